Background: an optimization exercise with open tools, aiming at small area, a short achievable clock period and few clock cycles. Do not read the settings as production practice. At most, simulation tests tie the RTL to the original design; equivalence was not proved. Order is by start time. A run may have started before the one above it ended, and the first run may already hold edits. The series may have gaps, and a smaller design here may also do less where the tests do not look. Only the layout flow was run in runs 2 and 3; the RTL was not checked for function there.

==> flow/design.v <==
package isa_pkg;
    localparam logic [6:0] opc_op     = 7'b0110011;
    localparam logic [6:0] opc_op_imm = 7'b0010011;
    localparam logic [2:0] f3_add_sub = 3'b000;
    localparam logic [2:0] f3_mul     = 3'b000;
    localparam logic [2:0] f3_sll     = 3'b001;
    localparam logic [2:0] f3_xor     = 3'b100;
    localparam logic [2:0] f3_srl_sra = 3'b101;
    localparam logic [2:0] f3_or      = 3'b110;
    localparam logic [2:0] f3_and     = 3'b111;
    localparam logic [6:0] f7_base   = 7'b0000000;
    localparam logic [6:0] f7_alt    = 7'b0100000;
    localparam logic [6:0] f7_muldiv = 7'b0000001;
    typedef struct packed {
        logic [6:0] funct7;
        logic [4:0] rs2;
        logic [4:0] rs1;
        logic [2:0] funct3;
        logic [4:0] rd;
        logic [6:0] opcode;
    } r_fmt_t;
    typedef struct packed {
        logic [11:0] imm12;
        logic [4:0]  rs1;
        logic [2:0]  funct3;
        logic [4:0]  rd;
        logic [6:0]  opcode;
    } i_fmt_t;
    typedef union packed {
        r_fmt_t r_fmt;
        i_fmt_t i_fmt;
    } instr_word_u;
endpackage
package uop_pkg;
    typedef enum logic [3:0] {
        uop_add,
        uop_sub,
        uop_and,
        uop_or,
        uop_xor,
        uop_sll,
        uop_srl,
        uop_beq,
        uop_bne,
        uop_nop
    } uop_op_t;
    typedef enum logic [1:0] {
        opk_reg,
        opk_trap_src1,
        opk_trap_src2,
        opk_trap_dst
    } operand_kind_t;
    typedef logic [4:0] reg_idx_t;
    localparam reg_idx_t reg_x0   = 5'd0;
    localparam reg_idx_t reg_tmp0 = 5'd16;
    localparam reg_idx_t reg_tmp1 = 5'd17;
    localparam reg_idx_t reg_tmp2 = 5'd18;
    localparam reg_idx_t reg_tmp3 = 5'd19;
    localparam reg_idx_t reg_tmp4 = 5'd20;
    localparam int num_arch_regs = 16;
    localparam int num_regs      = 24;
    typedef logic [4:0]        rom_addr_t;
    typedef logic signed [4:0] br_off_t;
    localparam int        ucode_rom_rows = 32;
    localparam rom_addr_t rom_ent_mul    = 5'd0;
endpackage
module uop_frontend #(
    parameter int xlen = 32
) (
    input  logic                 clk,
    input  logic                 reset,
    input  logic                 instr_valid,
    input  isa_pkg::instr_word_u instr,
    output logic                 instr_ready,
    output logic                 wb_valid,
    output uop_pkg::reg_idx_t    wb_reg,
    output logic [xlen-1:0]      wb_data
);
    localparam int MB = 16;             
    localparam int NS = 32 / MB;        
    localparam int ND = MB / 2;         
    logic [31:0] rf [1:15];
    logic [31:0] opa, opb;              
    logic        ex_wr;                 
    logic        ex_mul;                
    logic        ex_cap;                
    logic [1:0]  ex_step;
    logic        ex_add, ex_sub, ex_and, ex_or, ex_xor, ex_sll, ex_srl;
    logic        fwd_a, fwd_b;          
    logic [3:0]  ex_rd;
    logic        ready_q;
    assign instr_ready = ready_q;
    logic [31:0] w;
    assign w = instr;
    logic [6:0] d_opc, d_f7;
    logic [2:0] d_f3;
    logic [4:0] d_rd, d_rs1, d_rs2;
    assign d_opc = w[6:0];
    assign d_rd  = w[11:7];
    assign d_f3  = w[14:12];
    assign d_rs1 = w[19:15];
    assign d_rs2 = w[24:20];
    assign d_f7  = w[31:25];
    logic d_rtype, d_itype;
    logic d_add, d_sub, d_and, d_or, d_xor, d_mul, d_sll, d_srl, d_any, d_wr;
    always_comb begin
        d_rtype = d_opc == 7'b0110011 && !d_rd[4] && !d_rs1[4] && !d_rs2[4];
        d_itype = d_opc == 7'b0010011 && !d_rd[4] && !d_rs1[4];
        d_add = (d_rtype && d_f7 == 7'b0000000 && d_f3 == 3'b000) || (d_itype && d_f3 == 3'b000);
        d_sub = d_rtype && d_f7 == 7'b0100000 && d_f3 == 3'b000;
        d_and = d_rtype && d_f7 == 7'b0000000 && d_f3 == 3'b111;
        d_or  = d_rtype && d_f7 == 7'b0000000 && d_f3 == 3'b110;
        d_xor = d_rtype && d_f7 == 7'b0000000 && d_f3 == 3'b100;
        d_mul = d_rtype && d_f7 == 7'b0000001 && d_f3 == 3'b000;
        d_sll = d_itype && d_f7 == 7'b0000000 && d_f3 == 3'b001;
        d_srl = d_itype && d_f7 == 7'b0000000 && d_f3 == 3'b101;
        d_any = d_add | d_sub | d_and | d_or | d_xor | d_mul | d_sll | d_srl;
        d_wr  = d_any && d_rd[3:0] != 4'd0;
    end
    logic acc;
    assign acc = instr_valid & ready_q;
    logic [31:0] rd1, rd2;
    always_comb begin
        rd1 = '0;
        rd2 = '0;
        for (int i = 1; i < 16; i++) begin
            rd1 = rd1 | ({32{d_rs1[3:0] == 4'(i)}} & rf[i]);
            rd2 = rd2 | ({32{d_rs2[3:0] == 4'(i)}} & rf[i]);
        end
    end
    logic byp_a, byp_b;    
    logic nfw_a, nfw_b;    
    assign byp_a = wb_valid && wb_reg[3:0] == d_rs1[3:0];
    assign byp_b = wb_valid && wb_reg[3:0] == d_rs2[3:0];
    assign nfw_a = ex_wr && ex_rd == d_rs1[3:0] && d_rs1[3:0] != 4'd0;
    assign nfw_b = ex_wr && ex_rd == d_rs2[3:0] && d_rs2[3:0] != 4'd0 && !d_itype;
    logic [31:0] a, b, bx, sum, lres, sres, res;
    assign a  = fwd_a ? wb_data : opa;
    assign b  = fwd_b ? wb_data : opb;
    assign bx = b ^ {32{ex_sub}};
    assign sum = a + bx + {31'd0, ex_sub};
    assign lres = ({32{ex_and}} & (a & b)) | ({32{ex_or}} & (a | b)) | ({32{ex_xor}} & (a ^ b));
    assign sres = ({32{ex_sll}} & (a << opb[4:0])) | ({32{ex_srl}} & (a >> opb[4:0]));
    assign res  = ({32{ex_add | ex_sub}} & sum) | lres | sres;
    logic [MB-1:0] chunk;
    logic          below;
    assign chunk = opb[31:32-MB];
    assign below = (ex_step != 2'(NS - 1)) ? opb[31-MB] : 1'b0;
    logic [ND+1:0][31:0] rows;
    logic [MB:0]         bx3;
    logic [ND-1:0]       bneg, bone, btwo;
    logic [ND-1:0][31:0] bm;
    assign bx3 = {chunk, below};
    always_comb begin
        for (int j = 0; j < ND; j++) begin
            bneg[j] = bx3[2*j+2] & ~(bx3[2*j+1] & bx3[2*j]);
            bone[j] = bx3[2*j+1] ^ bx3[2*j];
            btwo[j] = (bx3[2*j+2] & ~bx3[2*j+1] & ~bx3[2*j]) | (~bx3[2*j+2] & bx3[2*j+1] & bx3[2*j]);
            bm[j]   = (({32{bone[j]}} & opa) | ({32{btwo[j]}} & {opa[30:0], 1'b0})) ^ {32{bneg[j]}};
            rows[j] = bm[j] << (2 * j);
        end
        rows[ND] = wb_data << MB;
        rows[ND+1] = opb << MB;
        for (int j = 0; j < ND; j++) rows[ND+1][2*j] = bneg[j];
    end
    logic [31:0] ms, mc;
    generate
        if (ND + 2 == 10) begin : g_t10
            csa_tree10 t (.r(rows), .s(ms), .c(mc));
        end else begin : g_t6
            csa_tree6 t (.r(rows), .s(ms), .c(mc));
        end
    endgenerate
    logic [31:0] b_step;
    always_comb begin
        for (int i = 0; i < 32; i++) begin
            b_step[i] = (i < MB * (int'(ex_step) + 1)) ? mc[i] : ((i >= MB) ? opb[i-MB] : 1'b0);
        end
    end
    logic last_step;
    assign last_step = ex_mul && !ex_cap && ex_step == 2'(NS - 1);
    always_ff @(posedge clk) begin
        if (acc) begin
            opa <= byp_a ? wb_data : rd1;
            opb <= d_itype ? {{20{w[31]}}, w[31:20]} : (byp_b ? wb_data : rd2);
        end else if (ex_mul) begin
            if (ex_cap) begin
                if (fwd_a) opa <= wb_data;
                if (fwd_b) opb <= wb_data;
            end else begin
                opb <= b_step;
            end
        end
    end
    always_ff @(posedge clk) begin
        if (reset) begin
            ex_wr   <= 1'b0;
            ex_mul  <= 1'b0;
            ex_cap  <= 1'b0;
            ready_q <= 1'b1;
        end else if (acc) begin
            ex_wr   <= d_wr;
            ex_mul  <= d_wr & d_mul;
            ex_cap  <= d_wr & d_mul & (nfw_a | nfw_b);
            ready_q <= !(d_wr & d_mul);
        end else if (ex_mul) begin
            ex_cap <= 1'b0;
            if (last_step) begin
                ex_mul  <= 1'b0;
                ready_q <= 1'b1;
            end
        end else begin
            ex_wr <= 1'b0;
        end
    end
    always_ff @(posedge clk) begin
        if (acc) begin
            ex_rd   <= d_rd[3:0];
            ex_add  <= d_add;
            ex_sub  <= d_sub;
            ex_and  <= d_and;
            ex_or   <= d_or;
            ex_xor  <= d_xor;
            ex_sll  <= d_sll;
            ex_srl  <= d_srl;
            fwd_a   <= nfw_a;
            fwd_b   <= nfw_b;
            ex_step <= '0;
        end else if (ex_mul) begin
            if (ex_cap) begin
                fwd_a <= 1'b0;
                fwd_b <= 1'b0;
            end else begin
                ex_step <= ex_step + 2'd1;
                if (last_step) begin
                    ex_add <= 1'b1;
                    fwd_a  <= 1'b1;
                    fwd_b  <= 1'b0;
                end
            end
        end
    end
    always_ff @(posedge clk) begin
        if (reset) begin
            wb_valid <= 1'b0;
        end else begin
            wb_valid <= ex_wr & ~ex_mul;
        end
    end
    always_ff @(posedge clk) begin
        wb_reg  <= {1'b0, ex_rd};
        wb_data <= (ex_mul & ~ex_cap) ? ms : res;
    end
    always_ff @(posedge clk) begin
        for (int i = 1; i < 16; i++) begin
            if (wb_valid && wb_reg[3:0] == 4'(i)) rf[i] <= wb_data;
        end
    end
endmodule
module csa_row (
    input  logic [31:0] x,
    input  logic [31:0] y,
    input  logic [31:0] z,
    output logic [31:0] s,
    output logic [31:0] c
);
    logic [31:0] m;
    assign s = x ^ y ^ z;
    assign m = (x & y) | (x & z) | (y & z);
    assign c = {m[30:0], 1'b0};
endmodule
module csa_tree6 (
    input  logic [5:0][31:0] r,
    output logic [31:0] s,
    output logic [31:0] c
);
    logic [31:0] s0, c0, s1, c1, s2, c2;
    csa_row l1a (.x(r[4]), .y(r[5]), .z(r[0]), .s(s0), .c(c0));
    csa_row l1b (.x(r[1]), .y(r[2]), .z(r[3]), .s(s1), .c(c1));
    csa_row l2  (.x(s0), .y(c0), .z(s1), .s(s2), .c(c2));
    csa_row l3  (.x(s2), .y(c2), .z(c1), .s(s), .c(c));
endmodule
module csa_tree10 (
    input  logic [9:0][31:0] r,
    output logic [31:0] s,
    output logic [31:0] c
);
    logic [31:0] s0, c0, s1, c1, s2, c2, s3, c3, s4, c4, s5, c5, s6, c6;
    csa_row l1a (.x(r[8]), .y(r[9]), .z(r[0]), .s(s0), .c(c0));
    csa_row l1b (.x(r[1]), .y(r[2]), .z(r[3]), .s(s1), .c(c1));
    csa_row l1c (.x(r[4]), .y(r[5]), .z(r[6]), .s(s2), .c(c2));
    csa_row l2a (.x(s0), .y(c0), .z(s1), .s(s3), .c(c3));
    csa_row l2b (.x(c1), .y(s2), .z(c2), .s(s4), .c(c4));
    csa_row l3  (.x(s3), .y(c3), .z(s4), .s(s5), .c(c5));
    csa_row l4  (.x(s5), .y(c5), .z(c4), .s(s6), .c(c6));
    csa_row l5  (.x(s6), .y(c6), .z(r[7]), .s(s), .c(c));
endmodule
==> flow/run.sh <==
#!/bin/bash
# synth_recipe.tcl (not shown) runs the flow's synth.tcl, then flattens the netlist and writes it again
# the make line also repeats each setting of config.mk as NAME=value (left out here)
make -C /OpenROAD-flow-scripts/flow DESIGN_CONFIG=/design/flow/config.mk WORK_HOME=/design/flow/orfs CLKGATE_MAP_FILE= SYNTH_SCRIPT=/design/flow/synth_recipe.tcl finish
==> flow/config.mk <==
export PLATFORM = sky130hd
export DESIGN_NAME = uop_frontend
export DESIGN_NICKNAME = uop_frontend
export VERILOG_FILES = /design/flow/design.v
export SDC_FILE = /design/flow/constraint.sdc
export NUM_CORES = 4
export LEC_CHECK = 0
export CAP_MARGIN = 20
export CORE_MARGIN = 2
export CORE_UTILIZATION = 40
export SLEW_MARGIN = 20
==> flow/constraint.sdc <==
create_clock -name core_clock -period 8.5 [get_ports {clk}]
set_input_delay 1.7000 -clock core_clock [delete_from_list [all_inputs] [get_ports {clk}]]
set_output_delay 1.7000 -clock core_clock [all_outputs]
set_load 0.01 [all_outputs]
==> results of run 1 <==
[worst max-delay path: cells and delay by family (launching register included)]
family | cells | cell delay [ns]
flops | 1 | 0.54
simple gates | 3 | 0.83
fa+ha+maj | 6 | 3.68
buf+inv | 3 | 0.17
xor+xnor | 1 | 0.22
compound gates | 2 | 0.53
[stage by stage]
step	utilization [%]	setup slack (ns)	area, µm²	hold WS [ns]
after floorplan	-	3.13	41800	0.409
after global placement	42.9	2.60	44400	0.436
after detailed placement	42.9	2.56	44400	0.438
after CTS	45.0	2.54	46600	0.462
after global routing	45.0	2.33	46600	0.481
final	45.0	2.44	46600	0.463
[final timing paths]
kind / from / end / slack, ns / cells after the start
worst max-delay path: opb[21]$_DFFE_PP_ / wb_data[30]$_DFF_P_ / 2.44 / 15
worst min-delay path: ex_rd[2]$_DFFE_PP_ / wb_reg[2]$_DFF_P_ / 0.46 / 0
worst max register to register: opb[21]$_DFFE_PP_ / wb_data[30]$_DFF_P_ / 2.44 / 15
worst min register to register: ex_rd[2]$_DFFE_PP_ / wb_reg[2]$_DFF_P_ / 0.46 / 0
[metal layers]
| metal | part of all wire, % | track usage [%] | vias to the layer above |
|---|---|---|---|
| met1 | 37 | 44.2 | 17600 |
| met2 | 41 | 46.5 | 3160 |
| met5 | 0.038 | 0 | - |
| li1 | - | - | 14300 |
| met4 | 6.3 | 17.7 | 12 |
| met3 | 16 | 11.9 | 644 |
[synth_stat cells (11+ instances only)]
master,count,area (µm²)
sky130_fd_sc_hd__nand2_1,156,586
sky130_fd_sc_hd__nor3_1,29,145
sky130_fd_sc_hd__nand2b_1,24,150
sky130_fd_sc_hd__nor2_1,196,736
sky130_fd_sc_hd__ha_1,148,1850
sky130_fd_sc_hd__a22oi_1,515,3870
sky130_fd_sc_hd__buf_1,41,154
sky130_fd_sc_hd__a221oi_1,56,490
sky130_fd_sc_hd__fa_1,166,3320
sky130_fd_sc_hd__a21oi_1,148,741
sky130_fd_sc_hd__nor2b_1,27,169
sky130_fd_sc_hd__a211oi_1,38,285
sky130_fd_sc_hd__a222oi_1,64,641
sky130_fd_sc_hd__a2bb2oi_1,14,123
sky130_fd_sc_hd__nand4_1,40,250
sky130_fd_sc_hd__o22ai_1,22,138
sky130_fd_sc_hd__xnor2_1,133,1160
sky130_fd_sc_hd__a31oi_1,11,68.8
sky130_fd_sc_hd__edfxtp_1,557,16700
sky130_fd_sc_hd__dfxtp_1,43,861
sky130_fd_sc_hd__inv_1,187,702
sky130_fd_sc_hd__inv_2,12,45.0
sky130_fd_sc_hd__mux4_2,50,1130
sky130_fd_sc_hd__mux2i_2,11,151
sky130_fd_sc_hd__o21ai_0,83,415
sky130_fd_sc_hd__nor4b_1,11,96.3
sky130_fd_sc_hd__a221o_1,13,130
sky130_fd_sc_hd__o211ai_1,28,210
sky130_fd_sc_hd__o2111ai_1,13,114
sky130_fd_sc_hd__a21o_1,15,113
sky130_fd_sc_hd__and3_1,17,106
sky130_fd_sc_hd__a22o_1,42,368
sky130_fd_sc_hd__buf_2,34,170
sky130_fd_sc_hd__mux2_2,25,282
sky130_fd_sc_hd__mux2i_1,124,1240
sky130_fd_sc_hd__nor3b_1,13,97.6
sky130_fd_sc_hd__xor2_1,150,1310
sky130_fd_sc_hd__nand3_1,107,536
sky130_fd_sc_hd__clkbuf_1,247,927
[cells by family after synthesis]
| group | after synthesis | share of synthesized area [%] |
|---|---|---|
| compound gates | 1133 | 19.9 |
| simple gates | 668 | 7.78 |
| flops | 600 | 42.1 |
| buf+inv | 534 | 5.08 |
| fa+ha+maj | 314 | 12.4 |
| xor+xnor | 283 | 5.93 |
| mux | 213 | 6.83 |
| other cells | 1 | 0.00897 |
[cell type report]
class / instances / share of cell area, %
Multi-Input combinational cell: 2612 / 48.3
Antenna cell: 1 / 0.00537
Clock buffer: 78 / 3.64
Inverter: 200 / 1.61
Clock inverter: 42 / 1.01
Timing Repair Buffer: 221 / 3.97
Tap cell: 1380 / 3.70
Sequential cell: 600 / 37.7
==> impl_results.md, run 1 <==
- Proportion of layout cells with a drive suffix above 1: 11.4%
- Syn-to-layout area delta: 11.5%
- Type of element launching the critical path: flip-flop
- Average wire per standard cell: 35.2 µm
- Critical Path Fanout Max: 26
- Drt pass-1 iters: 12
- Count of state elements after synthesis: 600
- Worst Tran Pin Value: 1.17 ns
- Final count of negative-setup-slack endpoints: 0
- Initial core utilization: 40.3%
- Post-synth top flop: sky130_fd_sc_hd__edfxtp_1
- Number of distinct library cells after synthesis: 84
- DR vias: roughly 36000
- Antenna violation net count after detailed routing: 0
- Total GRT Usage: 33.0%
- Register area share after synthesis: 42.1%
- Rel. slew slack: just under 20%
- Cell chosen for the clock root: sky130_fd_sc_hd__clkbuf_16
- CP cell instances: ha_1, a22oi_1, xor2_1, fa_1, inv_1, fa_1, inv_1, fa_1, fa_1, inv_1, fa_1, nor2_1, or4b_2, o32a_1, nand3_1
- Maximum number of pins on one net before global-route repair: 63
- IO Pins: 74
- Commonest non-fill, non-tap cell in the layout: sky130_fd_sc_hd__edfxtp_1
- Total congestion overflow: 0
- Final Cycle Share: 71.3%
- Gate count of the mapped netlist: 3746
- TritonCTS clock tree: done
- Via density per instance: 6.95
- Count of input and output buffers: ~70
- Number of inserted filler cells in the final layout: 9638
- Number of nets at the end of the flow: 4050
- Final critical path time including I/O delays and setup: 6.06 ns
- Critical path start-end classification: flip-flop to flip-flop
- Number of enable flip-flop cells after synthesis: roughly 560
- HP Class: flip-flop to flip-flop
- Worst Path Arrival: 6.63 ns
- Footprint of the flip-flops and latches: approximately 18000 µm²
- Largest buffer count on any clock path: 3
- Max Transition Viols Final: 0
- WP data required: approximately 9.1 ns
- Total count of hold-check failures in the final report: 0
- Wire length of the first global-routing pass: 254000 µm
- TritonCTS sink count: 600
- CTS resizes: 0
- Instance count after placement with tap cells included: between 5000 and 6000
- Number of remaining DRC errors: 0
- Most frequent cells in the layout: sky130_fd_sc_hd__edfxtp_1, sky130_fd_sc_hd__a22oi_1, sky130_fd_sc_hd__inv_1, sky130_fd_sc_hd__nor2_1, sky130_fd_sc_hd__fa_1
- Detailed Place HPWL: 114000 µm
- Async SR Flop Fraction: 0%
- Overall routed net length: 181000 µm
- # Post-CTS Setup Buffers: 0
- Highest Clock Rate: between 0.15 and 0.2 GHz
- Count of non-filler cells in the finished layout: 5134
- Net count after synthesis: around 4000
- Total area of multi-input combinational cells: 22500 µm²
- Synthesized cell area: between 40000 and 50000 µm²
- Number of warnings printed during yosys synthesis: 2
- CTS Hold Bufs: 0
- Clock transition at the registers of the reported paths: 0.06 ns
- Vias in the first global route: between 30000 and 40000
- Clock skew: approximately 0.064 ns
- Fin Setup TNS: 0 ns
- Die height: ~330 µm
- Outcome: timing/DRC/antenna clean
- CTS buffer count: 66
- Insertion delay of the later-clocked pin in the worst-skew pair: between 0.6 and 0.7 ns
- Flip-flop count of the largest register, all copies and words added: 480
- Average cell area after synthesis: ~11 µm²
- Std cell rows: 118
- Kind of end point of the critical path: flip-flop
- RSZ-0062 raised after global routing: no
- Most used cell, CP: sky130_fd_sc_hd__fa_1
- Core region area: just over 100000 µm²
- Area of the die: approximately 110000 µm²
- Routability Congestion: 1.02
- CP max stage cell: sky130_fd_sc_hd__ha_1
- Count of maximum capacitance violations: 0
- Horizontal extent of the die: 327 µm
- Stage delay of the slowest cell on the critical path: 1.01 ns
- Top reg by flops: rf
- Violation count after the first detailed-route iteration: ~7000
- Maximum level of the CTS H-tree: 3
- Antenna violations before repair: 8
Testbench counts, summed over its fixed seeds: cycles 14,504.
Power of run 1 is not shown: the default activity estimate is doubtful for this run.
==> inputs of run 2 (changes only) <==
--- a/flow/design.v
+++ b/flow/design.v
@@ -77,6 +77,5 @@
     output logic [xlen-1:0]      wb_data
 );
-    localparam int MB = 16;             
-    localparam int NS = 32 / MB;        
+    localparam int MB = 8;              
     localparam int ND = MB / 2;         
     logic [31:0] rf [1:15];
@@ -85,5 +84,5 @@
     logic        ex_mul;                
     logic        ex_cap;                
-    logic [1:0]  ex_step;
+    logic [2:0]  ex_step;
     logic        ex_add, ex_sub, ex_and, ex_or, ex_xor, ex_sll, ex_srl;
     logic        fwd_a, fwd_b;          
@@ -135,5 +134,5 @@
     assign nfw_a = ex_wr && ex_rd == d_rs1[3:0] && d_rs1[3:0] != 4'd0;
     assign nfw_b = ex_wr && ex_rd == d_rs2[3:0] && d_rs2[3:0] != 4'd0 && !d_itype;
-    logic [31:0] a, b, bx, sum, lres, sres, res;
+    logic [31:0] a, b, bx, sum, lres, shin, shr, shrev, sres, res;
     assign a  = fwd_a ? wb_data : opa;
     assign b  = fwd_b ? wb_data : opb;
@@ -141,43 +140,47 @@
     assign sum = a + bx + {31'd0, ex_sub};
     assign lres = ({32{ex_and}} & (a & b)) | ({32{ex_or}} & (a | b)) | ({32{ex_xor}} & (a ^ b));
-    assign sres = ({32{ex_sll}} & (a << opb[4:0])) | ({32{ex_srl}} & (a >> opb[4:0]));
+    always_comb begin
+        for (int i = 0; i < 32; i++) shin[i] = ex_sll ? a[31-i] : a[i];
+        shr = shin >> opb[4:0];
+        for (int i = 0; i < 32; i++) shrev[i] = shr[31-i];
+    end
+    assign sres = ({32{ex_sll}} & shrev) | ({32{ex_srl}} & shr);
     assign res  = ({32{ex_add | ex_sub}} & sum) | lres | sres;
-    logic [MB-1:0] chunk;
-    logic          below;
-    assign chunk = opb[31:32-MB];
-    assign below = (ex_step != 2'(NS - 1)) ? opb[31-MB] : 1'b0;
-    logic [ND+1:0][31:0] rows;
+    logic [31:0]         pc;         
+    logic                bprev;      
+    logic                negc;       
     logic [MB:0]         bx3;
     logic [ND-1:0]       bneg, bone, btwo;
     logic [ND-1:0][31:0] bm;
-    assign bx3 = {chunk, below};
-    always_comb begin
+    logic [31:0]         mask;       
+    logic [5:0][31:0]    rows;
+    logic                first;
+    assign first = ex_step == 3'd0;
+    assign bx3 = {opb[MB-1:0], bprev & ~first};
+    always_comb begin
+        for (int i = 0; i < 32; i++) mask[i] = 3'(i / MB) >= ex_step;
         for (int j = 0; j < ND; j++) begin
             bneg[j] = bx3[2*j+2] & ~(bx3[2*j+1] & bx3[2*j]);
             bone[j] = bx3[2*j+1] ^ bx3[2*j];
             btwo[j] = (bx3[2*j+2] & ~bx3[2*j+1] & ~bx3[2*j]) | (~bx3[2*j+2] & bx3[2*j+1] & bx3[2*j]);
-            bm[j]   = (({32{bone[j]}} & opa) | ({32{btwo[j]}} & {opa[30:0], 1'b0})) ^ {32{bneg[j]}};
+            bm[j]   = (({32{bone[j]}} & opa) | ({32{btwo[j]}} & {opa[30:0], 1'b0})) ^ ({32{bneg[j]}} & mask);
             rows[j] = bm[j] << (2 * j);
         end
-        rows[ND] = wb_data << MB;
-        rows[ND+1] = opb << MB;
-        for (int j = 0; j < ND; j++) rows[ND+1][2*j] = bneg[j];
+        for (int s = 0; s < 5; s++) begin
+            for (int j = 0; j < ND - 1; j++) begin
+                if (MB * s + 2 * j < 32)
+                    rows[j+1][MB*s+2*j] = rows[j+1][MB*s+2*j] | (bneg[j] & (ex_step == 3'(s)));
+            end
+            if (s > 0 && MB * s - 2 < 32)
+                rows[0][MB*s-2] = rows[0][MB*s-2] | (negc & (ex_step == 3'(s)));
+        end
+        rows[ND]   = first ? 32'd0 : wb_data;
+        rows[ND+1] = first ? 32'd0 : pc;
     end
     logic [31:0] ms, mc;
-    generate
-        if (ND + 2 == 10) begin : g_t10
-            csa_tree10 t (.r(rows), .s(ms), .c(mc));
-        end else begin : g_t6
-            csa_tree6 t (.r(rows), .s(ms), .c(mc));
-        end
-    endgenerate
-    logic [31:0] b_step;
-    always_comb begin
-        for (int i = 0; i < 32; i++) begin
-            b_step[i] = (i < MB * (int'(ex_step) + 1)) ? mc[i] : ((i >= MB) ? opb[i-MB] : 1'b0);
-        end
-    end
-    logic last_step;
-    assign last_step = ex_mul && !ex_cap && ex_step == 2'(NS - 1);
+    csa_tree6 t (.r(rows), .s(ms), .c(mc));
+    logic last_step, mdone;
+    assign mdone = (opb[31:MB-1] == '0 || opb[31:MB-1] == '1) && !bneg[ND-1];
+    assign last_step = ex_mul && !ex_cap && mdone;
     always_ff @(posedge clk) begin
         if (acc) begin
@@ -189,7 +192,13 @@
                 if (fwd_b) opb <= wb_data;
             end else begin
-                opb <= b_step;
-            end
-        end
+                opa <= opa << MB;
+                opb <= mdone ? mc : {{MB{opb[31]}}, opb[31:MB]};
+            end
+        end
+    end
+    always_ff @(posedge clk) begin
+        pc    <= mc;
+        bprev <= opb[MB-1];
+        negc  <= bneg[ND-1];
     end
     always_ff @(posedge clk) begin
@@ -232,5 +241,5 @@
                 fwd_b <= 1'b0;
             end else begin
-                ex_step <= ex_step + 2'd1;
+                ex_step <= ex_step + 3'd1;
                 if (last_step) begin
                     ex_add <= 1'b1;
@@ -281,17 +290,2 @@
     csa_row l3  (.x(s2), .y(c2), .z(c1), .s(s), .c(c));
 endmodule
-module csa_tree10 (
-    input  logic [9:0][31:0] r,
-    output logic [31:0] s,
-    output logic [31:0] c
-);
-    logic [31:0] s0, c0, s1, c1, s2, c2, s3, c3, s4, c4, s5, c5, s6, c6;
-    csa_row l1a (.x(r[8]), .y(r[9]), .z(r[0]), .s(s0), .c(c0));
-    csa_row l1b (.x(r[1]), .y(r[2]), .z(r[3]), .s(s1), .c(c1));
-    csa_row l1c (.x(r[4]), .y(r[5]), .z(r[6]), .s(s2), .c(c2));
-    csa_row l2a (.x(s0), .y(c0), .z(s1), .s(s3), .c(c3));
-    csa_row l2b (.x(c1), .y(s2), .z(c2), .s(s4), .c(c4));
-    csa_row l3  (.x(s3), .y(c3), .z(s4), .s(s5), .c(c5));
-    csa_row l4  (.x(s5), .y(c5), .z(c4), .s(s6), .c(c6));
-    csa_row l5  (.x(s6), .y(c6), .z(r[7]), .s(s), .c(c));
-endmodule
--- a/flow/config.mk
+++ b/flow/config.mk
@@ -9,3 +9,4 @@
 export CORE_MARGIN = 2
 export CORE_UTILIZATION = 40
+export SETUP_SLACK_MARGIN = 5
 export SLEW_MARGIN = 20
==> run 2 against run 1 <==
Clock skew fell by 0.027 ns. Non-clock buffer count grew 218. Global-route usage grew 1.8 points. Die area down 3.6%. Fmax rose by 47%. Area after synthesis down 3.7%. Setup slack better by 1.9 ns. Flip-flop and latch count grew 33. Core utilization rose by 5.7 points. Final area increased by 8.7%. Wire length grew 2.5%. Hold slack lost 0.018 ns.
==> impl_results.md, run 2 <==
- Outcome: timing/DRC/antenna clean
- TritonCTS sink count: 633
- Startpoint of the worst register-to-register path: ex_step[0]$_SDFFE_PP0P_
- Antenna violation net count after detailed routing: 0
- Largest buffer count on any clock path: 3
- Critical Path Fanout Max: 6
- Post-synth top flop: sky130_fd_sc_hd__edfxtp_1
- Die height: approximately 320 µm
- Register area share after synthesis: 45.3%
- Number of distinct library cells after synthesis: 77
- CTS Hold Bufs: 0
- Violation count after the first detailed-route iteration: around 7400
- Horizontal extent of the die: between 300 and 400 µm
- Average wire per standard cell: 35.2 µm
- Maximum number of pins on one net before global-route repair: 79
- IO Pins: 74
- Detailed Place HPWL: 110000 µm
- CP max stage cell: sky130_fd_sc_hd__fa_2
- Top-area cell type share of the netlist area: 41.5%
- Number of nets at the end of the flow: about 4200
- Top reg by flops: rf
- Number of remaining DRC errors: 0
- Kind of end point of the critical path: flip-flop
- Synthesized cell area: 40300 µm²
- Commonest non-fill, non-tap cell in the layout: sky130_fd_sc_hd__edfxtp_1
- Average cell area after synthesis: 10.9 µm²
- Vias in the first global route: roughly 35000
- Final critical path time including I/O delays and setup: 4.12 ns
- Final count of negative-setup-slack endpoints: 0
- WP depth: 19
- Worst Path Arrival: 4.46 ns
- Wire length of the first global-routing pass: 257000 µm
- Critical path destination: opb[23]$_DFFE_PP_
- Max Transition Viols Final: 0
- Total congestion overflow: 0
- Number of enable flip-flop cells after synthesis: 557
- HP Class: flip-flop to flip-flop
- Top Family by Delay on Critical Path: adder cells
- Highest Clock Rate: 0.243 GHz
- WP data required: 8.85 ns
- Routability Congestion: 1.01
- Gate count of the mapped netlist: 3680
- Count of input and output buffers: 72
- Total count of hold-check failures in the final report: 0
- Area of the die: 103000 µm²
- Net count after synthesis: 3937
- Initial core utilization: between 40% and 50%
- Core region area: about 100000 µm²
- Maximum level of the CTS H-tree: 3
- Clock transition at the registers of the reported paths: 0.06 ns
- Overall routed net length: 185000 µm
- CP cell instances: clkinv_4, ha_4, nand2b_4, nand2_4, buf_6, o22ai_4, buf_12, buf_12, a22oi_2, xnor2_1, o31ai_2, fa_1, inv_2, fa_2, inv_2, fa_2, a211oi_4, a21oi_2, a2bb2oi_1
- Stage delay of the slowest cell on the critical path: 0.56 ns
- Drt pass-1 iters: 10
- Depth of the most critical reg-to-reg path: 19
- Most frequent cells in the layout: sky130_fd_sc_hd__edfxtp_1, sky130_fd_sc_hd__a22oi_1, sky130_fd_sc_hd__buf_4, sky130_fd_sc_hd__inv_1, sky130_fd_sc_hd__nand2_1
- Std cell rows: 116
- CTS buffer count: 71
- Number of warnings printed during yosys synthesis: 2
- TritonCTS clock tree: done
- Cell chosen for the clock root: sky130_fd_sc_hd__clkbuf_16
- Start point of the critical path: ex_step[0]$_SDFFE_PP0P_
- DR vias: 36800
- Most repeated cell in the gate-level netlist after synthesis: sky130_fd_sc_hd__edfxtp_1
- Count of maximum capacitance violations: 0
- Type of element launching the critical path: flip-flop
- Crit Reg-Reg Endpoint: opb[23]$_DFFE_PP_
- Flip-flop count of the largest register, all copies and words added: 480
- Final Cycle Share: 48.4%
- Cell type with the largest total area after synthesis: sky130_fd_sc_hd__edfxtp_1
- Top cells by instance count after synthesis: sky130_fd_sc_hd__edfxtp_1, sky130_fd_sc_hd__a22oi_1, sky130_fd_sc_hd__clkbuf_1
- Proportion of layout cells with a drive suffix above 1: between 20 and 30%
- Via density per instance: 6.99
- Biggest area contributors in the synthesized netlist: sky130_fd_sc_hd__edfxtp_1, sky130_fd_sc_hd__a22oi_1, sky130_fd_sc_hd__fa_1
- Clock skew: 0.0366 ns
- Worst path buffer plus inverter count: 6
- Syn-to-layout area delta: 25.9%
- Critical path start-end classification: flip-flop to flip-flop
- Total GRT Usage: between 30% and 40%
- Count of state elements after synthesis: ~630
- RSZ-0062 raised after global routing: yes
- Insertion delay of the later-clocked pin in the worst-skew pair: 0.65 ns
- Fin Setup TNS: 0 ns
- Async SR Flop Fraction: 0%
- Reg2reg setup slack: 4.38 ns
- Worst Tran Pin Value: between 1 and 1.5 ns
- Antenna violations before repair: 11
- Rel. slew slack: 18.0%
==> run 2: cell count changes in the layout (fill, tap and decap cells not counted), moves of 52 or more <==
cell,change
sky130_fd_sc_hd__a22oi_1,-148
sky130_fd_sc_hd__a22oi_2,+53
sky130_fd_sc_hd__a21oi_1,-63
sky130_fd_sc_hd__fa_1,-85
sky130_fd_sc_hd__and2_1,+61
sky130_fd_sc_hd__buf_12,+64
sky130_fd_sc_hd__nand2_1,+52
sky130_fd_sc_hd__buf_4,+73
sky130_fd_sc_hd__xor2_1,-75
==> run 2: worst min path at each step <==
stage | start | endpoint | slack [ns] | cells after the start
after floorplan | ex_rd[2]$_DFFE_PP_ | wb_reg[2]$_DFF_P_ | 0.41 | 0
after detailed placement | ex_rd[1]$_DFFE_PP_ | wb_reg[1]$_DFF_P_ | 0.44 | 0
after global routing | ex_rd[2]$_DFFE_PP_ | wb_reg[2]$_DFF_P_ | 0.48 | 0
final | ex_rd[1]$_DFFE_PP_ | wb_reg[1]$_DFF_P_ | 0.45 | 0
after global placement | ex_rd[1]$_DFFE_PP_ | wb_reg[1]$_DFF_P_ | 0.45 | 0
after CTS | ex_rd[1]$_DFFE_PP_ | wb_reg[1]$_DFF_P_ | 0.45 | 0
==> run 2: stage by stage <==
step	area [µm²]	cells	utilization [%]	setup slack, ns	hold slack (ns)
4_1_cts	49400	5200	49.4	4.47	0.452
3_5_place_dp	43300	4901	43.3	3.08	0.439
3_3_place_gp	43300	4901	43.3	3.13	0.445
2_1_floorplan	40800	3680	-	4.47	0.407
6_report	50700	5264	50.7	4.38	0.445
5_1_grt	50700	5257	50.7	4.29	0.477
==> run 2: repair_timing <==
item                                    CTS  global route
pin swaps                               115            90
cloned                                   23             7
setup buffers                           147            50
endpoints found under the setup margin  163           106
resized for setup                       475           162
==> run 2: cell type report <==
| type | instances | area, µm² |
|---|---|---|
| antenna | 7 | 17.5 |
| multi-input combinational | 2526 | 22300 |
| tap | 1298 | 1620 |
| timing repair inverter | 1 | 8.76 |
| inverter | 231 | 915 |
| clock buffer | 95 | 1970 |
| sequential | 633 | 18300 |
| fill | 8601 | 49300 |
| timing repair buffer | 439 | 5080 |
| clock inverter | 34 | 428 |
==> run 2: cells by family (layout without fill, tap and decap cells) <==
kind of cell	Yosys count	in the layout	share of synthesized area, %
buffers and inverters	524	800	5.03
DFF	633	633	45.3
xor gates and xnor gates	195	195	4.24
adders and majority gates	222	222	8.99
other	1	8	0.00931
AOI/OAI and AO/OA	1076	1076	19.3
and+or+nand+nor	789	792	9.38
muxes	240	240	7.69
==> run 2: routing by layer <==
metal  share of wire, %  vias to the layer above  wire [µm]  track usage (%)
li1                   -                    14500          -                -
met1                 36                    18000      65700             44.8
met2                 41                     3426      75400             49.4
met3                 16                      825      29700             13.4
met4                7.6                       10      14100             20.6
met5              0.044                        -         81                0
Power of run 2 is not shown: the default activity estimate is doubtful for this run.
==> inputs of run 3 (changes only) <==
--- a/flow/config.mk
+++ b/flow/config.mk
@@ -9,4 +9,4 @@
 export CORE_MARGIN = 2
 export CORE_UTILIZATION = 40
-export SETUP_SLACK_MARGIN = 5
+export SETUP_SLACK_MARGIN = 4
 export SLEW_MARGIN = 20
==> run 3 against run 2 <==
Flip-flop and latch count stayed put. Critical path depth is 8 lower. Via count is 4.7% lower. Register-to-register slack worse by 0.33 ns. Die area stayed put. Non-clock buffer count is 195 lower. Sequential share of layout area is 3.7 points higher.
==> impl_results.md, run 3 <==
- Worst Path Arrival: about 4.8 ns
- Number of nets at the end of the flow: slightly below 4000
- Outcome: timing/DRC/antenna clean
- CP max stage cell: sky130_fd_sc_hd__clkdlybuf4s50_1
- Count of maximum capacitance violations: 0
- Net count after synthesis: 3937
- Proportion of layout cells with a drive suffix above 1: roughly an eighth
- Routability Congestion: 1.01
- Vias in the first global route: 33200
- Top reg by flops: rf
- Post-synth top flop: sky130_fd_sc_hd__edfxtp_1
- Register area share after synthesis: 45.3%
- Number of remaining DRC errors: 0
- Type of element launching the critical path: input pin
- Most repeated cell in the gate-level netlist after synthesis: sky130_fd_sc_hd__edfxtp_1
- Synthesized cell area: 40300 µm²
- Average cell area after synthesis: approximately 11 µm²
- Number of enable flip-flop cells after synthesis: 557
- Detailed Place HPWL: 114000 µm
- Syn-to-layout area delta: 14.0%
- Via density per instance: 6.92
- Worst path buffer plus inverter count: 2
- Stage delay of the slowest cell on the critical path: 0.74 ns
- Worst Tran Pin Value: 1.15 ns
- Critical path start-end classification: input pin to flip-flop
- Insertion delay of the later-clocked pin in the worst-skew pair: ~0.65 ns
- Maximum level of the CTS H-tree: 3
- Highest Clock Rate: 0.223 GHz
- Top Family by Delay on Critical Path: buffers and inverters
- Flip-flop count of the largest register, all copies and words added: 480
- Maximum number of pins on one net before global-route repair: 65
- Antenna violations before repair: 11
- Drt pass-1 iters: 9
- Cell chosen for the clock root: sky130_fd_sc_hd__clkbuf_16
- Wire length of the first global-routing pass: 247000 µm
- Count of input and output buffers: between 70 and 80
- Number of warnings printed during yosys synthesis: 2
- CP cell instances: clkdlybuf4s50_1, nand2_1, nor2_4, buf_4, a22o_1, a221oi_1, nand3_1, nor2_1, nand2_1, o211ai_1, o21ai_0
- DR vias: around 35000
- Largest buffer count on any clock path: 3
- Core region area: approximately 100000 µm²
- Top-area cell type share of the netlist area: about two fifths
- IO Pins: 74
- Rel. slew slack: 23.3%
- Critical Path Fanout Max: 32
- Final Cycle Share: 52.7%
- HP Class: flip-flop to flip-flop
- Most used cell, CP: sky130_fd_sc_hd__nand2_1
- Commonest non-fill, non-tap cell in the layout: sky130_fd_sc_hd__edfxtp_1
- Clock transition at the registers of the reported paths: 0.06 ns
- Total GRT Usage: 33.4%
- Horizontal extent of the die: 321 µm
- Gate count of the mapped netlist: about 3700
- Final count of negative-setup-slack endpoints: 0
- Die height: 321 µm
- Total count of hold-check failures in the final report: 0
- Overall routed net length: 177000 µm
- Antenna violation net count after detailed routing: 0
- Violation count after the first detailed-route iteration: 6748
- Biggest area contributors in the synthesized netlist: sky130_fd_sc_hd__edfxtp_1, sky130_fd_sc_hd__a22oi_1, sky130_fd_sc_hd__fa_1
- Cell type with the largest total area after synthesis: sky130_fd_sc_hd__edfxtp_1
- Area of the die: 103000 µm²
- TritonCTS clock tree: done
- Count of state elements after synthesis: 633
- RSZ-0062 raised after global routing: yes
- Most frequent cells in the layout: sky130_fd_sc_hd__edfxtp_1, sky130_fd_sc_hd__a22oi_1, sky130_fd_sc_hd__inv_1, sky130_fd_sc_hd__nand2_1, sky130_fd_sc_hd__nor2_1
- Async SR Flop Fraction: 0%
- Final critical path time including I/O delays and setup: 4.48 ns
- Max Transition Viols Final: 0
- Average wire per standard cell: ~35 µm
- Initial core utilization: 40.3%
- Std cell rows: 116
- WP data required: 8.86 ns
- Total congestion overflow: 0
- Fin Setup TNS: 0 ns
- TritonCTS sink count: 633
- Number of distinct library cells after synthesis: 77
- Top cells by instance count after synthesis: sky130_fd_sc_hd__edfxtp_1, sky130_fd_sc_hd__a22oi_1, sky130_fd_sc_hd__clkbuf_1
- Clock skew: 0.0309 ns
- Kind of end point of the critical path: flip-flop
- CTS buffer count: between 70 and 80
run 3: cell counts after synthesis:
No cell type changed its count.
run 3: path summary, 6_finish.rpt:
kind / startpoint / end / slack (ns) / cells past startpoint
worst min-delay path: ex_rd[2]$_DFFE_PP_ / wb_reg[2]$_DFF_P_ / 0.44 / 0
worst min register to register: ex_rd[2]$_DFFE_PP_ / wb_reg[2]$_DFF_P_ / 0.44 / 0
worst max register to register: ex_sll$_DFFE_PP_ / wb_data[30]$_DFF_P_ / 4.05 / 10
worst max-delay path: instr[17] / opa[9]$_DFFE_PP_ / 4.02 / 11
run 3: area by class of cell:
| type | count | area, µm² |
|---|---|---|
| clock buffer | 83 | 1890 |
| clock inverter | 46 | 508 |
| antenna | 6 | 15.0 |
| inverter | 231 | 881 |
| fill | 9117 | 54100 |
| sequential | 633 | 18300 |
| timing repair buffer | 244 | 2150 |
| tap | 1298 | 1620 |
| multi-input combinational | 2526 | 20600 |
run 3: logic make-up (layout without fill, tap and decap cells):
| family | count (synthesis) | in the layout | share of synthesized area, % |
|---|---|---|---|
| multiplexers | 240 | 240 | 7.69 |
| other | 1 | 7 | 0.00931 |
| XOR/XNOR | 195 | 195 | 4.24 |
| adder cells (fa/ha/maj) | 222 | 222 | 8.99 |
| AO/OA/AOI/OAI | 1076 | 1076 | 19.3 |
| flip-flops | 633 | 633 | 45.3 |
| buffers and inverters | 524 | 604 | 5.03 |
| AND/OR/NAND/NOR | 789 | 792 | 9.38 |
run 3: metrics by stage:
stage	util [%]	worst slack [ns]	instance area, µm²	std cells	hold WS, ns
6_report	45.9	4.02	45900	5067	0.439
5_1_grt	45.9	3.96	45900	5062	0.466
4_1_cts	45.6	3.99	45600	5048	0.445
3_5_place_dp	43.0	2.51	43000	4908	0.432
3_3_place_gp	43.0	2.60	43000	4908	0.430
2_1_floorplan	-	4.00	40300	3680	0.407
run 3: what timing repair did:
| action | in CTS | in global routing |
|---|---|---|
| hold buffers | 0 | 0 |
| setup buffers | 8 | 13 |
| gates cloned | 3 | 0 |
| endpoints found under the setup margin | 100 | 47 |
| pin swaps | 6 | 6 |
| gates resized for setup | 37 | 44 |
run 3: routing by layer:
layer	global-route usage (%)	wire length [µm]	part of all wire (%)
met1	44.5	65200	37
met2	48.1	74000	42
met3	11.3	26200	15
met4	17.6	11100	6.3
met5	0	47	0.027
Power of run 3 is not shown: the default activity estimate is doubtful for this run.
==> inputs of run 4 (changes only) <==
--- a/flow/design.v
+++ b/flow/design.v
@@ -81,8 +81,10 @@
     logic [31:0] rf [1:15];
     logic [31:0] opa, opb;              
+    logic [31:0] pc;                    
     logic        ex_wr;                 
     logic        ex_mul;                
     logic        ex_cap;                
-    logic [2:0]  ex_step;
+    logic [4:0]  ex_step;               
+    logic [3:0]  ex_mbyte;              
     logic        ex_add, ex_sub, ex_and, ex_or, ex_xor, ex_sll, ex_srl;
     logic        fwd_a, fwd_b;          
@@ -135,6 +137,7 @@
     assign nfw_b = ex_wr && ex_rd == d_rs2[3:0] && d_rs2[3:0] != 4'd0 && !d_itype;
     logic [31:0] a, b, bx, sum, lres, shin, shr, shrev, sres, res;
+    logic        fin;                  
     assign a  = fwd_a ? wb_data : opa;
-    assign b  = fwd_b ? wb_data : opb;
+    assign b  = ({32{fwd_b}} & wb_data) | ({32{fin}} & pc) | ({32{~fwd_b & ~fin}} & opb);
     assign bx = b ^ {32{ex_sub}};
     assign sum = a + bx + {31'd0, ex_sub};
@@ -146,6 +149,5 @@
     end
     assign sres = ({32{ex_sll}} & shrev) | ({32{ex_srl}} & shr);
-    assign res  = ({32{ex_add | ex_sub}} & sum) | lres | sres;
-    logic [31:0]         pc;         
+    assign res  = (ex_add | ex_sub) ? sum : (lres | sres);
     logic                bprev;      
     logic                negc;       
@@ -156,8 +158,8 @@
     logic [5:0][31:0]    rows;
     logic                first;
-    assign first = ex_step == 3'd0;
+    assign first = ex_step[0];
     assign bx3 = {opb[MB-1:0], bprev & ~first};
     always_comb begin
-        for (int i = 0; i < 32; i++) mask[i] = 3'(i / MB) >= ex_step;
+        for (int i = 0; i < 32; i++) mask[i] = ex_mbyte[i / MB];
         for (int j = 0; j < ND; j++) begin
             bneg[j] = bx3[2*j+2] & ~(bx3[2*j+1] & bx3[2*j]);
@@ -170,8 +172,8 @@
             for (int j = 0; j < ND - 1; j++) begin
                 if (MB * s + 2 * j < 32)
-                    rows[j+1][MB*s+2*j] = rows[j+1][MB*s+2*j] | (bneg[j] & (ex_step == 3'(s)));
+                    rows[j+1][MB*s+2*j] = rows[j+1][MB*s+2*j] | (bneg[j] & ex_step[s]);
             end
             if (s > 0 && MB * s - 2 < 32)
-                rows[0][MB*s-2] = rows[0][MB*s-2] | (negc & (ex_step == 3'(s)));
+                rows[0][MB*s-2] = rows[0][MB*s-2] | (negc & ex_step[s]);
         end
         rows[ND]   = first ? 32'd0 : wb_data;
@@ -184,5 +186,5 @@
     assign last_step = ex_mul && !ex_cap && mdone;
     always_ff @(posedge clk) begin
-        if (acc) begin
+        if (ready_q) begin
             opa <= byp_a ? wb_data : rd1;
             opb <= d_itype ? {{20{w[31]}}, w[31:20]} : (byp_b ? wb_data : rd2);
@@ -193,5 +195,5 @@
             end else begin
                 opa <= opa << MB;
-                opb <= mdone ? mc : {{MB{opb[31]}}, opb[31:MB]};
+                opb <= {{MB{opb[31]}}, opb[31:MB]};
             end
         end
@@ -224,5 +226,6 @@
     end
     always_ff @(posedge clk) begin
-        if (acc) begin
+        if (ready_q) begin
+            fin     <= 1'b0;
             ex_rd   <= d_rd[3:0];
             ex_add  <= d_add;
@@ -235,5 +238,6 @@
             fwd_a   <= nfw_a;
             fwd_b   <= nfw_b;
-            ex_step <= '0;
+            ex_step  <= 5'b00001;
+            ex_mbyte <= 4'b1111;
         end else if (ex_mul) begin
             if (ex_cap) begin
@@ -241,9 +245,11 @@
                 fwd_b <= 1'b0;
             end else begin
-                ex_step <= ex_step + 3'd1;
+                ex_step  <= {ex_step[3:0], 1'b0};
+                ex_mbyte <= {ex_mbyte[2:0], 1'b0};
                 if (last_step) begin
                     ex_add <= 1'b1;
                     fwd_a  <= 1'b1;
                     fwd_b  <= 1'b0;
+                    fin    <= 1'b1;
                 end
             end
--- a/flow/config.mk
+++ b/flow/config.mk
@@ -9,4 +9,4 @@
 export CORE_MARGIN = 2
 export CORE_UTILIZATION = 40
-export SETUP_SLACK_MARGIN = 4
+export SETUP_SLACK_MARGIN = 5
 export SLEW_MARGIN = 20
==> run 4 against run 3 <==
Clock skew up 0.023 ns. Core utilization up 5.5 points. Setup slack better by 0.56 ns. Non-clock buffer count up 217. Final cell count up 4.8%. Area after synthesis up 0.77%. Via count up 9.2%. Die area up 0.76%. Count of clock-buffer cells in the layout up 2. Hold slack better by 0.031 ns. Wire length up 13%. Critical endpoint is now wb_data[31]$_DFF_P_. Highest routed layer unchanged.
==> impl_results.md, run 4 <==
- Outcome: timing/DRC/antenna clean
- Final critical path time including I/O delays and setup: slightly below 4 ns
- Worst Hold Path Cells: 2
- Die height: 322 µm
- Met2 Usage GRT: 51.5%
- GR Util met1: between 40% and 50%
- Total count of hold-check failures in the final report: 0
- Worst path buffer plus inverter count: 3
- Count of state elements after synthesis: 639
- Routability Congestion: 1.03
- Number of warnings printed during yosys synthesis: 2
- Final count of negative-setup-slack endpoints: 0
- Total congestion overflow: 0
- Core region area: 100000 µm²
- TritonCTS clock tree: done
- Number of distinct library cells after synthesis: 84
- RSZ-0062 raised after global routing: yes
- Max Transition Viols Final: 0
- Cell area after placement: ~43000 µm²
- Cell chosen for the clock root: sky130_fd_sc_hd__clkbuf_16
- Synthesized cell area: 40600 µm²
- Drt pass-1 iters: 16
- Flip-flop count of the largest register, all copies and words added: 480
- Average cell area after synthesis: 11.1 µm²
- TritonCTS sink count: 639
- Proportion of layout cells with a drive suffix above 1: 24.1%
- Register area share after synthesis: 45.3%
- HP Class: flip-flop to flip-flop
- Share of the core filled with cells in the final layout: between 50% and 60%
- Std cell rows: 116
- Top-area cell type share of the netlist area: 41.2%
- Post-synth top flop: sky130_fd_sc_hd__edfxtp_1
- Maximum number of pins on one net before global-route repair: 51
- Commonest non-fill, non-tap cell in the layout: sky130_fd_sc_hd__edfxtp_1
- Net count after synthesis: between 3000 and 4000
- CP max stage cell: sky130_fd_sc_hd__edfxtp_1
- Stage delay of the slowest cell on the critical path: 0.82 ns
- CTS buffer count: 72
- Average wire per standard cell: 37.6 µm
- Type of element launching the critical path: flip-flop
- Count of non-filler cells in the finished layout: ~5300
- WP depth: 13
- Cell type with the largest total area after synthesis: sky130_fd_sc_hd__edfxtp_1
- IO Pins: 74
- Clock skew: 0.0542 ns
- Clock transition at the registers of the reported paths: 0.06 ns
- Via density per instance: 7.21
- Gate count of the mapped netlist: approximately 3700
- Async SR Flop Fraction: 0%
- Overall routed net length: about 200000 µm
- Worst Tran Pin Value: about 1.3 ns
- Initial core utilization: 40.5%
- Final Cycle Share: 46.1%
- Critical path start-end classification: flip-flop to flip-flop
- Violation count after the first detailed-route iteration: between 8000 and 9000
- WP data required: 9.03 ns
- Most repeated cell in the gate-level netlist after synthesis: sky130_fd_sc_hd__edfxtp_1
- Maximum level of the CTS H-tree: 3
- Number of remaining DRC errors: 0
- Highest Clock Rate: 0.255 GHz
- Count of maximum capacitance violations: 0
- Rel. slew slack: between 10% and 20%
- Biggest area contributors in the synthesized netlist: sky130_fd_sc_hd__edfxtp_1, sky130_fd_sc_hd__a22oi_1, sky130_fd_sc_hd__fa_1
- Largest buffer count on any clock path: 3
- Horizontal extent of the die: 322 µm
- Top Family by Delay on Critical Path: compound AO/OA/AOI/OAI gates
- Count of input and output buffers: just over 70
- Final std cell area, no fill: ~50000 µm²
- Busiest grt layer: met2
- Number of nets at the end of the flow: 4134
- Detailed Place HPWL: around 110000 µm
- DR vias: between 30000 and 40000
- Number of enable flip-flop cells after synthesis: around 560
- Fin Setup TNS: 0 ns
- Critical Path Fanout Max: 13
- Kind of end point of the critical path: flip-flop
- CP cell instances: mux2i_4, inv_2, ha_1, buf_4, o21ai_0, a21oi_1, nand4bb_1, buf_4, a211oi_2, o21bai_4, a211oi_2, mux2i_1, a211oi_1
- Worst Path Arrival: 4.45 ns
- Total GRT Usage: 36.8%
- Syn-to-layout area delta: 27.0%
- Number of inserted filler cells in the final layout: around 8500
- Top cells by instance count after synthesis: sky130_fd_sc_hd__edfxtp_1, sky130_fd_sc_hd__a22oi_1, sky130_fd_sc_hd__clkbuf_1
- Most frequent cells in the layout: sky130_fd_sc_hd__edfxtp_1, sky130_fd_sc_hd__a22oi_1, sky130_fd_sc_hd__buf_4, sky130_fd_sc_hd__inv_1, sky130_fd_sc_hd__nor2_1
- Antenna violation net count after detailed routing: 0
- Instance count after placement with tap cells included: 4920
- Top reg by flops: rf
- Wire length of the first global-routing pass: 271000 µm
- Area of the die: 104000 µm²
- Vias in the first global route: around 36000
- Met3 demand-to-capacity share in global routing: 14.6%
- Depth of the most critical reg-to-reg path: 13
- Insertion delay of the later-clocked pin in the worst-skew pair: 0.68 ns
- Antenna violations before repair: 13
run 4: layout make-up:
| class | count | area (µm²) | share of cell area [%] |
|---|---|---|---|
| diodes | 12 | 30.0 | 0.0583 |
| inverters | 217 | 827 | 1.61 |
| multi-input cells | 2491 | 22300 | 43.3 |
| clock buffers | 85 | 1880 | 3.65 |
| well taps | 1357 | 1700 | 3.30 |
| flip-flops and latches | 639 | 18400 | 35.8 |
| repair buffers | 461 | 5810 | 11.3 |
| clock inverters | 49 | 544 | 1.06 |
run 4: repair_timing:
item,in CTS,in global routing
gates cloned,38,9
gates resized for setup,496,150
setup buffers,142,56
endpoints found under the setup margin,169,109
pin swaps,109,103
hold buffers,0,0
run 4: path summary, 6_finish.rpt:
check | endpoint | slack (ns) | from
setup reg to reg | wb_data[31]$_DFF_P_ | 4.58 | opa[8]$_DFFE_PP_
hold / removal | ex_step[4]$_SDFFE_PP0P_ | 0.47 | ex_step[4]$_SDFFE_PP0P_
setup / recovery | wb_data[31]$_DFF_P_ | 4.58 | opa[8]$_DFFE_PP_
hold reg to reg | ex_step[4]$_SDFFE_PP0P_ | 0.47 | ex_step[4]$_SDFFE_PP0P_
run 4: tightest hold or removal path, stage by stage, from the launching register on:
cell,delay [ns]
sky130_fd_sc_hd__dfxtp_1,0.32
sky130_fd_sc_hd__nand2_1,0.05
sky130_fd_sc_hd__a21oi_1,0.05
run 4: per-stage QoR:
| stage | setup WS (ns) | hold WS [ns] |
|---|---|---|
| detailed placement | 3.15 | 0.451 |
| global placement | 3.25 | 0.447 |
| CTS | 4.70 | 0.458 |
| finish | 4.58 | 0.470 |
| floorplan | 4.97 | 0.409 |
| global route | 4.55 | 0.494 |
run 4: routing by layer:
layer / vias up / share of wire, %
met5: - / 0.11
li1: 14700 / -
met2: 3964 / 40
met4: 14 / 9.2
met3: 1079 / 17
met1: 18600 / 34
run 4: cell families (layout without fill, tap and decap cells):
logic type / after synthesis / in the layout / share of synthesized area (%)
other cells: 1 / 13 / 0.00924
fa+ha+maj: 217 / 217 / 8.75
compound gates: 1139 / 1140 / 20.4
xor+xnor: 194 / 194 / 4.22
mux: 189 / 189 / 6.87
flops: 639 / 639 / 45.3
buf+inv: 541 / 812 / 5.33
simple gates: 745 / 750 / 9.11
Testbench counts for the RTL of run 4, summed over its fixed seeds: cycles 15,585.
Power of run 4 is not shown: the default activity estimate is doubtful for this run.
==> inputs of run 5 (changes only) <==
--- a/flow/config.mk
+++ b/flow/config.mk
@@ -8,5 +8,6 @@
 export CAP_MARGIN = 20
 export CORE_MARGIN = 2
-export CORE_UTILIZATION = 40
+export CORE_UTILIZATION = 55
+export CTS_BUF_LIST = sky130_fd_sc_hd__clkbuf_4 sky130_fd_sc_hd__clkbuf_8
 export SETUP_SLACK_MARGIN = 5
 export SLEW_MARGIN = 20
==> run 5 against run 4 <==
Clock skew decreased by 0.0070 ns. Core utilization increased by 18 points. First-iteration DRC count increased by 4.9%. Hold slack improved by 0.028 ns. Register-to-register slack improved by 0.07 ns. Fmax increased by 1.8%. Sequential share of layout area increased by 0.89 points. Final cell count decreased by 6.4%. Die area decreased by 27%. Setup slack improved by 0.069 ns. Synthesized cell count unchanged.
==> impl_results.md, run 5 <==
- Outcome: timing/DRC/antenna clean
- Number of remaining DRC errors: 0
- Largest buffer count on any clock path: 3
- Cell area after placement: 42700 µm²
- Maximum level of the CTS H-tree: 3
- Count of state elements after synthesis: 639
- Number of nets at the end of the flow: ~4200
- Number of warnings printed during yosys synthesis: 2
- Maximum number of pins on one net before global-route repair: 77
- IO Pins: 74
- HP Class: flip-flop to flip-flop
- Antenna violations before repair: 12
- CTS Hold Bufs: 0
- TritonCTS sink count: 639
- Type of element launching the critical path: flip-flop
- Fraction of synthesized cell area in xor and xnor cells: 4.22%
- Fin Setup TNS: 0 ns
- Share of the core filled with cells in the final layout: 69.0%
- Number of enable flip-flop cells after synthesis: 557
- Drt pass-1 iters: 12
- Die height: about 280 µm
- Kind of end point of the critical path: flip-flop
- Initial core utilization: between 50% and 60%
- Gate count of the mapped netlist: around 3700
- Flip-flop count of the largest register, all copies and words added: 480
- Horizontal extent of the die: 276 µm
- Worst Tran Pin Value: approximately 1.3 ns
- Wire length of the first global-routing pass: 266000 µm
- Net count after synthesis: 3917
- Average cell area after synthesis: 11.1 µm²
- Reg2reg setup slack: 4.65 ns
- WP data required: around 9.1 ns
- DR vias: 39300
- Post-synth top flop: sky130_fd_sc_hd__edfxtp_1
- Most frequent cells in the layout: sky130_fd_sc_hd__edfxtp_1, sky130_fd_sc_hd__a22oi_1, sky130_fd_sc_hd__buf_4, sky130_fd_sc_hd__inv_1, sky130_fd_sc_hd__nor2_1
- Register area share after synthesis: 45.3%
- Count of maximum capacitance violations: 0
- Complex-gate fraction of the synthesized area: 20.4%
- Violation count after the first detailed-route iteration: 8570
- Adder and majority gate portion of the synthesized area: 8.75%
- Number of distinct library cells after synthesis: 84
- Area of the die: about 76000 µm²
- Instance count after placement with tap cells included: 4501
- Rel. slew slack: 10.9%
- Total count of hold-check failures in the final report: 0
- Top-area cell type share of the netlist area: 41.2%
- Top cells by instance count after synthesis: sky130_fd_sc_hd__edfxtp_1, sky130_fd_sc_hd__a22oi_1, sky130_fd_sc_hd__clkbuf_1
- TritonCTS clock tree: done
- Via density per instance: 7.90
- Final Cycle Share: approximately 45%
- Average wire per standard cell: 39.6 µm
- Insertion delay of the later-clocked pin in the worst-skew pair: between 0.7 and 0.8 ns
- Clock skew: 0.0472 ns
- Async SR Flop Fraction: 0%
- Final count of negative-setup-slack endpoints: 0
- Cell type with the largest total area after synthesis: sky130_fd_sc_hd__edfxtp_1
- CTS buffer count: 104
- Commonest non-fill, non-tap cell in the layout: sky130_fd_sc_hd__edfxtp_1
- Proportion of layout cells with a drive suffix above 1: 25.0%
- Multiplexer area fraction after synthesis: roughly 7%
- Count of non-filler cells in the finished layout: 4972
- Overall routed net length: 197000 µm
- Highest Clock Rate: between 0.2 and 0.3 GHz
- Start point of the critical path: fwd_a$_DFFE_PP_
- CP max stage cell: sky130_fd_sc_hd__edfxtp_1
- RSZ-0062 raised after global routing: yes
- Synthesized cell area: 40600 µm²
- Final std cell area, no fill: 50300 µm²
- Final critical path time including I/O delays and setup: 3.85 ns
- Simple-gate portion of the synthesized area: a little under a tenth
- Syn-to-layout area delta: 24.1%
- Startpoint of the worst register-to-register path: fwd_a$_DFFE_PP_
- Count of input and output buffers: a little over 70
- Routability Congestion: 1.04
- Stage delay of the slowest cell on the critical path: 0.47 ns
- Number of inserted filler cells in the final layout: 5211
- Source of the worst hold timing path: ex_step[4]$_SDFFE_PP0P_
- Most repeated cell in the gate-level netlist after synthesis: sky130_fd_sc_hd__edfxtp_1
- Cell chosen for the clock root: sky130_fd_sc_hd__clkbuf_8
- Total congestion overflow: 0
- Vias in the first global route: 36600
- Biggest area contributors in the synthesized netlist: sky130_fd_sc_hd__edfxtp_1, sky130_fd_sc_hd__a22oi_1, sky130_fd_sc_hd__fa_1
- Worst Path Arrival: 4.48 ns
- Antenna violation net count after detailed routing: 0
- Critical Path Fanout Max: 4
- CP cell instances: buf_12, buf_6, mux2i_2, buf_4, inv_1, ha_1, a21oi_4, o21ai_4, a2111oi_4, o31a_1, a221oi_2, o211ai_1, buf_4, mux2i_2, nor3_2
- Top reg by flops: rf
- Max Transition Viols Final: 0
- Clock transition at the registers of the reported paths: around 0.06 ns
- Detailed Place HPWL: 111000 µm
- Total GRT Usage: 49.9%
- Std cell rows: 99
- Largest family of logic cells by synthesized area: compound AO/OA/AOI/OAI gates
- Critical path start-end classification: flip-flop to flip-flop
- Core region area: approximately 73000 µm²
==> run 5: cell counts after synthesis <==
Identical to the previous run, type by type.
==> run 5: cells by family after synthesis <==
kind of cell             Yosys count
AO/OA/AOI/OAI                   1139
AND/OR/NAND/NOR                  745
flip-flops                       639
buffers and inverters            541
adder cells (fa/ha/maj)          217
XOR/XNOR                         194
multiplexers                     189
other                              1
==> run 5: final cells by class <==
type                    count  area, µm²  share of cell area, %
repair buffers            462       5580                   11.1
well taps                 959       1200                   2.38
multi-input cells        2486      22100                   43.9
diodes                     15       37.5                 0.0746
flip-flops and latches    639      18500                   36.7
clock buffers             125       1590                   3.16
inverters                 217        821                   1.63
clock inverters            69        556                   1.10
==> run 5: stage by stage <==
step	setup slack, ns	hold slack (ns)
2_1_floorplan	4.97	0.409
3_3_place_gp	2.93	0.464
3_5_place_dp	2.95	0.466
4_1_cts	4.75	0.486
5_1_grt	4.54	0.530
6_report	4.65	0.498
==> run 5: critical path: cells and delay by family (launching register included) <==
family                     cells  cell delay [ns]
AOI/OAI and AO/OA              6             1.44
buffers and inverters          5             0.82
muxes                          2             0.51
DFF                            1             0.47
adders and majority gates      1             0.38
and+or+nand+nor                1             0.06
==> run 5: worst paths after layout <==
kind / to / cells after the start
worst max-delay path: wb_data[24]$_DFF_P_ / 15
worst min-delay path: ex_step[4]$_SDFFE_PP0P_ / 2
worst max register to register: wb_data[24]$_DFF_P_ / 15
worst min register to register: ex_step[4]$_SDFFE_PP0P_ / 2
==> run 5: what timing repair did <==
item,CTS,global route
cloned,25,6
pin swaps,179,146
setup endpoints to repair,167,88
setup buffers,148,81
resized for setup,513,147
==> run 5: per-layer routing <==
layer / up-vias / GRT usage [%] / share of wire (%)
met3: 1052 / 25.1 / 19
met1: 19000 / 65.6 / 34
met2: 4425 / 65.9 / 39
met4: 18 / 28.7 / 7.7
li1: 14700 / - / -
met5: - / 0 / 0.093
Power of run 5 is not shown: the default activity estimate is doubtful for this run.
==> inputs of run 6 (changes only) <==
--- a/flow/design.v
+++ b/flow/design.v
@@ -87,5 +87,5 @@
     logic [4:0]  ex_step;               
     logic [3:0]  ex_mbyte;              
-    logic        ex_add, ex_sub, ex_and, ex_or, ex_xor, ex_sll, ex_srl;
+    logic        ex_arith, ex_sub, ex_and, ex_or, ex_xor, ex_sll, ex_srl;
     logic        fwd_a, fwd_b;          
     logic [3:0]  ex_rd;
@@ -136,10 +136,12 @@
     assign nfw_a = ex_wr && ex_rd == d_rs1[3:0] && d_rs1[3:0] != 4'd0;
     assign nfw_b = ex_wr && ex_rd == d_rs2[3:0] && d_rs2[3:0] != 4'd0 && !d_itype;
-    logic [31:0] a, b, bx, sum, lres, shin, shr, shrev, sres, res;
+    logic [31:0] a, b, bx, sum, lres, shin, shr, shrev, sres;
     logic        fin;                  
     assign a  = fwd_a ? wb_data : opa;
     assign b  = ({32{fwd_b}} & wb_data) | ({32{fin}} & pc) | ({32{~fwd_b & ~fin}} & opb);
+    logic [32:0] sum33;
     assign bx = b ^ {32{ex_sub}};
-    assign sum = a + bx + {31'd0, ex_sub};
+    assign sum33 = {a, 1'b1} + {bx, ex_sub};
+    assign sum = sum33[32:1];
     assign lres = ({32{ex_and}} & (a & b)) | ({32{ex_or}} & (a | b)) | ({32{ex_xor}} & (a ^ b));
     always_comb begin
@@ -149,9 +151,7 @@
     end
     assign sres = ({32{ex_sll}} & shrev) | ({32{ex_srl}} & shr);
-    assign res  = (ex_add | ex_sub) ? sum : (lres | sres);
-    logic                bprev;      
     logic                negc;       
-    logic [MB:0]         bx3;
-    logic [ND-1:0]       bneg, bone, btwo;
+    logic [MB:0]         bsrc;       
+    logic [ND-1:0]       bneg, bone, btwo;    
     logic [ND-1:0][31:0] bm;
     logic [31:0]         mask;       
@@ -159,11 +159,7 @@
     logic                first;
     assign first = ex_step[0];
-    assign bx3 = {opb[MB-1:0], bprev & ~first};
     always_comb begin
         for (int i = 0; i < 32; i++) mask[i] = ex_mbyte[i / MB];
         for (int j = 0; j < ND; j++) begin
-            bneg[j] = bx3[2*j+2] & ~(bx3[2*j+1] & bx3[2*j]);
-            bone[j] = bx3[2*j+1] ^ bx3[2*j];
-            btwo[j] = (bx3[2*j+2] & ~bx3[2*j+1] & ~bx3[2*j]) | (~bx3[2*j+2] & bx3[2*j+1] & bx3[2*j]);
             bm[j]   = (({32{bone[j]}} & opa) | ({32{btwo[j]}} & {opa[30:0], 1'b0})) ^ ({32{bneg[j]}} & mask);
             rows[j] = bm[j] << (2 * j);
@@ -185,8 +181,22 @@
     assign mdone = (opb[31:MB-1] == '0 || opb[31:MB-1] == '1) && !bneg[ND-1];
     assign last_step = ex_mul && !ex_cap && mdone;
+    logic [31:0] opb_ld;
+    assign opb_ld = d_itype ? {{20{w[31]}}, w[31:20]} : (byp_b ? wb_data : rd2);
+    always_comb begin
+        if (ready_q)     bsrc = {opb_ld[MB-1:0], 1'b0};
+        else if (ex_cap) bsrc = {fwd_b ? wb_data[MB-1:0] : opb[MB-1:0], 1'b0};
+        else             bsrc = opb[2*MB-1:MB-1];
+    end
+    always_ff @(posedge clk) begin
+        for (int j = 0; j < ND; j++) begin
+            bneg[j] <= bsrc[2*j+2] & ~(bsrc[2*j+1] & bsrc[2*j]);
+            bone[j] <= bsrc[2*j+1] ^ bsrc[2*j];
+            btwo[j] <= (bsrc[2*j+2] & ~bsrc[2*j+1] & ~bsrc[2*j]) | (~bsrc[2*j+2] & bsrc[2*j+1] & bsrc[2*j]);
+        end
+    end
     always_ff @(posedge clk) begin
         if (ready_q) begin
             opa <= byp_a ? wb_data : rd1;
-            opb <= d_itype ? {{20{w[31]}}, w[31:20]} : (byp_b ? wb_data : rd2);
+            opb <= opb_ld;
         end else if (ex_mul) begin
             if (ex_cap) begin
@@ -201,5 +211,4 @@
     always_ff @(posedge clk) begin
         pc    <= mc;
-        bprev <= opb[MB-1];
         negc  <= bneg[ND-1];
     end
@@ -226,32 +235,23 @@
     end
     always_ff @(posedge clk) begin
+        fin      <= ~ready_q & last_step;
+        ex_arith <= ready_q ? (d_add | d_sub) : last_step;
+        ex_sub   <= ready_q & d_sub;
+        ex_and   <= ready_q & d_and;
+        ex_or    <= ready_q & d_or;
+        ex_xor   <= ready_q & d_xor;
+        ex_sll   <= ready_q & d_sll;
+        ex_srl   <= ready_q & d_srl;
+        fwd_a    <= ready_q ? nfw_a : 1'b1;
+        fwd_b    <= ready_q & nfw_b;
+    end
+    always_ff @(posedge clk) begin
         if (ready_q) begin
-            fin     <= 1'b0;
-            ex_rd   <= d_rd[3:0];
-            ex_add  <= d_add;
-            ex_sub  <= d_sub;
-            ex_and  <= d_and;
-            ex_or   <= d_or;
-            ex_xor  <= d_xor;
-            ex_sll  <= d_sll;
-            ex_srl  <= d_srl;
-            fwd_a   <= nfw_a;
-            fwd_b   <= nfw_b;
+            ex_rd    <= d_rd[3:0];
             ex_step  <= 5'b00001;
             ex_mbyte <= 4'b1111;
-        end else if (ex_mul) begin
-            if (ex_cap) begin
-                fwd_a <= 1'b0;
-                fwd_b <= 1'b0;
-            end else begin
-                ex_step  <= {ex_step[3:0], 1'b0};
-                ex_mbyte <= {ex_mbyte[2:0], 1'b0};
-                if (last_step) begin
-                    ex_add <= 1'b1;
-                    fwd_a  <= 1'b1;
-                    fwd_b  <= 1'b0;
-                    fin    <= 1'b1;
-                end
-            end
+        end else if (ex_mul && !ex_cap) begin
+            ex_step  <= {ex_step[3:0], 1'b0};
+            ex_mbyte <= {ex_mbyte[2:0], 1'b0};
         end
     end
@@ -265,5 +265,5 @@
     always_ff @(posedge clk) begin
         wb_reg  <= {1'b0, ex_rd};
-        wb_data <= (ex_mul & ~ex_cap) ? ms : res;
+        wb_data <= ({32{ex_mul & ~ex_cap}} & ms) | ({32{ex_arith}} & sum) | lres | sres;
     end
     always_ff @(posedge clk) begin
--- a/flow/config.mk
+++ b/flow/config.mk
@@ -8,6 +8,5 @@
 export CAP_MARGIN = 20
 export CORE_MARGIN = 2
-export CORE_UTILIZATION = 55
-export CTS_BUF_LIST = sky130_fd_sc_hd__clkbuf_4 sky130_fd_sc_hd__clkbuf_8
+export CORE_UTILIZATION = 40
 export SETUP_SLACK_MARGIN = 5
 export SLEW_MARGIN = 20
==> run 6 against run 5 <==
Non-clock buffer count shrank 49. Via count shrank 7.8%. Sequential share of layout area grew 0.43 points. Largest cell class unchanged. Area after synthesis is essentially flat. Final area shrank 0.54%. Synthesized cell count shrank 0.19%. Clock skew shrank 0.014 ns. Critical endpoint is now wb_data[20].
==> impl_results.md, run 6 <==
- Number of remaining DRC errors: 0
- Cell area after placement: 43200 µm²
- Biggest area contributors in the synthesized netlist: sky130_fd_sc_hd__edfxtp_1, sky130_fd_sc_hd__a22oi_1, sky130_fd_sc_hd__fa_1
- Footprint of the flip-flops and latches: roughly 19000 µm²
- Antenna violations before repair: 4
- Total congestion overflow: 0
- Gate count of the mapped netlist: 3658
- Count of state elements after synthesis: 650
- Final critical path time including I/O delays and setup: 3.51 ns
- Std cell rows: 116
- DR vias: around 36000
- Maximum level of the CTS H-tree: 3
- Number of distinct library cells after synthesis: 93
- Rel. slew slack: 21.7%
- Kind of end point of the critical path: output pin
- Most frequent cells in the layout: sky130_fd_sc_hd__edfxtp_1, sky130_fd_sc_hd__a22oi_1, sky130_fd_sc_hd__buf_4, sky130_fd_sc_hd__nand2_1, sky130_fd_sc_hd__nor2_1
- RSZ-0062 raised after global routing: yes
- Number of enable flip-flop cells after synthesis: 548
- Top-area cell type share of the netlist area: 40.6%
- WHS: 0.470 ns
- Critical path start-end classification: flip-flop to output pin
- Final Cycle Share: 41.3%
- Syn-to-layout area delta: 23.4%
- Fin Setup TNS: 0 ns
- Antenna violation net count after detailed routing: 0
- CTS buffer count: 73
- Startpoint of the worst register-to-register path: fwd_b$_DFF_P_
- Vias in the first global route: around 34000
- Start point of the critical path: wb_data[20]$_DFF_P_
- Overall routed net length: 180000 µm
- Post-synth top flop: sky130_fd_sc_hd__edfxtp_1
- Clock transition at the registers of the reported paths: ~0.07 ns
- Async SR Flop Fraction: 0%
- Core region area: 100000 µm²
- Depth of the most critical reg-to-reg path: 15
- Worst Tran Pin Value: 1.17 ns
- Average cell area after synthesis: 11.1 µm²
- Horizontal extent of the die: 322 µm
- Final count of negative-setup-slack endpoints: 0
- Count of maximum capacitance violations: 0
- Net count after synthesis: 3910
- Initial core utilization: a little over 40%
- Crit Reg-Reg Endpoint: wb_data[31]$_DFF_P_
- Largest buffer count on any clock path: 3
- Reg2reg setup slack: 4.99 ns
- Number of inserted filler cells in the final layout: 8755
- Proportion of layout cells with a drive suffix above 1: 21.8%
- Outcome: timing/DRC/antenna clean
- Source of the worst hold timing path: ex_step[4]$_SDFFE_PP0P_
- Stage delay of the slowest cell on the critical path: 0.49 ns
- Number of nets at the end of the flow: 4067
- Critical Path Fanout Max: 25
- Detailed Place HPWL: 104000 µm
- Max Transition Viols Final: 0
- Most repeated cell in the gate-level netlist after synthesis: sky130_fd_sc_hd__edfxtp_1
- Flip-flop count of the largest register, all copies and words added: 480
- Drt pass-1 iters: 9
- TritonCTS clock tree: done
- CTS Hold Bufs: 0
- Number of warnings printed during yosys synthesis: 2
- Worst Path Arrival: 1.81 ns
- CP max stage cell: sky130_fd_sc_hd__dlygate4sd2_1
- Wire length of the first global-routing pass: 246000 µm
- Die height: 322 µm
- Synthesized cell area: 40600 µm²
- HP Class: flip-flop to flip-flop
- Clock skew: approximately 0.033 ns
- Area of the die: 104000 µm²
- Register area share after synthesis: 45.6%
- Count of input and output buffers: 72
- Type of element launching the critical path: flip-flop
- Cell type with the largest total area after synthesis: sky130_fd_sc_hd__edfxtp_1
- Total count of hold-check failures in the final report: 0
- Routability Congestion: approximately 1
- Average wire per standard cell: 34.4 µm
- Violation count after the first detailed-route iteration: 6404
- Final std cell area, no fill: roughly 50000 µm²
- Cell chosen for the clock root: sky130_fd_sc_hd__clkbuf_16
- Via density per instance: 6.92
- Total GRT Usage: 32.9%
- Slack of the critical path: ~5 ns
- Commonest non-fill, non-tap cell in the layout: sky130_fd_sc_hd__edfxtp_1
- Highest Clock Rate: 0.285 GHz
- Insertion delay of the later-clocked pin in the worst-skew pair: approximately 0.65 ns
- WP data required: about 6.8 ns
- Top reg by flops: rf
- IO Pins: 74
- Top cells by instance count after synthesis: sky130_fd_sc_hd__edfxtp_1, sky130_fd_sc_hd__a22oi_1, sky130_fd_sc_hd__clkbuf_1
- TritonCTS sink count: between 600 and 700
- Critical path destination: wb_data[20]
- Worst slack after detailed placement: 3.37 ns
- CP cell instances: buf_4, dlygate4sd2_1
- Total area of multi-input combinational cells: around 22000 µm²
- Maximum number of pins on one net before global-route repair: 67
run 6: cell count changes after synthesis, moves of 20 or more:
| cell | delta |
|---|---|
| sky130_fd_sc_hd__a22oi_1 | -63 |
| sky130_fd_sc_hd__inv_1 | -57 |
| sky130_fd_sc_hd__nand2_1 | +37 |
| sky130_fd_sc_hd__mux2_2 | +34 |
| sky130_fd_sc_hd__o211ai_1 | -31 |
| sky130_fd_sc_hd__a221o_1 | +29 |
| sky130_fd_sc_hd__nand3_1 | -23 |
| sky130_fd_sc_hd__dfxtp_1 | +20 |
run 6: critical path: cells and delay by family, from the launching register on:
kind	cells	cell delay, ns
buffers and inverters	2	0.82
DFF	1	0.31
run 6: layout make-up:
cell class                 instances  share of cell area [%]
multi-input combinational       2533                    43.9
sequential                       650                    37.1
clock inverter                    39                   0.792
clock buffer                      92                    3.88
tap                             1357                    3.39
inverter                         144                    1.09
antenna                            4                  0.0200
timing repair buffer             413                    9.85
run 6: worst min-delay path by stage:
stage,to,depth (start not counted)
final,ex_step[4]$_SDFFE_PP0P_,2
after detailed placement,ex_step[4]$_SDFFE_PP0P_,2
after floorplan,negc$_DFF_P_,0
after global routing,negc$_DFF_P_,0
after global placement,ex_step[4]$_SDFFE_PP0P_,2
after CTS,ex_step[4]$_SDFFE_PP0P_,2
run 6: logic make-up after synthesis:
group,share of synthesized area (%)
other,0.00924
DFF,45.6
buffers and inverters,4.60
muxes,7.05
adders and majority gates,8.73
xor gates and xnor gates,4.23
and+or+nand+nor,9.81
AOI/OAI and AO/OA,20.0
run 6: stage by stage:
stage | util [%] | instances
5_1_grt | 49.9 | 5228
3_5_place_dp | 43.1 | 4886
3_3_place_gp | 43.1 | 4886
4_1_cts | 48.2 | 5144
2_1_floorplan | - | 3658
6_report | 49.9 | 5232
run 6: repair_timing:
action,in CTS,in global routing
cloned,12,12
setup buffers,115,72
endpoints found under the hold margin,0,0
gates resized for setup,355,202
endpoints found under the setup margin,143,103
pin swaps,28,70
run 6: routing by layer:
metal | track usage (%) | part of all wire [%] | vias to the layer above
met5 | 0.185 | 0.016 | -
met4 | 20.3 | 7.4 | 4
met3 | 9.80 | 15 | 704
met2 | 47.4 | 41 | 3261
met1 | 43.2 | 37 | 17800
li1 | - | - | 14500
Testbench counts for the RTL of run 6, summed over its fixed seeds: cycles 15,585.
Power of run 6 is not shown: the default activity estimate is doubtful for this run.
==> inputs of run 7 (changes only) <==
--- a/flow/design.v
+++ b/flow/design.v
@@ -121,17 +121,19 @@
     logic acc;
     assign acc = instr_valid & ready_q;
-    logic [31:0] rd1, rd2;
-    always_comb begin
-        rd1 = '0;
-        rd2 = '0;
-        for (int i = 1; i < 16; i++) begin
-            rd1 = rd1 | ({32{d_rs1[3:0] == 4'(i)}} & rf[i]);
-            rd2 = rd2 | ({32{d_rs2[3:0] == 4'(i)}} & rf[i]);
-        end
-    end
     logic byp_a, byp_b;    
     logic nfw_a, nfw_b;    
     assign byp_a = wb_valid && wb_reg[3:0] == d_rs1[3:0];
     assign byp_b = wb_valid && wb_reg[3:0] == d_rs2[3:0];
+    logic [15:1] wen;
+    always_comb for (int i = 1; i < 16; i++) wen[i] = wb_valid && wb_reg[3:0] == 4'(i);
+    logic [31:0] rd1, rd2;
+    always_comb begin
+        rd1 = {32{byp_a}} & wb_data;
+        rd2 = {32{byp_b}} & wb_data;
+        for (int i = 1; i < 16; i++) begin
+            rd1 = rd1 | ({32{d_rs1[3:0] == 4'(i) && !wen[i]}} & rf[i]);
+            rd2 = rd2 | ({32{d_rs2[3:0] == 4'(i) && !wen[i]}} & rf[i]);
+        end
+    end
     assign nfw_a = ex_wr && ex_rd == d_rs1[3:0] && d_rs1[3:0] != 4'd0;
     assign nfw_b = ex_wr && ex_rd == d_rs2[3:0] && d_rs2[3:0] != 4'd0 && !d_itype;
@@ -182,5 +184,5 @@
     assign last_step = ex_mul && !ex_cap && mdone;
     logic [31:0] opb_ld;
-    assign opb_ld = d_itype ? {{20{w[31]}}, w[31:20]} : (byp_b ? wb_data : rd2);
+    assign opb_ld = d_itype ? {{20{w[31]}}, w[31:20]} : rd2;
     always_comb begin
         if (ready_q)     bsrc = {opb_ld[MB-1:0], 1'b0};
@@ -197,5 +199,5 @@
     always_ff @(posedge clk) begin
         if (ready_q) begin
-            opa <= byp_a ? wb_data : rd1;
+            opa <= rd1;
             opb <= opb_ld;
         end else if (ex_mul) begin
@@ -269,5 +271,5 @@
     always_ff @(posedge clk) begin
         for (int i = 1; i < 16; i++) begin
-            if (wb_valid && wb_reg[3:0] == 4'(i)) rf[i] <= wb_data;
+            if (wen[i]) rf[i] <= wb_data;
         end
     end
--- a/flow/config.mk
+++ b/flow/config.mk
@@ -8,5 +8,6 @@
 export CAP_MARGIN = 20
 export CORE_MARGIN = 2
-export CORE_UTILIZATION = 40
+export CORE_UTILIZATION = 55
+export CTS_BUF_LIST = sky130_fd_sc_hd__clkbuf_4 sky130_fd_sc_hd__clkbuf_8
 export SETUP_SLACK_MARGIN = 5
 export SLEW_MARGIN = 20
==> run 7 against run 6 <==
First-iteration DRC count fell by 2.1%. Die area fell by 27%. Still clean on timing, DRC and antenna. Non-clock buffer count fell by 40. Wire length fell by 0.16%. Core utilization rose by 17 points. Flip-flop and latch count did not move. Highest routed layer unchanged. Hold slack improved by 0.0019 ns. Area after synthesis fell by 0.62%.
==> impl_results.md, run 7 <==
- Biggest area contributors in the synthesized netlist: sky130_fd_sc_hd__edfxtp_1, sky130_fd_sc_hd__a22oi_1, sky130_fd_sc_hd__fa_1
- Worst Tran Pin Value: roughly 1.2 ns
- DR vias: 36200
- Cell chosen for the clock root: sky130_fd_sc_hd__clkbuf_8
- Worst slack after detailed placement: 2.43 ns
- Total count of hold-check failures in the final report: 0
- Core region area: 72700 µm²
- Worst Path Arrival: roughly 4.4 ns
- Number of nets at the end of the flow: 3987
- Slack of the critical path: between 4 and 5 ns
- Startpoint of the worst register-to-register path: fwd_a$_SDFF_PN1_
- TritonCTS clock tree: done
- Async SR Flop Fraction: 0%
- Worst Hold Path Cells: 2
- Top Family by Delay on Critical Path: compound AO/OA/AOI/OAI gates
- RSZ-0062 raised after global routing: yes
- Overall routed net length: 180000 µm
- Max Transition Viols Final: 0
- Antenna violations before repair: 6
- Maximum number of pins on one net before global-route repair: 63
- Number of remaining DRC errors: 0
- Average cell area after synthesis: 11.3 µm²
- Post-synth top flop: sky130_fd_sc_hd__edfxtp_1
- Worst Hold End: ex_step[4]$_SDFFE_PP0P_
- TritonCTS sink count: between 600 and 700
- Kind of end point of the critical path: flip-flop
- Number of warnings printed during yosys synthesis: 2
- Antenna violation net count after detailed routing: 0
- Highest Clock Rate: 0.267 GHz
- Commonest non-fill, non-tap cell in the layout: sky130_fd_sc_hd__edfxtp_1
- Number of inserted filler cells in the final layout: 5484
- Total GRT Usage: between 40% and 50%
- Depth of the most critical reg-to-reg path: 12
- Synthesized cell area: around 40000 µm²
- Wire length of the first global-routing pass: between 200000 and 300000 µm
- Count of state elements after synthesis: between 600 and 700
- WP data required: just over 9 ns
- Final count of negative-setup-slack endpoints: 0
- Register area share after synthesis: between 40% and 50%
- Critical Path Fanout Max: 5
- Most frequent cells in the layout: sky130_fd_sc_hd__edfxtp_1, sky130_fd_sc_hd__a22oi_1, sky130_fd_sc_hd__nand2_1, sky130_fd_sc_hd__buf_4, sky130_fd_sc_hd__inv_1
- Area of the die: 75500 µm²
- Clock skew: 0.0724 ns
- Detailed Place HPWL: 104000 µm
- Count of input and output buffers: 72
- Critical path start-end classification: flip-flop to flip-flop
- Stage delay of the slowest cell on the critical path: 0.53 ns
- Most repeated cell in the gate-level netlist after synthesis: sky130_fd_sc_hd__edfxtp_1
- Number of enable flip-flop cells after synthesis: 548
- Via density per instance: 7.56
- Count of maximum capacitance violations: 0
- Number of distinct library cells after synthesis: between 80 and 90
- Average wire per standard cell: 37.6 µm
- Largest buffer count on any clock path: 3
- Worst path buffer plus inverter count: 2
- Violation count after the first detailed-route iteration: 6269
- CP cell instances: buf_4, mux2i_2, inv_1, ha_2, o211ai_1, o21a_2, a211oi_4, o2111a_2, o211ai_1, a21boi_1, mux2i_1, a221o_1
- Flip-flop count of the largest register, all copies and words added: 480
- Final Cycle Share: 44.0%
- Insertion delay of the later-clocked pin in the worst-skew pair: 0.79 ns
- Source of the worst hold timing path: ex_step[4]$_SDFFE_PP0P_
- Proportion of layout cells with a drive suffix above 1: 22.7%
- Net count after synthesis: roughly 3800
- Die height: roughly 270 µm
- Initial core utilization: between 50% and 60%
- CP max stage cell: sky130_fd_sc_hd__mux2i_2
- IO Pins: 74
- Routability Congestion: 1.02
- Type of element launching the critical path: flip-flop
- Clock transition at the registers of the reported paths: 0.06 ns
- Std cell rows: 99
- Outcome: timing/DRC/antenna clean
- Most used cell, CP: sky130_fd_sc_hd__o211ai_1
- Rel. slew slack: 20.6%
- Vias in the first global route: 35300
- Total congestion overflow: 0
- Top cells by instance count after synthesis: sky130_fd_sc_hd__edfxtp_1, sky130_fd_sc_hd__a22oi_1, sky130_fd_sc_hd__clkbuf_1
- Top reg by flops: rf
- CTS Hold Bufs: 0
- Top-area cell type share of the netlist area: 40.8%
- Crit Reg-Reg Endpoint: wb_data[30]$_DFF_P_
- CTS buffer count: 107
- Gate count of the mapped netlist: 3578
- Fin Setup TNS: 0 ns
- Reg2reg setup slack: 4.76 ns
- Syn-to-layout area delta: 19.9%
- Maximum level of the CTS H-tree: 3
- Drt pass-1 iters: 9
- HP Class: flip-flop to flip-flop
- Cell type with the largest total area after synthesis: sky130_fd_sc_hd__edfxtp_1
- Final critical path time including I/O delays and setup: ~3.7 ns
- Horizontal extent of the die: between 200 and 300 µm
-- run 7: changes by cell type after synthesis, sizes merged, moves of 21 or more --
| cell | previous run | this run |
|---|---|---|
| nor2 | 172 | 109 |
| a22o | 81 | 122 |
| clkbuf | 261 | 231 |
| a221oi | 65 | 94 |
| a222oi | 56 | 27 |
| mux2i | 123 | 96 |
| nand4 | 38 | 64 |
| buf | 72 | 95 |
| nand3 | 116 | 95 |
-- run 7: cells by family after synthesis --
kind of cell / Yosys count / share of synthesized area [%]
and+or+nand+nor: 687 / 8.54
buffers and inverters: 483 / 4.89
muxes: 186 / 6.53
DFF: 650 / 45.9
xor gates and xnor gates: 194 / 4.21
adders and majority gates: 217 / 8.78
other: 1 / 0.00930
AOI/OAI and AO/OA: 1160 / 21.1
-- run 7: worst max path at each step --
stage                                start                   to  slack, ns  cells past startpoint
after global placement           instr[22]      bone[1]$_DFF_P_       2.60                     10
final                     fwd_a$_SDFF_PN1_  wb_data[30]$_DFF_P_       4.76                     12
after detailed placement         instr[22]      bone[1]$_DFF_P_       2.43                     10
after global routing      fwd_a$_SDFF_PN1_  wb_data[30]$_DFF_P_       4.72                     12
after floorplan                  instr[21]    opb[27]$_DFFE_PP_       4.83                     12
after CTS                        instr[15]    opa[11]$_DFFE_PP_       4.83                      9
-- run 7: worst min-delay path, stage by stage, from the launching register on --
cell and delay, ns:
sky130_fd_sc_hd__dfxtp_1 0.32, sky130_fd_sc_hd__nand2_1 0.05, sky130_fd_sc_hd__a21oi_1 0.05
-- run 7: per-stage QoR --
step | hold WS (ns) | instance area (µm²) | cells | utilization (%)
final | 0.472 | 48300 | 4786 | 66.5
after global routing | 0.491 | 48300 | 4785 | 66.5
after CTS | 0.470 | 47400 | 4730 | 65.2
after detailed placement | 0.461 | 42300 | 4401 | 58.1
after global placement | 0.455 | 42300 | 4401 | 58.1
after floorplan | 0.329 | 40900 | 3578 | -
-- run 7: final cells by class --
| class | count | area (µm²) | area share, % |
|---|---|---|---|
| clock inverter | 54 | 508 | 1.05 |
| antenna | 2 | 5.00 | 0.0104 |
| timing repair buffer | 373 | 4100 | 8.49 |
| sequential | 650 | 18600 | 38.5 |
| timing repair inverter | 1 | 5.00 | 0.0104 |
| tap | 959 | 1200 | 2.48 |
| inverter | 157 | 593 | 1.23 |
| multi-input combinational | 2445 | 21500 | 44.5 |
| clock buffer | 145 | 1810 | 3.74 |
-- run 7: per-layer routing --
metal / vias up / routed length (µm) / share of wire [%] / track usage (%)
li1: 14300 / - / - / -
met1: 17600 / 61900 / 34 / 58.7
met2: 3390 / 75900 / 42 / 68.7
met3: 929 / 26200 / 15 / 16.0
met4: 6 / 15600 / 8.7 / 32.7
met5: - / 147 / 0.082 / 0
-- run 7: repair_timing --
action,in CTS,in global routing
setup buffers,114,53
pin swaps,64,39
gates cloned,16,1
setup endpoints to repair,150,82
resized for setup,427,92
Testbench counts for the RTL of run 7, summed over its fixed seeds: cycles 15,585.
Power of run 7 is not shown: the default activity estimate is doubtful for this run.
==> inputs of run 8 (changes only) <==
--- a/flow/config.mk
+++ b/flow/config.mk
@@ -6,4 +6,5 @@
 export NUM_CORES = 4
 export LEC_CHECK = 0
+export ABC_AREA = 1
 export CAP_MARGIN = 20
 export CORE_MARGIN = 2
==> run 8 against run 7 <==
Still clean. Via count increased by 18%. Final cell count up 29%. Area after synthesis grew 2.9%. Fmax increased by 2.5%. Critical endpoint is now wb_data[22]$_DFF_P_.
==> impl_results.md, run 8 <==
- Outcome: timing/DRC/antenna clean
- Clock skew: 0.0717 ns
- Cell type with the largest total area after synthesis: sky130_fd_sc_hd__edfxtp_1
- IO Pins: between 70 and 80
- Count of state elements after synthesis: 650
- Worst Tran Pin Value: roughly 1.3 ns
- TritonCTS clock tree: done
- Detailed Place HPWL: 134000 µm
- Number of inserted filler cells in the final layout: 6412
- Rel. slew slack: 14.4%
- Largest buffer count on any clock path: 3
- Insertion delay of the later-clocked pin in the worst-skew pair: around 0.80 ns
- Total count of hold-check failures in the final report: 0
- Count of input and output buffers: 72
- TritonCTS sink count: 650
- Worst Hold Path Cells: 0
- RSZ-0062 raised after global routing: yes
- Wire length of the first global-routing pass: 278000 µm
- Cell chosen for the clock root: sky130_fd_sc_hd__clkbuf_8
- Maximum number of pins on one net before global-route repair: 63
- Maximum level of the CTS H-tree: 3
- Gate count of the mapped netlist: 4952
- WP data required: 9.08 ns
- DR vias: 42800
- Die height: 279 µm
- Antenna violation net count after detailed routing: 0
- Horizontal extent of the die: 279 µm
- Highest Clock Rate: about 0.27 GHz
- Via density per instance: 6.92
- Drt pass-1 iters: 11
- Number of distinct library cells after synthesis: 49
- Max Transition Viols Final: 0
- Source of the worst hold timing path: ex_rd[3]$_DFFE_PP_
- Routability Congestion: 1.08
- Count of maximum capacitance violations: 0
- Syn-to-layout area delta: 16.6%
- Top cells by instance count after synthesis: sky130_fd_sc_hd__nand2_1, sky130_fd_sc_hd__inv_1, sky130_fd_sc_hd__edfxtp_1
- Number of enable flip-flop cells after synthesis: 548
- CP cell instances: clkinvlp_4, o22ai_1, xor2_1, fa_1, inv_1, fa_1, fa_1, nand2_1, nand2_1, nor2_4, nand3_2
- Startpoint of the worst register-to-register path: opa[15]$_DFFE_PP_
- Synthesized cell area: roughly 41000 µm²
- Total area of multi-input combinational cells: 20600 µm²
- HP Class: flip-flop to flip-flop
- CTS Hold Bufs: 0
- Area of the die: 77700 µm²
- Total GRT Usage: between 50% and 60%
- Fin Setup TNS: 0 ns
- Depth of the most critical reg-to-reg path: 11
- Commonest non-fill, non-tap cell in the layout: sky130_fd_sc_hd__nand2_1
- Violation count after the first detailed-route iteration: 8499
- Biggest area contributors in the synthesized netlist: sky130_fd_sc_hd__edfxtp_1, sky130_fd_sc_hd__nand2_1, sky130_fd_sc_hd__nand3_1
- Final critical path time including I/O delays and setup: 3.65 ns
- Critical path start-end classification: flip-flop to flip-flop
- Post-synth top flop: sky130_fd_sc_hd__edfxtp_1
- Crit Reg-Reg Endpoint: wb_data[22]$_DFF_P_
- Register area share after synthesis: 44.6%
- Overall routed net length: just over 200000 µm
- Stage delay of the slowest cell on the critical path: 0.57 ns
- Flip-flop count of the largest register, all copies and words added: 480
- Final count of negative-setup-slack endpoints: 0
- Clock transition at the registers of the reported paths: ~0.06 ns
- Final Cycle Share: between 40% and 50%
- Vias in the first global route: 39300
- Total congestion overflow: 0
- CP max stage cell: sky130_fd_sc_hd__fa_1
- CTS buffer count: about 110
- Reg2reg setup slack: 4.85 ns
- Most used cell, CP: sky130_fd_sc_hd__fa_1
- Std cell rows: 100
- Initial core utilization: 55.6%
- Kind of end point of the critical path: flip-flop
- Number of nets at the end of the flow: 5377
- Net count after synthesis: 5204
- Antenna violations before repair: 10
- Top-area cell type share of the netlist area: 39.7%
- Average wire per standard cell: 32.6 µm
- Worst Path Arrival: 4.23 ns
- Top reg by flops: rf
- Async SR Flop Fraction: 0%
- Number of remaining DRC errors: 0
- Type of element launching the critical path: flip-flop
- Worst Hold End: wb_reg[3]$_DFF_P_
- Most repeated cell in the gate-level netlist after synthesis: sky130_fd_sc_hd__nand2_1
- Critical Path Fanout Max: 8
- Core region area: 74600 µm²
- Number of warnings printed during yosys synthesis: 2
- Most frequent cells in the layout: sky130_fd_sc_hd__nand2_1, sky130_fd_sc_hd__inv_1, sky130_fd_sc_hd__edfxtp_1, sky130_fd_sc_hd__nand3_1, sky130_fd_sc_hd__nor2_1
- Proportion of layout cells with a drive suffix above 1: 13.6%
- Average cell area after synthesis: 8.38 µm²
- Footprint of the flip-flops and latches: 18600 µm²
[run 8: changes by cell type after synthesis, sizes merged, moves of 294 or more]
cell,delta
nor2,+303
a22oi,-347
nand3,+417
o22ai,+294
nand2,+819
inv,+517
[run 8: what timing repair did]
action                                  CTS  global route
pin swaps                                18            35
endpoints found under the setup margin  160           107
gates cloned                              6             5
endpoints found under the hold margin     0             0
gates resized for setup                 364           188
setup buffers                            62            34
[run 8: worst max-delay path by stage]
stage | to | cells past startpoint | startpoint
floorplan | wb_data[10]$_DFF_P_ | 12 | btwo[1]$_DFF_P_
global placement | bone[3]$_DFF_P_ | 12 | instr[22]
detailed placement | opa[11]$_DFFE_PP_ | 12 | instr[18]
CTS | wb_data[22]$_DFF_P_ | 15 | fin$_DFF_P_
global route | wb_data[22]$_DFF_P_ | 16 | fwd_a$_SDFF_PN1_
finish | wb_data[22]$_DFF_P_ | 11 | opa[15]$_DFFE_PP_
[run 8: logic make-up after synthesis]
group                      share of synthesized area [%]
other                                            0.00904
DFF                                                 44.6
adders and majority gates                           8.53
and+or+nand+nor                                     21.6
AOI/OAI and AO/OA                                   13.7
buffers and inverters                               8.43
muxes                                             0.0241
xor gates and xnor gates                            3.06
[run 8: worst max-delay path: cells and delay by family (launching register included)]
| kind | cells | cell delay, ns |
|---|---|---|
| AO/OA/AOI/OAI | 1 | 0.28 |
| adder cells (fa/ha/maj) | 3 | 1.56 |
| XOR/XNOR | 1 | 0.13 |
| AND/OR/NAND/NOR | 4 | 0.70 |
| buffers and inverters | 2 | 0.36 |
| flip-flops | 1 | 0.42 |
[run 8: final cells by class]
type | instances | area share (%)
well taps | 969 | 2.51
multi-input cells | 3404 | 42.6
flip-flops and latches | 650 | 38.4
clock inverters | 42 | 0.887
inverters | 686 | 5.66
repair inverters | 4 | 0.0647
diodes | 7 | 0.0362
clock buffers | 149 | 3.79
repair buffers | 271 | 6.06
[run 8: per-layer routing]
| layer | GRT usage [%] | routed length [µm] | vias to the layer above |
|---|---|---|---|
| li1 | - | - | 17400 |
| met5 | 0.750 | 213 | - |
| met3 | 21.4 | 38300 | 1104 |
| met4 | 29.6 | 16400 | 14 |
| met2 | 67.3 | 76100 | 4492 |
| met1 | 67.5 | 70500 | 19800 |
[run 8: stage by stage]
| stage | util, % | std cells | setup WS, ns | hold WS, ns | cell area, µm² |
|---|---|---|---|---|---|
| floorplan | - | 4952 | 5.26 | 0.329 | 41500 |
| global placement | 58.1 | 5876 | 3.42 | 0.401 | 43300 |
| detailed placement | 58.1 | 5877 | 3.41 | 0.409 | 43400 |
| CTS | 63.5 | 6136 | 4.78 | 0.426 | 47400 |
| global route | 64.8 | 6176 | 4.85 | 0.436 | 48300 |
| finish | 64.9 | 6182 | 4.85 | 0.426 | 48400 |
Power of run 8 is not shown: the default activity estimate is doubtful for this run.
==> inputs of run 9 (changes only) <==
--- a/flow/design.v
+++ b/flow/design.v
@@ -138,5 +138,5 @@
     assign nfw_a = ex_wr && ex_rd == d_rs1[3:0] && d_rs1[3:0] != 4'd0;
     assign nfw_b = ex_wr && ex_rd == d_rs2[3:0] && d_rs2[3:0] != 4'd0 && !d_itype;
-    logic [31:0] a, b, bx, sum, lres, shin, shr, shrev, sres;
+    logic [31:0] a, b, bx, sum, lres, shl, shr, sres;
     logic        fin;                  
     assign a  = fwd_a ? wb_data : opa;
@@ -147,10 +147,7 @@
     assign sum = sum33[32:1];
     assign lres = ({32{ex_and}} & (a & b)) | ({32{ex_or}} & (a | b)) | ({32{ex_xor}} & (a ^ b));
-    always_comb begin
-        for (int i = 0; i < 32; i++) shin[i] = ex_sll ? a[31-i] : a[i];
-        shr = shin >> opb[4:0];
-        for (int i = 0; i < 32; i++) shrev[i] = shr[31-i];
-    end
-    assign sres = ({32{ex_sll}} & shrev) | ({32{ex_srl}} & shr);
+    assign shl = a << opb[4:0];
+    assign shr = a >> opb[4:0];
+    assign sres = ({32{ex_sll}} & shl) | ({32{ex_srl}} & shr);
     logic                negc;       
     logic [MB:0]         bsrc;       
==> run 9 against run 8 <==
Still clean on timing, DRC and antenna. Area after synthesis rose by 1.8%. Fmax decreased by 1.8%. Count of clock-buffer cells in the layout shrank 3. Global-route usage is 0.23 points lower. Critical path type unchanged. Largest cell class unchanged. Highest routed layer unchanged.
==> impl_results.md, run 9 <==
- Outcome: timing/DRC/antenna clean
- Cell area after placement: 44500 µm²
- Complex-gate fraction of the synthesized area: a little over an eighth
- Commonest non-fill, non-tap cell in the layout: sky130_fd_sc_hd__nand2_1
- Antenna violation net count after detailed routing: 0
- Biggest area contributors in the synthesized netlist: sky130_fd_sc_hd__edfxtp_1, sky130_fd_sc_hd__nand2_1, sky130_fd_sc_hd__nand3_1
- Drt pass-1 iters: 9
- Reg2reg setup slack: 4.79 ns
- Max Transition Viols Final: 0
- Worst Path Arrival: 4.35 ns
- Antenna violations before repair: 12
- Number of inserted filler cells in the final layout: 6527
- Top sig layer: met5
- Average cell area after synthesis: 8.12 µm²
- Gate count of the mapped netlist: 5200
- Vias in the first global route: 39800
- Final std cell area, no fill: about 49000 µm²
- Post-synth top flop: sky130_fd_sc_hd__edfxtp_1
- Largest family of logic cells by synthesized area: simple AND/OR/NAND/NOR gates
- Fin Setup TNS: 0 ns
- Routability Congestion: roughly 1.0
- Critical path start-end classification: flip-flop to flip-flop
- Detailed Place HPWL: between 100000 and 150000 µm
- Startpoint of the worst register-to-register path: opa[18]$_DFFE_PP_
- Total congestion overflow: 0
- Total met2 wirelength after detailed routing: 75400 µm
- Std cell rows: 101
- Maximum number of pins on one net before global-route repair: 69
- Overall routed net length: 201000 µm
- Fraction of synthesized cell area in xor and xnor cells: 3.03%
- Horizontal extent of the die: 281 µm
- Number of enable flip-flop cells after synthesis: 548
- Clock transition at the registers of the reported paths: 0.07 ns
- Total area of multi-input combinational cells: about 21000 µm²
- WL met1: about 70000 µm
- Sum of met3 wire segment lengths after detailed routing: 37400 µm
- Number of distinct library cells after synthesis: 48
- Worst Hold Path Cells: 0
- Adder and majority gate portion of the synthesized area: 8.38%
- Net count after synthesis: 5452
- WP data required: 9.14 ns
- Maximum level of the CTS H-tree: 3
- Top-area cell type share of the netlist area: between 30 and 40%
- Footprint of the flip-flops and latches: 18600 µm²
- CP max stage cell: sky130_fd_sc_hd__edfxtp_1
- Number of nets at the end of the flow: 5626
- Most used cell, CP: sky130_fd_sc_hd__fa_1
- Number of remaining DRC errors: 0
- Total count of hold-check failures in the final report: 0
- Total GRT Usage: 50.1%
- Area of the die: between 70000 and 80000 µm²
- Flip-flop count of the largest register, all copies and words added: 480
- Average wire per standard cell: roughly 30 µm
- Number of warnings printed during yosys synthesis: 2
- CTS Hold Bufs: 0
- Largest buffer count on any clock path: 3
- Initial core utilization: 55.6%
- Cell type with the largest total area after synthesis: sky130_fd_sc_hd__edfxtp_1
- Cell chosen for the clock root: sky130_fd_sc_hd__clkbuf_8
- Final count of negative-setup-slack endpoints: 0
- Slack of the critical path: between 4 and 5 ns
- TritonCTS sink count: 650
- Wire length of the first global-routing pass: 280000 µm
- DR vias: between 40000 and 50000
- Clock skew: between 0.06 and 0.07 ns
- CP cell instances: clkinvlp_4, o22ai_1, xor2_1, fa_1, inv_1, fa_1, fa_1, a221oi_2, nand2_1, a21oi_1, nand3_1
- Count of input and output buffers: 72
- Multiplexer area fraction after synthesis: 0.0237%
- Rel. slew slack: 21.6%
- Most frequent cells in the layout: sky130_fd_sc_hd__nand2_1, sky130_fd_sc_hd__inv_1, sky130_fd_sc_hd__edfxtp_1, sky130_fd_sc_hd__nand3_1, sky130_fd_sc_hd__nor2_1
- Worst slack after detailed placement: 2.94 ns
- Insertion delay of the later-clocked pin in the worst-skew pair: 0.80 ns
- Source of the worst hold timing path: ex_rd[3]$_DFFE_PP_
- Critical Path Fanout Max: 5
- Via density per instance: 6.68
- Depth of the most critical reg-to-reg path: 11
- Highest Clock Rate: 0.269 GHz
- Kind of end point of the critical path: flip-flop
- HP Class: flip-flop to flip-flop
- Final critical path time including I/O delays and setup: 3.71 ns
- Most repeated cell in the gate-level netlist after synthesis: sky130_fd_sc_hd__nand2_1
- Simple-gate portion of the synthesized area: 22.8%
- Proportion of layout cells with a drive suffix above 1: 12.4%
- TritonCTS clock tree: done
- IO Pins: 74
- Final Cycle Share: around 44%
- Synthesized cell area: around 42000 µm²
- Worst Hold End: wb_reg[3]$_DFF_P_
- Stage delay of the slowest cell on the critical path: 0.60 ns
- Async SR Flop Fraction: 0%
- CTS buffer count: 110
- Count of maximum capacitance violations: 0
- Syn-to-layout area delta: 16.4%
- Type of element launching the critical path: flip-flop
- Count of state elements after synthesis: 650
- WHS: 0.400 ns
- RSZ-0062 raised after global routing: yes
- Violation count after the first detailed-route iteration: 8243
- Top cells by instance count after synthesis: sky130_fd_sc_hd__nand2_1, sky130_fd_sc_hd__inv_1, sky130_fd_sc_hd__edfxtp_1
- Crit Reg-Reg Endpoint: wb_data[21]$_DFF_P_
- Worst Tran Pin Value: 1.17 ns
- Register area share after synthesis: between 40% and 50%
- Core region area: approximately 76000 µm²
- Top reg by flops: rf
- Die height: roughly 280 µm
==> run 9: repair_timing <==
item / 4_1_cts / 5_1_grt
resized for setup: 377 / 106
setup buffers: 63 / 14
setup endpoints to repair: 146 / 104
pin swaps: 36 / 24
gates cloned: 5 / 4
==> run 9: how the worst max path moves through the flow <==
| stage | startpoint | to | slack [ns] | cells after the start |
|---|---|---|---|---|
| after floorplan | bone[0]$_DFF_P_ | wb_data[21]$_DFF_P_ | 5.24 | 12 |
| after global placement | instr[20] | bone[3]$_DFF_P_ | 3.01 | 13 |
| after detailed placement | instr[20] | bone[3]$_DFF_P_ | 2.94 | 13 |
| after CTS | bone[0]$_DFF_P_ | wb_data[21]$_DFF_P_ | 4.89 | 13 |
| after global routing | bone[0]$_DFF_P_ | wb_data[23]$_DFF_P_ | 4.74 | 13 |
| final | opa[18]$_DFFE_PP_ | wb_data[21]$_DFF_P_ | 4.79 | 11 |
==> run 9: area by class of cell <==
type / instances / area share (%)
clock buffer: 146 / 3.64
tap: 1030 / 2.62
clock inverter: 52 / 1.04
sequential: 650 / 37.8
multi-input combinational: 3629 / 42.9
timing repair inverter: 1 / 0.0153
timing repair buffer: 288 / 6.31
antenna: 10 / 0.0509
inverter: 694 / 5.63
==> run 9: stage by stage <==
| stage | utilization, % | std cells |
|---|---|---|
| 6_report | 64.8 | 6500 |
| 5_1_grt | 64.7 | 6491 |
| 4_1_cts | 64.1 | 6472 |
| 3_5_place_dp | 58.5 | 6206 |
| 3_3_place_gp | 58.5 | 6205 |
| 2_1_floorplan | - | 5200 |
==> run 9: cell families after synthesis <==
logic type	after synthesis
AOI/OAI and AO/OA	949
xor gates and xnor gates	146
adders and majority gates	217
buffers and inverters	921
DFF	650
muxes	1
other	1
and+or+nand+nor	2315
==> run 9: layer usage <==
| metal | up-vias | global-route usage, % |
|---|---|---|
| met3 | 939 | 23.4 |
| li1 | 18000 | - |
| met2 | 4314 | 66.1 |
| met1 | 20100 | 65.9 |
| met4 | 10 | 30.6 |
| met5 | - | 0.938 |
==> run 9: worst max-delay path: cells and delay by family (launching register included) <==
kind	cells	cell delay [ns]
flip-flops	1	0.60
AO/OA/AOI/OAI	3	0.77
buffers and inverters	2	0.38
adder cells (fa/ha/maj)	3	1.49
XOR/XNOR	1	0.11
AND/OR/NAND/NOR	2	0.22
Testbench counts for the RTL of run 9, summed over its fixed seeds: cycles 15,585.
Power of run 9 is not shown: the default activity estimate is doubtful for this run.
==> inputs of run 10 (changes only) <==
==> flow/design.v: back to that of run 6 <==
--- a/flow/config.mk
+++ b/flow/config.mk
@@ -6,9 +6,9 @@
 export NUM_CORES = 4
 export LEC_CHECK = 0
-export ABC_AREA = 1
 export CAP_MARGIN = 20
 export CORE_MARGIN = 2
-export CORE_UTILIZATION = 55
+export CORE_UTILIZATION = 40
 export CTS_BUF_LIST = sky130_fd_sc_hd__clkbuf_4 sky130_fd_sc_hd__clkbuf_8
+export PLACE_DENSITY = 0.75
 export SETUP_SLACK_MARGIN = 5
 export SLEW_MARGIN = 20
==> run 10 against run 9 <==
Clock skew down 0.018 ns. Sequential share of layout area fell by 0.17 points. Global-route usage is 18 points lower. Final area increased by 0.38%. First-iteration DRC count rose by 4.4%. Final cell count fell by 19%. Die area is 32% higher. Critical path type unchanged. Register-to-register slack improved by 0.03 ns. Count of clock-buffer cells in the layout up 2. Critical path depth grew 5. Synthesized cell count decreased by 30%. Fmax increased by 0.82%. Highest routed layer unchanged.
==> impl_results.md, run 10 <==
- Synthesized cell area: a little over 40000 µm²
- Syn-to-layout area delta: 21.7%
- Drt pass-1 iters: 13
- Violation count after the first detailed-route iteration: 8602
- Worst Path Arrival: 4.29 ns
- Number of inserted filler cells in the final layout: 8474
- Net count after synthesis: 3910
- Antenna violation net count after detailed routing: 0
- Biggest area contributors in the synthesized netlist: sky130_fd_sc_hd__edfxtp_1, sky130_fd_sc_hd__a22oi_1, sky130_fd_sc_hd__fa_1
- Maximum number of pins on one net before global-route repair: 86
- TritonCTS clock tree: done
- Antenna violations before repair: 10
- Routability Congestion: 1.04
- Flip-flop count of the largest register, all copies and words added: 480
- Highest Clock Rate: 0.271 GHz
- Top-area cell type share of the netlist area: 40.6%
- Count of maximum capacitance violations: 0
- Core region area: 100000 µm²
- Detailed Place HPWL: 97500 µm
- Critical Path Fanout Max: 9
- CTS buffer count: between 100 and 150
- Die height: around 320 µm
- Outcome: timing/DRC/antenna clean
- Fin Setup TNS: 0 ns
- Number of nets at the end of the flow: 4098
- Async SR Flop Fraction: 0%
- Clock transition at the registers of the reported paths: around 0.06 ns
- Total congestion overflow: 0
- Maximum level of the CTS H-tree: 3
- HP Class: flip-flop to flip-flop
- Number of remaining DRC errors: 0
- Top cells by instance count after synthesis: sky130_fd_sc_hd__edfxtp_1, sky130_fd_sc_hd__a22oi_1, sky130_fd_sc_hd__clkbuf_1
- Commonest non-fill, non-tap cell in the layout: sky130_fd_sc_hd__edfxtp_1
- Area of the die: 104000 µm²
- Most frequent cells in the layout: sky130_fd_sc_hd__edfxtp_1, sky130_fd_sc_hd__a22oi_1, sky130_fd_sc_hd__buf_4, sky130_fd_sc_hd__nand2_1, sky130_fd_sc_hd__nor2_1
- TritonCTS sink count: 650
- Total GRT Usage: between 30% and 40%
- Proportion of layout cells with a drive suffix above 1: 22.3%
- Horizontal extent of the die: 322 µm
- Clock skew: about 0.043 ns
- Final Cycle Share: between 40% and 50%
- IO Pins: 74
- Cell chosen for the clock root: sky130_fd_sc_hd__clkbuf_8
- Number of distinct library cells after synthesis: 93
- Post-synth top flop: sky130_fd_sc_hd__edfxtp_1
- Count of input and output buffers: 72
- Final critical path time including I/O delays and setup: 3.68 ns
- Average wire per standard cell: 32.7 µm
- Top reg by flops: rf
- WP data required: 9.10 ns
- Worst Tran Pin Value: 1.15 ns
- Vias in the first global route: 35000
- Total count of hold-check failures in the final report: 0
- Overall routed net length: about 170000 µm
- RSZ-0062 raised after global routing: yes
- Cell type with the largest total area after synthesis: sky130_fd_sc_hd__edfxtp_1
- Initial core utilization: 40.4%
- Rel. slew slack: 23.1%
- Number of enable flip-flop cells after synthesis: 548
- Count of state elements after synthesis: 650
- Final count of negative-setup-slack endpoints: 0
- Number of warnings printed during yosys synthesis: 2
- Average cell area after synthesis: ~11 µm²
- Type of element launching the critical path: flip-flop
- Wire length of the first global-routing pass: 241000 µm
- Via density per instance: just over 7
- DR vias: around 38000
- Insertion delay of the later-clocked pin in the worst-skew pair: approximately 0.78 ns
- Kind of end point of the critical path: flip-flop
- Gate count of the mapped netlist: 3658
- Std cell rows: ~120
- Register area share after synthesis: 45.6%
- Most repeated cell in the gate-level netlist after synthesis: sky130_fd_sc_hd__edfxtp_1
- Largest buffer count on any clock path: 3
- Max Transition Viols Final: 0
- Critical path start-end classification: flip-flop to flip-flop
-- run 10: changes by cell type in the layout (fill, tap and decap cells not counted), moves of 70 or more --
| cell | change |
|---|---|
| sky130_fd_sc_hd__mux2i_1 | +101 |
| sky130_fd_sc_hd__o22ai_1 | -253 |
| sky130_fd_sc_hd__nand2_1 | -991 |
| sky130_fd_sc_hd__inv_1 | -467 |
| sky130_fd_sc_hd__nor2_1 | -286 |
| sky130_fd_sc_hd__a22oi_1 | +350 |
| sky130_fd_sc_hd__xor2_1 | -80 |
| sky130_fd_sc_hd__buf_4 | +98 |
| sky130_fd_sc_hd__xnor2_1 | +129 |
| sky130_fd_sc_hd__a22o_1 | +70 |
| sky130_fd_sc_hd__nand3_1 | -394 |
| sky130_fd_sc_hd__o21ai_0 | -143 |
-- run 10: timing repair --
action,4_1_cts,5_1_grt
hold buffers,0,0
gates resized for setup,327,128
pin swaps,35,48
setup endpoints to repair,145,97
cloned,17,10
setup buffers,116,82
-- run 10: worst paths after layout --
path / from / endpoint / slack, ns / cells after the start
setup / recovery: fin$_DFF_P_ / wb_data[31]$_DFF_P_ / 4.82 / 16
hold reg to reg: ready_q$_SDFFE_PP1P_ / fin$_DFF_P_ / 0.49 / 1
setup reg to reg: fin$_DFF_P_ / wb_data[31]$_DFF_P_ / 4.82 / 16
hold / removal: ready_q$_SDFFE_PP1P_ / fin$_DFF_P_ / 0.49 / 1
-- run 10: cells by family after synthesis --
logic type	after synthesis	share of synthesized area, %
adder cells (fa/ha/maj)	217	8.73
AO/OA/AOI/OAI	1109	20.0
flip-flops	650	45.6
XOR/XNOR	196	4.23
multiplexers	222	7.05
buffers and inverters	477	4.60
AND/OR/NAND/NOR	786	9.81
other	1	0.00924
-- run 10: critical path: stages (launching register included) --
cell and delay, ns:
sky130_fd_sc_hd__dfxtp_4 0.38, sky130_fd_sc_hd__buf_12 0.16, sky130_fd_sc_hd__nor2_4 0.24, sky130_fd_sc_hd__buf_12 0.20, sky130_fd_sc_hd__a21oi_4 0.11, sky130_fd_sc_hd__xnor2_2 0.16
sky130_fd_sc_hd__ha_1 0.38, sky130_fd_sc_hd__buf_6 0.15, sky130_fd_sc_hd__a211o_1 0.32, sky130_fd_sc_hd__o22ai_4 0.24, sky130_fd_sc_hd__a211oi_2 0.07, sky130_fd_sc_hd__a211oi_2 0.21
sky130_fd_sc_hd__buf_4 0.21, sky130_fd_sc_hd__nand2_4 0.07, sky130_fd_sc_hd__a21oi_2 0.20, sky130_fd_sc_hd__mux2i_1 0.27, sky130_fd_sc_hd__o221ai_1 0.15
-- run 10: stage by stage --
step / util [%] / std cells / cell area [µm²] / hold WS [ns] / setup slack, ns
after CTS: 47.8 / 5197 / 47900 / 0.468 / 4.72
after detailed placement: 43.0 / 4872 / 43100 / 0.459 / 3.32
after floorplan: - / 3658 / 41100 / 0.329 / 4.77
final: 49.2 / 5292 / 49400 / 0.487 / 4.82
after global routing: 49.2 / 5290 / 49400 / 0.493 / 4.78
after global placement: 43.0 / 4872 / 43100 / 0.444 / 3.36
-- run 10: final cells by class --
type	instances	area (µm²)	area share (%)
multi-input cells	2538	21800	44.2
flip-flops and latches	650	18600	37.6
repair buffers	408	4490	9.10
clock buffers	148	1800	3.64
well taps	1357	1700	3.44
inverters	144	541	1.09
clock inverters	44	447	0.905
diodes	3	7.51	0.0152
-- run 10: per-layer routing --
layer | part of all wire [%] | global-route usage [%] | vias up | wire length, µm
li1 | - | - | 14600 | -
met1 | 33 | 39.6 | 17800 | 56900
met2 | 40 | 44.5 | 4143 | 69100
met3 | 18 | 13.1 | 1135 | 31200
met4 | 9.1 | 21.0 | 10 | 15700
met5 | 0.046 | 0.185 | - | 79
Testbench counts for the RTL of run 10, summed over its fixed seeds: cycles 15,585.
Power of run 10 is not shown: the default activity estimate is doubtful for this run.
==> inputs of run 11 (changes only) <==
--- a/flow/design.v
+++ b/flow/design.v
@@ -81,5 +81,5 @@
     logic [31:0] rf [1:15];
     logic [31:0] opa, opb;              
-    logic [31:0] pc;                    
+    logic [31:0] ps, pc;                
     logic        ex_wr;                 
     logic        ex_mul;                
@@ -138,5 +138,5 @@
     logic [31:0] a, b, bx, sum, lres, shin, shr, shrev, sres;
     logic        fin;                  
-    assign a  = fwd_a ? wb_data : opa;
+    assign a  = ({32{fwd_a}} & wb_data) | ({32{fin}} & ps) | ({32{~fwd_a & ~fin}} & opa);
     assign b  = ({32{fwd_b}} & wb_data) | ({32{fin}} & pc) | ({32{~fwd_b & ~fin}} & opb);
     logic [32:0] sum33;
@@ -173,5 +173,5 @@
                 rows[0][MB*s-2] = rows[0][MB*s-2] | (negc & ex_step[s]);
         end
-        rows[ND]   = first ? 32'd0 : wb_data;
+        rows[ND]   = first ? 32'd0 : ps;
         rows[ND+1] = first ? 32'd0 : pc;
     end
@@ -184,5 +184,5 @@
     assign opb_ld = d_itype ? {{20{w[31]}}, w[31:20]} : (byp_b ? wb_data : rd2);
     always_comb begin
-        if (ready_q)     bsrc = {opb_ld[MB-1:0], 1'b0};
+        if (ready_q)     bsrc = {byp_b ? wb_data[MB-1:0] : rd2[MB-1:0], 1'b0};    
         else if (ex_cap) bsrc = {fwd_b ? wb_data[MB-1:0] : opb[MB-1:0], 1'b0};
         else             bsrc = opb[2*MB-1:MB-1];
@@ -210,4 +210,5 @@
     end
     always_ff @(posedge clk) begin
+        ps    <= ms;
         pc    <= mc;
         negc  <= bneg[ND-1];
@@ -243,5 +244,5 @@
         ex_sll   <= ready_q & d_sll;
         ex_srl   <= ready_q & d_srl;
-        fwd_a    <= ready_q ? nfw_a : 1'b1;
+        fwd_a    <= ready_q & nfw_a;
         fwd_b    <= ready_q & nfw_b;
     end
@@ -265,5 +266,5 @@
     always_ff @(posedge clk) begin
         wb_reg  <= {1'b0, ex_rd};
-        wb_data <= ({32{ex_mul & ~ex_cap}} & ms) | ({32{ex_arith}} & sum) | lres | sres;
+        wb_data <= ({32{ex_arith}} & sum) | lres | sres;
     end
     always_ff @(posedge clk) begin
--- a/flow/config.mk
+++ b/flow/config.mk
@@ -9,6 +9,4 @@
 export CORE_MARGIN = 2
 export CORE_UTILIZATION = 40
-export CTS_BUF_LIST = sky130_fd_sc_hd__clkbuf_4 sky130_fd_sc_hd__clkbuf_8
-export PLACE_DENSITY = 0.75
 export SETUP_SLACK_MARGIN = 5
 export SLEW_MARGIN = 20
==> run 11 against run 10 <==
Area after synthesis barely moved. Flip-flop and latch count rose by 32. Sequential share of layout area rose by 1.1 points. Core utilization rose by 0.26 points. Global-route usage rose by 1.5 points. Final cell count fell by 1.2%. Die area barely moved. Critical path type unchanged.
==> impl_results.md, run 11 <==
- Top Family by Delay on Critical Path: compound AO/OA/AOI/OAI gates
- CTS buffer count: 77
- Slack of the critical path: 4.76 ns
- Insertion delay of the later-clocked pin in the worst-skew pair: 0.66 ns
- Final Cycle Share: roughly 44%
- Via density per instance: 6.89
- Number of inserted filler cells in the final layout: 8723
- Stage delay of the slowest cell on the critical path: approximately 0.91 ns
- Area of the die: about 100000 µm²
- Commonest non-fill, non-tap cell in the layout: sky130_fd_sc_hd__edfxtp_1
- Std cell rows: between 100 and 150
- Worst slack after detailed placement: around 2.9 ns
- Proportion of layout cells with a drive suffix above 1: 19.9%
- IO Pins: 74
- Rel. slew slack: 28.1%
- Count of maximum capacitance violations: 0
- Detailed Place HPWL: 102000 µm
- Number of enable flip-flop cells after synthesis: approximately 550
- Fin Setup TNS: 0 ns
- Total area of multi-input combinational cells: ~21000 µm²
- Synthesized cell area: 40600 µm²
- Worst Tran Pin Value: 1.07 ns
- Overall routed net length: 177000 µm
- Critical Path Fanout Max: 11
- Top-area cell type share of the netlist area: 40.6%
- Vias in the first global route: approximately 34000
- Count of input and output buffers: just over 70
- Core region area: approximately 100000 µm²
- Maximum level of the CTS H-tree: 3
- WP data required: ~9.0 ns
- CP max stage cell: sky130_fd_sc_hd__edfxtp_1
- Count of state elements after synthesis: 682
- Most used cell, CP: sky130_fd_sc_hd__buf_6
- Antenna violation net count after detailed routing: 0
- Most repeated cell in the gate-level netlist after synthesis: sky130_fd_sc_hd__edfxtp_1
- Highest Clock Rate: around 0.27 GHz
- Cell chosen for the clock root: sky130_fd_sc_hd__clkbuf_16
- RSZ-0062 raised after global routing: yes
- Clock transition at the registers of the reported paths: ~0.06 ns
- Maximum number of pins on one net before global-route repair: 83
- Outcome: timing/DRC/antenna clean
- HP Class: flip-flop to flip-flop
- Final count of negative-setup-slack endpoints: 0
- Horizontal extent of the die: 323 µm
- DR vias: 36000
- Worst path buffer plus inverter count: 3
- Largest buffer count on any clock path: 3
- Wire length of the first global-routing pass: 249000 µm
- TritonCTS sink count: just under 700
- Average wire per standard cell: 33.9 µm
- Register area share after synthesis: 47.2%
- Flip-flop count of the largest register, all copies and words added: 480
- Footprint of the flip-flops and latches: 19200 µm²
- Net count after synthesis: 3880
- Top reg by flops: rf
- Type of element launching the critical path: flip-flop
- Cell type with the largest total area after synthesis: sky130_fd_sc_hd__edfxtp_1
- CP cell instances: a21o_2, ha_4, a21o_1, a221o_1, a221oi_4, buf_12, buf_6, buf_6, nor2b_2, a21oi_2, xnor2_1, a21oi_1, o211ai_1
- Number of nets at the end of the flow: slightly above 4000
- Critical path start-end classification: flip-flop to flip-flop
- Post-synth top flop: sky130_fd_sc_hd__edfxtp_1
- Initial core utilization: 40.5%
- Clock skew: ~0.031 ns
- Total count of hold-check failures in the final report: 0
- Number of warnings printed during yosys synthesis: 2
- Top cells by instance count after synthesis: sky130_fd_sc_hd__edfxtp_1, sky130_fd_sc_hd__a22oi_1, sky130_fd_sc_hd__clkbuf_1
- Number of remaining DRC errors: 0
- Average cell area after synthesis: 11.2 µm²
- Violation count after the first detailed-route iteration: between 7000 and 8000
- Kind of end point of the critical path: flip-flop
- Antenna violations before repair: 6
- TritonCTS clock tree: done
- Number of distinct library cells after synthesis: 85
- Async SR Flop Fraction: 0%
- Total GRT Usage: between 30% and 40%
- Die height: 323 µm
- Routability Congestion: 0.978
- Reg2reg setup slack: 4.76 ns
- Drt pass-1 iters: 10
- Total congestion overflow: 0
- CTS Hold Bufs: 0
- Syn-to-layout area delta: 22.3%
- Max Transition Viols Final: 0
- Gate count of the mapped netlist: 3630
- Most frequent cells in the layout: sky130_fd_sc_hd__edfxtp_1, sky130_fd_sc_hd__a22oi_1, sky130_fd_sc_hd__inv_1, sky130_fd_sc_hd__nand2_1, sky130_fd_sc_hd__buf_4
- Final critical path time including I/O delays and setup: 3.74 ns
- Biggest area contributors in the synthesized netlist: sky130_fd_sc_hd__edfxtp_1, sky130_fd_sc_hd__a22oi_1, sky130_fd_sc_hd__dfxtp_1
- Worst Path Arrival: approximately 4.2 ns
run 11: per-stage QoR:
step	hold WS, ns	area, µm²	instances	util, %
finish	0.470	49600	5227	49.5
global route	0.481	49600	5223	49.5
CTS	0.462	48700	5176	48.5
detailed placement	0.450	43000	4881	42.9
global placement	0.440	43000	4881	42.9
floorplan	0.329	40900	3630	-
run 11: logic make-up after synthesis:
logic type	synth area share, %
AO/OA/AOI/OAI	20.6
XOR/XNOR	4.21
adder cells (fa/ha/maj)	8.66
buffers and inverters	5.28
flip-flops	47.2
multiplexers	4.73
other	0.00924
AND/OR/NAND/NOR	9.33
run 11: routing by layer:
layer / track usage [%] / up-vias / share of wire (%)
li1: - / 14300 / -
met3: 10.7 / 717 / 16
met4: 19.1 / 0 / 6.8
met2: 46.6 / 3512 / 41
met5: 0 / - / 0
met1: 44.7 / 17500 / 37
run 11: cell type report:
class | count | area share [%]
timing repair buffer | 383 | 8.92
sequential | 682 | 38.7
tap | 1357 | 3.42
clock buffer | 96 | 4.13
clock inverter | 46 | 1.11
antenna | 4 | 0.0202
inverter | 217 | 1.65
multi-input combinational | 2442 | 42.1
run 11: worst paths after layout:
kind / from / endpoint / depth (start not counted)
worst max register to register: opa[5]$_DFFE_PP_ / wb_data[14]$_DFF_P_ / 13
worst min-delay path: ex_rd[1]$_DFFE_PP_ / wb_reg[1]$_DFF_P_ / 0
worst max-delay path: opa[5]$_DFFE_PP_ / wb_data[14]$_DFF_P_ / 13
worst min register to register: ex_rd[1]$_DFFE_PP_ / wb_reg[1]$_DFF_P_ / 0
run 11: timing repair:
| item | in CTS | in global routing |
|---|---|---|
| gates resized for setup | 376 | 126 |
| gates cloned | 19 | 5 |
| hold endpoints to repair | 0 | 0 |
| pin swaps | 79 | 70 |
| setup buffers | 134 | 42 |
| setup endpoints to repair | 148 | 115 |
Testbench counts for the RTL of run 11, summed over its fixed seeds: cycles 15,585.
Power of run 11 is not shown: the default activity estimate is doubtful for this run.
==> inputs of run 12 (changes only) <==
--- a/flow/design.v
+++ b/flow/design.v
@@ -137,7 +137,6 @@
     assign nfw_b = ex_wr && ex_rd == d_rs2[3:0] && d_rs2[3:0] != 4'd0 && !d_itype;
     logic [31:0] a, b, bx, sum, lres, shin, shr, shrev, sres;
-    logic        fin;                  
-    assign a  = ({32{fwd_a}} & wb_data) | ({32{fin}} & ps) | ({32{~fwd_a & ~fin}} & opa);
-    assign b  = ({32{fwd_b}} & wb_data) | ({32{fin}} & pc) | ({32{~fwd_b & ~fin}} & opb);
+    assign a  = fwd_a ? wb_data : opa;
+    assign b  = fwd_b ? wb_data : opb;
     logic [32:0] sum33;
     assign bx = b ^ {32{ex_sub}};
@@ -204,6 +203,6 @@
                 if (fwd_b) opb <= wb_data;
             end else begin
-                opa <= opa << MB;
-                opb <= {{MB{opb[31]}}, opb[31:MB]};
+                opa <= mdone ? ms : opa << MB;
+                opb <= mdone ? mc : {{MB{opb[31]}}, opb[31:MB]};
             end
         end
@@ -236,5 +235,4 @@
     end
     always_ff @(posedge clk) begin
-        fin      <= ~ready_q & last_step;
         ex_arith <= ready_q ? (d_add | d_sub) : last_step;
         ex_sub   <= ready_q & d_sub;
==> run 12 against run 11 <==
Fmax rose by 1.1%. Final cell count rose by 0.44%. First-iteration DRC count fell by 14%.
==> impl_results.md, run 12 <==
- Outcome: timing/DRC/antenna clean
- Number of distinct library cells after synthesis: 74
- RSZ-0062 raised after global routing: yes
- Antenna violation net count after detailed routing: 0
- TritonCTS clock tree: done
- Top sig layer: met5
- Final Cycle Share: 43.5%
- Post-synth top flop: sky130_fd_sc_hd__edfxtp_1
- Register area share after synthesis: 46.4%
- Critical Path Fanout Max: 4
- Stage delay of the slowest cell on the critical path: between 0.5 and 0.6 ns
- Total GRT Usage: 32.7%
- TritonCTS sink count: 681
- Reg2reg setup slack: 4.80 ns
- Net count after synthesis: a little under 4000
- Number of enable flip-flop cells after synthesis: 548
- Final std cell area, no fill: 50500 µm²
- Routability Congestion: 0.974
- Sum of met3 wire segment lengths after detailed routing: approximately 27000 µm
- Clock skew: roughly 0.045 ns
- Final critical path time including I/O delays and setup: 3.70 ns
- Wire length of the first global-routing pass: about 250000 µm
- Start point of the critical path: opa[6]$_DFFE_PP_
- Die height: between 300 and 400 µm
- Crit Reg-Reg Endpoint: opa[11]$_DFFE_PP_
- Core region area: 102000 µm²
- Maximum number of pins on one net before global-route repair: 73
- Synthesized cell area: 41200 µm²
- Antenna violations before repair: 10
- Proportion of layout cells with a drive suffix above 1: a little over a fifth
- Initial core utilization: 40.4%
- Number of nets at the end of the flow: about 4000
- Worst Path Arrival: 4.06 ns
- WP data required: 8.86 ns
- Top reg by flops: rf
- HP Class: flip-flop to flip-flop
- Max Transition Viols Final: 0
- Worst Tran Pin Value: roughly 1.1 ns
- Syn-to-layout area delta: 22.6%
- Worst Hold Path Cells: 0
- CTS buffer count: 76
- Horizontal extent of the die: 325 µm
- Total count of hold-check failures in the final report: 0
- CTS Hold Bufs: 0
- Detailed Place HPWL: roughly 110000 µm
- Highest Clock Rate: 0.270 GHz
- Count of maximum capacitance violations: 0
- Average wire per standard cell: 34.5 µm
- Count of input and output buffers: 72
- Async SR Flop Fraction: 0%
- Biggest area contributors in the synthesized netlist: sky130_fd_sc_hd__edfxtp_1, sky130_fd_sc_hd__a22oi_1, sky130_fd_sc_hd__dfxtp_1
- Std cell rows: 117
- Drt pass-1 iters: 12
- Count of state elements after synthesis: 681
- Clock transition at the registers of the reported paths: 0.06 ns
- Final count of negative-setup-slack endpoints: 0
- Worst path buffer plus inverter count: 2
- Maximum level of the CTS H-tree: 3
- Rel. slew slack: 24.8%
- Cell type with the largest total area after synthesis: sky130_fd_sc_hd__edfxtp_1
- Top cells by instance count after synthesis: sky130_fd_sc_hd__edfxtp_1, sky130_fd_sc_hd__a22oi_1, sky130_fd_sc_hd__clkbuf_1
- Most repeated cell in the gate-level netlist after synthesis: sky130_fd_sc_hd__edfxtp_1
- Kind of end point of the critical path: flip-flop
- Largest buffer count on any clock path: 3
- Top-area cell type share of the netlist area: 40.0%
- Overall routed net length: 181000 µm
- DR vias: 35900
- Insertion delay of the later-clocked pin in the worst-skew pair: 0.67 ns
- Number of warnings printed during yosys synthesis: 2
- Critical path start-end classification: flip-flop to flip-flop
- WP depth: 11
- Most frequent cells in the layout: sky130_fd_sc_hd__edfxtp_1, sky130_fd_sc_hd__a22oi_1, sky130_fd_sc_hd__inv_1, sky130_fd_sc_hd__nand2_1, sky130_fd_sc_hd__buf_4
- Flip-flop count of the largest register, all copies and words added: 480
- Violation count after the first detailed-route iteration: between 6000 and 7000
- Depth of the most critical reg-to-reg path: 11
- Share of the core filled with cells in the final layout: 49.5%
- Top Family by Delay on Critical Path: adder cells
- Cell chosen for the clock root: sky130_fd_sc_hd__clkbuf_16
- IO Pins: 74
- Type of element launching the critical path: flip-flop
- Via density per instance: around 7
- Critical path destination: opa[11]$_DFFE_PP_
- Total met2 wirelength after detailed routing: 74500 µm
- Commonest non-fill, non-tap cell in the layout: sky130_fd_sc_hd__edfxtp_1
- Fin Setup TNS: 0 ns
- Number of remaining DRC errors: 0
- Most used cell, CP: sky130_fd_sc_hd__fa_1
- CP cell instances: buf_6, a22oi_1, xnor2_1, fa_1, fa_1, inv_1, fa_2, mux2i_4, nor2_1, a21oi_2, o21ai_0
- Total congestion overflow: 0
- Startpoint of the worst register-to-register path: opa[6]$_DFFE_PP_
- Cell area after placement: 43800 µm²
- CP max stage cell: sky130_fd_sc_hd__fa_1
- Average cell area after synthesis: 11.1 µm²
- WL met1: 67700 µm
- Area of the die: approximately 110000 µm²
- Gate count of the mapped netlist: 3696
- Vias in the first global route: roughly 34000
run 12: worst min path at each step:
stage | from | to | slack (ns)
2_1_floorplan | bneg[3]$_DFF_P_ | negc$_DFF_P_ | 0.33
3_3_place_gp | ex_rd[2]$_DFFE_PP_ | wb_reg[2]$_DFF_P_ | 0.45
3_5_place_dp | ex_rd[0]$_DFFE_PP_ | wb_reg[0]$_DFF_P_ | 0.44
4_1_cts | ex_rd[2]$_DFFE_PP_ | wb_reg[2]$_DFF_P_ | 0.44
5_1_grt | ex_rd[2]$_DFFE_PP_ | wb_reg[2]$_DFF_P_ | 0.46
6_report | ex_rd[2]$_DFFE_PP_ | wb_reg[2]$_DFF_P_ | 0.44
run 12: per-stage QoR:
| step | cells | hold slack (ns) | setup slack [ns] |
|---|---|---|---|
| 3_5_place_dp | 4960 | 0.439 | 3.35 |
| 2_1_floorplan | 3696 | 0.329 | 4.93 |
| 5_1_grt | 5248 | 0.459 | 4.77 |
| 4_1_cts | 5196 | 0.441 | 4.80 |
| 3_3_place_gp | 4959 | 0.446 | 3.28 |
| 6_report | 5250 | 0.438 | 4.80 |
run 12: kinds of logic (layout without fill, tap and decap cells):
family                     count (synthesis)  in the layout  share of synthesized area, %
DFF                                      681            681                          46.4
and+or+nand+nor                          750            752                          9.17
buffers and inverters                    515            696                          4.82
AOI/OAI and AO/OA                       1062           1062                          18.5
muxes                                    275            275                          8.34
xor gates and xnor gates                 196            196                          4.17
other                                      1              4                       0.00911
adders and majority gates                216            216                          8.57
run 12: worst reg2reg max path, delay by kind of cell (launching register included):
family / cells / cell delay [ns]
fa+ha+maj: 3 / 1.51
flops: 1 / 0.53
compound gates: 3 / 0.53
mux: 1 / 0.31
buf+inv: 2 / 0.26
xor+xnor: 1 / 0.18
simple gates: 1 / 0.10
run 12: metal layers:
layer | vias to the layer above | global-route usage, %
met1 | 17600 | 44.7
met2 | 3181 | 46.9
met4 | 8 | 17.6
li1 | 14400 | -
met3 | 645 | 9.28
met5 | - | 0
run 12: area by class of cell:
type                    instances  area, µm²
diodes                          3       7.51
clock buffers                  86       2000
clock inverters                51        619
fillers                      8998      51400
inverters                     216        812
multi-input cells            2502      22100
flip-flops and latches        681      19200
well taps                    1368       1710
repair buffers                343       4040
run 12: repair_timing:
item | CTS | global route
pin swaps | 55 | 88
setup endpoints to repair | 148 | 96
setup buffers | 90 | 43
cloned | 9 | 8
gates resized for setup | 399 | 203
Testbench counts for the RTL of run 12, summed over its fixed seeds: cycles 15,585.
Power of run 12 is not shown: the default activity estimate is doubtful for this run.
==> inputs of run 13 (changes only) <==
==> flow/design.v: back to that of run 6 <==
--- a/flow/config.mk
+++ b/flow/config.mk
@@ -11,2 +11,3 @@
 export SETUP_SLACK_MARGIN = 5
 export SLEW_MARGIN = 20
+export TNS_END_PERCENT = 0
==> run 13 against run 12 <==
Core utilization shrank 2.9 points. Die area shrank 1.4%. First-iteration DRC count fell by 13%. Flip-flop and latch count down 31. Register-to-register slack got worse by 0.11 ns. Final area shrank 7.3%. Area after synthesis is 1.5% lower. Via count decreased by 2.9%. Critical path depth down 2. Wire length fell by 7.0%. Count of clock-buffer cells in the layout up 1. Sequential share of layout area is 1.6 points higher.
==> impl_results.md, run 13 <==
- Outcome: timing/DRC/antenna clean
- Top-area cell type share of the netlist area: 40.6%
- Kind of end point of the critical path: flip-flop
- DR vias: 34800
- CP cell instances: buf_6, mux2_2, mux4_2, mux2i_1, mux2i_1, o22ai_1, o21ai_1, a221oi_1, nand3_1
- Antenna violation net count after detailed routing: 0
- Std cell rows: around 120
- Cell type with the largest total area after synthesis: sky130_fd_sc_hd__edfxtp_1
- Total GRT Usage: roughly a third
- Worst Path Arrival: 4.33 ns
- CP max stage cell: sky130_fd_sc_hd__buf_6
- Wire length of the first global-routing pass: ~240000 µm
- Total congestion overflow: 0
- Most used cell, CP: sky130_fd_sc_hd__mux2i_1
- Area of the die: 104000 µm²
- HP Class: flip-flop to flip-flop
- Gate count of the mapped netlist: roughly 3700
- Net count after synthesis: 3910
- Antenna violations before repair: 2
- Syn-to-layout area delta: 15.3%
- Stage delay of the slowest cell on the critical path: 0.54 ns
- Routability Congestion: roughly 0.96
- Commonest non-fill, non-tap cell in the layout: sky130_fd_sc_hd__edfxtp_1
- Number of warnings printed during yosys synthesis: 2
- Number of distinct library cells after synthesis: 93
- Most frequent cells in the layout: sky130_fd_sc_hd__edfxtp_1, sky130_fd_sc_hd__a22oi_1, sky130_fd_sc_hd__nand2_1, sky130_fd_sc_hd__nor2_1, sky130_fd_sc_hd__buf_4
- Violation count after the first detailed-route iteration: 5700
- Final Cycle Share: 44.8%
- CTS buffer count: 72
- Total count of hold-check failures in the final report: 0
- Critical path start-end classification: flip-flop to flip-flop
- Clock transition at the registers of the reported paths: 0.06 ns
- Final critical path time including I/O delays and setup: 3.81 ns
- Max Transition Viols Final: 0
- Maximum level of the CTS H-tree: 3
- Biggest area contributors in the synthesized netlist: sky130_fd_sc_hd__edfxtp_1, sky130_fd_sc_hd__a22oi_1, sky130_fd_sc_hd__fa_1
- Detailed Place HPWL: between 100000 and 150000 µm
- RSZ-0062 raised after global routing: yes
- Number of nets at the end of the flow: 3909
- Highest Clock Rate: 0.263 GHz
- Count of state elements after synthesis: 650
- Rel. slew slack: between 30% and 40%
- TritonCTS sink count: 650
- Core region area: 100000 µm²
- Average cell area after synthesis: 11.1 µm²
- Drt pass-1 iters: 9
- Cell chosen for the clock root: sky130_fd_sc_hd__clkbuf_16
- Overall routed net length: between 150000 and 200000 µm
- Final count of negative-setup-slack endpoints: 0
- Synthesized cell area: 40600 µm²
- Most repeated cell in the gate-level netlist after synthesis: sky130_fd_sc_hd__edfxtp_1
- Vias in the first global route: between 30000 and 40000
- Via density per instance: 6.87
- Clock skew: around 0.035 ns
- Insertion delay of the later-clocked pin in the worst-skew pair: around 0.66 ns
- Count of input and output buffers: 72
- Proportion of layout cells with a drive suffix above 1: 15.1%
- IO Pins: 74
- Count of maximum capacitance violations: 0
- Post-synth top flop: sky130_fd_sc_hd__edfxtp_1
- Critical Path Fanout Max: between 70 and 80
- Largest buffer count on any clock path: 3
- TritonCTS clock tree: done
- Horizontal extent of the die: 322 µm
- Top cells by instance count after synthesis: sky130_fd_sc_hd__edfxtp_1, sky130_fd_sc_hd__a22oi_1, sky130_fd_sc_hd__clkbuf_1
- Number of remaining DRC errors: 0
- Worst Tran Pin Value: around 0.95 ns
- WP data required: 9.02 ns
- Top reg by flops: rf
- Average wire per standard cell: 33.2 µm
- Instance count after placement with tap cells included: 4882
- Maximum number of pins on one net before global-route repair: 73
- Number of antenna repair diodes: 0
- Die height: 322 µm
- Register area share after synthesis: 45.6%
- Initial core utilization: roughly two fifths
- Type of element launching the critical path: flip-flop
- Count of non-filler cells in the finished layout: 5070
- Number of enable flip-flop cells after synthesis: 548
- Flip-flop count of the largest register, all copies and words added: 480
- Fin Setup TNS: 0 ns
- Async SR Flop Fraction: 0%
-- run 13: cell count changes in the layout (fill, tap and decap cells not counted), sizes merged, moves of 23 or more --
cell,previous run,this run
buf,262,191
inv,217,149
a22o,49,81
dfxtp,133,102
mux2i,152,123
o21ai,144,118
mux2,79,56
nand2,178,201
-- run 13: final timing paths --
check                                        startpoint                      end  slack [ns]  cells after the start
worst max-delay path                     ex_sll$_DFF_P_      wb_data[28]$_DFF_P_        4.69                      9
worst max register to register           ex_sll$_DFF_P_      wb_data[28]$_DFF_P_        4.69                      9
worst min-delay path            ex_step[4]$_SDFFE_PP0P_  ex_step[4]$_SDFFE_PP0P_        0.48                      2
worst min register to register  ex_step[4]$_SDFFE_PP0P_  ex_step[4]$_SDFFE_PP0P_        0.48                      2
-- run 13: timing repair --
item	CTS	global route
hold buffers	0	0
endpoints found under the setup margin	147	151
setup buffers	36	18
pin swaps	13	17
gates cloned	3	1
gates resized for setup	111	63
-- run 13: cell type report --
type / count / area, µm²
Multi-Input combinational cell: 2532 / 21100
Inverter: 144 / 541
Fill cell: 9049 / 53500
Clock buffer: 87 / 1930
Clock inverter: 43 / 538
Sequential cell: 650 / 18500
Timing Repair Buffer: 257 / 2420
Tap cell: 1357 / 1700
-- run 13: through the flow --
step / setup WS [ns] / cell area, µm² / utilization, % / hold slack, ns
6_report: 4.69 / 46800 / 46.6 / 0.477
5_1_grt: 4.66 / 46800 / 46.6 / 0.504
3_3_place_gp: 3.39 / 43000 / 42.9 / 0.447
4_1_cts: 4.76 / 46400 / 46.2 / 0.475
2_1_floorplan: 4.77 / 40700 / - / 0.329
3_5_place_dp: 3.37 / 43100 / 43.0 / 0.456
-- run 13: worst max-delay path: cells and delay by family (launching register included) --
family,cells,cell delay [ns]
muxes,4,1.28
DFF,1,0.45
and+or+nand+nor,1,0.13
buffers and inverters,1,0.54
AOI/OAI and AO/OA,3,1.21
-- run 13: metal layers --
metal	part of all wire [%]	vias to the layer above	wire [µm]	track usage, %
met5	0	-	0	0
li1	-	14200	-	-
met1	37	17200	61900	41.7
met4	6.9	0	11700	18.8
met3	14	624	23100	8.71
met2	43	2874	71700	46.7
-- run 13: logic make-up after synthesis --
logic type | count (synthesis) | share of synthesized area, %
AO/OA/AOI/OAI | 1109 | 20.0
XOR/XNOR | 196 | 4.23
adder cells (fa/ha/maj) | 217 | 8.73
buffers and inverters | 477 | 4.60
flip-flops | 650 | 45.6
multiplexers | 222 | 7.05
other | 1 | 0.00924
AND/OR/NAND/NOR | 786 | 9.81
Testbench counts for the RTL of run 13, summed over its fixed seeds: cycles 15,585.
Power of run 13 is not shown: the default activity estimate is doubtful for this run.
==> inputs of run 14 (changes only) <==
--- a/flow/config.mk
+++ b/flow/config.mk
@@ -11,3 +11,3 @@
 export SETUP_SLACK_MARGIN = 5
 export SLEW_MARGIN = 20
-export TNS_END_PERCENT = 0
+export TNS_END_PERCENT = 20
==> run 14 against run 13 <==
Still clean. First-iteration DRC count rose by 9.4%. Final area rose by 5.3%. Area after synthesis did not move. Sequential share of layout area fell by 1.9 points. Clock skew fell by 0.0054 ns. Flip-flop and latch count did not move. Setup slack improved by 0.076 ns. Hold slack barely moved. Critical path type is now flip-flop to output pin. Highest routed layer is now met5.
==> impl_results.md, run 14 <==
- Busiest grt layer: met2
- Critical Path Fanout Max: 8
- Startpoint of the worst register-to-register path: opa[12]$_DFFE_PP_
- WP depth: 2
- Initial core utilization: 40.4%
- Rel. slew slack: 38.7%
- RSZ-0062 raised after global routing: yes
- Clock skew: about 0.03 ns
- Worst Path Arrival: 2.03 ns
- TritonCTS clock tree: done
- Number of warnings printed during yosys synthesis: 2
- Total GRT Usage: approximately a third
- Source of the worst hold timing path: ex_step[4]$_SDFFE_PP0P_
- Antenna violation net count after detailed routing: 0
- Number of distinct library cells after synthesis: 93
- Proportion of layout cells with a drive suffix above 1: about a fifth
- Net count after synthesis: 3910
- Antenna violations before repair: 2
- Clock transition at the registers of the reported paths: roughly 0.06 ns
- Detailed Place HPWL: 104000 µm
- Fin Setup TNS: 0 ns
- CTS buffer count: 73
- Flip-flop count of the largest register, all copies and words added: 480
- Final Cycle Share: 43.9%
- Count of state elements after synthesis: 650
- WHS: 0.477 ns
- Overall routed net length: 176000 µm
- Depth of the most critical reg-to-reg path: 8
- Start point of the critical path: wb_reg[1]$_DFF_P_
- DR vias: around 36000
- Insertion delay of the later-clocked pin in the worst-skew pair: between 0.6 and 0.7 ns
- Reg2reg setup slack: 4.85 ns
- Stage delay of the slowest cell on the critical path: 0.58 ns
- Most frequent cells in the layout: sky130_fd_sc_hd__edfxtp_1, sky130_fd_sc_hd__a22oi_1, sky130_fd_sc_hd__buf_4, sky130_fd_sc_hd__nand2_1, sky130_fd_sc_hd__nor2_1
- Cell chosen for the clock root: sky130_fd_sc_hd__clkbuf_16
- Outcome: timing/DRC/antenna clean
- CP max stage cell: sky130_fd_sc_hd__clkdlybuf4s50_1
- HP Class: flip-flop to flip-flop
- Worst Hold Path Cells: 2
- Worst Tran Pin Value: slightly above 0.9 ns
- CP cell instances: buf_4, clkdlybuf4s50_1
- Cell type with the largest total area after synthesis: sky130_fd_sc_hd__edfxtp_1
- Met2 Usage GRT: 47.5%
- Top-area cell type share of the netlist area: about two fifths
- Largest buffer count on any clock path: 3
- GR Util met1: 43.7%
- Async SR Flop Fraction: 0%
- Total count of hold-check failures in the final report: 0
- Highest Clock Rate: 0.268 GHz
- Die height: between 300 and 400 µm
- Wire length of the first global-routing pass: 246000 µm
- Maximum number of pins on one net before global-route repair: 80
- Core region area: 100000 µm²
- Top reg by flops: rf
- Final count of negative-setup-slack endpoints: 0
- Average cell area after synthesis: 11.1 µm²
- Vias in the first global route: roughly 34000
- Met3 demand-to-capacity share in global routing: 8.93%
- Count of maximum capacitance violations: 0
- Most repeated cell in the gate-level netlist after synthesis: sky130_fd_sc_hd__edfxtp_1
- Number of antenna repair diodes: 0
- Number of remaining DRC errors: 0
- Crit Reg-Reg Endpoint: wb_data[16]$_DFF_P_
- Total congestion overflow: 0
- Number of enable flip-flop cells after synthesis: 548
- Critical path start-end classification: flip-flop to output pin
- Syn-to-layout area delta: 21.4%
- Count of input and output buffers: between 70 and 80
- Max Transition Viols Final: 0
- Kind of end point of the critical path: output pin
- Routability Congestion: 0.980
- Via density per instance: 6.90
- Critical path destination: wb_reg[1]
- Post-synth top flop: sky130_fd_sc_hd__edfxtp_1
- Synthesized cell area: 40600 µm²
- Type of element launching the critical path: flip-flop
- Gate count of the mapped netlist: about 3700
- Std cell rows: ~120
- Violation count after the first detailed-route iteration: ~6200
- Biggest area contributors in the synthesized netlist: sky130_fd_sc_hd__edfxtp_1, sky130_fd_sc_hd__a22oi_1, sky130_fd_sc_hd__fa_1
- WP data required: 6.80 ns
- IO Pins: 74
- Average wire per standard cell: 33.8 µm
- Area of the die: 104000 µm²
- Final critical path time including I/O delays and setup: 3.73 ns
- Drt pass-1 iters: 9
- Worst path buffer plus inverter count: 2
- Register area share after synthesis: 45.6%
- Horizontal extent of the die: 322 µm
- TritonCTS sink count: 650
- Number of nets at the end of the flow: 4042
- Commonest non-fill, non-tap cell in the layout: sky130_fd_sc_hd__edfxtp_1
- Number of inserted filler cells in the final layout: 8804
- Top cells by instance count after synthesis: sky130_fd_sc_hd__edfxtp_1, sky130_fd_sc_hd__a22oi_1, sky130_fd_sc_hd__clkbuf_1
- Top Family by Delay on Critical Path: buffers and inverters
- CTS Hold Bufs: 0
- Maximum level of the CTS H-tree: 3
## run 14: cell types whose count changed in the layout (fill, tap and decap cells not counted), sizes merged
cell	change
clkdlybuf4s50	-9
buf	+113
clkinv	+5
bufbuf	+8
clkdlybuf4s15	+2
dlygate4sd2	+1
bufinv	-2
clkbuf	+15
clkinvlp	-3
inv	-1
nor2	+1
dlymetal6s2s	+5
## run 14: area by class of cell
type	count	area (µm²)	area share, %
multi-input combinational	2533	22000	44.6
sequential	650	18500	37.7
timing repair buffer	388	4070	8.26
clock buffer	91	1930	3.91
tap	1357	1700	3.45
inverter	144	544	1.11
clock inverter	42	499	1.01
## run 14: cell families after synthesis
family / count (synthesis) / synth area share [%]
fa+ha+maj: 217 / 8.73
flops: 650 / 45.6
simple gates: 786 / 9.81
buf+inv: 477 / 4.60
xor+xnor: 196 / 4.23
other cells: 1 / 0.00924
compound gates: 1109 / 20.0
mux: 222 / 7.05
## run 14: worst min-delay path, cell delays in order (launching register included)
cell and delay [ns]:
sky130_fd_sc_hd__dfxtp_1 0.32, sky130_fd_sc_hd__nand2_1 0.06, sky130_fd_sc_hd__a21oi_1 0.05
## run 14: how the worst min path moves through the flow
stage	endpoint	slack, ns
2_1_floorplan	negc$_DFF_P_	0.33
3_3_place_gp	ex_step[4]$_SDFFE_PP0P_	0.45
3_5_place_dp	ex_step[4]$_SDFFE_PP0P_	0.45
4_1_cts	ex_step[4]$_SDFFE_PP0P_	0.47
5_1_grt	ex_step[4]$_SDFFE_PP0P_	0.49
6_report	ex_step[4]$_SDFFE_PP0P_	0.48
## run 14: per-stage QoR
stage               utilization [%]  worst slack, ns  area (µm²)  instances
detailed placement             43.0             3.01       43100       4880
floorplan                         -             4.77       40800       3658
global route                   49.1             4.79       49200       5205
finish                         49.1             4.77       49200       5205
global placement               43.0             3.01       43100       4880
CTS                            47.6             4.74       47700       5131
## run 14: what timing repair did
item                       CTS  global route
pin swaps                   38            72
gates resized for setup    209           170
gates cloned                13             7
setup buffers              105            67
setup endpoints to repair  147           132
## run 14: metal layers
metal / up-vias / share of wire, %
met2: 3140 / 41
met4: 4 / 7.6
met1: 17600 / 37
li1: 14400 / -
met5: - / 0.044
met3: 701 / 14
Power of run 14 is not shown: the default activity estimate is doubtful for this run.
==> inputs of run 15 (changes only) <==
--- a/flow/config.mk
+++ b/flow/config.mk
@@ -9,4 +9,5 @@
 export CORE_MARGIN = 2
 export CORE_UTILIZATION = 40
+export CTS_BUF_LIST = sky130_fd_sc_hd__clkbuf_4 sky130_fd_sc_hd__clkbuf_8
 export SETUP_SLACK_MARGIN = 5
 export SLEW_MARGIN = 20
==> run 15 against run 14 <==
Clock skew increased by 0.024 ns. Synthesized cell count unchanged. Core utilization decreased by 0.85 points. Die area unchanged. Highest routed layer is now met4. Sequential share of layout area increased by 0.66 points. Global-route usage decreased by 0.21 points. Register-to-register slack got worse by 0.05 ns. Fmax about the same. Critical path depth increased by 9.
==> impl_results.md, run 15 <==
- Outcome: timing/DRC/antenna clean
- Number of nets at the end of the flow: 4032
- Count of input and output buffers: 72
- Total GRT Usage: approximately 33%
- Count of state elements after synthesis: 650
- Worst Hold Path Cells: 2
- Critical path start-end classification: input pin to flip-flop
- Flip-flop count of the largest register, all copies and words added: 480
- Total congestion overflow: 0
- Number of warnings printed during yosys synthesis: 2
- Final count of negative-setup-slack endpoints: 0
- Worst Path Arrival: 4.24 ns
- Area of the die: between 100000 and 150000 µm²
- Final critical path time including I/O delays and setup: around 3.7 ns
- Async SR Flop Fraction: 0%
- Top sig layer: met4
- Instance count after placement with tap cells included: ~4900
- CTS buffer count: 110
- WL met1: ~64000 µm
- Drt pass-1 iters: 7
- Number of inserted filler cells in the final layout: 8950
- Net count after synthesis: 3910
- Critical Path Fanout Max: 28
- TritonCTS clock tree: done
- Detailed Place HPWL: 104000 µm
- Final std cell area, no fill: 48400 µm²
- Cell type with the largest total area after synthesis: sky130_fd_sc_hd__edfxtp_1
- Synthesized cell area: 40600 µm²
- Vias in the first global route: 34000
- Top reg by flops: rf
- Kind of end point of the critical path: flip-flop
- Worst Tran Pin Value: 0.922 ns
- Final Cycle Share: 43.9%
- Number of remaining DRC errors: 0
- Insertion delay of the later-clocked pin in the worst-skew pair: 0.79 ns
- Post-synth top flop: sky130_fd_sc_hd__edfxtp_1
- Largest buffer count on any clock path: 3
- Proportion of layout cells with a drive suffix above 1: 19.9%
- IO Pins: 74
- Fin Setup TNS: 0 ns
- Top-area cell type share of the netlist area: approximately two fifths
- Overall routed net length: 174000 µm
- Footprint of the flip-flops and latches: 18500 µm²
- Sum of met3 wire segment lengths after detailed routing: around 25000 µm
- Number of enable flip-flop cells after synthesis: 548
- RSZ-0062 raised after global routing: yes
- Via density per instance: 6.83
- Antenna violations before repair: 7
- Violation count after the first detailed-route iteration: 6285
- Count of maximum capacitance violations: 0
- Average cell area after synthesis: around 11 µm²
- Initial core utilization: 40.4%
- Count of non-filler cells in the finished layout: 5233
- Wire length of the first global-routing pass: about 250000 µm
- Core region area: 100000 µm²
- Clock transition at the registers of the reported paths: about 0.070 ns
- Cell chosen for the clock root: sky130_fd_sc_hd__clkbuf_8
- Number of distinct library cells after synthesis: 93
- HP Class: flip-flop to flip-flop
- Std cell rows: 116
- CP max stage cell: sky130_fd_sc_hd__a222oi_1
- Depth of the most critical reg-to-reg path: 8
- Antenna violation net count after detailed routing: 0
- Horizontal extent of the die: 322 µm
- DR vias: between 30000 and 40000
- Maximum number of pins on one net before global-route repair: 80
- Die height: 322 µm
- Routability Congestion: around 0.98
- Syn-to-layout area delta: 19.3%
- Top cells by instance count after synthesis: sky130_fd_sc_hd__edfxtp_1, sky130_fd_sc_hd__a22oi_1, sky130_fd_sc_hd__clkbuf_1
- Max Transition Viols Final: 0
- Gate count of the mapped netlist: 3658
- Most used cell, CP: sky130_fd_sc_hd__o21ai_0
- Commonest non-fill, non-tap cell in the layout: sky130_fd_sc_hd__edfxtp_1
- Most repeated cell in the gate-level netlist after synthesis: sky130_fd_sc_hd__edfxtp_1
- WP data required: 9.02 ns
- Type of element launching the critical path: input pin
- CP cell instances: buf_2, buf_12, inv_1, nor3_4, buf_4, a222oi_1, nand3_1, nor3_1, o21ai_0, o211ai_1, o21ai_0
- Clock skew: 0.0531 ns
- Stage delay of the slowest cell on the critical path: 0.51 ns
- WHS: 0.478 ns
- Rel. slew slack: between 30% and 40%
- Maximum level of the CTS H-tree: 3
- Highest Clock Rate: 0.268 GHz
- Total met2 wirelength after detailed routing: 73300 µm
- Total area of multi-input combinational cells: 21600 µm²
- Register area share after synthesis: roughly 46%
- Cell area after placement: 43100 µm²
- Most frequent cells in the layout: sky130_fd_sc_hd__edfxtp_1, sky130_fd_sc_hd__a22oi_1, sky130_fd_sc_hd__nand2_1, sky130_fd_sc_hd__buf_4, sky130_fd_sc_hd__nor2_1
- Biggest area contributors in the synthesized netlist: sky130_fd_sc_hd__edfxtp_1, sky130_fd_sc_hd__a22oi_1, sky130_fd_sc_hd__fa_1
- Average wire per standard cell: 33.3 µm
- TritonCTS sink count: 650
- Total count of hold-check failures in the final report: 0
run 15: worst max-delay path, delay by kind of cell:
kind / cells / cell delay (ns)
buf+inv: 4 / 0.97
compound gates: 4 / 0.90
simple gates: 3 / 0.63
run 15: cells by family (layout without fill, tap and decap cells):
logic type                 Yosys count  count (layout)  share of synthesized area [%]
adders and majority gates          217             217                           8.73
AOI/OAI and AO/OA                 1109            1109                           20.0
xor gates and xnor gates           196             196                           4.23
DFF                                650             650                           45.6
and+or+nand+nor                    786             788                           9.81
buffers and inverters              477             690                           4.60
other                                1               4                        0.00924
muxes                              222             222                           7.05
run 15: worst paths after layout:
| kind | start | to | slack [ns] |
|---|---|---|---|
| min | ex_step[4]$_SDFFE_PP0P_ | ex_step[4]$_SDFFE_PP0P_ | 0.48 |
| max reg2reg | opa[12]$_DFFE_PP_ | wb_data[16]$_DFF_P_ | 4.80 |
| max | instr[22] | opb[10]$_DFFE_PP_ | 4.77 |
| min reg2reg | ex_step[4]$_SDFFE_PP0P_ | ex_step[4]$_SDFFE_PP0P_ | 0.48 |
run 15: per-layer routing:
layer	vias up	GRT usage (%)
met4	0	18.8
li1	14400	-
met1	17500	43.6
met2	3125	47.7
met3	651	8.62
met5	-	0
run 15: what timing repair did:
item / in CTS / in global routing
gates cloned: 9 / 6
setup buffers: 83 / 46
setup endpoints to repair: 146 / 121
pin swaps: 15 / 36
hold endpoints to repair: 0 / 0
hold buffers: 0 / 0
resized for setup: 173 / 149
run 15: final cells by class:
class                      instances  share of cell area (%)
multi-input combinational       2533                    44.6
sequential                       650                    38.3
timing repair buffer             341                    7.64
clock buffer                     145                    3.71
tap                             1357                    3.51
inverter                         144                    1.12
clock inverter                    60                    1.10
antenna                            3                  0.0155
run 15: per-stage QoR:
step,utilization [%],setup WS (ns)
6_report,48.2,4.77
5_1_grt,48.2,4.75
4_1_cts,47.0,4.72
3_5_place_dp,43.0,3.01
3_3_place_gp,43.0,3.01
2_1_floorplan,-,4.77
Power of run 15 is not shown: the default activity estimate is doubtful for this run.

afterwards: timing with drivers on the ports:
The flow's constraints put no driver on any port. The routed layouts listed below were extracted and timed again, unchanged, in two steps. Step 1 assumes that a clkbuf_16 drives the clock port and a buf_2 every other input. Step 2 times the ports against the registers' clock, not the clock port: input delays grow and output delays shrink by t, the midpoint of the rising clock arrivals with the driver on. Slacks: ideal / step 1 / step 2; pairs: ideal / step 1.
| run | t, ns | setup slack, ns | slew at the worst register clock pin (ns) | worst data-port slew with drivers (ns) |
|---|---|---|---|---|
| run 1 | 0.689 | 2.438 / 2.438 / 2.438 | 0.07 / 0.07 | 0.10 |
| run 2 | 0.701 | 4.384 / 4.384 / 4.154 | 0.07 / 0.07 | 0.06 |
| run 3 | 0.696 | 4.024 / 4.011 / 3.316 | 0.07 / 0.07 | 0.11 |
| run 4 | 0.729 | 4.580 / 4.580 / 4.327 | 0.07 / 0.07 | 0.04 |
| run 5 | 0.829 | 4.650 / 4.650 / 4.209 | 0.07 / 0.07 | 0.11 |
| run 6 | 0.702 | 4.985 / 4.917 / 4.310 | 0.07 / 0.07 | 0.09 |
| run 7 | 0.814 | 4.759 / 4.759 / 4.191 | 0.07 / 0.07 | 0.05 |
| run 8 | 0.832 | 4.851 / 4.851 / 4.142 | 0.09 / 0.09 | 0.05 |
| run 9 | 0.836 | 4.785 / 4.785 / 4.242 | 0.08 / 0.08 | 0.05 |
| run 10 | 0.818 | 4.815 / 4.815 / 4.175 | 0.08 / 0.08 | 0.05 |
| run 11 | 0.712 | 4.759 / 4.759 / 4.331 | 0.07 / 0.07 | 0.12 |
| run 12 | 0.715 | 4.800 / 4.800 / 4.226 | 0.07 / 0.07 | 0.14 |
| run 13 | 0.710 | 4.695 / 4.678 / 4.053 | 0.07 / 0.07 | 0.08 |
| run 14 | 0.714 | 4.770 / 4.704 / 4.113 | 0.07 / 0.07 | 0.14 |
| run 15 | 0.829 | 4.771 / 4.713 / 3.977 | 0.07 / 0.07 | 0.06 |
After both steps every run listed still meets setup and hold. The setup slack of run 15, which loses most, moves by -0.058 ns with the drivers and by -0.794 ns with both steps.
